This design comes from an exercise in tuning for small area, a short achievable clock period and few clock cycles per item on the open sky130 flow, not from production work.
At most, simulation tests tie the RTL to the original design; equivalence was not proved.
The runs stand in the order in which they began. Some may have run side by side, so a run need not build on the results above it, and the first need not be the original design.
The series may have gaps, and a smaller design here may also do less where the tests do not look.
Only the layout flow was run in runs 5 to 9; the RTL was not checked for function there.
Power is estimated from default activity; no workload was simulated.

**config.mk**
```make
export PLATFORM = sky130hd
export DESIGN_NAME = sic_receiver_candidate_table
export DESIGN_NICKNAME = sic_receiver_candidate_table
export VERILOG_FILES = /design/flow/design.v
export SDC_FILE = /design/flow/constraint.sdc
export NUM_CORES = 4
export LEC_CHECK = 0
export CAP_MARGIN = 20
export CORE_MARGIN = 2
export CORE_UTILIZATION = 40
export SLEW_MARGIN = 20
```
**run.sh**
```bash
#!/bin/bash
# synth_recipe.tcl (not shown) runs the flow's synth.tcl, then flattens the netlist and writes it again
# the make line also repeats each setting of config.mk as NAME=value (left out here)
make -C /OpenROAD-flow-scripts/flow DESIGN_CONFIG=/design/flow/config.mk WORK_HOME=/design/flow/orfs CLKGATE_MAP_FILE= SYNTH_SCRIPT=/design/flow/synth_recipe.tcl finish
```
**design.v**
```verilog
`timescale 1ns / 1ps
package sic_pkg;
	localparam int MaxSignals = 8;
	localparam int PowW = 48;
	localparam int IdW = 16;
	localparam int SumW = 56;
	typedef enum logic [1:0] {
		OP_ARRIVE = 2'd0,
		OP_DECIDE = 2'd1,
		OP_TX_START = 2'd2,
		OP_TX_END = 2'd3
	} op_t;
	typedef enum logic [3:0] {
		ST_OK = 4'd0,
		ST_ASLEEP = 4'd1,
		ST_TRANSMIT = 4'd2,
		ST_UNDECODABLE = 4'd3,
		ST_WEAK = 4'd4,
		ST_CHANNEL = 4'd5,
		ST_PERIOD = 4'd6,
		ST_MODULATION = 4'd7,
		ST_FULL = 4'd8
	} status_t;
	localparam logic [2:0] REG_SLEEP = 3'd0;
	localparam logic [2:0] REG_CHANNEL = 3'd1;
	localparam logic [2:0] REG_PERIOD = 3'd2;
	localparam logic [2:0] REG_MODULATION = 3'd3;
	localparam logic [2:0] REG_SENSITIVITY = 3'd4;
	localparam logic [2:0] REG_THRESHOLD = 3'd5;
	typedef struct packed {
		logic [IdW-1:0] id;
		logic [PowW-1:0] power;
		logic [PowW-1:0] end_time;
		logic valid;
	} entry_t;
	typedef struct packed {
		logic insert;
		logic expire;
		logic shift;
		logic [PowW-1:0] now;
		entry_t item;
	} cell_cmd_t;
endpackage
`timescale 1ns / 1ps
module sic_cell (
	input  logic clk,
	input  logic arst_n,
	input  logic cmd_insert,
	input  logic cmd_expire,
	input  logic cmd_shift,
	input  logic [sic_pkg::PowW-1:0] cmd_now,
	input  logic [sic_pkg::IdW-1:0] item_id,
	input  logic [sic_pkg::PowW-1:0] item_power,
	input  logic [sic_pkg::PowW-1:0] item_end,
	input  logic [sic_pkg::IdW-1:0] prev_id,
	input  logic [sic_pkg::PowW-1:0] prev_power,
	input  logic [sic_pkg::PowW-1:0] prev_end,
	input  logic prev_valid,
	input  logic prev_ins,
	input  logic [sic_pkg::IdW-1:0] next_id,
	input  logic [sic_pkg::PowW-1:0] next_power,
	input  logic [sic_pkg::PowW-1:0] next_end,
	input  logic next_valid,
	input  logic prev_drop,
	output logic [sic_pkg::IdW-1:0] cur_id,
	output logic [sic_pkg::PowW-1:0] cur_power,
	output logic [sic_pkg::PowW-1:0] cur_end,
	output logic cur_valid,
	output logic ins,
	output logic drop
);
	logic [sic_pkg::IdW-1:0] id_q;
	logic [sic_pkg::PowW-1:0] power_q, end_q;
	logic valid_q;
	assign cur_id = id_q;
	assign cur_power = power_q;
	assign cur_end = end_q;
	assign cur_valid = valid_q;
	assign ins = !valid_q || (power_q < item_power);
	assign drop = prev_drop || !valid_q || (cmd_now > end_q);
	always_ff @(posedge clk or negedge arst_n) begin
		if (!arst_n) begin
			id_q <= '0; power_q <= '0; end_q <= '0; valid_q <= 1'b0;
		end else if (cmd_insert) begin
			if (prev_ins) begin
				id_q <= prev_id; power_q <= prev_power; end_q <= prev_end; valid_q <= prev_valid;
			end else if (ins) begin
				id_q <= item_id; power_q <= item_power; end_q <= item_end; valid_q <= 1'b1;
			end
		end else if (cmd_expire) begin
			if (drop) begin
				id_q <= next_id; power_q <= next_power; end_q <= next_end; valid_q <= next_valid;
			end
		end else if (cmd_shift) begin
			id_q <= next_id; power_q <= next_power; end_q <= next_end; valid_q <= next_valid;
		end
	end
endmodule
`timescale 1ns / 1ps
module sic_receiver_candidate_table #(
	parameter int MAX_SIGNALS = sic_pkg::MaxSignals
) (
	input  logic clk,
	input  logic arst_n,
	input  logic in_valid,
	output logic in_stall,
	input  logic [1:0] op,
	input  logic [15:0] signal_id,
	input  logic [47:0] signal_power,
	input  logic [7:0] signal_channel,
	input  logic [19:0] signal_period,
	input  logic [7:0] signal_modulation,
	input  logic [47:0] end_time,
	input  logic [47:0] now,
	input  logic [47:0] noise_power,
	output logic out_valid,
	input  logic out_stall,
	output logic [3:0] status,
	output logic [3:0] stored_count,
	input  logic cfg_valid,
	output logic cfg_ready,
	input  logic [2:0] cfg_index,
	input  logic [47:0] cfg_data
);
	localparam int CW = $clog2(MAX_SIGNALS + 1);
	localparam int PW = sic_pkg::PowW;
	localparam int SW = sic_pkg::SumW;
	localparam int PRW = SW + 16;
	typedef enum logic [2:0] {S_IDLE, S_EXPIRE, S_SUM, S_WALK, S_TEST, S_ROT, S_DONE} state_t;
	logic sleep_q;
	logic [7:0] chan_q, mod_q;
	logic [19:0] period_q;
	logic [PW-1:0] sens_q;
	logic [15:0] thr_q;
	logic tx_q;
	logic [15:0] tx_id_q;
	state_t st_q;
	logic [CW-1:0] cnt_q, step_q;
	logic [1:0] op_q;
	logic [15:0] id_q;
	logic [PW-1:0] now_q;
	logic [PW-1:0] signal_power_q, end_q;
	logic [SW-1:0] res_q;
	logic [SW-1:0] res_next;
	logic [PW-1:0] pw_s1;
	logic [15:0] eid_s1;
	logic [PRW-1:0] prod_s1;
	logic [3:0] status_q;
	logic out_q;
	logic ins_q;
	logic cmd_insert, cmd_expire, cmd_shift;
	logic [sic_pkg::IdW-1:0] cur_id [MAX_SIGNALS];
	logic [PW-1:0] cur_power [MAX_SIGNALS];
	logic [PW-1:0] cur_end [MAX_SIGNALS];
	logic [MAX_SIGNALS-1:0] cur_valid;
	logic [MAX_SIGNALS-1:0] ins;
	logic [MAX_SIGNALS-1:0] drop;
	logic [CW-1:0] nvalid;
	assign cfg_ready = 1'b1;
	assign in_stall = (st_q != S_IDLE) || out_q;
	assign out_valid = out_q;
	assign status = status_q;
	always_comb begin
		nvalid = '0;
		for (int i = 0; i < MAX_SIGNALS; i++) nvalid = nvalid + CW'(cur_valid[i]);
	end
	assign stored_count = 4'(nvalid);
	assign res_next = res_q - SW'(cur_power[0]);
	assign cmd_insert = ins_q;
	assign cmd_expire = (st_q == S_EXPIRE);
	assign cmd_shift = (st_q == S_SUM) || (st_q == S_WALK && step_q != cnt_q)
		|| (st_q == S_ROT && step_q != CW'(MAX_SIGNALS));
	for (genvar g = 0; g < MAX_SIGNALS; g++) begin : g_cell
		logic [sic_pkg::IdW-1:0] pv_id, nx_id;
		logic [PW-1:0] pv_power, nx_power, pv_end, nx_end;
		logic pv_valid, nx_valid;
		logic pins, pdrop;
		if (g == 0) begin : g_first
			assign pv_id = '0; assign pv_power = '0; assign pv_end = '0; assign pv_valid = 1'b0;
			assign pins = 1'b0;
			assign pdrop = 1'b0;
		end else begin : g_mid
			assign pv_id = cur_id[g-1]; assign pv_power = cur_power[g-1];
			assign pv_end = cur_end[g-1]; assign pv_valid = cur_valid[g-1];
			assign pins = ins[g-1];
			assign pdrop = drop[g-1];
		end
		if (g == MAX_SIGNALS - 1) begin : g_last
			assign nx_id = cmd_shift ? cur_id[0] : '0;
			assign nx_power = cmd_shift ? cur_power[0] : '0;
			assign nx_end = cmd_shift ? cur_end[0] : '0;
			assign nx_valid = cmd_shift ? cur_valid[0] : 1'b0;
		end else begin : g_inner
			assign nx_id = cur_id[g+1]; assign nx_power = cur_power[g+1];
			assign nx_end = cur_end[g+1]; assign nx_valid = cur_valid[g+1];
		end
		sic_cell u_cell (
			.clk(clk), .arst_n(arst_n),
			.cmd_insert(cmd_insert), .cmd_expire(cmd_expire), .cmd_shift(cmd_shift),
			.cmd_now(now_q), .item_id(id_q), .item_power(signal_power_q), .item_end(end_q),
			.prev_id(pv_id), .prev_power(pv_power), .prev_end(pv_end), .prev_valid(pv_valid),
			.prev_ins(pins),
			.next_id(nx_id), .next_power(nx_power), .next_end(nx_end), .next_valid(nx_valid),
			.prev_drop(pdrop),
			.cur_id(cur_id[g]), .cur_power(cur_power[g]), .cur_end(cur_end[g]),
			.cur_valid(cur_valid[g]), .ins(ins[g]), .drop(drop[g])
		);
	end
	always_ff @(posedge clk or negedge arst_n) begin
		if (!arst_n) begin
			sleep_q <= 1'b0; chan_q <= '0; period_q <= 20'd91; mod_q <= '0;
			sens_q <= 48'd631; thr_q <= 16'd256;
		end else if (cfg_valid) begin
			case (cfg_index)
				sic_pkg::REG_SLEEP: sleep_q <= cfg_data[0];
				sic_pkg::REG_CHANNEL: chan_q <= cfg_data[7:0];
				sic_pkg::REG_PERIOD: period_q <= cfg_data[19:0];
				sic_pkg::REG_MODULATION: mod_q <= cfg_data[7:0];
				sic_pkg::REG_SENSITIVITY: sens_q <= cfg_data;
				sic_pkg::REG_THRESHOLD: thr_q <= cfg_data[15:0];
				default: ;
			endcase
		end
	end
	always_ff @(posedge clk) begin
		pw_s1 <= cur_power[0];
		eid_s1 <= cur_id[0];
		prod_s1 <= PRW'(res_next) * PRW'(thr_q);
	end
	always_ff @(posedge clk) begin
		if (!in_stall && in_valid) begin
			id_q <= signal_id; now_q <= now; signal_power_q <= signal_power;
			end_q <= end_time; res_q <= SW'(noise_power);
		end else if (st_q == S_SUM) begin
			res_q <= res_q + SW'(cur_power[0] & {PW{cur_valid[0]}});
		end else if (st_q == S_WALK) begin
			res_q <= res_next;
		end
	end
	always_ff @(posedge clk or negedge arst_n) begin
		if (!arst_n) begin
			st_q <= S_IDLE; out_q <= 1'b0; status_q <= '0; tx_q <= 1'b0;
			tx_id_q <= '0; cnt_q <= '0; step_q <= '0; op_q <= '0; ins_q <= 1'b0;
		end else begin
			if (out_q && !out_stall) out_q <= 1'b0;
			case (st_q)
				S_IDLE: if (in_valid && !in_stall) begin
					op_q <= op;
					case (op)
						sic_pkg::OP_ARRIVE: begin
							if (sleep_q) begin
								status_q <= sic_pkg::ST_ASLEEP; out_q <= 1'b1;
							end else if (tx_q) begin
								status_q <= sic_pkg::ST_TRANSMIT; out_q <= 1'b1;
							end else if (signal_power < sens_q) begin
								status_q <= sic_pkg::ST_WEAK; out_q <= 1'b1;
							end else if (signal_channel != chan_q) begin
								status_q <= sic_pkg::ST_CHANNEL; out_q <= 1'b1;
							end else if (signal_period != period_q) begin
								status_q <= sic_pkg::ST_PERIOD; out_q <= 1'b1;
							end else if (signal_modulation != mod_q) begin
								status_q <= sic_pkg::ST_MODULATION; out_q <= 1'b1;
							end else if (cur_valid[MAX_SIGNALS-1]) begin
								status_q <= sic_pkg::ST_FULL; out_q <= 1'b1;
							end else begin
								status_q <= sic_pkg::ST_OK;
								ins_q <= 1'b1; st_q <= S_DONE;
							end
						end
						sic_pkg::OP_DECIDE: begin
							if (sleep_q) begin
								status_q <= sic_pkg::ST_ASLEEP; out_q <= 1'b1;
							end else if (tx_q) begin
								status_q <= sic_pkg::ST_TRANSMIT; out_q <= 1'b1;
							end else begin
								st_q <= S_EXPIRE; step_q <= '0;
							end
						end
						sic_pkg::OP_TX_START: begin
							out_q <= 1'b1;
							if (sleep_q) status_q <= sic_pkg::ST_ASLEEP;
							else begin
								status_q <= sic_pkg::ST_OK; tx_q <= 1'b1; tx_id_q <= signal_id;
							end
						end
						default: begin
							out_q <= 1'b1; status_q <= sic_pkg::ST_OK;
							if (tx_q && tx_id_q == signal_id) tx_q <= 1'b0;
						end
					endcase
				end
				S_EXPIRE: begin
					if (step_q == CW'(MAX_SIGNALS - 1)) begin
						st_q <= S_SUM; step_q <= '0;
					end else step_q <= step_q + 1'b1;
				end
				S_SUM: begin
					if (step_q == CW'(MAX_SIGNALS - 1)) begin
						st_q <= S_WALK; step_q <= '0; cnt_q <= nvalid;
					end else step_q <= step_q + 1'b1;
				end
				S_WALK: begin
					if (step_q == cnt_q) begin
						status_q <= sic_pkg::ST_UNDECODABLE; st_q <= S_ROT;
					end else st_q <= S_TEST;
				end
				S_TEST: begin
					step_q <= step_q + 1'b1;
					if ({16'd0, pw_s1, 8'd0} < prod_s1) begin
						status_q <= sic_pkg::ST_UNDECODABLE; st_q <= S_ROT;
					end else if (eid_s1 == id_q) begin
						status_q <= sic_pkg::ST_OK; st_q <= S_ROT;
					end else st_q <= S_WALK;
				end
				S_ROT: begin
					if (step_q == CW'(MAX_SIGNALS)) begin
						out_q <= 1'b1; st_q <= S_IDLE;
					end else step_q <= step_q + 1'b1;
				end
				S_DONE: begin
					ins_q <= 1'b0;
					if (op_q == sic_pkg::OP_ARRIVE && !out_q) out_q <= 1'b1;
					if (!out_q || !out_stall) st_q <= (op_q == sic_pkg::OP_ARRIVE && !out_q)
						? S_DONE : S_IDLE;
				end
				default: st_q <= S_IDLE;
			endcase
		end
	end
endmodule
```
**constraint.sdc**
```tcl
create_clock -name core_clock -period 12.0 [get_ports {clk}]
set_input_delay 2.4000 -clock core_clock [delete_from_list [all_inputs] [get_ports {clk}]]
set_output_delay 2.4000 -clock core_clock [all_outputs]
set_load 0.01 [all_outputs]
```
==> run_results.csv, run 1 <==
group,metric,value,unit
worst_setup_path,cp-startpoint,"g_cell[0].u_cell.power_q[13]$_DFFE_PN0P_",
logic_synthesis,ys.flop_type,"dfrtp_1",
drt,drtIter0Drc,7070,
status,status,"complete, no violations",
floorplan,coreArea,302000,µm²
drt,drt-pass1-iter-count,5,
timing,hold_violations,0,
logic_synthesis,synth-seq-cells,1393,
worst_setup_path,reg2reg_depth,35,
global_route,grt_util_met1,34.0,%
global_route,gr-usage-met2,39.7,%
worst_setup_path,r2r_slack,1.20,ns
drt,num_vias,94000,
logic_synthesis,mappedNetlistArea,121000,µm²
final_layout,nNetsFinal,14900,
logic_synthesis,syn_area_per_cell,9.42,µm²
global_route,grtUsageMet3,3.23,%
clock_network,ctsHoldBuffers,0,
timing,rsz0062_at_grt,"no",
logic_synthesis,syn_nets,15000,
worst_setup_path,crit_required,12.71,ns
worst_setup_path,slowest_stage,"a211oi_1",
worst_setup_path,crit_buf_inv,5,
run,max-cap-violations,0,
drt,avgRoutedWirePerCell,22.8,µm
global_route,grt_pass1_vias,94100,
floorplan,initial_utilization,40.1,%
worst_setup_path,critPathKind,"reg -> reg",
worst_setup_path,path_max_fanout,16,
global_route,grt_first_pass_wirelength,591,mm
logic_synthesis,synth_edf_count,208,
clock_network,clkSinkCount,1393,
clock_network,cts_tree,"built",
place,hpwl,277,mm
worst_setup_path,r2r-end,"prod_s1[70]$_DFF_P_",
drt,route.detailed.drc,0,
clock_network,cts_setup_buffers,0,
global_route,top_usage_layer,"met2",
timing,drv_slew,0,
floorplan,io_pins,313,
logic_synthesis,yosysWarningCount,5,
timing,max_freq,0.0926,GHz
logic_synthesis,synth_xor_area_share,1.68,%
logic_synthesis,synthSimpleGateAreaFrac,11.6,%
global_route,grt_usage,24.9,%
final_layout,fillers,29300,
logic_synthesis,synth_cells,12900,
clock_network,clkTransAtPathRegs,0.06,ns
floorplan,die_y,554,µm
clock_network,htree_levels,4,
worst_setup_path,cp-start-kind,"register",
logic_synthesis,synth-compound-area-share,12.9,%
final_layout,syn2layout_area_growth,10.3,%
logic_synthesis,synth_fa_ha_area_share,23.9,%
logic_synthesis,yosysSeqAreaShare,29.1,%
worst_setup_path,critical-path-max-stage-delay,0.75,ns
logic_synthesis,async_flop_share,74.7,%
timing,tightest_slew,1.18,ns
floorplan,dieArea,307000,µm²
clock_network,ctsResizeCount,0,
drt,drt_wl_total,385,mm
final_layout,drive_gt1_share,8.74,%
logic_synthesis,synth_comb_area_leader,"adder cells",
clock_network,insertion_delay,0.90,ns
worst_setup_path,arrival,11.51,ns
timing,period_needed,10.80,ns
floorplan,rows,202,
global_route,grt_max_degree,235,
place,io_buffers,311,
worst_setup_path,crit_top_cell,"fa_1",
worst_hold_path,hp-class,"reg -> reg",
timing,finalClockSkew,0.101,ns
drt,vias_per_cell,5.58,
worst_setup_path,worstSetupEndpoint,"prod_s1[70]$_DFF_P_",
timing,setup_tns,0,ns
logic_synthesis,synthMuxAreaShare,13.8,%
clock_network,cts_inserted_buffers,177,
drt,antenna_left,0,
worst_setup_path,end_kind,"register",
global_route,overflow,0,
place,place_congestion,0.936,
timing,setup_viol,0,
worst_setup_path,r2r-start,"g_cell[0].u_cell.power_q[13]$_DFFE_PN0P_",
worst_setup_path,cp_top_family,"compound AO/OA/AOI/OAI gates",
timing,period_share,90.0,%
floorplan,die_w,554,µm
clock_network,cts-root-buf,"clkbuf_16",
global_route,antenna_found_initial,20,
clock_network,clockBufferDepth,4,
logic_synthesis,yosysUniqueCellTypes,93,
timing,relSlewSlack,20.7,%
worst_setup_path,cp.depth,35,
layer usage:
layer	routed length [µm]	vias up
met2	175000	2664
met1	171000	47000
li1	-	43800
met5	80	-
met4	17500	14
met3	22000	618
area by class of cell:
| class | instances | area, µm² | area share, % |
|---|---|---|---|
| diodes | 9 | 22.5 | 0.0169 |
| clock buffers | 247 | 4970 | 3.72 |
| inverters | 1404 | 5280 | 3.95 |
| flip-flops and latches | 1393 | 35200 | 26.4 |
| clock inverters | 77 | 1020 | 0.761 |
| multi-input cells | 9272 | 77600 | 58.1 |
| well taps | 3978 | 4980 | 3.73 |
| repair buffers | 476 | 4490 | 3.36 |
registers in the layout (all words and copies together), names as in the netlist, 20 cells and up:
name	flops
g_cell.u_cell.end_q	384
g_cell.u_cell.power_q	384
g_cell.u_cell.id_q	128
prod_s1	72
res_q	56
end_q	48
now_q	48
pw_s1	48
sens_q	48
signal_power_q	48
period_q	20
worst reg2reg max path: cells and delay by family (launching register included):
family                     cells  cell delay [ns]
and+or+nand+nor                6             1.34
DFF                            1             0.48
buffers and inverters          5             0.49
xor gates and xnor gates       2             0.30
adders and majority gates      8             3.85
AOI/OAI and AO/OA             14             4.17
synth_stat cells (48+ instances only):
master    number  share of area [%]
clkbuf_1     617                1.9
and2_1       302                1.6
dfxtp_1      144                2.4
nor4_1        48               0.25
o221ai_1     102               0.74
mux2_1       144                1.3
dfrtp_1     1028                 21
nand3_1      194               0.80
xnor2_1      130               0.94
mux2_2       560                5.2
fa_1         760                 13
mux2i_1      816                6.7
a211oi_1     164                1.0
xor2_1       102               0.74
inv_1       1402                4.3
nor2_1       823                2.6
nor3_1        66               0.27
nand4_1      199                1.0
a21oi_1      922                3.8
nor2b_1       72               0.37
edfxtp_1     208                5.2
a21o_1       436                2.7
buf_2        113               0.47
ha_1        1100                 11
nand2_1     1247                3.9
o21ai_0      481                2.0
cells by family after synthesis:
family / count (synthesis)
xor gates and xnor gates: 232
adders and majority gates: 1860
buffers and inverters: 2190
and+or+nand+nor: 3114
AOI/OAI and AO/OA: 2502
other: 1
muxes: 1563
DFF: 1393
worst min-delay path by stage:
stage	slack, ns	start	cells past startpoint	endpoint
3_3_place_gp	0.41	g_cell[0].u_cell.id_q[1]$_DFFE_PN0P_	0	eid_s1[1]$_DFF_P_
4_1_cts	0.42	g_cell[0].u_cell.id_q[13]$_DFFE_PN0P_	0	eid_s1[13]$_DFF_P_
6_report	0.42	g_cell[0].u_cell.id_q[9]$_DFFE_PN0P_	0	eid_s1[9]$_DFF_P_
3_5_place_dp	0.41	g_cell[0].u_cell.id_q[9]$_DFFE_PN0P_	0	eid_s1[9]$_DFF_P_
5_1_grt	0.44	g_cell[0].u_cell.id_q[10]$_DFFE_PN0P_	0	eid_s1[10]$_DFF_P_
2_1_floorplan	0.39	g_cell[0].u_cell.id_q[0]$_DFFE_PN0P_	0	eid_s1[0]$_DFF_P_
cell usage in the layout, fill, tap and decap left out, drive strengths merged, types with 102 or more instances in the layout:
| cell | Yosys | layout |
|---|---|---|
| nor2 | 823 | 823 |
| ha | 1100 | 1100 |
| nand3 | 194 | 194 |
| a21o | 436 | 436 |
| fa | 760 | 760 |
| clkbuf | 618 | 247 |
| xor2 | 102 | 102 |
| dfrtp | 1028 | 1028 |
| nand4 | 199 | 199 |
| nand2 | 1247 | 1247 |
| and2 | 304 | 304 |
| xnor2 | 130 | 130 |
| o21ai | 495 | 495 |
| edfxtp | 208 | 208 |
| mux2i | 816 | 816 |
| dfxtp | 144 | 144 |
| mux2 | 747 | 747 |
| a21oi | 922 | 922 |
| clkdlybuf4s50 | 0 | 310 |
| a211oi | 164 | 164 |
| inv | 1404 | 1413 |
| o221ai | 102 | 102 |
| buf | 168 | 166 |
stage by stage:
| stage | utilization (%) | hold slack (ns) | instance area [µm²] | std cells | setup WS, ns |
|---|---|---|---|---|---|
| finish | 44.2 | 0.420 | 134000 | 16900 | 1.20 |
| global route | 44.2 | 0.441 | 134000 | 16800 | 0.484 |
| floorplan | - | 0.387 | 121000 | 12900 | 3.15 |
| global placement | 42.2 | 0.408 | 128000 | 16500 | 1.53 |
| CTS | 44.2 | 0.423 | 134000 | 16800 | 1.36 |
| detailed placement | 42.2 | 0.407 | 128000 | 16500 | 1.45 |
Testbench counts, summed over its fixed seeds: cycles 58,684, items 4,800.
Power of run 1 is not shown: default switching activity piles up to over one toggle a cycle in this logic, so the estimate is an artifact.
==> inputs of run 2 (changes only) <==
==> design.v (replaced) <==
`timescale 1ns / 1ps
package sic_pkg;
	localparam int MaxSignals = 8;
	localparam int PowW = 48;
	localparam int IdW = 16;
	localparam int SumW = 52;
	localparam logic [1:0] OP_ARRIVE = 2'd0;
	localparam logic [1:0] OP_DECIDE = 2'd1;
	localparam logic [1:0] OP_TX_START = 2'd2;
	localparam logic [1:0] OP_TX_END = 2'd3;
	localparam logic [3:0] ST_OK = 4'd0;
	localparam logic [3:0] ST_ASLEEP = 4'd1;
	localparam logic [3:0] ST_TRANSMIT = 4'd2;
	localparam logic [3:0] ST_UNDECODABLE = 4'd3;
	localparam logic [3:0] ST_WEAK = 4'd4;
	localparam logic [3:0] ST_CHANNEL = 4'd5;
	localparam logic [3:0] ST_PERIOD = 4'd6;
	localparam logic [3:0] ST_MODULATION = 4'd7;
	localparam logic [3:0] ST_FULL = 4'd8;
	localparam logic [2:0] REG_SLEEP = 3'd0;
	localparam logic [2:0] REG_CHANNEL = 3'd1;
	localparam logic [2:0] REG_PERIOD = 3'd2;
	localparam logic [2:0] REG_MODULATION = 3'd3;
	localparam logic [2:0] REG_SENSITIVITY = 3'd4;
	localparam logic [2:0] REG_THRESHOLD = 3'd5;
endpackage
`timescale 1ns / 1ps
module sic_cell (
	input  logic clk,
	input  logic we,
	input  logic [sic_pkg::IdW-1:0] in_id,
	input  logic [sic_pkg::PowW-1:0] in_power,
	input  logic [sic_pkg::PowW-1:0] in_end,
	input  logic [sic_pkg::PowW-1:0] now,
	output logic [sic_pkg::IdW-1:0] id,
	output logic [sic_pkg::PowW-1:0] power,
	output logic ge,        
	output logic expired    
);
	logic [sic_pkg::PowW-1:0] end_q;
	always_ff @(posedge clk) begin
		if (we) begin
			id <= in_id; power <= in_power; end_q <= in_end;
		end
	end
	assign ge = (power >= in_power);
	assign expired = (now > end_q);
endmodule
`timescale 1ns / 1ps
module sic_receiver_candidate_table #(
	parameter int MAX_SIGNALS = sic_pkg::MaxSignals
) (
	input  logic clk,
	input  logic arst_n,
	input  logic in_valid,
	output logic in_stall,
	input  logic [1:0] op,
	input  logic [15:0] signal_id,
	input  logic [47:0] signal_power,
	input  logic [7:0] signal_channel,
	input  logic [19:0] signal_period,
	input  logic [7:0] signal_modulation,
	input  logic [47:0] end_time,
	input  logic [47:0] now,
	input  logic [47:0] noise_power,
	output logic out_valid,
	input  logic out_stall,
	output logic [3:0] status,
	output logic [3:0] stored_count,
	input  logic cfg_valid,
	output logic cfg_ready,
	input  logic [2:0] cfg_index,
	input  logic [47:0] cfg_data
);
	localparam int N = MAX_SIGNALS;
	localparam int PW = sic_pkg::PowW;
	localparam int SW = sic_pkg::SumW;
	localparam int QD = 4;
	localparam int QW = $clog2(QD);
	logic sleep_q;
	logic [7:0] chan_q, mod_q;
	logic [19:0] period_q;
	logic [PW-1:0] sens_q;
	logic [15:0] thr_q;
	logic tx_q;
	logic [15:0] tx_id_q;
	logic [N-1:0] valid_q;
	logic [N*N-1:0] ord_q;           
	logic [N-1:0] w_q;               
	logic s2_q;                      
	logic [PW-1:0] p_q;              
	logic [15:0] eid_q;              
	logic [15:0] wid_q;              
	logic [SW-1:0] r_q;              
	logic ok_q;                      
	logic [QW-1:0] pend_q;           
	logic [3:0] q_st [QD];
	logic [3:0] q_cnt [QD];
	logic [QD-1:0] q_rdy;
	logic [QW-1:0] q_head, q_tail;
	logic [QW:0] q_occ;
	logic [15:0] s_id [N];
	logic [PW-1:0] s_pw [N];
	logic [N-1:0] ge, expd, we;
	for (genvar g = 0; g < N; g++) begin : g_slot
		sic_cell u_cell (
			.clk(clk), .we(we[g]), .in_id(signal_id), .in_power(signal_power),
			.in_end(end_time), .now(now), .id(s_id[g]), .power(s_pw[g]),
			.ge(ge[g]), .expired(expd[g])
		);
	end
	logic [N*N-1:0] ahd;
	for (genvar i = 0; i < N; i++) begin : g_ahd_r
		for (genvar j = 0; j < N; j++) begin : g_ahd_c
			if (i < j) begin : g_lt
				assign ahd[i*N+j] = ord_q[i*N+j];
			end else if (i > j) begin : g_gt
				assign ahd[i*N+j] = !ord_q[j*N+i];
			end else begin : g_eq
				assign ahd[i*N+j] = 1'b0;
			end
		end
	end
	logic take, acc, is_arr, is_dec, is_txs, is_txe, dec_run, arr_ok;
	logic [3:0] arr_st, acc_st, acc_cnt, live_cnt, valid_cnt;
	logic [N-1:0] live, free1, sel, tail;
	logic sel_any;
	assign cfg_ready = 1'b1;
	assign out_valid = q_rdy[q_head];
	assign status = q_st[q_head];
	assign stored_count = q_cnt[q_head];
	assign take = out_valid && !out_stall;
	assign in_stall = (q_occ == (QW+1)'(QD) && !take) || (op == sic_pkg::OP_DECIDE && w_q != '0);
	assign acc = in_valid && !in_stall;
	assign is_arr = acc && op == sic_pkg::OP_ARRIVE;
	assign is_dec = acc && op == sic_pkg::OP_DECIDE;
	assign is_txs = acc && op == sic_pkg::OP_TX_START;
	assign is_txe = acc && op == sic_pkg::OP_TX_END;
	assign dec_run = is_dec && !sleep_q && !tx_q;
	always_comb begin
		if (sleep_q) arr_st = sic_pkg::ST_ASLEEP;
		else if (tx_q) arr_st = sic_pkg::ST_TRANSMIT;
		else if (signal_power < sens_q) arr_st = sic_pkg::ST_WEAK;
		else if (signal_channel != chan_q) arr_st = sic_pkg::ST_CHANNEL;
		else if (signal_period != period_q) arr_st = sic_pkg::ST_PERIOD;
		else if (signal_modulation != mod_q) arr_st = sic_pkg::ST_MODULATION;
		else if (&valid_q) arr_st = sic_pkg::ST_FULL;
		else arr_st = sic_pkg::ST_OK;
	end
	assign arr_ok = (arr_st == sic_pkg::ST_OK);
	always_comb begin
		free1 = '0;
		for (int i = N - 1; i >= 0; i--) if (!valid_q[i]) free1 = N'(1) << i;
	end
	assign we = (is_arr && arr_ok) ? free1 : '0;
	assign live = valid_q & ~expd;
	always_comb begin
		valid_cnt = '0;
		live_cnt = '0;
		for (int i = 0; i < N; i++) begin
			valid_cnt = valid_cnt + 4'(valid_q[i]);
			live_cnt = live_cnt + 4'(live[i]);
		end
	end
	always_comb begin
		acc_st = sic_pkg::ST_OK;
		acc_cnt = valid_cnt;
		case (op)
			sic_pkg::OP_ARRIVE: begin
				acc_st = arr_st;
				if (arr_ok) acc_cnt = valid_cnt + 4'd1;
			end
			sic_pkg::OP_DECIDE: begin
				if (sleep_q) acc_st = sic_pkg::ST_ASLEEP;
				else if (tx_q) acc_st = sic_pkg::ST_TRANSMIT;
				else begin
					acc_st = sic_pkg::ST_UNDECODABLE;
					acc_cnt = live_cnt;
				end
			end
			sic_pkg::OP_TX_START: if (sleep_q) acc_st = sic_pkg::ST_ASLEEP;
			default: ;
		endcase
	end
	assign sel = dec_run ? live : w_q;
	assign sel_any = |sel;
	always_comb begin
		for (int i = 0; i < N; i++)
			tail[i] = sel[i] & ~|(sel & ahd[i*N +: N]);
	end
	logic [PW-1:0] pick_pw;
	logic [15:0] pick_id;
	always_comb begin
		pick_pw = '0;
		pick_id = '0;
		for (int i = 0; i < N; i++) begin
			pick_pw = pick_pw | (s_pw[i] & {PW{tail[i]}});
			pick_id = pick_id | (s_id[i] & {16{tail[i]}});
		end
	end
	logic [SW+16-1:0] prod;
	logic pass, ok_next, last;
	assign prod = (SW+16)'(r_q) * (SW+16)'(thr_q);
	assign pass = ((SW+16)'({p_q, 8'd0}) >= prod);
	assign ok_next = pass && (eid_q == wid_q || ok_q);
	assign last = s2_q && (w_q == '0);
	always_ff @(posedge clk or negedge arst_n) begin
		if (!arst_n) begin
			sleep_q <= 1'b0; chan_q <= '0; period_q <= 20'd91; mod_q <= '0;
			sens_q <= 48'd631; thr_q <= 16'd256;
		end else if (cfg_valid) begin
			case (cfg_index)
				sic_pkg::REG_SLEEP: sleep_q <= cfg_data[0];
				sic_pkg::REG_CHANNEL: chan_q <= cfg_data[7:0];
				sic_pkg::REG_PERIOD: period_q <= cfg_data[19:0];
				sic_pkg::REG_MODULATION: mod_q <= cfg_data[7:0];
				sic_pkg::REG_SENSITIVITY: sens_q <= cfg_data;
				sic_pkg::REG_THRESHOLD: thr_q <= cfg_data[15:0];
				default: ;
			endcase
		end
	end
	always_ff @(posedge clk or negedge arst_n) begin
		if (!arst_n) begin
			tx_q <= 1'b0; tx_id_q <= '0;
			valid_q <= '0;
			w_q <= '0; s2_q <= 1'b0;
		end else begin
			if (is_txs && !sleep_q) begin
				tx_q <= 1'b1; tx_id_q <= signal_id;
			end
			if (is_txe && tx_q && tx_id_q == signal_id) tx_q <= 1'b0;
			if (dec_run) valid_q <= live;
			else if (is_arr && arr_ok) valid_q <= valid_q | free1;
			w_q <= sel & ~tail;
			s2_q <= sel_any;
		end
	end
	always_ff @(posedge clk) begin
		for (int i = 0; i < N; i++)
			for (int j = i + 1; j < N; j++) begin
				if (we[j]) ord_q[i*N+j] <= ge[i];
				else if (we[i]) ord_q[i*N+j] <= !ge[j];
			end
	end
	always_ff @(posedge clk) begin
		if (sel_any) begin
			p_q <= pick_pw; eid_q <= pick_id;
		end
		if (dec_run) begin
			r_q <= SW'(noise_power); ok_q <= 1'b0; wid_q <= signal_id; pend_q <= q_tail;
		end else if (s2_q) begin
			r_q <= r_q + SW'(p_q); ok_q <= ok_next;
		end
	end
	always_ff @(posedge clk or negedge arst_n) begin
		if (!arst_n) begin
			q_rdy <= '0; q_head <= '0; q_tail <= '0; q_occ <= '0;
		end else begin
			if (take) begin
				q_rdy[q_head] <= 1'b0;
				q_head <= q_head + 1'b1;
			end
			if (acc) begin
				q_rdy[q_tail] <= !(dec_run && live != '0);
				q_tail <= q_tail + 1'b1;
			end
			if (last) q_rdy[pend_q] <= 1'b1;
			q_occ <= q_occ + (QW+1)'(acc) - (QW+1)'(take);
		end
	end
	always_ff @(posedge clk) begin
		if (acc) begin
			q_st[q_tail] <= acc_st; q_cnt[q_tail] <= acc_cnt;
		end
		if (last) q_st[pend_q] <= ok_next ? sic_pkg::ST_OK : sic_pkg::ST_UNDECODABLE;
	end
endmodule
==> run_results.csv, run 2 <==
group,metric,value,unit
timing,setup_tns,0,ns
clock_network,cts_inserted_buffers,146,
global_route,overflow,0,
status,status,"complete, no violations",
drt,antenna_left,0,
floorplan,die_y,485,µm
timing,hold_violations,0,
timing,period_needed,10.20,ns
worst_setup_path,arrival,10.84,ns
worst_setup_path,worstSetupEndpoint,"q_st[3][0]$_DFFE_PP_",
logic_synthesis,synth_common_cells,"inv_1 (1246), edfxtp_1 (1078), ha_1 (1076), nand2_1 (1001), fa_1 (708)",
global_route,grt_max_degree,87,
timing,period_share,85.0,%
logic_synthesis,synth_edf_count,1078,
worst_setup_path,r2r_slack,1.80,ns
worst_setup_path,critical-path-max-stage-delay,0.71,ns
clock_network,cts-root-buf,"clkbuf_16",
logic_synthesis,synth_cells,8432,
clock_network,insertion_delay,0.81,ns
drt,drtIter0Drc,6382,
logic_synthesis,yosys.area.top_type_share,35.0,%
place,place_congestion,0.960,
logic_synthesis,synth_largest_area_cell,"edfxtp_1",
timing,finalClockSkew,0.0636,ns
global_route,grt_first_pass_wirelength,446,mm
clock_network,clockBufferDepth,3,
final_layout,final_util,45.1,%
logic_synthesis,yosysWarningCount,4,
final_layout,nNetsFinal,10800,
logic_synthesis,yosysSeqAreaShare,39.2,%
worst_setup_path,end_kind,"register",
drt,drt-pass1-iter-count,9,
worst_setup_path,slowest_stage,"dfrtp_2",
logic_synthesis,mappedNetlistArea,92500,µm²
logic_synthesis,ys.flop_type,"edfxtp_1",
worst_setup_path,crit_top_cell,"fa_1",
floorplan,die_w,485,µm
logic_synthesis,syn_nets,10500,
final_layout,final_cell_mix,"inv_1 (1239), edfxtp_1 (1078), ha_1 (1076)",
worst_setup_path,path_max_fanout,25,
timing,max_freq,0.0981,GHz
final_layout,syn2layout_area_growth,12.2,%
global_route,antenna_found_initial,43,
logic_synthesis,syn_area_per_cell,11.0,µm²
worst_setup_path,r2r-start,"thr_q[7]$_DFFE_PN0P_",
worst_setup_path,cp-start-kind,"register",
timing,fin_ws,1.80,ns
logic_synthesis,yosysUniqueCellTypes,95,
final_layout,top_regs,"g_slot.u_cell.end_q: 384 flops, g_slot.u_cell.power: 384 flops, g_slot.u_cell.id: 128 flops",
logic_synthesis,synth-seq-cells,1237,
floorplan,io_pins,313,
drt,vias_per_cell,5.63,
worst_setup_path,cp-startpoint,"thr_q[7]$_DFFE_PN0P_",
timing,whs,0.453,ns
drt,num_vias,66800,
drt,route.detailed.drc,0,
drt,avgRoutedWirePerCell,25.1,µm
worst_setup_path,reg2reg_depth,35,
global_route,grt_pass1_vias,69400,
timing,drv_slew,0,
clock_network,clkSinkCount,1237,
logic_synthesis,async_flop_share,11.8,%
final_layout,drive_gt1_share,5.13,%
global_route,grt_usage,25.3,%
clock_network,cts_tree,"built",
floorplan,coreArea,230000,µm²
run,max-cap-violations,0,
timing,relSlewSlack,19.3,%
logic_synthesis,synth_most_common_cell,"inv_1",
worst_setup_path,r2r-end,"q_st[3][0]$_DFFE_PP_",
worst_setup_path,critPathKind,"reg -> reg",
drt,drt_wl_total,297,mm
clock_network,clkTransAtPathRegs,0.06,ns
clock_network,htree_levels,4,
clock_network,ctsResizeCount,0,
place,hpwl,226,mm
final_layout,final_common_cell,"inv_1",
timing,rsz0062_at_grt,"no",
worst_hold_path,hp-class,"reg -> reg",
place,pre_cts_ws,1.94,ns
logic_synthesis,synth_area_leaders,"edfxtp_1 (35%), fa_1 (15%), ha_1 (15%)",
clock_network,ctsHoldBuffers,0,
floorplan,initial_utilization,40.2,%
timing,tightest_slew,1.20,ns
timing,setup_viol,0,
clock_network,cts_setup_buffers,0,
worst_setup_path,crit_required,12.64,ns
floorplan,dieArea,235000,µm²
place,io_buffers,311,
floorplan,rows,176,
[run 2: changes by cell type in the layout (fill, tap and decap cells not counted), sizes merged, moves of 205 or more]
cell    previous run  this run
edfxtp           208      1078
dfrtp           1028       133
a21oi            922       443
mux2             747        72
a21o             436       231
nor2             823       202
nand2           1247      1001
mux2i            816         4
[run 2: how the worst min path moves through the flow]
stage                       startpoint  cells past startpoint                 endpoint  slack [ns]
2_1_floorplan  q_st[2][3]$_SDFFE_PP0P_                      2  q_st[2][3]$_SDFFE_PP0P_        0.43
3_3_place_gp   q_st[3][3]$_SDFFE_PP0P_                      2  q_st[3][3]$_SDFFE_PP0P_        0.44
3_5_place_dp   q_st[3][3]$_SDFFE_PP0P_                      2  q_st[3][3]$_SDFFE_PP0P_        0.44
4_1_cts        q_st[3][3]$_SDFFE_PP0P_                      2  q_st[3][3]$_SDFFE_PP0P_        0.45
5_1_grt        q_st[2][2]$_SDFFE_PP0P_                      2  q_st[2][2]$_SDFFE_PP0P_        0.48
6_report       q_st[3][3]$_SDFFE_PP0P_                      2  q_st[3][3]$_SDFFE_PP0P_        0.45
[run 2: layout make-up]
cell class,instances,area (µm²)
fill,21300,126000
inverter,1248,4720
antenna,13,32.5
multi-input combinational,5679,50500
tap,3026,3790
clock inverter,83,846
timing repair buffer,388,3720
sequential,1237,36300
clock buffer,181,3890
[run 2: routing by layer]
| layer | global-route usage [%] | routed length, µm | vias to the layer above |
|---|---|---|---|
| met5 | 0 | 136 | - |
| met4 | 11.0 | 14300 | 22 |
| met3 | 4.65 | 22000 | 507 |
| met2 | 41.6 | 140000 | 2530 |
| met1 | 32.6 | 120000 | 33700 |
| li1 | - | - | 30000 |
[run 2: cells by family after synthesis]
logic type               after synthesis  share of synthesized area [%]
multiplexers                          85                           1.14
AO/OA/AOI/OAI                       1513                           10.8
adder cells (fa/ha/maj)             1784                           29.9
buffers and inverters               1516                           6.28
other                                  1                        0.00405
flip-flops                          1237                           39.2
AND/OR/NAND/NOR                     2118                           11.0
XOR/XNOR                             178                           1.69
[run 2: metrics by stage]
stage          cell area [µm²]  cells
2_1_floorplan            92500   8432
3_3_place_gp             99000  11600
3_5_place_dp             99000  11600
4_1_cts                 104000  11800
5_1_grt                 104000  11900
6_report                104000  11900
[run 2: worst max-delay path, delay by kind of cell (launching register included)]
| family | cells | cell delay [ns] |
|---|---|---|
| adder cells (fa/ha/maj) | 8 | 3.89 |
| AO/OA/AOI/OAI | 11 | 2.72 |
| AND/OR/NAND/NOR | 10 | 1.85 |
| flip-flops | 1 | 0.71 |
| buffers and inverters | 5 | 0.65 |
| XOR/XNOR | 1 | 0.19 |
Testbench counts for the RTL of run 2, summed over its fixed seeds: cycles 7,592, items 4,800.
Power of run 2 is left out for the same reason.
==> inputs of run 3 (changes only) <==
--- a/design.v
+++ b/design.v
@@ -76,5 +76,6 @@
 	localparam int PW = sic_pkg::PowW;
 	localparam int SW = sic_pkg::SumW;
-	localparam int QD = 4;
+	localparam int MW = SW + 16;       
+	localparam int QD = 8;
 	localparam int QW = $clog2(QD);
 	logic sleep_q;
@@ -87,12 +88,23 @@
 	logic [N-1:0] valid_q;
 	logic [N*N-1:0] ord_q;           
+	logic b_v;
+	logic [N-1:0] b_mask;
+	logic [PW-1:0] b_noise;
+	logic [15:0] b_id;
+	logic [QW-1:0] b_idx;
 	logic [N-1:0] w_q;               
-	logic s2_q;                      
-	logic [PW-1:0] p_q;              
-	logic [15:0] eid_q;              
-	logic [15:0] wid_q;              
-	logic [SW-1:0] r_q;              
-	logic ok_q;                      
-	logic [QW-1:0] pend_q;           
+	logic [SW-1:0] racc_q;           
+	logic [15:0] ewid_q;             
+	logic [QW-1:0] eidx_q;           
+	logic efirst_q;                  
+	logic a_v, a_m, a_last, a_first;
+	logic [PW-1:0] a_p;
+	logic [SW-1:0] a_r;
+	logic [QW-1:0] a_idx;
+	logic b2_v, b2_m, b2_last, b2_first;
+	logic [PW-1:0] b2_p;
+	logic [MW-1:0] b2_s, b2_c;
+	logic [QW-1:0] b2_idx;
+	logic ok_q;
 	logic [3:0] q_st [QD];
 	logic [3:0] q_cnt [QD];
@@ -102,8 +114,8 @@
 	logic [15:0] s_id [N];
 	logic [PW-1:0] s_pw [N];
-	logic [N-1:0] ge, expd, we;
+	logic [N-1:0] ge, expd, free1;
 	for (genvar g = 0; g < N; g++) begin : g_slot
 		sic_cell u_cell (
-			.clk(clk), .we(we[g]), .in_id(signal_id), .in_power(signal_power),
+			.clk(clk), .we(free1[g]), .in_id(signal_id), .in_power(signal_power),
 			.in_end(end_time), .now(now), .id(s_id[g]), .power(s_pw[g]),
 			.ge(ge[g]), .expired(expd[g])
@@ -122,8 +134,8 @@
 		end
 	end
-	logic take, acc, is_arr, is_dec, is_txs, is_txe, dec_run, arr_ok;
+	logic take, acc, is_arr, is_dec, is_txs, is_txe, dec_run, dec_walk, arr_ok;
 	logic [3:0] arr_st, acc_st, acc_cnt, live_cnt, valid_cnt;
-	logic [N-1:0] live, free1, sel, tail;
-	logic sel_any;
+	logic [N-1:0] live;
+	logic eng_free;
 	assign cfg_ready = 1'b1;
 	assign out_valid = q_rdy[q_head];
@@ -131,5 +143,5 @@
 	assign stored_count = q_cnt[q_head];
 	assign take = out_valid && !out_stall;
-	assign in_stall = (q_occ == (QW+1)'(QD) && !take) || (op == sic_pkg::OP_DECIDE && w_q != '0);
+	assign in_stall = b_v || (q_occ == (QW+1)'(QD));
 	assign acc = in_valid && !in_stall;
 	assign is_arr = acc && op == sic_pkg::OP_ARRIVE;
@@ -138,4 +150,5 @@
 	assign is_txe = acc && op == sic_pkg::OP_TX_END;
 	assign dec_run = is_dec && !sleep_q && !tx_q;
+	assign dec_walk = dec_run && (live != '0);
 	always_comb begin
 		if (sleep_q) arr_st = sic_pkg::ST_ASLEEP;
@@ -151,7 +164,6 @@
 	always_comb begin
 		free1 = '0;
-		for (int i = N - 1; i >= 0; i--) if (!valid_q[i]) free1 = N'(1) << i;
+		for (int i = N - 1; i >= 0; i--) if (!valid_q[i] && !w_q[i]) free1 = N'(1) << i;
 	end
-	assign we = (is_arr && arr_ok) ? free1 : '0;
 	assign live = valid_q & ~expd;
 	always_comb begin
@@ -183,9 +195,9 @@
 		endcase
 	end
-	assign sel = dec_run ? live : w_q;
-	assign sel_any = |sel;
+	assign eng_free = ((w_q & (w_q - N'(1))) == '0);
+	logic [N-1:0] tail;
 	always_comb begin
 		for (int i = 0; i < N; i++)
-			tail[i] = sel[i] & ~|(sel & ahd[i*N +: N]);
+			tail[i] = w_q[i] & ~|(w_q & ahd[i*N +: N]);
 	end
 	logic [PW-1:0] pick_pw;
@@ -199,10 +211,58 @@
 		end
 	end
-	logic [SW+16-1:0] prod;
-	logic pass, ok_next, last;
-	assign prod = (SW+16)'(r_q) * (SW+16)'(thr_q);
-	assign pass = ((SW+16)'({p_q, 8'd0}) >= prod);
-	assign ok_next = pass && (eid_q == wid_q || ok_q);
-	assign last = s2_q && (w_q == '0);
+	logic [MW-1:0] csa_s, csa_c;
+	logic [MW-1:0] pp [16];
+	for (genvar j = 0; j < 16; j++) begin : g_pp
+		assign pp[j] = thr_q[j] ? (MW'(a_r) << j) : '0;
+	end
+	logic [MW-1:0] cs_s0, cs_c0;
+	assign cs_s0 = pp[0] ^ pp[1] ^ pp[2];
+	assign cs_c0 = ((pp[0] & pp[1]) | (pp[0] & pp[2]) | (pp[1] & pp[2])) << 1;
+	logic [MW-1:0] cs_s1, cs_c1;
+	assign cs_s1 = pp[3] ^ pp[4] ^ pp[5];
+	assign cs_c1 = ((pp[3] & pp[4]) | (pp[3] & pp[5]) | (pp[4] & pp[5])) << 1;
+	logic [MW-1:0] cs_s2, cs_c2;
+	assign cs_s2 = pp[6] ^ pp[7] ^ pp[8];
+	assign cs_c2 = ((pp[6] & pp[7]) | (pp[6] & pp[8]) | (pp[7] & pp[8])) << 1;
+	logic [MW-1:0] cs_s3, cs_c3;
+	assign cs_s3 = pp[9] ^ pp[10] ^ pp[11];
+	assign cs_c3 = ((pp[9] & pp[10]) | (pp[9] & pp[11]) | (pp[10] & pp[11])) << 1;
+	logic [MW-1:0] cs_s4, cs_c4;
+	assign cs_s4 = pp[12] ^ pp[13] ^ pp[14];
+	assign cs_c4 = ((pp[12] & pp[13]) | (pp[12] & pp[14]) | (pp[13] & pp[14])) << 1;
+	logic [MW-1:0] cs_s5, cs_c5;
+	assign cs_s5 = cs_s0 ^ cs_c0 ^ cs_s1;
+	assign cs_c5 = ((cs_s0 & cs_c0) | (cs_s0 & cs_s1) | (cs_c0 & cs_s1)) << 1;
+	logic [MW-1:0] cs_s6, cs_c6;
+	assign cs_s6 = cs_c1 ^ cs_s2 ^ cs_c2;
+	assign cs_c6 = ((cs_c1 & cs_s2) | (cs_c1 & cs_c2) | (cs_s2 & cs_c2)) << 1;
+	logic [MW-1:0] cs_s7, cs_c7;
+	assign cs_s7 = cs_s3 ^ cs_c3 ^ cs_s4;
+	assign cs_c7 = ((cs_s3 & cs_c3) | (cs_s3 & cs_s4) | (cs_c3 & cs_s4)) << 1;
+	logic [MW-1:0] cs_s8, cs_c8;
+	assign cs_s8 = cs_s5 ^ cs_c5 ^ cs_s6;
+	assign cs_c8 = ((cs_s5 & cs_c5) | (cs_s5 & cs_s6) | (cs_c5 & cs_s6)) << 1;
+	logic [MW-1:0] cs_s9, cs_c9;
+	assign cs_s9 = cs_c6 ^ cs_s7 ^ cs_c7;
+	assign cs_c9 = ((cs_c6 & cs_s7) | (cs_c6 & cs_c7) | (cs_s7 & cs_c7)) << 1;
+	logic [MW-1:0] cs_s10, cs_c10;
+	assign cs_s10 = cs_s8 ^ cs_c8 ^ cs_s9;
+	assign cs_c10 = ((cs_s8 & cs_c8) | (cs_s8 & cs_s9) | (cs_c8 & cs_s9)) << 1;
+	logic [MW-1:0] cs_s11, cs_c11;
+	assign cs_s11 = cs_c9 ^ cs_c4 ^ pp[15];
+	assign cs_c11 = ((cs_c9 & cs_c4) | (cs_c9 & pp[15]) | (cs_c4 & pp[15])) << 1;
+	logic [MW-1:0] cs_s12, cs_c12;
+	assign cs_s12 = cs_s10 ^ cs_c10 ^ cs_s11;
+	assign cs_c12 = ((cs_s10 & cs_c10) | (cs_s10 & cs_s11) | (cs_c10 & cs_s11)) << 1;
+	logic [MW-1:0] cs_s13, cs_c13;
+	assign cs_s13 = cs_s12 ^ cs_c12 ^ cs_c11;
+	assign cs_c13 = ((cs_s12 & cs_c12) | (cs_s12 & cs_c11) | (cs_c12 & cs_c11)) << 1;
+	assign csa_s = cs_s13;
+	assign csa_c = cs_c13;
+	logic [MW+1:0] diff;
+	logic pass, ok_next;
+	assign diff = (MW+2)'({b2_p, 8'd0}) - (MW+2)'(b2_s) - (MW+2)'(b2_c);
+	assign pass = !diff[MW+1];
+	assign ok_next = pass && (b2_m || (!b2_first && ok_q));
 	always_ff @(posedge clk or negedge arst_n) begin
 		if (!arst_n) begin
@@ -221,9 +281,12 @@
 		end
 	end
+	logic load_in, load_buf;
+	assign load_in = dec_run && eng_free;
+	assign load_buf = b_v && eng_free;
 	always_ff @(posedge clk or negedge arst_n) begin
 		if (!arst_n) begin
 			tx_q <= 1'b0; tx_id_q <= '0;
 			valid_q <= '0;
-			w_q <= '0; s2_q <= 1'b0;
+			b_v <= 1'b0; w_q <= '0; a_v <= 1'b0; b2_v <= 1'b0;
 		end else begin
 			if (is_txs && !sleep_q) begin
@@ -233,6 +296,11 @@
 			if (dec_run) valid_q <= live;
 			else if (is_arr && arr_ok) valid_q <= valid_q | free1;
-			w_q <= sel & ~tail;
-			s2_q <= sel_any;
+			if (dec_walk && !eng_free) b_v <= 1'b1;
+			else if (load_buf) b_v <= 1'b0;
+			if (load_in) w_q <= live;
+			else if (load_buf) w_q <= b_mask;
+			else w_q <= w_q & ~tail;
+			a_v <= (w_q != '0);
+			b2_v <= a_v;
 		end
 	end
@@ -240,18 +308,36 @@
 		for (int i = 0; i < N; i++)
 			for (int j = i + 1; j < N; j++) begin
-				if (we[j]) ord_q[i*N+j] <= ge[i];
-				else if (we[i]) ord_q[i*N+j] <= !ge[j];
+				if (free1[j]) ord_q[i*N+j] <= ge[i];
+				else if (free1[i]) ord_q[i*N+j] <= !ge[j];
 			end
 	end
 	always_ff @(posedge clk) begin
-		if (sel_any) begin
-			p_q <= pick_pw; eid_q <= pick_id;
+		if (!b_v) begin
+			b_mask <= live; b_noise <= noise_power; b_id <= signal_id; b_idx <= q_tail;
 		end
-		if (dec_run) begin
-			r_q <= SW'(noise_power); ok_q <= 1'b0; wid_q <= signal_id; pend_q <= q_tail;
-		end else if (s2_q) begin
-			r_q <= r_q + SW'(p_q); ok_q <= ok_next;
+		if (load_in) begin
+			racc_q <= SW'(noise_power); ewid_q <= signal_id; eidx_q <= q_tail; efirst_q <= 1'b1;
+		end else if (load_buf) begin
+			racc_q <= SW'(b_noise); ewid_q <= b_id; eidx_q <= b_idx; efirst_q <= 1'b1;
+		end else if (w_q != '0) begin
+			racc_q <= racc_q + SW'(pick_pw); efirst_q <= 1'b0;
 		end
+		a_p <= pick_pw;
+		a_r <= racc_q;
+		a_m <= (pick_id == ewid_q);
+		a_last <= ((w_q & ~tail) == '0);
+		a_first <= efirst_q;
+		a_idx <= eidx_q;
+		b2_p <= a_p;
+		b2_s <= csa_s;
+		b2_c <= csa_c;
+		b2_m <= a_m;
+		b2_last <= a_last;
+		b2_first <= a_first;
+		b2_idx <= a_idx;
+		if (b2_v) ok_q <= ok_next;
 	end
+	logic fin;
+	assign fin = b2_v && b2_last;
 	always_ff @(posedge clk or negedge arst_n) begin
 		if (!arst_n) begin
@@ -263,8 +349,8 @@
 			end
 			if (acc) begin
-				q_rdy[q_tail] <= !(dec_run && live != '0);
+				q_rdy[q_tail] <= !dec_walk;
 				q_tail <= q_tail + 1'b1;
 			end
-			if (last) q_rdy[pend_q] <= 1'b1;
+			if (fin) q_rdy[b2_idx] <= 1'b1;
 			q_occ <= q_occ + (QW+1)'(acc) - (QW+1)'(take);
 		end
@@ -274,5 +360,5 @@
 			q_st[q_tail] <= acc_st; q_cnt[q_tail] <= acc_cnt;
 		end
-		if (last) q_st[pend_q] <= ok_next ? sic_pkg::ST_OK : sic_pkg::ST_UNDECODABLE;
+		if (fin) q_st[b2_idx] <= ok_next ? sic_pkg::ST_OK : sic_pkg::ST_UNDECODABLE;
 	end
 endmodule
==> run_results.csv, run 3 <==
group,metric,value,unit
status,status,"complete, no violations",
clock_network,ctsResizeCount,0,
place,hpwl,224,mm
logic_synthesis,yosys.area.top_type_share,33.0,%
worst_hold_path,hp-class,"reg -> reg",
timing,period_share,74.2,%
power,swShare,38.0,%
worst_setup_path,worstPathCellList,"clkdlybuf4s50_1 -> ha_1 -> nand4_1 -> or2_2 -> nor3_1 -> inv_1 -> or3_1 -> nor3_1 -> o21ai_0 -> a31oi_1 -> nor4_1 -> a31oi_1 -> fa_1 -> fa_1 -> fa_1 -> inv_1 -> ha_1 -> inv_1 -> fa_1 -> xnor2_1 -> a22o_1 -> a22oi_1 -> o21ai_0",
clock_network,clockBufferDepth,3,
floorplan,die_y,507,µm
place,dp.cells,12300,
drt,vias_per_cell,5.46,
logic_synthesis,synth_cells,8834,
worst_setup_path,cp-start-kind,"input port",
worst_setup_path,path_max_fanout,8,
timing,max_freq,0.112,GHz
logic_synthesis,yosysWarningCount,6,
floorplan,dieArea,257000,µm²
logic_synthesis,yosysUniqueCellTypes,88,
power,clkPwrFrac,23.8,%
global_route,grt_max_degree,76,
worst_setup_path,r2r-start,"w_q[6]$_DFF_PN0_",
logic_synthesis,yosysSeqAreaShare,43.0,%
final_layout,final_cell_mix,"inv_1 (1265), edfxtp_1 (1115), ha_1 (1050)",
worst_setup_path,critical-path-max-stage-delay,0.87,ns
worst_setup_path,critPathKind,"in -> reg",
timing,rsz0062_at_grt,"no",
power,peakVddDrop,0.178,mV
drt,avgRoutedWirePerCell,24.1,µm
timing,relSlewSlack,21.3,%
power,netSwitchingPower,8580,µW
clock_network,cts_tree,"built",
power,intPower,14000,µW
clock_network,cts_inserted_buffers,171,
logic_synthesis,synth_largest_area_cell,"edfxtp_1",
timing,setup_tns,0,ns
worst_setup_path,worstSetupEndpoint,"q_cnt[3][2]$_DFFE_PP_",
global_route,grt_first_pass_wirelength,461,mm
worst_setup_path,end_kind,"register",
power,powerDensity,198,nW/µm²
logic_synthesis,synth_most_common_cell,"inv_1",
worst_setup_path,r2r_slack,4.26,ns
worst_setup_path,r2r-end,"racc_q[50]$_SDFFE_PP0P_",
power,leakagePower,0.0490,µW
logic_synthesis,async_flop_share,9.82,%
place,place_congestion,0.931,
final_layout,top_regs,"g_slot.u_cell.end_q: 384 flops, g_slot.u_cell.power: 384 flops, g_slot.u_cell.id: 128 flops",
drt,num_vias,68800,
drt,route.detailed.drc,0,
clock_network,insertion_delay,0.84,ns
timing,finalClockSkew,0.0455,ns
global_route,overflow,0,
logic_synthesis,synth_edf_count,1115,
floorplan,rows,184,
floorplan,initial_utilization,40.3,%
final_layout,nNetsFinal,11200,
timing,tightest_slew,1.17,ns
worst_setup_path,slowest_stage,"a31oi_1",
worst_setup_path,reg2reg_depth,20,
final_layout,syn2layout_area_growth,12.5,%
drt,antenna_left,0,
final_layout,final_common_cell,"inv_1",
worst_setup_path,cp-startpoint,"now[41]",
clock_network,cts-root-buf,"clkbuf_16",
clock_network,clkTransAtPathRegs,0.06,ns
floorplan,coreArea,252000,µm²
worst_setup_path,crit_required,12.46,ns
floorplan,die_w,507,µm
logic_synthesis,synth-seq-cells,1579,
worst_setup_path,crit_top_cell,"fa_1",
global_route,antenna_found_initial,58,
logic_synthesis,synth_area_leaders,"edfxtp_1 (33%), fa_1 (14%), ha_1 (13%)",
drt,drt_wl_total,304,mm
global_route,grt_pass1_vias,72700,
final_layout,drive_gt1_share,5.23,%
power,comb_power_share,46.5,%
clock_network,cts_setup_buffers,0,
clock_network,clkSinkCount,1579,
logic_synthesis,ys.flop_type,"edfxtp_1",
timing,drv_slew,0,
clock_network,htree_levels,4,
drt,drt-pass1-iter-count,5,
logic_synthesis,syn_area_per_cell,11.5,µm²
final_layout,finalNonFillerCells,12600,
timing,hold_violations,0,
timing,setup_viol,0,
global_route,grt_usage,23.7,%
logic_synthesis,synth_common_cells,"inv_1 (1274), edfxtp_1 (1115), ha_1 (1050), fa_1 (714), and2_1 (649)",
floorplan,io_pins,313,
clock_network,ctsHoldBuffers,0,
timing,period_needed,8.90,ns
worst_hold_path,hp-start,"a_p[44]$_DFF_P_",
run,max-cap-violations,0,
power,seq_power_share,29.7,%
worst_setup_path,arrival,9.36,ns
logic_synthesis,mappedNetlistArea,101000,µm²
drt,drtIter0Drc,5698,
place,io_buffers,311,
logic_synthesis,syn_nets,10900,
## run 3: routing by layer
layer | vias up | global-route usage (%) | wire (µm)
li1 | 31200 | - | -
met1 | 34900 | 30.8 | 127000
met2 | 2125 | 39.0 | 143000
met3 | 542 | 4.25 | 19400
met4 | 68 | 10.0 | 13800
met5 | - | 0 | 414
## run 3: through the flow
stage	area [µm²]	hold slack [ns]	power, µW	utilization (%)	worst slack, ns
2_1_floorplan	101000	0.310	14000	-	4.56
3_3_place_gp	108000	0.310	17300	43.0	2.31
3_5_place_dp	108000	0.312	17300	43.0	2.27
4_1_cts	114000	0.319	23000	45.3	3.18
5_1_grt	114000	0.330	25000	45.3	2.88
6_report	114000	0.320	22600	45.3	3.10
## run 3: worst min-delay path by stage
stage	endpoint	slack, ns	cells after the start
floorplan	b2_first$_DFF_P_	0.31	0
global placement	b2_p[22]$_DFF_P_	0.31	0
detailed placement	b2_p[25]$_DFF_P_	0.31	0
CTS	b2_p[44]$_DFF_P_	0.32	0
global route	b2_p[4]$_DFF_P_	0.33	0
finish	b2_p[44]$_DFF_P_	0.32	0
## run 3: cell families after synthesis
kind of cell               share of synthesized area, %
muxes                                              1.37
AOI/OAI and AO/OA                                  10.6
and+or+nand+nor                                    10.8
buffers and inverters                              5.73
DFF                                                43.0
xor gates and xnor gates                           1.47
adders and majority gates                          27.1
other                                           0.00370
## run 3: power groups by stage
stage	Clock, µW	Sequential, µW	Combinational [µW]
6_report	5380	6710	10500
5_1_grt	5680	6750	12600
4_1_cts	5490	6710	10800
3_5_place_dp	0	6820	10500
3_3_place_gp	0	6810	10500
2_1_floorplan	0	6720	7260
## run 3: final cells by class
cell class / count / area (µm²)
fillers: 23000 / 138000
multi-input cells: 5710 / 52100
flip-flops and latches: 1579 / 43600
inverters: 1274 / 4830
clock buffers: 229 / 4710
well taps: 3348 / 4190
repair buffers: 371 / 3590
clock inverters: 92 / 1010
diodes: 17 / 42.5
## run 3: worst max-delay path: cells and delay by family
family,cells,cell delay [ns]
buf+inv,4,0.86
simple gates,6,1.58
xor+xnor,1,0.14
compound gates,6,1.85
fa+ha+maj,6,2.46
Testbench counts for the RTL of run 3, summed over its fixed seeds: cycles 7,379, items 4,800.
==> inputs of run 4 (changes only) <==
--- a/design.v
+++ b/design.v
@@ -91,9 +91,9 @@
 	logic [N-1:0] b_mask;
 	logic [PW-1:0] b_noise;
-	logic [15:0] b_id;
+	logic [N-1:0] b_match;
 	logic [QW-1:0] b_idx;
 	logic [N-1:0] w_q;               
 	logic [SW-1:0] racc_q;           
-	logic [15:0] ewid_q;             
+	logic [N-1:0] wm_q;              
 	logic [QW-1:0] eidx_q;           
 	logic efirst_q;                  
@@ -143,5 +143,5 @@
 	assign stored_count = q_cnt[q_head];
 	assign take = out_valid && !out_stall;
-	assign in_stall = b_v || (q_occ == (QW+1)'(QD));
+	assign in_stall = b_v || (q_occ == (QW+1)'(QD)) || (!(&valid_q) && ((~valid_q & ~w_q) == '0));
 	assign acc = in_valid && !in_stall;
 	assign is_arr = acc && op == sic_pkg::OP_ARRIVE;
@@ -150,5 +150,10 @@
 	assign is_txe = acc && op == sic_pkg::OP_TX_END;
 	assign dec_run = is_dec && !sleep_q && !tx_q;
-	assign dec_walk = dec_run && (live != '0);
+	logic [N-1:0] idm, lmatch;
+	for (genvar g = 0; g < N; g++) begin : g_idm
+		assign idm[g] = (s_id[g] == signal_id);
+	end
+	assign lmatch = live & idm;
+	assign dec_walk = dec_run && (lmatch != '0);
 	always_comb begin
 		if (sleep_q) arr_st = sic_pkg::ST_ASLEEP;
@@ -202,12 +207,7 @@
 	end
 	logic [PW-1:0] pick_pw;
-	logic [15:0] pick_id;
 	always_comb begin
 		pick_pw = '0;
-		pick_id = '0;
-		for (int i = 0; i < N; i++) begin
-			pick_pw = pick_pw | (s_pw[i] & {PW{tail[i]}});
-			pick_id = pick_id | (s_id[i] & {16{tail[i]}});
-		end
+		for (int i = 0; i < N; i++) pick_pw = pick_pw | (s_pw[i] & {PW{tail[i]}});
 	end
 	logic [MW-1:0] csa_s, csa_c;
@@ -298,5 +298,5 @@
 			if (dec_walk && !eng_free) b_v <= 1'b1;
 			else if (load_buf) b_v <= 1'b0;
-			if (load_in) w_q <= live;
+			if (load_in) w_q <= dec_walk ? live : '0;
 			else if (load_buf) w_q <= b_mask;
 			else w_q <= w_q & ~tail;
@@ -314,10 +314,10 @@
 	always_ff @(posedge clk) begin
 		if (!b_v) begin
-			b_mask <= live; b_noise <= noise_power; b_id <= signal_id; b_idx <= q_tail;
+			b_mask <= live; b_noise <= noise_power; b_match <= lmatch; b_idx <= q_tail;
 		end
 		if (load_in) begin
-			racc_q <= SW'(noise_power); ewid_q <= signal_id; eidx_q <= q_tail; efirst_q <= 1'b1;
+			racc_q <= SW'(noise_power); wm_q <= lmatch; eidx_q <= q_tail; efirst_q <= 1'b1;
 		end else if (load_buf) begin
-			racc_q <= SW'(b_noise); ewid_q <= b_id; eidx_q <= b_idx; efirst_q <= 1'b1;
+			racc_q <= SW'(b_noise); wm_q <= b_match; eidx_q <= b_idx; efirst_q <= 1'b1;
 		end else if (w_q != '0) begin
 			racc_q <= racc_q + SW'(pick_pw); efirst_q <= 1'b0;
@@ -325,5 +325,5 @@
 		a_p <= pick_pw;
 		a_r <= racc_q;
-		a_m <= (pick_id == ewid_q);
+		a_m <= |(tail & wm_q);
 		a_last <= ((w_q & ~tail) == '0);
 		a_first <= efirst_q;
==> run_results.csv, run 4 <==
group,metric,value,unit
logic_synthesis,synth_most_common_cell,"inv_1",
logic_synthesis,synth-compound-area-share,10.2,%
logic_synthesis,synth_comb_area_leader,"adder cells",
logic_synthesis,syn_area_per_cell,11.4,µm²
timing,period_needed,8.07,ns
logic_synthesis,async_flop_share,9.92,%
logic_synthesis,yosysUniqueCellTypes,99,
timing,period_share,67.3,%
drt,antenna_left,0,
final_layout,final_cell_mix,"inv_1 (1268), edfxtp_1 (1099), ha_1 (1049)",
worst_setup_path,crit_buf_inv,3,
worst_setup_path,crit_required,12.51,ns
drt,avgRoutedWirePerCell,24.7,µm
worst_setup_path,cp-startpoint,"now[45]",
timing,max_freq,0.124,GHz
logic_synthesis,synth_cells,8951,
clock_network,cts-root-buf,"clkbuf_16",
worst_setup_path,path_max_fanout,8,
worst_setup_path,critPathKind,"in -> reg",
clock_network,clkSinkCount,1563,
place,place_congestion,0.928,
logic_synthesis,syn_nets,11000,
place,hpwl,234,mm
worst_setup_path,r2r_slack,4.62,ns
logic_synthesis,synth_area_leaders,"edfxtp_1 (32%), fa_1 (14%), ha_1 (13%)",
worst_setup_path,cp_top_family,"adder cells",
global_route,grt_first_pass_wirelength,475,mm
logic_synthesis,synth_largest_area_cell,"edfxtp_1",
logic_synthesis,synthMuxAreaShare,1.42,%
drt,drt-pass1-iter-count,6,
final_layout,nNetsFinal,11300,
status,status,"complete, no violations",
timing,setup_viol,0,
clock_network,cts_setup_buffers,0,
drt,num_vias,70100,
worst_setup_path,arrival,8.58,ns
timing,fin_ws,3.93,ns
floorplan,die_y,508,µm
worst_setup_path,cp-start-kind,"input port",
floorplan,coreArea,253000,µm²
floorplan,initial_utilization,40.2,%
timing,hold_violations,0,
final_layout,fillers,23300,
logic_synthesis,ys.flop_type,"edfxtp_1",
timing,tightest_slew,1.15,ns
global_route,grt_pass1_vias,74400,
floorplan,die_w,508,µm
clock_network,insertion_delay,0.88,ns
clock_network,htree_levels,4,
logic_synthesis,synth_fa_ha_area_share,27.0,%
logic_synthesis,synthSimpleGateAreaFrac,10.9,%
final_layout,drive_gt1_share,5.67,%
timing,rsz0062_at_grt,"no",
final_layout,top_regs,"g_slot.u_cell.end_q: 384 flops, g_slot.u_cell.power: 384 flops, g_slot.u_cell.id: 128 flops",
worst_setup_path,cp.depth,20,
worst_setup_path,r2r-end,"racc_q[39]$_DFFE_PP_",
final_layout,final_common_cell,"inv_1",
logic_synthesis,mappedNetlistArea,102000,µm²
power,powerDensity,197,nW/µm²
logic_synthesis,yosysSeqAreaShare,42.3,%
place,pre_cts_ws,2.82,ns
global_route,grt_usage,24.6,%
power,leakagePower,0.0483,µW
floorplan,io_pins,313,
timing,relSlewSlack,22.7,%
clock_network,ctsHoldBuffers,0,
worst_setup_path,r2r-start,"w_q[1]$_DFF_PN0_",
timing,finalClockSkew,0.0688,ns
floorplan,rows,185,
floorplan,dieArea,258000,µm²
worst_hold_path,hp-class,"reg -> reg",
power,peakVddDrop,0.165,mV
clock_network,cts_tree,"built",
drt,drtIter0Drc,5405,
run,max-cap-violations,0,
clock_network,cts_inserted_buffers,174,
logic_synthesis,synth_common_cells,"inv_1 (1277), edfxtp_1 (1099), ha_1 (1049), fa_1 (714), and2_1 (654)",
logic_synthesis,synth_xor_area_share,2.40,%
place,io_buffers,311,
logic_synthesis,synth-seq-cells,1563,
logic_synthesis,yosys.area.top_type_share,32.4,%
worst_setup_path,worstPathCellList,"clkdlybuf4s50_1 -> ha_1 -> nand4_1 -> nor3_1 -> nand2_1 -> nor4_1 -> a21o_1 -> o21ai_0 -> nand2_1 -> fa_1 -> fa_1 -> fa_1 -> inv_1 -> ha_1 -> inv_1 -> fa_1 -> xor2_1 -> o22ai_1 -> a221oi_1 -> o311ai_1",
clock_network,clockBufferDepth,3,
worst_setup_path,slowest_stage,"nor3_1",
clock_network,ctsResizeCount,0,
drt,drt_wl_total,315,mm
worst_setup_path,worstSetupEndpoint,"q_cnt[3][2]$_DFFE_PP_",
global_route,overflow,0,
worst_setup_path,reg2reg_depth,19,
timing,drv_slew,0,
drt,route.detailed.drc,0,
worst_setup_path,critical-path-max-stage-delay,0.87,ns
clock_network,clkTransAtPathRegs,0.06,ns
logic_synthesis,synth_edf_count,1099,
final_layout,syn2layout_area_growth,12.8,%
logic_synthesis,yosysWarningCount,6,
global_route,antenna_found_initial,67,
global_route,grt_max_degree,89,
drt,vias_per_cell,5.48,
worst_setup_path,crit_top_cell,"fa_1",
worst_setup_path,end_kind,"register",
timing,setup_tns,0,ns
run 4: cell count changes in the layout (fill, tap and decap cells not counted), moves of 26 or more:
| cell | delta |
|---|---|
| a21o_1 | -142 |
| buf_4 | +26 |
| xor2_1 | +48 |
| a211oi_1 | +27 |
| xnor2_1 | +61 |
| a21oi_1 | +69 |
run 4: cells by family (layout without fill, tap and decap cells):
logic type / after synthesis / in the layout
multiplexers: 112 / 112
AND/OR/NAND/NOR: 2115 / 2115
XOR/XNOR: 279 / 279
flip-flops: 1563 / 1563
other: 1 / 27
adder cells (fa/ha/maj): 1765 / 1765
AO/OA/AOI/OAI: 1560 / 1560
buffers and inverters: 1556 / 2002
run 4: power by group:
part / switching (µW) / internal [µW] / leakage (µW)
Combinational: 5970 / 4440 / 0.0308
Sequential: 256 / 6430 / 0.0146
Clock: 2410 / 3130 / 0.00285
run 4: layer usage:
| metal | part of all wire (%) | up-vias | track usage [%] |
|---|---|---|---|
| met2 | 49 | 2198 | 42.1 |
| met3 | 6.1 | 644 | 4.73 |
| li1 | - | 31700 | - |
| met5 | 0.12 | - | 0 |
| met1 | 39 | 35400 | 29.7 |
| met4 | 5.0 | 62 | 11.6 |
run 4: metrics by stage:
stage | area (µm²) | power [µW] | hold slack (ns) | cells | utilization, %
CTS | 115000 | 23100 | 0.294 | 12800 | 45.3
floorplan | 102000 | 14000 | 0.310 | 8951 | -
global route | 115000 | 24900 | 0.294 | 12800 | 45.3
finish | 115000 | 22600 | 0.300 | 12800 | 45.3
global placement | 109000 | 17200 | 0.310 | 12400 | 42.9
detailed placement | 109000 | 17300 | 0.312 | 12400 | 42.9
run 4: cell type report:
type / count / area, µm² / share of cell area (%)
Clock inverter: 113 / 1340 / 1.17
Tap cell: 3366 / 4210 / 3.67
Antenna cell: 26 / 65.1 / 0.0567
Sequential cell: 1563 / 43100 / 37.5
Timing Repair Buffer: 396 / 3750 / 3.27
Inverter: 1279 / 4840 / 4.22
Multi-Input combinational cell: 5832 / 52900 / 46.1
Clock buffer: 214 / 4610 / 4.01
run 4: worst min path at each step:
stage,start,to,cells past startpoint,slack [ns]
6_report,a_p[9]$_DFF_P_,b2_p[9]$_DFF_P_,0,0.30
4_1_cts,a_p[9]$_DFF_P_,b2_p[9]$_DFF_P_,0,0.29
5_1_grt,a_p[9]$_DFF_P_,b2_p[9]$_DFF_P_,0,0.29
3_5_place_dp,a_idx[1]$_DFF_P_,b2_idx[1]$_DFF_P_,0,0.31
2_1_floorplan,a_first$_DFF_P_,b2_first$_DFF_P_,0,0.31
3_3_place_gp,a_p[31]$_DFF_P_,b2_p[31]$_DFF_P_,0,0.31
Testbench counts for the RTL of run 4, summed over its fixed seeds: cycles 6,311, items 4,800.
==> inputs of run 5 (changes only) <==
--- a/design.v
+++ b/design.v
@@ -76,5 +76,5 @@
 	localparam int PW = sic_pkg::PowW;
 	localparam int SW = sic_pkg::SumW;
-	localparam int MW = SW + 16;       
+	localparam int CW = SW + 18;       
 	localparam int QD = 8;
 	localparam int QW = $clog2(QD);
@@ -103,6 +103,5 @@
 	logic [QW-1:0] a_idx;
 	logic b2_v, b2_m, b2_last, b2_first;
-	logic [PW-1:0] b2_p;
-	logic [MW-1:0] b2_s, b2_c;
+	logic [CW-1:0] b2_s, b2_c;
 	logic [QW-1:0] b2_idx;
 	logic ok_q;
@@ -211,57 +210,61 @@
 		for (int i = 0; i < N; i++) pick_pw = pick_pw | (s_pw[i] & {PW{tail[i]}});
 	end
-	logic [MW-1:0] csa_s, csa_c;
-	logic [MW-1:0] pp [16];
+	logic [CW-1:0] csa_s, csa_c;
+	logic [CW-1:0] pp [17];
 	for (genvar j = 0; j < 16; j++) begin : g_pp
-		assign pp[j] = thr_q[j] ? (MW'(a_r) << j) : '0;
+		assign pp[j] = thr_q[j] ? (CW'(a_r) << j) : '0;
 	end
-	logic [MW-1:0] cs_s0, cs_c0;
+	assign pp[16] = ~(CW'({a_p, 8'd0}));
+	logic [CW-1:0] cs_s0, cs_c0;
 	assign cs_s0 = pp[0] ^ pp[1] ^ pp[2];
 	assign cs_c0 = ((pp[0] & pp[1]) | (pp[0] & pp[2]) | (pp[1] & pp[2])) << 1;
-	logic [MW-1:0] cs_s1, cs_c1;
+	logic [CW-1:0] cs_s1, cs_c1;
 	assign cs_s1 = pp[3] ^ pp[4] ^ pp[5];
 	assign cs_c1 = ((pp[3] & pp[4]) | (pp[3] & pp[5]) | (pp[4] & pp[5])) << 1;
-	logic [MW-1:0] cs_s2, cs_c2;
+	logic [CW-1:0] cs_s2, cs_c2;
 	assign cs_s2 = pp[6] ^ pp[7] ^ pp[8];
 	assign cs_c2 = ((pp[6] & pp[7]) | (pp[6] & pp[8]) | (pp[7] & pp[8])) << 1;
-	logic [MW-1:0] cs_s3, cs_c3;
+	logic [CW-1:0] cs_s3, cs_c3;
 	assign cs_s3 = pp[9] ^ pp[10] ^ pp[11];
 	assign cs_c3 = ((pp[9] & pp[10]) | (pp[9] & pp[11]) | (pp[10] & pp[11])) << 1;
-	logic [MW-1:0] cs_s4, cs_c4;
+	logic [CW-1:0] cs_s4, cs_c4;
 	assign cs_s4 = pp[12] ^ pp[13] ^ pp[14];
 	assign cs_c4 = ((pp[12] & pp[13]) | (pp[12] & pp[14]) | (pp[13] & pp[14])) << 1;
-	logic [MW-1:0] cs_s5, cs_c5;
+	logic [CW-1:0] cs_s5, cs_c5;
 	assign cs_s5 = cs_s0 ^ cs_c0 ^ cs_s1;
 	assign cs_c5 = ((cs_s0 & cs_c0) | (cs_s0 & cs_s1) | (cs_c0 & cs_s1)) << 1;
-	logic [MW-1:0] cs_s6, cs_c6;
+	logic [CW-1:0] cs_s6, cs_c6;
 	assign cs_s6 = cs_c1 ^ cs_s2 ^ cs_c2;
 	assign cs_c6 = ((cs_c1 & cs_s2) | (cs_c1 & cs_c2) | (cs_s2 & cs_c2)) << 1;
-	logic [MW-1:0] cs_s7, cs_c7;
+	logic [CW-1:0] cs_s7, cs_c7;
 	assign cs_s7 = cs_s3 ^ cs_c3 ^ cs_s4;
 	assign cs_c7 = ((cs_s3 & cs_c3) | (cs_s3 & cs_s4) | (cs_c3 & cs_s4)) << 1;
-	logic [MW-1:0] cs_s8, cs_c8;
-	assign cs_s8 = cs_s5 ^ cs_c5 ^ cs_s6;
-	assign cs_c8 = ((cs_s5 & cs_c5) | (cs_s5 & cs_s6) | (cs_c5 & cs_s6)) << 1;
-	logic [MW-1:0] cs_s9, cs_c9;
-	assign cs_s9 = cs_c6 ^ cs_s7 ^ cs_c7;
-	assign cs_c9 = ((cs_c6 & cs_s7) | (cs_c6 & cs_c7) | (cs_s7 & cs_c7)) << 1;
-	logic [MW-1:0] cs_s10, cs_c10;
-	assign cs_s10 = cs_s8 ^ cs_c8 ^ cs_s9;
-	assign cs_c10 = ((cs_s8 & cs_c8) | (cs_s8 & cs_s9) | (cs_c8 & cs_s9)) << 1;
-	logic [MW-1:0] cs_s11, cs_c11;
-	assign cs_s11 = cs_c9 ^ cs_c4 ^ pp[15];
-	assign cs_c11 = ((cs_c9 & cs_c4) | (cs_c9 & pp[15]) | (cs_c4 & pp[15])) << 1;
-	logic [MW-1:0] cs_s12, cs_c12;
-	assign cs_s12 = cs_s10 ^ cs_c10 ^ cs_s11;
-	assign cs_c12 = ((cs_s10 & cs_c10) | (cs_s10 & cs_s11) | (cs_c10 & cs_s11)) << 1;
-	logic [MW-1:0] cs_s13, cs_c13;
-	assign cs_s13 = cs_s12 ^ cs_c12 ^ cs_c11;
-	assign cs_c13 = ((cs_s12 & cs_c12) | (cs_s12 & cs_c11) | (cs_c12 & cs_c11)) << 1;
-	assign csa_s = cs_s13;
-	assign csa_c = cs_c13;
-	logic [MW+1:0] diff;
+	logic [CW-1:0] cs_s8, cs_c8;
+	assign cs_s8 = cs_c4 ^ pp[15] ^ pp[16];
+	assign cs_c8 = ((cs_c4 & pp[15]) | (cs_c4 & pp[16]) | (pp[15] & pp[16])) << 1;
+	logic [CW-1:0] cs_s9, cs_c9;
+	assign cs_s9 = cs_s5 ^ cs_c5 ^ cs_s6;
+	assign cs_c9 = ((cs_s5 & cs_c5) | (cs_s5 & cs_s6) | (cs_c5 & cs_s6)) << 1;
+	logic [CW-1:0] cs_s10, cs_c10;
+	assign cs_s10 = cs_c6 ^ cs_s7 ^ cs_c7;
+	assign cs_c10 = ((cs_c6 & cs_s7) | (cs_c6 & cs_c7) | (cs_s7 & cs_c7)) << 1;
+	logic [CW-1:0] cs_s11, cs_c11;
+	assign cs_s11 = cs_s9 ^ cs_c9 ^ cs_s10;
+	assign cs_c11 = ((cs_s9 & cs_c9) | (cs_s9 & cs_s10) | (cs_c9 & cs_s10)) << 1;
+	logic [CW-1:0] cs_s12, cs_c12;
+	assign cs_s12 = cs_c10 ^ cs_s8 ^ cs_c8;
+	assign cs_c12 = ((cs_c10 & cs_s8) | (cs_c10 & cs_c8) | (cs_s8 & cs_c8)) << 1;
+	logic [CW-1:0] cs_s13, cs_c13;
+	assign cs_s13 = cs_s11 ^ cs_c11 ^ cs_s12;
+	assign cs_c13 = ((cs_s11 & cs_c11) | (cs_s11 & cs_s12) | (cs_c11 & cs_s12)) << 1;
+	logic [CW-1:0] cs_s14, cs_c14;
+	assign cs_s14 = cs_s13 ^ cs_c13 ^ cs_c12;
+	assign cs_c14 = ((cs_s13 & cs_c13) | (cs_s13 & cs_c12) | (cs_c13 & cs_c12)) << 1;
+	assign csa_s = cs_s14;
+	assign csa_c = cs_c14;
+	logic [CW-1:0] sum;
 	logic pass, ok_next;
-	assign diff = (MW+2)'({b2_p, 8'd0}) - (MW+2)'(b2_s) - (MW+2)'(b2_c);
-	assign pass = !diff[MW+1];
+	assign sum = b2_s + b2_c;
+	assign pass = sum[CW-1];
 	assign ok_next = pass && (b2_m || (!b2_first && ok_q));
 	always_ff @(posedge clk or negedge arst_n) begin
@@ -329,5 +332,4 @@
 		a_first <= efirst_q;
 		a_idx <= eidx_q;
-		b2_p <= a_p;
 		b2_s <= csa_s;
 		b2_c <= csa_c;
--- a/config.mk
+++ b/config.mk
@@ -9,3 +9,4 @@
 export CORE_MARGIN = 2
 export CORE_UTILIZATION = 40
+export SETUP_SLACK_MARGIN = 5
 export SLEW_MARGIN = 20
==> run_results.csv, run 5 <==
group,metric,value,unit
clock_network,insertion_delay,0.87,ns
floorplan,coreArea,251000,µm²
floorplan,die_w,506,µm
logic_synthesis,yosysWarningCount,6,
worst_setup_path,r2r-end,"racc_q[47]$_DFFE_PP_",
drt,avgRoutedWirePerCell,23.8,µm
drt,route.detailed.drc,0,
power,powerDensity,201,nW/µm²
timing,period_share,57.7,%
floorplan,dieArea,256000,µm²
logic_synthesis,async_flop_share,10.2,%
final_layout,design_area,114000,µm²
global_route,grt_max_degree,84,
clock_network,cts_inserted_buffers,173,
timing,rsz0062_at_grt,"no",
timing,setup_tns,0,ns
global_route,grt_usage,23.7,%
final_layout,regArea,42300,µm²
worst_setup_path,critical-path-max-stage-delay,0.86,ns
worst_setup_path,path_max_fanout,10,
worst_setup_path,end_kind,"register",
place,place_congestion,0.915,
worst_setup_path,critPathKind,"in -> reg",
worst_hold_path,hp-class,"reg -> reg",
logic_synthesis,syn_nets,11000,
timing,relSlewSlack,21.3,%
clock_network,clkSinkCount,1522,
logic_synthesis,yosysUniqueCellTypes,95,
drt,drtIter0Drc,5383,
worst_hold_path,hold_path_depth,0,
logic_synthesis,synth_common_cells,"inv_1 (1484), edfxtp_1 (1099), ha_1 (1021), fa_1 (761), and2_1 (691)",
drt,drt_wl_total,303,mm
timing,setup_viol,0,
global_route,antenna_found_initial,55,
logic_synthesis,synth-seq-cells,1522,
logic_synthesis,synth_area_leaders,"edfxtp_1 (33%), fa_1 (15%), ha_1 (13%)",
final_layout,final_util,45.5,%
global_route,grt_pass1_vias,71400,
floorplan,rows,184,
worst_setup_path,slowest_stage,"clkdlybuf4s50_1",
final_layout,nNetsFinal,11300,
place,place_area,108000,µm²
place,io_buffers,311,
power,peakVddDrop,0.294,mV
worst_hold_path,hp-start,"a_first$_DFF_P_",
worst_setup_path,r2r_slack,5.32,ns
logic_synthesis,yosys.area.top_type_share,32.8,%
drt,num_vias,68500,
worst_setup_path,crit_required,12.55,ns
worst_setup_path,cp-startpoint,"signal_power[7]",
global_route,grt_first_pass_wirelength,455,mm
timing,tightest_slew,1.18,ns
clock_network,cts_tree,"built",
timing,drv_slew,0,
logic_synthesis,syn_area_per_cell,11.3,µm²
final_layout,final_cell_mix,"inv_1 (1474), edfxtp_1 (1099), ha_1 (1010)",
logic_synthesis,yosysSeqAreaShare,42.0,%
timing,finalClockSkew,0.0788,ns
clock_network,cts-root-buf,"clkbuf_16",
power,leakagePower,0.0491,µW
timing,hold_violations,0,
drt,vias_per_cell,5.39,
timing,max_freq,0.144,GHz
clock_network,clockBufferDepth,3,
worst_setup_path,arrival,7.47,ns
global_route,overflow,0,
timing,fin_ws,5.07,ns
final_layout,syn2layout_area_growth,13.4,%
logic_synthesis,ys.flop_type,"edfxtp_1",
run,max-cap-violations,0,
logic_synthesis,mappedNetlistArea,101000,µm²
worst_setup_path,r2r-start,"w_q[0]$_DFF_PN0_",
final_layout,drive_gt1_share,6.61,%
worst_setup_path,reg2reg_depth,18,
clock_network,clkTransAtPathRegs,0.06,ns
floorplan,io_pins,313,
final_layout,final_common_cell,"inv_1",
drt,antenna_left,0,
logic_synthesis,synth_cells,8903,
final_layout,fillers,22900,
logic_synthesis,synth_edf_count,1099,
worst_hold_path,hold_end,"b2_first$_DFF_P_",
worst_setup_path,cp-start-kind,"input port",
timing,period_needed,6.93,ns
clock_network,htree_levels,4,
status,status,"complete, no violations",
final_layout,top_regs,"g_slot.u_cell.end_q: 384 flops, g_slot.u_cell.power: 384 flops, g_slot.u_cell.id: 128 flops",
final_layout,multiInputGateArea,52100,µm²
logic_synthesis,synth_most_common_cell,"inv_1",
drt,drt-pass1-iter-count,6,
timing,whs,0.327,ns
worst_setup_path,worstPathCellList,"clkdlybuf4s50_1 -> inv_1 -> ha_1 -> a21oi_1 -> nor3_1 -> a2111oi_0 -> buf_4 -> a2111oi_0 -> or3_1 -> a211oi_1 -> o21ai_0 -> a21oi_1 -> o21ai_0",
floorplan,initial_utilization,40.2,%
place,pre_cts_ws,3.44,ns
place,hpwl,223,mm
clock_network,ctsHoldBuffers,0,
logic_synthesis,synth_largest_area_cell,"edfxtp_1",
floorplan,die_y,506,µm
run 5: metrics by stage:
stage / cells / power (µW)
3_5_place_dp: 12400 / 17500
2_1_floorplan: 8903 / 14100
3_3_place_gp: 12400 / 17200
6_report: 12700 / 23000
5_1_grt: 12700 / 25300
4_1_cts: 12700 / 23300
run 5: layer usage:
| layer | GRT usage [%] | vias up | part of all wire, % | routed length (µm) |
|---|---|---|---|---|
| met3 | 4.77 | 525 | 7.0 | 21000 |
| met4 | 8.79 | 54 | 4.2 | 12700 |
| li1 | - | 31000 | - | - |
| met5 | 0 | - | 0.11 | 345 |
| met2 | 38.7 | 2166 | 47 | 141000 |
| met1 | 31.1 | 34700 | 42 | 127000 |
run 5: critical path: cells and delay by family:
kind / cells / cell delay (ns)
compound gates: 7 / 2.68
buf+inv: 3 / 1.47
simple gates: 2 / 0.51
fa+ha+maj: 1 / 0.40
run 5: kinds of logic (layout without fill, tap and decap cells):
kind of cell / Yosys count / count (layout) / share of synthesized area (%)
buffers and inverters: 1771 / 2216 / 6.64
flip-flops: 1522 / 1522 / 42.0
adder cells (fa/ha/maj): 1783 / 1783 / 27.8
multiplexers: 115 / 115 / 1.46
AO/OA/AOI/OAI: 1425 / 1425 / 9.27
AND/OR/NAND/NOR: 2056 / 2056 / 10.8
other: 1 / 18 / 0.00373
XOR/XNOR: 230 / 230 / 2.00
run 5: cell type report:
class,instances,share of cell area [%]
multi-input combinational,5610,45.6
clock buffer,213,4.11
tap,3348,3.67
antenna,17,0.0373
timing repair buffer,402,3.20
clock inverter,114,1.38
inverter,1487,4.93
sequential,1522,37.0
run 5: worst max-delay path by stage:
stage / endpoint / depth (start not counted)
2_1_floorplan: q_cnt[0][2]$_DFFE_PP_ / 17
3_3_place_gp: q_cnt[4][2]$_DFFE_PP_ / 17
3_5_place_dp: q_cnt[0][2]$_DFFE_PP_ / 18
4_1_cts: q_cnt[1][1]$_DFFE_PP_ / 19
5_1_grt: q_cnt[5][2]$_DFFE_PP_ / 18
6_report: ahd[7]$_DFFE_PP_ / 13
run 5: report_power, final:
| part | switching [µW] | leakage (µW) | internal (µW) |
|---|---|---|---|
| Combinational | 6080 | 0.0318 | 4470 |
| Sequential | 274 | 0.0143 | 6380 |
| Clock | 2360 | 0.00303 | 3380 |
run 5: what timing repair did:
item	CTS	global route
endpoints found under the hold margin	0	0
setup buffers	1	6
setup endpoints to repair	32	24
gates resized for setup	81	103
pin swaps	3	12
==> inputs of run 6 (changes only) <==
--- a/config.mk
+++ b/config.mk
@@ -6,4 +6,5 @@
 export NUM_CORES = 4
 export LEC_CHECK = 0
+export ABC_AREA = 1
 export CAP_MARGIN = 20
 export CORE_MARGIN = 2
==> run_results.csv, run 6 <==
group,metric,value,unit
drt,avgRoutedWirePerCell,21.2,µm
logic_synthesis,synth_area_leaders,"edfxtp_1 (32%), fa_1 (15%), ha_1 (12%)",
final_layout,syn2layout_area_growth,12.4,%
clock_network,clkSinkCount,1522,
global_route,grt_first_pass_wirelength,478,mm
logic_synthesis,yosys.area.top_type_share,31.7,%
final_layout,multiInputGateArea,50900,µm²
clock_network,ctsHoldBuffers,0,
power,comb_power_share,48.7,%
final_layout,nNetsFinal,13300,
clock_network,cts_inserted_buffers,176,
timing,drv_slew,0,
run,max-cap-violations,0,
drt,vias_per_cell,5.13,
logic_synthesis,synthMuxAreaShare,0.0108,%
final_layout,design_area,117000,µm²
final_layout,final_cell_mix,"inv_1 (2549), nand2_1 (2328), edfxtp_1 (1099)",
worst_setup_path,critPathKind,"in -> reg",
logic_synthesis,synth-compound-area-share,7.34,%
final_layout,drive_gt1_share,4.35,%
worst_setup_path,end_kind,"register",
worst_setup_path,r2r-end,"racc_q[46]$_DFFE_PP_",
clock_network,cts_tree,"built",
logic_synthesis,yosysSeqAreaShare,40.7,%
drt,drt_wl_total,314,mm
drt,drtIter0Drc,5480,
logic_synthesis,synth_cells,11000,
logic_synthesis,synth_common_cells,"inv_1 (2551), nand2_1 (2331), edfxtp_1 (1099), ha_1 (1021), fa_1 (761)",
power,clkPwrFrac,21.6,%
timing,tightest_slew,1.16,ns
timing,rsz0062_at_grt,"no",
place,hpwl,235,mm
floorplan,die_w,514,µm
timing,setup_viol,0,
power,fin_total_pwr,26100,µW
global_route,grt_max_degree,97,
logic_synthesis,yosysWarningCount,6,
worst_setup_path,r2r-start,"w_q[5]$_DFF_PN0_",
logic_synthesis,synth-seq-cells,1522,
global_route,grt_usage,23.9,%
status,status,"complete, no violations",
floorplan,coreArea,259000,µm²
worst_setup_path,critical-path-max-stage-delay,0.58,ns
timing,period_share,55.5,%
worst_setup_path,reg2reg_depth,19,
timing,max_freq,0.150,GHz
logic_synthesis,ys.flop_type,"edfxtp_1",
timing,setup_tns,0,ns
worst_hold_path,hold_end,"b2_m$_DFF_P_",
power,leakagePower,0.0565,µW
power,intPower,15300,µW
place,io_buffers,311,
logic_synthesis,synth_xor_area_share,1.37,%
timing,finalClockSkew,0.0836,ns
worst_setup_path,slowest_stage,"fa_1",
floorplan,dieArea,264000,µm²
worst_hold_path,hp-start,"a_m$_DFF_P_",
logic_synthesis,syn_area_per_cell,9.43,µm²
logic_synthesis,yosysUniqueCellTypes,68,
worst_setup_path,path_max_fanout,8,
worst_setup_path,crit_required,12.57,ns
worst_setup_path,arrival,7.23,ns
final_layout,top_regs,"g_slot.u_cell.end_q: 384 flops, g_slot.u_cell.power: 384 flops, g_slot.u_cell.id: 128 flops",
final_layout,final_common_cell,"inv_1",
worst_hold_path,hp-class,"reg -> reg",
logic_synthesis,syn_nets,13100,
logic_synthesis,synth_largest_area_cell,"edfxtp_1",
global_route,grt_pass1_vias,79400,
timing,hold_violations,0,
logic_synthesis,mappedNetlistArea,104000,µm²
global_route,overflow,0,
logic_synthesis,synthSimpleGateAreaFrac,13.1,%
clock_network,htree_levels,4,
logic_synthesis,synth_edf_count,1099,
floorplan,io_pins,313,
logic_synthesis,synth_fa_ha_area_share,26.9,%
timing,relSlewSlack,22.3,%
final_layout,fillers,24400,
worst_setup_path,crit_top_cell,"fa_1",
logic_synthesis,async_flop_share,10.2,%
drt,drt-pass1-iter-count,6,
worst_setup_path,worstPathCellList,"dlygate4sd2_1 -> ha_1 -> nand2_1 -> nor2_1 -> nand4_1 -> nor3_4 -> nand4_1 -> nand2_1 -> nand2_1 -> fa_1 -> fa_1 -> fa_1 -> inv_1 -> ha_1 -> inv_1 -> fa_1 -> xnor2_1 -> o21ai_0 -> a21oi_1 -> a31oi_1 -> nand2_2",
drt,antenna_left,0,
floorplan,initial_utilization,40.1,%
drt,route.detailed.drc,0,
floorplan,die_y,514,µm
power,netSwitchingPower,10800,µW
worst_setup_path,cp-start-kind,"input port",
final_layout,regArea,42300,µm²
place,place_congestion,0.932,
power,swShare,41.3,%
timing,period_needed,6.67,ns
clock_network,clockBufferDepth,3,
power,powerDensity,223,nW/µm²
place,place_area,111000,µm²
clock_network,clkTransAtPathRegs,0.06,ns
logic_synthesis,synth_comb_area_leader,"adder cells",
floorplan,rows,187,
global_route,antenna_found_initial,66,
power,peakVddDrop,0.255,mV
clock_network,insertion_delay,0.86,ns
power,seq_power_share,29.6,%
drt,num_vias,76100,
worst_hold_path,hold_path_depth,0,
clock_network,cts-root-buf,"clkbuf_16",
worst_setup_path,r2r_slack,5.77,ns
logic_synthesis,synth_most_common_cell,"inv_1",
-- run 6: routing by layer --
| layer | up-vias | share of wire [%] | track usage (%) |
|---|---|---|---|
| li1 | 35500 | - | - |
| met1 | 37500 | 42 | 30.5 |
| met2 | 2469 | 48 | 40.4 |
| met3 | 584 | 6.6 | 4.09 |
| met4 | 38 | 3.8 | 9.14 |
| met5 | - | 0.078 | 0 |
-- run 6: power by group through the flow --
stage	clock, µW	sequential [µW]	combinational [µW]
floorplan	0	7460	9060
global placement	0	7810	12400
detailed placement	0	7830	12900
CTS	5760	7730	13000
global route	5950	7820	15000
finish	5650	7730	12700
-- run 6: how the worst max path moves through the flow --
stage / start / end / slack (ns) / cells past startpoint
after floorplan: w_q[3]$_DFF_PN0_ / ahd[14]$_DFFE_PP_ / 4.76 / 9
after global placement: now[31] / q_cnt[0][2]$_DFFE_PP_ / 3.73 / 21
after detailed placement: now[39] / q_cnt[6][2]$_DFFE_PP_ / 3.69 / 22
after CTS: now[24] / q_cnt[4][2]$_DFFE_PP_ / 5.00 / 21
after global routing: now[2] / q_cnt[1][1]$_DFFE_PP_ / 5.01 / 26
final: now[22] / q_cnt[0][2]$_DFFE_PP_ / 5.33 / 21
-- run 6: what timing repair did --
item / CTS / global route
endpoints found under the setup margin: 16 / 16
gates cloned: 0 / 0
setup buffers: 0 / 1
resized for setup: 26 / 64
pin swaps: 0 / 3
-- run 6: cell type report --
type                       instances  area share (%)
clock inverter                   117            1.21
sequential                      1522            36.2
clock buffer                     215            4.04
tap                             3402            3.64
antenna                           28          0.0599
multi-input combinational       6614            43.6
timing repair buffer             379            3.08
inverter                        2560            8.22
-- run 6: metrics by stage --
step | setup slack, ns | std cells | hold WS (ns) | utilization (%)
after detailed placement | 3.69 | 14500 | 0.315 | 42.7
after floorplan | 4.76 | 11000 | 0.310 | -
after global routing | 5.01 | 14800 | 0.324 | 45.1
after CTS | 5.00 | 14800 | 0.312 | 45.1
after global placement | 3.73 | 14500 | 0.310 | 42.7
final | 5.33 | 14800 | 0.317 | 45.1
-- run 6: kinds of logic (layout without fill, tap and decap cells) --
group | count (synthesis) | count (layout)
buffers and inverters | 2888 | 3271
other | 1 | 29
XOR/XNOR | 163 | 163
AND/OR/NAND/NOR | 3352 | 3352
multiplexers | 1 | 1
AO/OA/AOI/OAI | 1315 | 1315
flip-flops | 1522 | 1522
adder cells (fa/ha/maj) | 1782 | 1782
-- run 6: worst max-delay path, delay by kind of cell --
family	cells	cell delay (ns)
adder cells (fa/ha/maj)	6	2.44
AND/OR/NAND/NOR	8	1.28
buffers and inverters	3	0.54
XOR/XNOR	1	0.14
AO/OA/AOI/OAI	3	0.43
==> inputs of run 7 (changes only) <==
==> flow/run.sh (new file) <==
#!/bin/bash
cp standard.sh standard.sh.txt
export SETUP_SLACK_MARGIN=8
bash standard.sh > standard.log 2>&1
==> standard.sh (new file) <==
#!/bin/bash
# synth_recipe.tcl (not shown) runs the flow's synth.tcl, then flattens the netlist and writes it again
# the make line also repeats each setting of config.mk as NAME=value (left out here)
make -C /OpenROAD-flow-scripts/flow DESIGN_CONFIG=/design/flow/config.mk WORK_HOME=/design/flow/orfs CLKGATE_MAP_FILE= SYNTH_SCRIPT=/design/flow/synth_recipe.tcl "${@:-finish}"
--- a/config.mk
+++ b/config.mk
@@ -6,8 +6,6 @@
 export NUM_CORES = 4
 export LEC_CHECK = 0
-export ABC_AREA = 1
 export CAP_MARGIN = 20
 export CORE_MARGIN = 2
 export CORE_UTILIZATION = 40
-export SETUP_SLACK_MARGIN = 5
 export SLEW_MARGIN = 20
removed: run.sh
==> run_results.csv, run 7 <==
group,metric,value,unit
status,status,"complete, no violations",
floorplan,die_y,506,µm
worst_setup_path,end_kind,"register",
final_layout,syn2layout_area_growth,27.1,%
logic_synthesis,synth_edf_count,1099,
logic_synthesis,synth_area_leaders,"edfxtp_1 (33%), fa_1 (15%), ha_1 (13%)",
global_route,overflow,0,
logic_synthesis,yosysSeqAreaShare,42.0,%
drt,num_vias,72900,
timing,relSlewSlack,18.0,%
logic_synthesis,yosysWarningCount,6,
logic_synthesis,yosys.area.top_type_share,32.8,%
logic_synthesis,synth_common_cells,"inv_1 (1484), edfxtp_1 (1099), ha_1 (1021), fa_1 (761), and2_1 (691)",
drt,drt-pass1-iter-count,6,
final_layout,fillers,21500,
clock_network,clockBufferDepth,3,
worst_hold_path,hp-start,"a_last$_DFF_P_",
final_layout,regArea,42300,µm²
worst_setup_path,critical-path-max-stage-delay,0.60,ns
floorplan,io_pins,313,
logic_synthesis,syn_nets,11000,
final_layout,top_regs,"g_slot.u_cell.end_q: 384 flops, g_slot.u_cell.power: 384 flops, g_slot.u_cell.id: 128 flops",
drt,avgRoutedWirePerCell,25.0,µm
place,hpwl,222,mm
logic_synthesis,syn_area_per_cell,11.3,µm²
final_layout,drive_gt1_share,24.9,%
floorplan,dieArea,256000,µm²
worst_setup_path,cp-startpoint,"now[5]",
timing,max_freq,0.151,GHz
power,leakagePower,0.0537,µW
floorplan,coreArea,251000,µm²
floorplan,initial_utilization,40.2,%
drt,dr_wl_met2,154,mm
drt,drtIter0Drc,5854,
logic_synthesis,synth_cells,8903,
worst_setup_path,worstPathCellList,"buf_12 -> ha_4 -> nand2_4 -> or4_4 -> or4_4 -> and3_4 -> a22oi_4 -> o211ai_4 -> fa_1 -> fa_1 -> fa_2 -> inv_2 -> ha_4 -> inv_2 -> fa_2 -> nand3_2 -> o21ai_2 -> a21oi_2 -> buf_6",
drt,route.detailed.drc,0,
worst_hold_path,hp-class,"reg -> reg",
global_route,grt_max_degree,115,
drt,antenna_left,0,
clock_network,clkSinkCount,1522,
final_layout,finalNonFillerCells,13300,
logic_synthesis,mappedNetlistArea,101000,µm²
timing,setup_tns,0,ns
timing,tightest_slew,1.22,ns
timing,period_share,55.0,%
worst_setup_path,reg2reg_depth,19,
drt,dr.max_layer_used,"met5",
power,peakVddDrop,0.255,mV
worst_setup_path,crit_required,12.64,ns
final_layout,final_common_cell,"inv_1",
clock_network,cts-root-buf,"clkbuf_16",
worst_setup_path,cp-start-kind,"input port",
final_layout,final_cell_mix,"inv_1 (1245), edfxtp_1 (1099), ha_1 (808)",
logic_synthesis,synth-seq-cells,1522,
timing,setup_viol,0,
place,io_buffers,311,
timing,finalClockSkew,0.0785,ns
worst_setup_path,critPathKind,"in -> reg",
logic_synthesis,ys.flop_type,"edfxtp_1",
logic_synthesis,synth_most_common_cell,"inv_1",
drt,dr_wl_met3,25.3,mm
place,place_congestion,0.913,
final_layout,multiInputGateArea,58600,µm²
drt,met1_length,135,mm
logic_synthesis,yosysUniqueCellTypes,95,
timing,hold_violations,0,
worst_hold_path,hold_path_depth,0,
worst_setup_path,path_max_fanout,8,
timing,rsz0062_at_grt,"yes",
worst_setup_path,r2r-start,"g_slot[1].u_cell.end_q[2]$_DFFE_PP_",
worst_setup_path,arrival,7.24,ns
final_layout,nNetsFinal,11900,
global_route,grt_pass1_vias,75700,
clock_network,cts_tree,"built",
timing,drv_slew,0,
drt,drt_wl_total,333,mm
run,max-cap-violations,0,
floorplan,die_w,506,µm
worst_setup_path,slowest_stage,"or4_4",
place,dp.cells,12400,
clock_network,htree_levels,4,
clock_network,cts_inserted_buffers,172,
global_route,antenna_found_initial,37,
logic_synthesis,synth_largest_area_cell,"edfxtp_1",
global_route,grt_usage,25.6,%
global_route,grt_first_pass_wirelength,490,mm
floorplan,rows,184,
drt,vias_per_cell,5.48,
clock_network,clkTransAtPathRegs,0.06,ns
clock_network,insertion_delay,0.91,ns
power,powerDensity,193,nW/µm²
logic_synthesis,async_flop_share,10.2,%
timing,period_needed,6.60,ns
run 7: changes by cell type after synthesis, sizes merged, moves of 160 or more:
cell,delta
a21o,+198
nand2,-1835
a21oi,-160
nor2,-246
inv,-1074
and2,+689
run 7: cell families after synthesis:
group	synth area share, %
other	0.00373
XOR/XNOR	2.00
multiplexers	1.46
AND/OR/NAND/NOR	10.8
AO/OA/AOI/OAI	9.27
buffers and inverters	6.64
flip-flops	42.0
adder cells (fa/ha/maj)	27.8
run 7: layer usage:
metal	up-vias	GRT usage, %
li1	32300	-
met4	44	11.2
met2	2769	41.6
met1	37000	33.1
met3	709	5.28
met5	-	0
run 7: what timing repair did:
item / CTS / global route
gates cloned: 43 / 4
setup buffers: 410 / 152
gates resized for setup: 1904 / 445
hold buffers: 0 / 0
endpoints found under the hold margin: 0 / 0
endpoints found under the setup margin: 525 / 436
pin swaps: 646 / 399
run 7: stage by stage:
step / total power, µW / setup slack [ns] / hold slack (ns) / cell area [µm²] / utilization (%)
finish: 24700 / 5.40 / 0.284 / 128000 / 51.0
global route: 26900 / 5.35 / 0.307 / 128000 / 51.0
CTS: 24500 / 5.38 / 0.283 / 125000 / 49.9
detailed placement: 17400 / 3.39 / 0.313 / 109000 / 43.6
global placement: 17100 / 3.47 / 0.313 / 109000 / 43.6
floorplan: 14000 / 5.11 / 0.310 / 103000 / -
run 7: cell type report:
type | instances | share of cell area [%]
multi-input cells | 5617 | 45.8
flip-flops and latches | 1522 | 33.1
repair buffers | 987 | 8.46
inverters | 1487 | 4.56
clock buffers | 210 | 3.59
well taps | 3348 | 3.27
clock inverters | 115 | 1.24
diodes | 13 | 0.0254
repair inverters | 2 | 0.00782
run 7: where the power goes:
group,total [µW],switching (µW),leakage [µW],internal [µW]
Combinational,12300,6700,0.0365,5600
Sequential,6630,254,0.0143,6380
Clock,5720,2410,0.00297,3320
run 7: path summary, 6_finish.rpt:
check	end	slack (ns)
min	b2_last$_DFF_P_	0.28
max in group asynchronous	w_q[3]$_DFF_PN0_	8.41
min in group asynchronous	mod_q[3]$_DFFE_PN0P_	1.47
max reg2reg	q_cnt[0][1]$_DFFE_PP_	6.59
min reg2reg	b2_last$_DFF_P_	0.28
max	q_cnt[0][1]$_DFFE_PP_	5.40
run 7: worst max-delay path: cells and delay by family:
family / cells / cell delay (ns)
and+or+nand+nor: 5 / 1.47
adders and majority gates: 6 / 2.44
buffers and inverters: 4 / 0.40
AOI/OAI and AO/OA: 4 / 0.52
==> inputs of run 8 (changes only) <==
--- a/design.v
+++ b/design.v
@@ -33,8 +33,10 @@
 	input  logic [sic_pkg::PowW-1:0] in_end,
 	input  logic [sic_pkg::PowW-1:0] now,
+	input  logic [sic_pkg::IdW-1:0] want_id,
 	output logic [sic_pkg::IdW-1:0] id,
 	output logic [sic_pkg::PowW-1:0] power,
 	output logic ge,        
-	output logic expired    
+	output logic expired,   
+	output logic id_eq      
 );
 	logic [sic_pkg::PowW-1:0] end_q;
@@ -46,4 +48,5 @@
 	assign ge = (power >= in_power);
 	assign expired = (now > end_q);
+	assign id_eq = (id == want_id);
 endmodule
 `timescale 1ns / 1ps
@@ -88,9 +91,11 @@
 	logic [N-1:0] valid_q;
 	logic [N*N-1:0] ord_q;           
-	logic b_v;
-	logic [N-1:0] b_mask;
-	logic [PW-1:0] b_noise;
-	logic [N-1:0] b_match;
-	logic [QW-1:0] b_idx;
+	logic [1:0] b_vld;               
+	logic b_rd, b_wr;                
+	logic [N-1:0] b_mask [2];
+	logic [PW-1:0] b_noise [2];
+	logic [N-1:0] b_match [2];
+	logic [QW-1:0] b_idx [2];
+	logic [N-1:0] held;              
 	logic [N-1:0] w_q;               
 	logic [SW-1:0] racc_q;           
@@ -111,12 +116,37 @@
 	logic [QW-1:0] q_head, q_tail;
 	logic [QW:0] q_occ;
+	logic r0_v;
+	logic [1:0] r0_op;
+	logic [15:0] r0_id;
+	logic [PW-1:0] r0_a;             
+	logic [PW-1:0] r0_b;             
+	logic r0_weak, r0_fch, r0_fper, r0_fmod;
+	always_ff @(posedge clk or negedge arst_n) begin
+		if (!arst_n) r0_v <= 1'b0;
+		else r0_v <= in_valid && !in_stall;
+	end
+	always_ff @(posedge clk) begin
+		r0_op <= op;
+		r0_id <= signal_id;
+		r0_a <= (op == sic_pkg::OP_ARRIVE) ? signal_power : noise_power;
+		r0_b <= (op == sic_pkg::OP_ARRIVE) ? end_time : now;
+		r0_weak <= (signal_power < sens_q);
+		r0_fch <= (signal_channel != chan_q);
+		r0_fper <= (signal_period != period_q);
+		r0_fmod <= (signal_modulation != mod_q);
+		expd <= (expd_in & ~free1) | (free1 & {N{exp_new}});
+		idm <= (ideq_in & ~free1) | (free1 & {N{ideq_new}});
+	end
+	assign exp_new = (now > r0_b);
+	assign ideq_new = (signal_id == r0_id);
 	logic [15:0] s_id [N];
 	logic [PW-1:0] s_pw [N];
-	logic [N-1:0] ge, expd, free1;
+	logic [N-1:0] ge, expd_in, ideq_in, expd, idm, free1;
+	logic exp_new, ideq_new;
 	for (genvar g = 0; g < N; g++) begin : g_slot
 		sic_cell u_cell (
-			.clk(clk), .we(free1[g]), .in_id(signal_id), .in_power(signal_power),
-			.in_end(end_time), .now(now), .id(s_id[g]), .power(s_pw[g]),
-			.ge(ge[g]), .expired(expd[g])
+			.clk(clk), .we(free1[g]), .in_id(r0_id), .in_power(r0_a),
+			.in_end(r0_b), .now(now), .want_id(signal_id), .id(s_id[g]), .power(s_pw[g]),
+			.ge(ge[g]), .expired(expd_in[g]), .id_eq(ideq_in[g])
 		);
 	end
@@ -138,19 +168,21 @@
 	logic eng_free;
 	assign cfg_ready = 1'b1;
-	assign out_valid = q_rdy[q_head];
-	assign status = q_st[q_head];
-	assign stored_count = q_cnt[q_head];
+	logic ov_q;
+	logic [3:0] st_q, cnt_q;
+	assign out_valid = ov_q;
+	assign status = st_q;
+	assign stored_count = cnt_q;
 	assign take = out_valid && !out_stall;
-	assign in_stall = b_v || (q_occ == (QW+1)'(QD)) || (!(&valid_q) && ((~valid_q & ~w_q) == '0));
-	assign acc = in_valid && !in_stall;
-	assign is_arr = acc && op == sic_pkg::OP_ARRIVE;
-	assign is_dec = acc && op == sic_pkg::OP_DECIDE;
-	assign is_txs = acc && op == sic_pkg::OP_TX_START;
-	assign is_txe = acc && op == sic_pkg::OP_TX_END;
+	assign held = w_q | (b_vld[0] ? b_mask[0] : '0) | (b_vld[1] ? b_mask[1] : '0);
+	assign in_stall = ((q_occ + (QW+1)'(r0_v)) >= (QW+1)'(QD))
+		|| (&b_vld) || (|b_vld && r0_v && r0_op == sic_pkg::OP_DECIDE && !eng_free)
+		|| ((~valid_q & held) != '0) || (r0_v && r0_op == sic_pkg::OP_DECIDE && (expd & held) != '0);
+	assign acc = r0_v;
+	assign is_arr = acc && r0_op == sic_pkg::OP_ARRIVE;
+	assign is_dec = acc && r0_op == sic_pkg::OP_DECIDE;
+	assign is_txs = acc && r0_op == sic_pkg::OP_TX_START;
+	assign is_txe = acc && r0_op == sic_pkg::OP_TX_END;
 	assign dec_run = is_dec && !sleep_q && !tx_q;
-	logic [N-1:0] idm, lmatch;
-	for (genvar g = 0; g < N; g++) begin : g_idm
-		assign idm[g] = (s_id[g] == signal_id);
-	end
+	logic [N-1:0] lmatch;
 	assign lmatch = live & idm;
 	assign dec_walk = dec_run && (lmatch != '0);
@@ -158,8 +190,8 @@
 		if (sleep_q) arr_st = sic_pkg::ST_ASLEEP;
 		else if (tx_q) arr_st = sic_pkg::ST_TRANSMIT;
-		else if (signal_power < sens_q) arr_st = sic_pkg::ST_WEAK;
-		else if (signal_channel != chan_q) arr_st = sic_pkg::ST_CHANNEL;
-		else if (signal_period != period_q) arr_st = sic_pkg::ST_PERIOD;
-		else if (signal_modulation != mod_q) arr_st = sic_pkg::ST_MODULATION;
+		else if (r0_weak) arr_st = sic_pkg::ST_WEAK;
+		else if (r0_fch) arr_st = sic_pkg::ST_CHANNEL;
+		else if (r0_fper) arr_st = sic_pkg::ST_PERIOD;
+		else if (r0_fmod) arr_st = sic_pkg::ST_MODULATION;
 		else if (&valid_q) arr_st = sic_pkg::ST_FULL;
 		else arr_st = sic_pkg::ST_OK;
@@ -168,5 +200,5 @@
 	always_comb begin
 		free1 = '0;
-		for (int i = N - 1; i >= 0; i--) if (!valid_q[i] && !w_q[i]) free1 = N'(1) << i;
+		for (int i = N - 1; i >= 0; i--) if (!valid_q[i] && !held[i]) free1 = N'(1) << i;
 	end
 	assign live = valid_q & ~expd;
@@ -182,5 +214,5 @@
 		acc_st = sic_pkg::ST_OK;
 		acc_cnt = valid_cnt;
-		case (op)
+		case (r0_op)
 			sic_pkg::OP_ARRIVE: begin
 				acc_st = arr_st;
@@ -285,22 +317,26 @@
 	end
 	logic load_in, load_buf;
-	assign load_in = dec_run && eng_free;
-	assign load_buf = b_v && eng_free;
+	assign load_buf = (b_vld != '0) && eng_free;
+	assign load_in = dec_run && eng_free && (b_vld == '0);
 	always_ff @(posedge clk or negedge arst_n) begin
 		if (!arst_n) begin
 			tx_q <= 1'b0; tx_id_q <= '0;
 			valid_q <= '0;
-			b_v <= 1'b0; w_q <= '0; a_v <= 1'b0; b2_v <= 1'b0;
+			b_vld <= '0; b_rd <= 1'b0; b_wr <= 1'b0; w_q <= '0; a_v <= 1'b0; b2_v <= 1'b0;
 		end else begin
 			if (is_txs && !sleep_q) begin
-				tx_q <= 1'b1; tx_id_q <= signal_id;
+				tx_q <= 1'b1; tx_id_q <= r0_id;
 			end
-			if (is_txe && tx_q && tx_id_q == signal_id) tx_q <= 1'b0;
+			if (is_txe && tx_q && tx_id_q == r0_id) tx_q <= 1'b0;
 			if (dec_run) valid_q <= live;
 			else if (is_arr && arr_ok) valid_q <= valid_q | free1;
-			if (dec_walk && !eng_free) b_v <= 1'b1;
-			else if (load_buf) b_v <= 1'b0;
+			if (load_buf) begin
+				b_vld[b_rd] <= 1'b0; b_rd <= !b_rd;
+			end
+			if (dec_walk && !load_in) begin
+				b_vld[b_wr] <= 1'b1; b_wr <= !b_wr;
+			end
 			if (load_in) w_q <= dec_walk ? live : '0;
-			else if (load_buf) w_q <= b_mask;
+			else if (load_buf) w_q <= b_mask[b_rd];
 			else w_q <= w_q & ~tail;
 			a_v <= (w_q != '0);
@@ -316,11 +352,11 @@
 	end
 	always_ff @(posedge clk) begin
-		if (!b_v) begin
-			b_mask <= live; b_noise <= noise_power; b_match <= lmatch; b_idx <= q_tail;
+		if (!b_vld[b_wr]) begin
+			b_mask[b_wr] <= live; b_noise[b_wr] <= r0_a; b_match[b_wr] <= lmatch; b_idx[b_wr] <= q_tail;
 		end
 		if (load_in) begin
-			racc_q <= SW'(noise_power); wm_q <= lmatch; eidx_q <= q_tail; efirst_q <= 1'b1;
+			racc_q <= SW'(r0_a); wm_q <= lmatch; eidx_q <= q_tail; efirst_q <= 1'b1;
 		end else if (load_buf) begin
-			racc_q <= SW'(b_noise); wm_q <= b_match; eidx_q <= b_idx; efirst_q <= 1'b1;
+			racc_q <= SW'(b_noise[b_rd]); wm_q <= b_match[b_rd]; eidx_q <= b_idx[b_rd]; efirst_q <= 1'b1;
 		end else if (w_q != '0) begin
 			racc_q <= racc_q + SW'(pick_pw); efirst_q <= 1'b0;
@@ -342,25 +378,41 @@
 	logic fin;
 	assign fin = b2_v && b2_last;
+	logic [3:0] q_st_n [QD];
+	logic [3:0] q_cnt_n [QD];
+	logic [QD-1:0] q_rdy_n;
+	logic [QW-1:0] q_head_n;
+	always_comb begin
+		for (int i = 0; i < QD; i++) begin
+			q_st_n[i] = q_st[i];
+			q_cnt_n[i] = q_cnt[i];
+			q_rdy_n[i] = q_rdy[i];
+			if (take && q_head == QW'(i)) q_rdy_n[i] = 1'b0;
+			if (acc && q_tail == QW'(i)) begin
+				q_st_n[i] = acc_st; q_cnt_n[i] = acc_cnt; q_rdy_n[i] = !dec_walk;
+			end
+			if (fin && b2_idx == QW'(i)) begin
+				q_st_n[i] = ok_next ? sic_pkg::ST_OK : sic_pkg::ST_UNDECODABLE;
+				q_rdy_n[i] = 1'b1;
+			end
+		end
+	end
+	assign q_head_n = take ? q_head + 1'b1 : q_head;
 	always_ff @(posedge clk or negedge arst_n) begin
 		if (!arst_n) begin
-			q_rdy <= '0; q_head <= '0; q_tail <= '0; q_occ <= '0;
+			q_rdy <= '0; q_head <= '0; q_tail <= '0; q_occ <= '0; ov_q <= 1'b0;
 		end else begin
-			if (take) begin
-				q_rdy[q_head] <= 1'b0;
-				q_head <= q_head + 1'b1;
-			end
-			if (acc) begin
-				q_rdy[q_tail] <= !dec_walk;
-				q_tail <= q_tail + 1'b1;
-			end
-			if (fin) q_rdy[b2_idx] <= 1'b1;
+			q_rdy <= q_rdy_n;
+			q_head <= q_head_n;
+			if (acc) q_tail <= q_tail + 1'b1;
 			q_occ <= q_occ + (QW+1)'(acc) - (QW+1)'(take);
+			ov_q <= q_rdy_n[q_head_n];
 		end
 	end
 	always_ff @(posedge clk) begin
-		if (acc) begin
-			q_st[q_tail] <= acc_st; q_cnt[q_tail] <= acc_cnt;
+		for (int i = 0; i < QD; i++) begin
+			q_st[i] <= q_st_n[i]; q_cnt[i] <= q_cnt_n[i];
 		end
-		if (fin) q_st[b2_idx] <= ok_next ? sic_pkg::ST_OK : sic_pkg::ST_UNDECODABLE;
+		st_q <= q_st_n[q_head_n];
+		cnt_q <= q_cnt_n[q_head_n];
 	end
 endmodule
==> run_results.csv, run 8 <==
group,metric,value,unit
status,status,"complete, no violations",
worst_setup_path,slowest_stage,"dfrtp_2",
worst_hold_path,hold_end,"b2_idx[0]$_DFF_P_",
timing,hold_violations,0,
timing,drv_slew,0,
worst_hold_path,hold_path_depth,0,
worst_setup_path,cp.depth,11,
drt,dr_wl_met2,160,mm
drt,route.detailed.drc,0,
logic_synthesis,synth_edf_count,1118,
power,leakagePower,0.0557,µW
logic_synthesis,synth_most_common_cell,"inv_1",
worst_setup_path,path_max_fanout,4,
final_layout,final_common_cell,"inv_1",
worst_setup_path,crit_required,9.60,ns
logic_synthesis,mappedNetlistArea,109000,µm²
logic_synthesis,yosysWarningCount,14,
clock_network,cts_tree,"built",
worst_setup_path,worstPathCellList,"maj3_2 -> a2bb2oi_1 -> o21ai_1 -> a21oi_1 -> a2bb2oi_2 -> o21ba_4 -> inv_4 -> o2111a_1 -> nor2_1 -> a2111o_1 -> buf_2",
logic_synthesis,syn_nets,11700,
worst_setup_path,r2r-end,"racc_q[44]$_DFFE_PP_",
final_layout,drive_gt1_share,18.2,%
timing,setup_tns,0,ns
place,hpwl,231,mm
worst_setup_path,crit_buf_inv,2,
floorplan,coreArea,271000,µm²
final_layout,multiInputGateArea,58900,µm²
worst_setup_path,r2r_slack,6.79,ns
logic_synthesis,yosysUniqueCellTypes,107,
logic_synthesis,yosys.area.top_type_share,30.8,%
logic_synthesis,synth_area_leaders,"edfxtp_1 (31%), fa_1 (14%), ha_1 (12%)",
final_layout,final_cell_mix,"inv_1 (1309), edfxtp_1 (1118), ha_1 (984)",
clock_network,ctsHoldBuffers,0,
drt,vias_per_cell,5.48,
global_route,grt_max_degree,96,
worst_setup_path,cp-start-kind,"register",
timing,period_needed,5.60,ns
timing,tightest_slew,1.15,ns
final_layout,regArea,46800,µm²
worst_hold_path,hp-start,"a_idx[0]$_DFF_P_",
final_layout,nNetsFinal,12200,
drt,dr_wl_met3,21.4,mm
timing,relSlewSlack,21.2,%
logic_synthesis,syn_area_per_cell,11.4,µm²
clock_network,htree_levels,4,
place,pre_cts_ws,6.05,ns
floorplan,die_w,526,µm
clock_network,clockBufferDepth,4,
place,io_buffers,311,
timing,max_freq,0.178,GHz
logic_synthesis,synth_cells,9567,
clock_network,cts-root-buf,"clkbuf_16",
logic_synthesis,yosysSeqAreaShare,42.9,%
logic_synthesis,async_flop_share,9.22,%
global_route,grt_pass1_vias,79400,
global_route,antenna_found_initial,11,
worst_setup_path,r2r-start,"w_q[4]$_DFF_PN0_",
global_route,overflow,0,
drt,dr.max_layer_used,"met5",
clock_network,insertion_delay,0.90,ns
drt,antenna_left,0,
floorplan,io_pins,313,
floorplan,initial_utilization,40.3,%
timing,fin_ws,6.40,ns
worst_hold_path,hp-class,"reg -> reg",
power,peakVddDrop,0.273,mV
drt,met1_length,142,mm
logic_synthesis,synth_largest_area_cell,"edfxtp_1",
power,powerDensity,195,nW/µm²
global_route,grt_usage,24.1,%
logic_synthesis,synth-seq-cells,1736,
final_layout,top_regs,"g_slot.u_cell.end_q: 384 flops, g_slot.u_cell.power: 384 flops, g_slot.u_cell.id: 128 flops",
floorplan,dieArea,277000,µm²
logic_synthesis,synth_common_cells,"inv_1 (1521), edfxtp_1 (1118), ha_1 (1069), fa_1 (760), and2_1 (696)",
worst_setup_path,end_kind,"output port",
drt,drt_wl_total,339,mm
timing,finalClockSkew,0.0710,ns
final_layout,syn2layout_area_growth,19.3,%
place,place_congestion,0.898,
power,fin_total_pwr,25400,µW
timing,rsz0062_at_grt,"yes",
clock_network,clkTransAtPathRegs,0.06,ns
worst_setup_path,cp_top_family,"compound AO/OA/AOI/OAI gates",
timing,period_share,46.7,%
worst_setup_path,reg2reg_depth,22,
worst_setup_path,critPathKind,"reg -> out",
worst_setup_path,critical-path-max-stage-delay,0.43,ns
final_layout,final_util,48.0,%
logic_synthesis,ys.flop_type,"edfxtp_1",
run,max-cap-violations,0,
final_layout,fillers,24200,
floorplan,die_y,526,µm
clock_network,cts_inserted_buffers,200,
timing,setup_viol,0,
worst_setup_path,arrival,3.20,ns
drt,drtIter0Drc,6324,
drt,drt-pass1-iter-count,5,
drt,num_vias,75900,
clock_network,clkSinkCount,1736,
global_route,grt_first_pass_wirelength,506,mm
floorplan,rows,191,
drt,avgRoutedWirePerCell,24.5,µm
==> run 8: stage by stage <==
stage	std cells	hold slack, ns	instance area [µm²]
2_1_floorplan	9567	0.310	110000
4_1_cts	13800	0.328	128000
5_1_grt	13900	0.336	130000
3_5_place_dp	13200	0.318	117000
3_3_place_gp	13200	0.313	117000
6_report	13900	0.326	130000
==> run 8: layout make-up <==
cell class,instances,area share (%)
multi-input cells,5996,45.2
repair inverters,6,0.0327
repair buffers,643,5.59
well taps,3570,3.43
flip-flops and latches,1736,36.0
inverters,1525,4.46
diodes,11,0.0211
clock inverters,126,1.14
clock buffers,247,4.09
==> run 8: logic make-up (layout without fill, tap and decap cells) <==
logic type,count (synthesis),in the layout,synth area share (%)
simple gates,2033,2033,10.0
buf+inv,1836,2547,6.36
fa+ha+maj,1830,1830,26.2
flops,1736,1736,42.9
compound gates,1631,1632,10.1
mux,256,256,2.57
xor+xnor,244,244,1.96
other cells,1,12,0.00344
==> run 8: metal layers <==
layer	track usage (%)	vias up
li1	-	34000
met1	31.7	38600
met2	39.9	2687
met3	3.45	650
met4	9.70	6
met5	0	-
==> run 8: how the worst max path moves through the flow <==
stage	from	end	slack (ns)
3_3_place_gp	now[43]	expd[6]$_DFF_P_	6.00
5_1_grt	w_q[6]$_DFF_PN0_	in_stall	6.33
2_1_floorplan	now[20]	expd[2]$_DFF_P_	7.56
4_1_cts	w_q[5]$_DFF_PN0_	in_stall	6.32
3_5_place_dp	now[43]	expd[6]$_DFF_P_	6.05
6_report	w_q[6]$_DFF_PN0_	in_stall	6.40
==> run 8: timing repair <==
item,in CTS,in global routing
setup buffers,161,48
pin swaps,549,354
gates cloned,39,6
endpoints found under the setup margin,684,350
hold endpoints to repair,0,0
gates resized for setup,979,390
==> run 8: where the power goes <==
part           leakage, µW  internal, µW  switching, µW
combinational       0.0362          5140           6370
clock              0.00332          3750           2650
sequential          0.0161          7180            357
total               0.0557         16100           9370
==> inputs of run 9 (changes only) <==
--- a/design.v
+++ b/design.v
@@ -123,6 +123,9 @@
 	logic r0_weak, r0_fch, r0_fper, r0_fmod;
 	always_ff @(posedge clk or negedge arst_n) begin
-		if (!arst_n) r0_v <= 1'b0;
-		else r0_v <= in_valid && !in_stall;
+		if (!arst_n) begin
+			r0_v <= 1'b0; stall_q <= 1'b0;
+		end else begin
+			r0_v <= r0v_n; stall_q <= stall_n;
+		end
 	end
 	always_ff @(posedge clk) begin
@@ -135,8 +138,9 @@
 		r0_fper <= (signal_period != period_q);
 		r0_fmod <= (signal_modulation != mod_q);
-		expd <= (expd_in & ~free1) | (free1 & {N{exp_new}});
+		expd <= expd_n;
 		idm <= (ideq_in & ~free1) | (free1 & {N{ideq_new}});
 	end
 	assign exp_new = (now > r0_b);
+	assign expd_n = (expd_in & ~free1) | (free1 & {N{exp_new}});
 	assign ideq_new = (signal_id == r0_id);
 	logic [15:0] s_id [N];
@@ -175,7 +179,13 @@
 	assign take = out_valid && !out_stall;
 	assign held = w_q | (b_vld[0] ? b_mask[0] : '0) | (b_vld[1] ? b_mask[1] : '0);
-	assign in_stall = ((q_occ + (QW+1)'(r0_v)) >= (QW+1)'(QD))
-		|| (&b_vld) || (|b_vld && r0_v && r0_op == sic_pkg::OP_DECIDE && !eng_free)
-		|| ((~valid_q & held) != '0) || (r0_v && r0_op == sic_pkg::OP_DECIDE && (expd & held) != '0);
+	logic stall_q, stall_n, r0v_n;
+	logic [N-1:0] valid_n, w_n, held_n, expd_n, bmask0_n, bmask1_n;
+	logic [1:0] b_vld_n;
+	logic [QW:0] q_occ_n;
+	assign in_stall = stall_q;
+	assign r0v_n = in_valid && !stall_q;
+	assign stall_n = ((q_occ_n + (QW+1)'(r0v_n)) >= (QW+1)'(QD))
+		|| (&b_vld_n) || (|b_vld_n && r0v_n && op == sic_pkg::OP_DECIDE && ((w_n & (w_n - N'(1))) != '0))
+		|| ((~valid_n & held_n) != '0) || (r0v_n && op == sic_pkg::OP_DECIDE && (expd_n & held_n) != '0);
 	assign acc = r0_v;
 	assign is_arr = acc && r0_op == sic_pkg::OP_ARRIVE;
@@ -319,4 +329,19 @@
 	assign load_buf = (b_vld != '0) && eng_free;
 	assign load_in = dec_run && eng_free && (b_vld == '0);
+	always_comb begin
+		if (dec_run) valid_n = live;
+		else if (is_arr && arr_ok) valid_n = valid_q | free1;
+		else valid_n = valid_q;
+		b_vld_n = b_vld;
+		if (load_buf) b_vld_n[b_rd] = 1'b0;
+		if (dec_walk && !load_in) b_vld_n[b_wr] = 1'b1;
+		if (load_in) w_n = dec_walk ? live : '0;
+		else if (load_buf) w_n = b_mask[b_rd];
+		else w_n = w_q & ~tail;
+		bmask0_n = (!b_vld[0] && !b_wr) ? live : b_mask[0];
+		bmask1_n = (!b_vld[1] && b_wr) ? live : b_mask[1];
+		held_n = w_n | (b_vld_n[0] ? bmask0_n : '0) | (b_vld_n[1] ? bmask1_n : '0);
+	end
+	assign q_occ_n = q_occ + (QW+1)'(acc) - (QW+1)'(take);
 	always_ff @(posedge clk or negedge arst_n) begin
 		if (!arst_n) begin
@@ -329,15 +354,9 @@
 			end
 			if (is_txe && tx_q && tx_id_q == r0_id) tx_q <= 1'b0;
-			if (dec_run) valid_q <= live;
-			else if (is_arr && arr_ok) valid_q <= valid_q | free1;
-			if (load_buf) begin
-				b_vld[b_rd] <= 1'b0; b_rd <= !b_rd;
-			end
-			if (dec_walk && !load_in) begin
-				b_vld[b_wr] <= 1'b1; b_wr <= !b_wr;
-			end
-			if (load_in) w_q <= dec_walk ? live : '0;
-			else if (load_buf) w_q <= b_mask[b_rd];
-			else w_q <= w_q & ~tail;
+			valid_q <= valid_n;
+			b_vld <= b_vld_n;
+			if (load_buf) b_rd <= !b_rd;
+			if (dec_walk && !load_in) b_wr <= !b_wr;
+			w_q <= w_n;
 			a_v <= (w_q != '0);
 			b2_v <= a_v;
@@ -405,5 +424,5 @@
 			q_head <= q_head_n;
 			if (acc) q_tail <= q_tail + 1'b1;
-			q_occ <= q_occ + (QW+1)'(acc) - (QW+1)'(take);
+			q_occ <= q_occ_n;
 			ov_q <= q_rdy_n[q_head_n];
 		end
==> run_results.csv, run 9 <==
group,metric,value,unit
place,io_buffers,311,
final_layout,final_cell_mix,"inv_1 (1348), edfxtp_1 (1118), ha_1 (981)",
drt,dr.max_layer_used,"met5",
logic_synthesis,yosys.area.top_type_share,30.7,%
drt,vias_per_cell,5.49,
clock_network,clkSinkCount,1737,
global_route,grt_pass1_vias,80900,
power,clkPwrFrac,19.7,%
power,seq_power_share,25.0,%
logic_synthesis,synth_edf_count,1118,
logic_synthesis,yosysWarningCount,14,
clock_network,clockBufferDepth,4,
logic_synthesis,synth_common_cells,"inv_1 (1536), edfxtp_1 (1118), ha_1 (1070), fa_1 (761), and2_1 (697)",
power,swShare,40.6,%
drt,avgRoutedWirePerCell,24.8,µm
floorplan,coreArea,271000,µm²
status,status,"complete, no violations",
clock_network,insertion_delay,0.93,ns
worst_setup_path,r2r-start,"w_q[1]$_DFF_PN0_",
worst_setup_path,path_max_fanout,7,
global_route,overflow,0,
timing,hold_violations,0,
drt,drt_wl_total,349,mm
final_layout,drive_gt1_share,19.9,%
drt,dr_wl_met2,164,mm
timing,period_needed,4.77,ns
timing,rsz0062_at_grt,"yes",
power,peakVddDrop,0.367,mV
logic_synthesis,yosysSeqAreaShare,42.8,%
run,max-cap-violations,0,
drt,dr_wl_met3,22.1,mm
timing,setup_tns,0,ns
drt,drtIter0Drc,6116,
drt,antenna_left,0,
worst_setup_path,crit_required,12.52,ns
clock_network,cts-root-buf,"clkbuf_16",
drt,route.detailed.drc,0,
drt,drt-pass1-iter-count,8,
logic_synthesis,synth_area_leaders,"edfxtp_1 (31%), fa_1 (14%), ha_1 (12%)",
logic_synthesis,synth_largest_area_cell,"edfxtp_1",
timing,drv_slew,0,
power,intPower,19300,µW
worst_setup_path,end_kind,"register",
global_route,grt_first_pass_wirelength,517,mm
power,leakagePower,0.0563,µW
timing,finalClockSkew,0.119,ns
worst_hold_path,hold_path_depth,0,
clock_network,clkTransAtPathRegs,0.06,ns
timing,period_share,39.7,%
drt,num_vias,77300,
final_layout,nNetsFinal,12500,
logic_synthesis,syn_area_per_cell,11.3,µm²
final_layout,final_common_cell,"inv_1",
logic_synthesis,yosysUniqueCellTypes,100,
power,fin_total_pwr,32500,µW
logic_synthesis,ys.flop_type,"edfxtp_1",
final_layout,top_regs,"g_slot.u_cell.end_q: 384 flops, g_slot.u_cell.power: 384 flops, g_slot.u_cell.id: 128 flops",
logic_synthesis,synth_cells,9657,
logic_synthesis,syn_nets,11800,
power,powerDensity,245,nW/µm²
logic_synthesis,async_flop_share,9.27,%
clock_network,cts_inserted_buffers,202,
floorplan,dieArea,277000,µm²
floorplan,rows,191,
timing,setup_viol,0,
floorplan,io_pins,313,
drt,met1_length,143,mm
floorplan,die_y,527,µm
clock_network,cts_tree,"built",
power,comb_power_share,55.3,%
timing,max_freq,0.210,GHz
clock_network,htree_levels,4,
logic_synthesis,synth_most_common_cell,"inv_1",
place,place_congestion,0.937,
worst_hold_path,hp-start,"a_idx[0]$_DFF_P_",
worst_setup_path,r2r_slack,7.23,ns
worst_setup_path,r2r-end,"racc_q[36]$_DFFE_PP_",
worst_hold_path,hold_end,"b2_idx[0]$_DFF_P_",
global_route,grt_usage,24.8,%
floorplan,die_w,527,µm
timing,relSlewSlack,22.8,%
worst_setup_path,cp-start-kind,"register",
logic_synthesis,mappedNetlistArea,109000,µm²
place,hpwl,233,mm
logic_synthesis,synth-seq-cells,1737,
worst_setup_path,critPathKind,"reg -> reg",
worst_setup_path,arrival,5.29,ns
global_route,grt_max_degree,80,
timing,tightest_slew,1.15,ns
worst_setup_path,reg2reg_depth,19,
floorplan,initial_utilization,40.3,%
global_route,antenna_found_initial,22,
power,netSwitchingPower,13200,µW
final_layout,syn2layout_area_growth,21.3,%
worst_hold_path,hp-class,"reg -> reg",
[run 9: final cells by class]
cell class                      instances  area (µm²)
Sequential cell                      1737       46900
Timing Repair Buffer                  760        8540
Clock buffer                          265        5730
Timing Repair inverter                  4        22.5
Fill cell                           23800      139000
Multi-Input combinational cell       6080       59800
Clock inverter                        103        1120
Tap cell                             3570        4470
Antenna cell                           12        30.0
Inverter                             1540        5870
[run 9: how the worst max path moves through the flow]
stage,endpoint,cells past startpoint,start,slack [ns]
6_report,racc_q[36]$_DFFE_PP_,19,w_q[1]$_DFF_PN0_,7.23
4_1_cts,cnt_q[2]$_DFF_P_,16,valid_q[1]$_DFF_PN0_,7.34
2_1_floorplan,stall_q$_DFF_PN0_,13,b_vld[0]$_DFF_PN0_,7.00
3_3_place_gp,stall_q$_DFF_PN0_,14,now[25],4.91
5_1_grt,racc_q[47]$_DFFE_PP_,23,w_q[5]$_DFF_PN0_,7.13
3_5_place_dp,stall_q$_DFF_PN0_,14,now[44],5.23
[run 9: cell families (layout without fill, tap and decap cells)]
family          count (synthesis)  count (layout)  share of synthesized area [%]
simple gates                 2153            2156                           10.4
buf+inv                      1843            2672                           6.39
mux                           260             260                           2.65
flops                        1737            1737                           42.8
fa+ha+maj                    1832            1832                           26.2
other cells                     1              13                        0.00343
xor+xnor                      247             247                           1.98
compound gates               1584            1584                           9.49
[run 9: what timing repair did]
item                                    in CTS  in global routing
resized for setup                         1242                431
setup buffers                              255                 69
pin swaps                                  571                344
endpoints found under the setup margin     868                341
hold buffers                                 0                  0
hold endpoints to repair                     0                  0
cloned                                      47                  2
[run 9: metal layers]
layer  up-vias  track usage [%]
met4         8             11.9
li1      34500                -
met1     39200             31.9
met3       766             3.29
met2      2840             41.4
met5         -                0
[run 9: critical path, cell delays in order (launching register included)]
cell,delay (ns)
dfrtp_2,0.41
inv_4,0.09
nor2_1,0.27
nor4_4,0.10
and2_4,0.23
buf_8,0.15
a22o_1,0.20
a221oi_2,0.23
nand3_2,0.25
ha_4,0.32
a21o_1,0.16
a21o_1,0.22
a221oi_4,0.40
o21ai_4,0.15
o22a_1,0.27
a31o_4,0.27
buf_6,0.13
xor2_4,0.16
a211oi_2,0.26
a21oi_2,0.09
[run 9: power by group through the flow]
stage          Clock [µW]  Combinational, µW  Sequential [µW]
4_1_cts              6500              17800             8110
3_5_place_dp            0              15800             8190
3_3_place_gp            0              15400             8170
2_1_floorplan           0              11000             7890
5_1_grt              6730              20700             8180
6_report             6400              18000             8120
[run 9: per-stage QoR]
stage / util, % / setup WS [ns] / hold WS, ns / std cells / area (µm²)
5_1_grt: 48.8 / 7.13 / 0.333 / 14100 / 132000
3_5_place_dp: 43.1 / 5.23 / 0.315 / 13300 / 117000
6_report: 48.8 / 7.23 / 0.327 / 14100 / 132000
2_1_floorplan: - / 7.00 / 0.310 / 9657 / 110000
4_1_cts: 48.1 / 7.34 / 0.324 / 14000 / 130000
3_3_place_gp: 43.0 / 4.91 / 0.314 / 13300 / 117000
==> inputs of run 10 (changes only) <==
--- a/design.v
+++ b/design.v
@@ -91,11 +91,9 @@
 	logic [N-1:0] valid_q;
 	logic [N*N-1:0] ord_q;           
-	logic [1:0] b_vld;               
-	logic b_rd, b_wr;                
-	logic [N-1:0] b_mask [2];
-	logic [PW-1:0] b_noise [2];
-	logic [N-1:0] b_match [2];
-	logic [QW-1:0] b_idx [2];
-	logic [N-1:0] held;              
+	logic b_v;
+	logic [N-1:0] b_mask;
+	logic [PW-1:0] b_noise;
+	logic [N-1:0] b_match;
+	logic [QW-1:0] b_idx;
 	logic [N-1:0] w_q;               
 	logic [SW-1:0] racc_q;           
@@ -123,9 +121,6 @@
 	logic r0_weak, r0_fch, r0_fper, r0_fmod;
 	always_ff @(posedge clk or negedge arst_n) begin
-		if (!arst_n) begin
-			r0_v <= 1'b0; stall_q <= 1'b0;
-		end else begin
-			r0_v <= r0v_n; stall_q <= stall_n;
-		end
+		if (!arst_n) r0_v <= 1'b0;
+		else r0_v <= in_valid && !in_stall;
 	end
 	always_ff @(posedge clk) begin
@@ -138,9 +133,8 @@
 		r0_fper <= (signal_period != period_q);
 		r0_fmod <= (signal_modulation != mod_q);
-		expd <= expd_n;
+		expd <= (expd_in & ~free1) | (free1 & {N{exp_new}});
 		idm <= (ideq_in & ~free1) | (free1 & {N{ideq_new}});
 	end
 	assign exp_new = (now > r0_b);
-	assign expd_n = (expd_in & ~free1) | (free1 & {N{exp_new}});
 	assign ideq_new = (signal_id == r0_id);
 	logic [15:0] s_id [N];
@@ -172,20 +166,10 @@
 	logic eng_free;
 	assign cfg_ready = 1'b1;
-	logic ov_q;
-	logic [3:0] st_q, cnt_q;
-	assign out_valid = ov_q;
-	assign status = st_q;
-	assign stored_count = cnt_q;
+	assign out_valid = q_rdy[q_head];
+	assign status = q_st[q_head];
+	assign stored_count = q_cnt[q_head];
 	assign take = out_valid && !out_stall;
-	assign held = w_q | (b_vld[0] ? b_mask[0] : '0) | (b_vld[1] ? b_mask[1] : '0);
-	logic stall_q, stall_n, r0v_n;
-	logic [N-1:0] valid_n, w_n, held_n, expd_n, bmask0_n, bmask1_n;
-	logic [1:0] b_vld_n;
-	logic [QW:0] q_occ_n;
-	assign in_stall = stall_q;
-	assign r0v_n = in_valid && !stall_q;
-	assign stall_n = ((q_occ_n + (QW+1)'(r0v_n)) >= (QW+1)'(QD))
-		|| (&b_vld_n) || (|b_vld_n && r0v_n && op == sic_pkg::OP_DECIDE && ((w_n & (w_n - N'(1))) != '0))
-		|| ((~valid_n & held_n) != '0) || (r0v_n && op == sic_pkg::OP_DECIDE && (expd_n & held_n) != '0);
+	assign in_stall = b_v || ((q_occ + (QW+1)'(r0_v)) >= (QW+1)'(QD))
+		|| ((~valid_q & w_q) != '0) || (r0_v && r0_op == sic_pkg::OP_DECIDE && (!eng_free || (expd & w_q) != '0));
 	assign acc = r0_v;
 	assign is_arr = acc && r0_op == sic_pkg::OP_ARRIVE;
@@ -210,5 +194,5 @@
 	always_comb begin
 		free1 = '0;
-		for (int i = N - 1; i >= 0; i--) if (!valid_q[i] && !held[i]) free1 = N'(1) << i;
+		for (int i = N - 1; i >= 0; i--) if (!valid_q[i] && !w_q[i]) free1 = N'(1) << i;
 	end
 	assign live = valid_q & ~expd;
@@ -327,26 +311,11 @@
 	end
 	logic load_in, load_buf;
-	assign load_buf = (b_vld != '0) && eng_free;
-	assign load_in = dec_run && eng_free && (b_vld == '0);
-	always_comb begin
-		if (dec_run) valid_n = live;
-		else if (is_arr && arr_ok) valid_n = valid_q | free1;
-		else valid_n = valid_q;
-		b_vld_n = b_vld;
-		if (load_buf) b_vld_n[b_rd] = 1'b0;
-		if (dec_walk && !load_in) b_vld_n[b_wr] = 1'b1;
-		if (load_in) w_n = dec_walk ? live : '0;
-		else if (load_buf) w_n = b_mask[b_rd];
-		else w_n = w_q & ~tail;
-		bmask0_n = (!b_vld[0] && !b_wr) ? live : b_mask[0];
-		bmask1_n = (!b_vld[1] && b_wr) ? live : b_mask[1];
-		held_n = w_n | (b_vld_n[0] ? bmask0_n : '0) | (b_vld_n[1] ? bmask1_n : '0);
-	end
-	assign q_occ_n = q_occ + (QW+1)'(acc) - (QW+1)'(take);
+	assign load_in = dec_run && eng_free;
+	assign load_buf = b_v && eng_free;
 	always_ff @(posedge clk or negedge arst_n) begin
 		if (!arst_n) begin
 			tx_q <= 1'b0; tx_id_q <= '0;
 			valid_q <= '0;
-			b_vld <= '0; b_rd <= 1'b0; b_wr <= 1'b0; w_q <= '0; a_v <= 1'b0; b2_v <= 1'b0;
+			b_v <= 1'b0; w_q <= '0; a_v <= 1'b0; b2_v <= 1'b0;
 		end else begin
 			if (is_txs && !sleep_q) begin
@@ -354,9 +323,11 @@
 			end
 			if (is_txe && tx_q && tx_id_q == r0_id) tx_q <= 1'b0;
-			valid_q <= valid_n;
-			b_vld <= b_vld_n;
-			if (load_buf) b_rd <= !b_rd;
-			if (dec_walk && !load_in) b_wr <= !b_wr;
-			w_q <= w_n;
+			if (dec_run) valid_q <= live;
+			else if (is_arr && arr_ok) valid_q <= valid_q | free1;
+			if (dec_walk && !eng_free) b_v <= 1'b1;
+			else if (load_buf) b_v <= 1'b0;
+			if (load_in) w_q <= dec_walk ? live : '0;
+			else if (load_buf) w_q <= b_mask;
+			else w_q <= w_q & ~tail;
 			a_v <= (w_q != '0);
 			b2_v <= a_v;
@@ -371,11 +342,11 @@
 	end
 	always_ff @(posedge clk) begin
-		if (!b_vld[b_wr]) begin
-			b_mask[b_wr] <= live; b_noise[b_wr] <= r0_a; b_match[b_wr] <= lmatch; b_idx[b_wr] <= q_tail;
+		if (!b_v) begin
+			b_mask <= live; b_noise <= r0_a; b_match <= lmatch; b_idx <= q_tail;
 		end
 		if (load_in) begin
 			racc_q <= SW'(r0_a); wm_q <= lmatch; eidx_q <= q_tail; efirst_q <= 1'b1;
 		end else if (load_buf) begin
-			racc_q <= SW'(b_noise[b_rd]); wm_q <= b_match[b_rd]; eidx_q <= b_idx[b_rd]; efirst_q <= 1'b1;
+			racc_q <= SW'(b_noise); wm_q <= b_match; eidx_q <= b_idx; efirst_q <= 1'b1;
 		end else if (w_q != '0) begin
 			racc_q <= racc_q + SW'(pick_pw); efirst_q <= 1'b0;
@@ -397,41 +368,25 @@
 	logic fin;
 	assign fin = b2_v && b2_last;
-	logic [3:0] q_st_n [QD];
-	logic [3:0] q_cnt_n [QD];
-	logic [QD-1:0] q_rdy_n;
-	logic [QW-1:0] q_head_n;
-	always_comb begin
-		for (int i = 0; i < QD; i++) begin
-			q_st_n[i] = q_st[i];
-			q_cnt_n[i] = q_cnt[i];
-			q_rdy_n[i] = q_rdy[i];
-			if (take && q_head == QW'(i)) q_rdy_n[i] = 1'b0;
-			if (acc && q_tail == QW'(i)) begin
-				q_st_n[i] = acc_st; q_cnt_n[i] = acc_cnt; q_rdy_n[i] = !dec_walk;
-			end
-			if (fin && b2_idx == QW'(i)) begin
-				q_st_n[i] = ok_next ? sic_pkg::ST_OK : sic_pkg::ST_UNDECODABLE;
-				q_rdy_n[i] = 1'b1;
-			end
-		end
-	end
-	assign q_head_n = take ? q_head + 1'b1 : q_head;
 	always_ff @(posedge clk or negedge arst_n) begin
 		if (!arst_n) begin
-			q_rdy <= '0; q_head <= '0; q_tail <= '0; q_occ <= '0; ov_q <= 1'b0;
+			q_rdy <= '0; q_head <= '0; q_tail <= '0; q_occ <= '0;
 		end else begin
-			q_rdy <= q_rdy_n;
-			q_head <= q_head_n;
-			if (acc) q_tail <= q_tail + 1'b1;
-			q_occ <= q_occ_n;
-			ov_q <= q_rdy_n[q_head_n];
+			if (take) begin
+				q_rdy[q_head] <= 1'b0;
+				q_head <= q_head + 1'b1;
+			end
+			if (acc) begin
+				q_rdy[q_tail] <= !dec_walk;
+				q_tail <= q_tail + 1'b1;
+			end
+			if (fin) q_rdy[b2_idx] <= 1'b1;
+			q_occ <= q_occ + (QW+1)'(acc) - (QW+1)'(take);
 		end
 	end
 	always_ff @(posedge clk) begin
-		for (int i = 0; i < QD; i++) begin
-			q_st[i] <= q_st_n[i]; q_cnt[i] <= q_cnt_n[i];
+		if (acc) begin
+			q_st[q_tail] <= acc_st; q_cnt[q_tail] <= acc_cnt;
 		end
-		st_q <= q_st_n[q_head_n];
-		cnt_q <= q_cnt_n[q_head_n];
+		if (fin) q_st[b2_idx] <= ok_next ? sic_pkg::ST_OK : sic_pkg::ST_UNDECODABLE;
 	end
 endmodule
==> run_results.csv, run 10 <==
group,metric,value,unit
clock_network,htree_levels,4,
timing,hold_violations,0,
global_route,grt_pass1_vias,76400,
logic_synthesis,yosysSeqAreaShare,42.5,%
drt,avgRoutedWirePerCell,24.4,µm
worst_setup_path,slowest_stage,"dfrtp_2",
logic_synthesis,synth_area_leaders,"edfxtp_1 (31%), fa_1 (14%), ha_1 (13%)",
logic_synthesis,async_flop_share,9.41,%
global_route,grt_first_pass_wirelength,490,mm
final_layout,final_util,48.2,%
worst_setup_path,end_kind,"output port",
worst_setup_path,worstPathCellList,"buf_4 -> nor3_4 -> nand4_1 -> o21ai_0 -> o21ai_2 -> nor2_2 -> a311o_1 -> nand4_1 -> buf_6 -> buf_6",
final_layout,drive_gt1_share,17.7,%
final_layout,fillers,23400,
place,place_congestion,0.946,
final_layout,nNetsFinal,12000,
timing,finalClockSkew,0.0869,ns
logic_synthesis,synth_largest_area_cell,"edfxtp_1",
final_layout,multiInputGateArea,57100,µm²
drt,antenna_left,0,
floorplan,rows,188,
final_layout,final_cell_mix,"inv_1 (1338), edfxtp_1 (1099), ha_1 (995)",
floorplan,die_y,518,µm
clock_network,clkSinkCount,1657,
logic_synthesis,mappedNetlistArea,106000,µm²
logic_synthesis,synth_most_common_cell,"inv_1",
logic_synthesis,yosysWarningCount,6,
clock_network,clockBufferDepth,3,
global_route,antenna_found_initial,17,
worst_setup_path,cp-startpoint,"w_q[0]$_DFF_PN0_",
logic_synthesis,synth_cells,9274,
drt,vias_per_cell,5.42,
power,fin_total_pwr,25800,µW
worst_setup_path,critical-path-max-stage-delay,0.43,ns
timing,rsz0062_at_grt,"yes",
power,peakVddDrop,0.303,mV
floorplan,io_pins,313,
clock_network,clkTransAtPathRegs,0.06,ns
timing,relSlewSlack,24.1,%
worst_hold_path,hp-class,"reg -> reg",
timing,tightest_slew,1.14,ns
floorplan,die_w,518,µm
logic_synthesis,yosys.area.top_type_share,31.2,%
final_layout,syn2layout_area_growth,19.6,%
logic_synthesis,syn_area_per_cell,11.4,µm²
worst_setup_path,r2r-start,"w_q[4]$_DFF_PN0_",
clock_network,cts-root-buf,"clkbuf_16",
logic_synthesis,ys.flop_type,"edfxtp_1",
drt,num_vias,73400,
final_layout,regArea,45100,µm²
drt,drt-pass1-iter-count,6,
logic_synthesis,yosysUniqueCellTypes,87,
clock_network,cts_inserted_buffers,187,
timing,max_freq,0.188,GHz
worst_setup_path,crit_required,9.60,ns
drt,drt_wl_total,331,mm
place,io_buffers,311,
status,status,"complete, no violations",
logic_synthesis,synth_common_cells,"inv_1 (1527), edfxtp_1 (1099), ha_1 (1068), fa_1 (760), and2_1 (690)",
logic_synthesis,syn_nets,11400,
floorplan,coreArea,263000,µm²
global_route,grt_usage,24.1,%
drt,drtIter0Drc,6003,
logic_synthesis,synth_edf_count,1099,
timing,setup_tns,0,ns
clock_network,ctsHoldBuffers,0,
run,max-cap-violations,0,
global_route,overflow,0,
worst_setup_path,crit_buf_inv,3,
timing,setup_viol,0,
worst_setup_path,critPathKind,"reg -> out",
final_layout,design_area,126000,µm²
timing,period_needed,5.32,ns
logic_synthesis,synth-seq-cells,1657,
drt,route.detailed.drc,0,
worst_setup_path,cp-start-kind,"register",
place,place_area,113000,µm²
floorplan,dieArea,268000,µm²
floorplan,initial_utilization,40.3,%
final_layout,final_common_cell,"inv_1",
worst_hold_path,hp-start,"a_idx[1]$_DFF_P_",
power,powerDensity,204,nW/µm²
final_layout,top_regs,"g_slot.u_cell.end_q: 384 flops, g_slot.u_cell.power: 384 flops, g_slot.u_cell.id: 128 flops",
timing,period_share,44.4,%
power,leakagePower,0.0545,µW
clock_network,insertion_delay,0.89,ns
timing,drv_slew,0,
place,hpwl,227,mm
global_route,grt_max_degree,96,
clock_network,cts_tree,"built",
worst_setup_path,arrival,2.92,ns
worst_setup_path,cp_top_family,"simple AND/OR/NAND/NOR gates",
worst_setup_path,path_max_fanout,4,
## run 10: cell count changes in the layout (fill, tap and decap cells not counted), moves of 25 or more
cell and delta:
a211oi_1 -36, a21o_1 +62, dfxtp_1 -64, and2_1 +41
and2_4 -54, a21oi_1 -25, nand3_1 -32, nor2b_1 +34
nand2_1 -30, mux2i_1 -53, nor2_1 -58, xnor2_1 -104
buf_4 -30, xor2_1 +114
## run 10: worst paths after layout
kind	cells after the start	slack [ns]	endpoint
worst max-delay path	10	6.68	in_stall
worst min-delay path	0	0.33	b2_idx[1]$_DFF_P_
worst max register to register	24	6.87	racc_q[48]$_SDFFE_PP0P_
worst min register to register	0	0.33	b2_idx[1]$_DFF_P_
max in group asynchronous	4	8.75	period_q[0]$_DFFE_PN1P_
min in group asynchronous	1	1.45	tx_id_q[5]$_DFFE_PN0P_
## run 10: layer usage
metal	GRT usage (%)	up-vias	share of wire [%]
met1	31.9	37200	41
met4	9.62	10	4.6
met2	39.5	2683	47
li1	-	32900	-
met5	0	-	0.018
met3	3.78	633	6.8
## run 10: repair_timing
| item | in CTS | in global routing |
|---|---|---|
| cloned | 28 | 7 |
| pin swaps | 412 | 281 |
| endpoints found under the setup margin | 366 | 399 |
| resized for setup | 905 | 410 |
| setup buffers | 192 | 86 |
## run 10: logic make-up (layout without fill, tap and decap cells)
| family | Yosys count | count (layout) | share of synthesized area, % |
|---|---|---|---|
| adder cells (fa/ha/maj) | 1829 | 1829 | 27.0 |
| AND/OR/NAND/NOR | 2036 | 2037 | 10.3 |
| XOR/XNOR | 251 | 251 | 2.08 |
| AO/OA/AOI/OAI | 1466 | 1466 | 9.13 |
| multiplexers | 211 | 211 | 2.41 |
| buffers and inverters | 1823 | 2569 | 6.51 |
| flip-flops | 1657 | 1657 | 42.5 |
| other | 1 | 17 | 0.00355 |
## run 10: power breakdown
| part | total [µW] | switching [µW] | internal, µW |
|---|---|---|---|
| clock network | 6030 | 2540 | 3490 |
| logic | 12000 | 6750 | 5280 |
| registers | 7750 | 510 | 7240 |
## run 10: area by class of cell
| type | instances | share of cell area (%) |
|---|---|---|
| multi-input cells | 5795 | 45.2 |
| repair buffers | 678 | 5.84 |
| diodes | 16 | 0.0317 |
| clock inverters | 88 | 1.01 |
| repair inverters | 2 | 0.00989 |
| inverters | 1535 | 4.67 |
| clock buffers | 266 | 4.16 |
| well taps | 3515 | 3.48 |
| flip-flops and latches | 1657 | 35.6 |
## run 10: per-stage QoR
step                      cells  hold slack [ns]  setup slack [ns]
after detailed placement  12900            0.314              5.96
after CTS                 13400            0.330              6.70
after global routing      13500            0.341              6.53
after global placement    12900            0.316              6.10
after floorplan            9274            0.310              7.51
final                     13600            0.325              6.68
Testbench counts for the RTL of run 10, summed over its fixed seeds: cycles 6,830, items 4,800.
==> inputs of run 11 (changes only) <==
--- a/design.v
+++ b/design.v
@@ -31,5 +31,6 @@
 	input  logic [sic_pkg::IdW-1:0] in_id,
 	input  logic [sic_pkg::PowW-1:0] in_power,
-	input  logic [sic_pkg::PowW-1:0] in_end,
+	input  logic [sic_pkg::PowW-1:0] in_power_n,  
+	input  logic [sic_pkg::PowW-1:0] in_end_n,    
 	input  logic [sic_pkg::PowW-1:0] now,
 	input  logic [sic_pkg::IdW-1:0] want_id,
@@ -40,12 +41,15 @@
 	output logic id_eq      
 );
-	logic [sic_pkg::PowW-1:0] end_q;
+	logic [sic_pkg::PowW-1:0] end_nq;    
+	logic [sic_pkg::PowW:0] ge_sum, exp_sum;
 	always_ff @(posedge clk) begin
 		if (we) begin
-			id <= in_id; power <= in_power; end_q <= in_end;
+			id <= in_id; power <= in_power; end_nq <= in_end_n;
 		end
 	end
-	assign ge = (power >= in_power);
-	assign expired = (now > end_q);
+	assign ge_sum = {1'b0, power} + {1'b0, in_power_n} + 1'b1;
+	assign ge = ge_sum[sic_pkg::PowW];
+	assign exp_sum = {1'b0, now} + {1'b0, end_nq};
+	assign expired = exp_sum[sic_pkg::PowW];
 	assign id_eq = (id == want_id);
 endmodule
@@ -80,10 +84,10 @@
 	localparam int SW = sic_pkg::SumW;
 	localparam int CW = SW + 18;       
-	localparam int QD = 8;
+	localparam int QD = 16;
 	localparam int QW = $clog2(QD);
 	logic sleep_q;
 	logic [7:0] chan_q, mod_q;
 	logic [19:0] period_q;
-	logic [PW-1:0] sens_q;
+	logic [PW-1:0] sens_nq;          
 	logic [15:0] thr_q;
 	logic tx_q;
@@ -91,14 +95,21 @@
 	logic [N-1:0] valid_q;
 	logic [N*N-1:0] ord_q;           
-	logic b_v;
-	logic [N-1:0] b_mask;
-	logic [PW-1:0] b_noise;
-	logic [N-1:0] b_match;
-	logic [QW-1:0] b_idx;
+	logic [1:0] b_vld;               
+	logic b_rd, b_wr;                
+	logic [N-1:0] b_mask [2];
+	logic [PW-1:0] b_noise [2];
+	logic [N-1:0] b_match [2];
+	logic [QW-1:0] b_idx [2];
+	logic [N-1:0] held;              
 	logic [N-1:0] w_q;               
-	logic [SW-1:0] racc_q;           
+	logic [PW-1:0] enoise_q;         
 	logic [N-1:0] wm_q;              
 	logic [QW-1:0] eidx_q;           
 	logic efirst_q;                  
+	logic t_v, t_m, t_last, t_first;
+	logic [N-1:0] t_sel;
+	logic [PW-1:0] t_noise;
+	logic [QW-1:0] t_idx;
+	logic [SW-1:0] racc_q;           
 	logic a_v, a_m, a_last, a_first;
 	logic [PW-1:0] a_p;
@@ -106,5 +117,5 @@
 	logic [QW-1:0] a_idx;
 	logic b2_v, b2_m, b2_last, b2_first;
-	logic [CW-1:0] b2_s, b2_c;
+	logic [CW-1:0] b2_r0, b2_r1, b2_r2;
 	logic [QW-1:0] b2_idx;
 	logic ok_q;
@@ -118,9 +129,12 @@
 	logic [15:0] r0_id;
 	logic [PW-1:0] r0_a;             
-	logic [PW-1:0] r0_b;             
+	logic [PW-1:0] r0_endn;          
 	logic r0_weak, r0_fch, r0_fper, r0_fmod;
 	always_ff @(posedge clk or negedge arst_n) begin
-		if (!arst_n) r0_v <= 1'b0;
-		else r0_v <= in_valid && !in_stall;
+		if (!arst_n) begin
+			r0_v <= 1'b0; stall_q <= 1'b0;
+		end else begin
+			r0_v <= r0v_n; stall_q <= stall_n;
+		end
 	end
 	always_ff @(posedge clk) begin
@@ -128,13 +142,17 @@
 		r0_id <= signal_id;
 		r0_a <= (op == sic_pkg::OP_ARRIVE) ? signal_power : noise_power;
-		r0_b <= (op == sic_pkg::OP_ARRIVE) ? end_time : now;
-		r0_weak <= (signal_power < sens_q);
+		r0_endn <= ~end_time;
+		r0_weak <= !weak_sum[PW];
 		r0_fch <= (signal_channel != chan_q);
 		r0_fper <= (signal_period != period_q);
 		r0_fmod <= (signal_modulation != mod_q);
-		expd <= (expd_in & ~free1) | (free1 & {N{exp_new}});
+		expd <= expd_n;
 		idm <= (ideq_in & ~free1) | (free1 & {N{ideq_new}});
 	end
-	assign exp_new = (now > r0_b);
+	logic [PW:0] weak_sum, expn_sum;
+	assign weak_sum = {1'b0, signal_power} + {1'b0, sens_nq} + 1'b1;
+	assign expn_sum = {1'b0, now} + {1'b0, r0_endn};
+	assign exp_new = expn_sum[PW];
+	assign expd_n = (expd_in & ~free1) | (free1 & {N{exp_new}});
 	assign ideq_new = (signal_id == r0_id);
 	logic [15:0] s_id [N];
@@ -142,8 +160,10 @@
 	logic [N-1:0] ge, expd_in, ideq_in, expd, idm, free1;
 	logic exp_new, ideq_new;
+	logic [PW-1:0] r0_an;
+	assign r0_an = ~r0_a;
 	for (genvar g = 0; g < N; g++) begin : g_slot
 		sic_cell u_cell (
-			.clk(clk), .we(free1[g]), .in_id(r0_id), .in_power(r0_a),
-			.in_end(r0_b), .now(now), .want_id(signal_id), .id(s_id[g]), .power(s_pw[g]),
+			.clk(clk), .we(free1[g]), .in_id(r0_id), .in_power(r0_a), .in_power_n(r0_an),
+			.in_end_n(r0_endn), .now(now), .want_id(signal_id), .id(s_id[g]), .power(s_pw[g]),
 			.ge(ge[g]), .expired(expd_in[g]), .id_eq(ideq_in[g])
 		);
@@ -162,14 +182,25 @@
 	end
 	logic take, acc, is_arr, is_dec, is_txs, is_txe, dec_run, dec_walk, arr_ok;
-	logic [3:0] arr_st, acc_st, acc_cnt, live_cnt, valid_cnt;
+	logic [3:0] arr_st, acc_st, valid_cnt;
 	logic [N-1:0] live;
 	logic eng_free;
 	assign cfg_ready = 1'b1;
-	assign out_valid = q_rdy[q_head];
-	assign status = q_st[q_head];
-	assign stored_count = q_cnt[q_head];
+	logic ov_q;
+	logic [3:0] st_q, cnt_q;
+	assign out_valid = ov_q;
+	assign status = st_q;
+	assign stored_count = cnt_q;
 	assign take = out_valid && !out_stall;
-	assign in_stall = b_v || ((q_occ + (QW+1)'(r0_v)) >= (QW+1)'(QD))
-		|| ((~valid_q & w_q) != '0) || (r0_v && r0_op == sic_pkg::OP_DECIDE && (!eng_free || (expd & w_q) != '0));
+	assign held = w_q | (b_vld[0] ? b_mask[0] : '0) | (b_vld[1] ? b_mask[1] : '0);
+	logic stall_q, stall_n, r0v_n;
+	logic [N-1:0] valid_n, w_n, held_n, wr_n, expd_n, bmask0_n, bmask1_n;
+	logic [1:0] b_vld_n;
+	logic [QW:0] q_occ_n;
+	assign in_stall = stall_q;
+	assign r0v_n = in_valid && !stall_q;
+	assign stall_n = ((q_occ_n + (QW+1)'(r0v_n)) >= (QW+1)'(QD))
+		|| (&b_vld_n) || (|b_vld_n && r0v_n && op == sic_pkg::OP_DECIDE && ((w_n & (w_n - N'(1))) != '0))
+		|| (((~valid_n & held_n) != '0) && ((wr_n & (wr_n - N'(1))) == '0))
+		|| (r0v_n && op == sic_pkg::OP_DECIDE && held_n != '0 && wr_n == '0);
 	assign acc = r0_v;
 	assign is_arr = acc && r0_op == sic_pkg::OP_ARRIVE;
@@ -194,22 +225,18 @@
 	always_comb begin
 		free1 = '0;
-		for (int i = N - 1; i >= 0; i--) if (!valid_q[i] && !w_q[i]) free1 = N'(1) << i;
+		for (int i = N - 1; i >= 0; i--) if (!valid_q[i] && !held[i]) free1 = N'(1) << i;
 	end
 	assign live = valid_q & ~expd;
 	always_comb begin
 		valid_cnt = '0;
-		live_cnt = '0;
 		for (int i = 0; i < N; i++) begin
 			valid_cnt = valid_cnt + 4'(valid_q[i]);
-			live_cnt = live_cnt + 4'(live[i]);
 		end
 	end
 	always_comb begin
 		acc_st = sic_pkg::ST_OK;
-		acc_cnt = valid_cnt;
 		case (r0_op)
 			sic_pkg::OP_ARRIVE: begin
 				acc_st = arr_st;
-				if (arr_ok) acc_cnt = valid_cnt + 4'd1;
 			end
 			sic_pkg::OP_DECIDE: begin
@@ -218,5 +245,4 @@
 				else begin
 					acc_st = sic_pkg::ST_UNDECODABLE;
-					acc_cnt = live_cnt;
 				end
 			end
@@ -232,9 +258,11 @@
 	end
 	logic [PW-1:0] pick_pw;
+	logic [SW-1:0] r_pick;
 	always_comb begin
 		pick_pw = '0;
-		for (int i = 0; i < N; i++) pick_pw = pick_pw | (s_pw[i] & {PW{tail[i]}});
+		for (int i = 0; i < N; i++) pick_pw = pick_pw | (s_pw[i] & {PW{t_sel[i]}});
 	end
-	logic [CW-1:0] csa_s, csa_c;
+	assign r_pick = t_first ? SW'(t_noise) : racc_q;
+	logic [CW-1:0] csa_r0, csa_r1, csa_r2;
 	logic [CW-1:0] pp [17];
 	for (genvar j = 0; j < 16; j++) begin : g_pp
@@ -284,12 +312,12 @@
 	assign cs_s13 = cs_s11 ^ cs_c11 ^ cs_s12;
 	assign cs_c13 = ((cs_s11 & cs_c11) | (cs_s11 & cs_s12) | (cs_c11 & cs_s12)) << 1;
-	logic [CW-1:0] cs_s14, cs_c14;
-	assign cs_s14 = cs_s13 ^ cs_c13 ^ cs_c12;
-	assign cs_c14 = ((cs_s13 & cs_c13) | (cs_s13 & cs_c12) | (cs_c13 & cs_c12)) << 1;
-	assign csa_s = cs_s14;
-	assign csa_c = cs_c14;
-	logic [CW-1:0] sum;
+	assign csa_r0 = cs_s13;
+	assign csa_r1 = cs_c13;
+	assign csa_r2 = cs_c12;
+	logic [CW-1:0] sum, fs, fc;
+	assign fs = b2_r0 ^ b2_r1 ^ b2_r2;
+	assign fc = ((b2_r0 & b2_r1) | (b2_r0 & b2_r2) | (b2_r1 & b2_r2)) << 1;
 	logic pass, ok_next;
-	assign sum = b2_s + b2_c;
+	assign sum = fs + fc;
 	assign pass = sum[CW-1];
 	assign ok_next = pass && (b2_m || (!b2_first && ok_q));
@@ -297,5 +325,5 @@
 		if (!arst_n) begin
 			sleep_q <= 1'b0; chan_q <= '0; period_q <= 20'd91; mod_q <= '0;
-			sens_q <= 48'd631; thr_q <= 16'd256;
+			sens_nq <= ~48'd631; thr_q <= 16'd256;
 		end else if (cfg_valid) begin
 			case (cfg_index)
@@ -304,5 +332,5 @@
 				sic_pkg::REG_PERIOD: period_q <= cfg_data[19:0];
 				sic_pkg::REG_MODULATION: mod_q <= cfg_data[7:0];
-				sic_pkg::REG_SENSITIVITY: sens_q <= cfg_data;
+				sic_pkg::REG_SENSITIVITY: sens_nq <= ~cfg_data;
 				sic_pkg::REG_THRESHOLD: thr_q <= cfg_data[15:0];
 				default: ;
@@ -311,11 +339,27 @@
 	end
 	logic load_in, load_buf;
-	assign load_in = dec_run && eng_free;
-	assign load_buf = b_v && eng_free;
+	assign load_buf = (b_vld != '0) && eng_free;
+	assign load_in = dec_run && eng_free && (b_vld == '0);
+	always_comb begin
+		if (dec_run) valid_n = live;
+		else if (is_arr && arr_ok) valid_n = valid_q | free1;
+		else valid_n = valid_q;
+		b_vld_n = b_vld;
+		if (load_buf) b_vld_n[b_rd] = 1'b0;
+		if (dec_walk && !load_in) b_vld_n[b_wr] = 1'b1;
+		if (load_in) w_n = dec_walk ? live : '0;
+		else if (load_buf) w_n = b_mask[b_rd];
+		else w_n = w_q & ~tail;
+		bmask0_n = (!b_vld[0] && !b_wr) ? live : b_mask[0];
+		bmask1_n = (!b_vld[1] && b_wr) ? live : b_mask[1];
+		held_n = w_n | (b_vld_n[0] ? bmask0_n : '0) | (b_vld_n[1] ? bmask1_n : '0);
+		wr_n = ~valid_n & ~held_n;
+	end
+	assign q_occ_n = q_occ + (QW+1)'(acc) - (QW+1)'(take);
 	always_ff @(posedge clk or negedge arst_n) begin
 		if (!arst_n) begin
 			tx_q <= 1'b0; tx_id_q <= '0;
 			valid_q <= '0;
-			b_v <= 1'b0; w_q <= '0; a_v <= 1'b0; b2_v <= 1'b0;
+			b_vld <= '0; b_rd <= 1'b0; b_wr <= 1'b0; w_q <= '0; t_v <= 1'b0; a_v <= 1'b0; b2_v <= 1'b0;
 		end else begin
 			if (is_txs && !sleep_q) begin
@@ -323,12 +367,11 @@
 			end
 			if (is_txe && tx_q && tx_id_q == r0_id) tx_q <= 1'b0;
-			if (dec_run) valid_q <= live;
-			else if (is_arr && arr_ok) valid_q <= valid_q | free1;
-			if (dec_walk && !eng_free) b_v <= 1'b1;
-			else if (load_buf) b_v <= 1'b0;
-			if (load_in) w_q <= dec_walk ? live : '0;
-			else if (load_buf) w_q <= b_mask;
-			else w_q <= w_q & ~tail;
-			a_v <= (w_q != '0);
+			valid_q <= valid_n;
+			b_vld <= b_vld_n;
+			if (load_buf) b_rd <= !b_rd;
+			if (dec_walk && !load_in) b_wr <= !b_wr;
+			w_q <= w_n;
+			t_v <= (w_q != '0);
+			a_v <= t_v;
 			b2_v <= a_v;
 		end
@@ -342,22 +385,30 @@
 	end
 	always_ff @(posedge clk) begin
-		if (!b_v) begin
-			b_mask <= live; b_noise <= r0_a; b_match <= lmatch; b_idx <= q_tail;
+		if (!b_vld[b_wr]) begin
+			b_mask[b_wr] <= live; b_noise[b_wr] <= r0_a; b_match[b_wr] <= lmatch; b_idx[b_wr] <= q_tail;
 		end
 		if (load_in) begin
-			racc_q <= SW'(r0_a); wm_q <= lmatch; eidx_q <= q_tail; efirst_q <= 1'b1;
+			enoise_q <= r0_a; wm_q <= lmatch; eidx_q <= q_tail; efirst_q <= 1'b1;
 		end else if (load_buf) begin
-			racc_q <= SW'(b_noise); wm_q <= b_match; eidx_q <= b_idx; efirst_q <= 1'b1;
+			enoise_q <= b_noise[b_rd]; wm_q <= b_match[b_rd]; eidx_q <= b_idx[b_rd]; efirst_q <= 1'b1;
 		end else if (w_q != '0) begin
-			racc_q <= racc_q + SW'(pick_pw); efirst_q <= 1'b0;
+			efirst_q <= 1'b0;
 		end
+		t_sel <= tail;
+		t_noise <= enoise_q;
+		t_m <= |(tail & wm_q);
+		t_last <= ((w_q & ~tail) == '0);
+		t_first <= efirst_q;
+		t_idx <= eidx_q;
+		if (t_v) racc_q <= r_pick + SW'(pick_pw);
 		a_p <= pick_pw;
-		a_r <= racc_q;
-		a_m <= |(tail & wm_q);
-		a_last <= ((w_q & ~tail) == '0);
-		a_first <= efirst_q;
-		a_idx <= eidx_q;
-		b2_s <= csa_s;
-		b2_c <= csa_c;
+		a_r <= r_pick;
+		a_m <= t_m;
+		a_last <= t_last;
+		a_first <= t_first;
+		a_idx <= t_idx;
+		b2_r0 <= csa_r0;
+		b2_r1 <= csa_r1;
+		b2_r2 <= csa_r2;
 		b2_m <= a_m;
 		b2_last <= a_last;
@@ -368,25 +419,54 @@
 	logic fin;
 	assign fin = b2_v && b2_last;
+	logic [3:0] q_st_n [QD];
+	logic [3:0] q_cnt_n [QD];
+	logic [QD-1:0] q_rdy_n;
+	logic [QW-1:0] q_head_n;
+	always_comb begin
+		for (int i = 0; i < QD; i++) begin
+			q_st_n[i] = q_st[i];
+			q_cnt_n[i] = q_cnt[i];
+			q_rdy_n[i] = q_rdy[i];
+			if (take && q_head == QW'(i)) q_rdy_n[i] = 1'b0;
+			if (acc && q_tail == QW'(i)) begin
+				q_st_n[i] = acc_st; q_rdy_n[i] = 1'b0;
+			end
+			if (c_v && c_idx == QW'(i)) begin
+				q_cnt_n[i] = valid_cnt; q_rdy_n[i] = !c_walk;
+			end
+			if (fin && b2_idx == QW'(i)) begin
+				q_st_n[i] = ok_next ? sic_pkg::ST_OK : sic_pkg::ST_UNDECODABLE;
+				q_rdy_n[i] = 1'b1;
+			end
+		end
+	end
+	assign q_head_n = take ? q_head + 1'b1 : q_head;
+	logic c_v, c_walk;
+	logic [QW-1:0] c_idx;
+	always_ff @(posedge clk or negedge arst_n) begin
+		if (!arst_n) c_v <= 1'b0;
+		else c_v <= acc;
+	end
+	always_ff @(posedge clk) begin
+		c_walk <= dec_walk;
+		c_idx <= q_tail;
+	end
 	always_ff @(posedge clk or negedge arst_n) begin
 		if (!arst_n) begin
-			q_rdy <= '0; q_head <= '0; q_tail <= '0; q_occ <= '0;
+			q_rdy <= '0; q_head <= '0; q_tail <= '0; q_occ <= '0; ov_q <= 1'b0;
 		end else begin
-			if (take) begin
-				q_rdy[q_head] <= 1'b0;
-				q_head <= q_head + 1'b1;
-			end
-			if (acc) begin
-				q_rdy[q_tail] <= !dec_walk;
-				q_tail <= q_tail + 1'b1;
-			end
-			if (fin) q_rdy[b2_idx] <= 1'b1;
-			q_occ <= q_occ + (QW+1)'(acc) - (QW+1)'(take);
+			q_rdy <= q_rdy_n;
+			q_head <= q_head_n;
+			if (acc) q_tail <= q_tail + 1'b1;
+			q_occ <= q_occ_n;
+			ov_q <= q_rdy_n[q_head_n];
 		end
 	end
 	always_ff @(posedge clk) begin
-		if (acc) begin
-			q_st[q_tail] <= acc_st; q_cnt[q_tail] <= acc_cnt;
+		for (int i = 0; i < QD; i++) begin
+			q_st[i] <= q_st_n[i]; q_cnt[i] <= q_cnt_n[i];
 		end
-		if (fin) q_st[b2_idx] <= ok_next ? sic_pkg::ST_OK : sic_pkg::ST_UNDECODABLE;
+		st_q <= q_st_n[q_head_n];
+		cnt_q <= q_cnt_n[q_head_n];
 	end
 endmodule
==> run_results.csv, run 11 <==
group,metric,value,unit
global_route,grt_first_pass_wirelength,504,mm
power,powerDensity,180,nW/µm²
logic_synthesis,synth_largest_area_cell,"edfxtp_1",
worst_setup_path,reg2reg_depth,18,
worst_hold_path,hold_path_depth,0,
timing,tightest_slew,1.14,ns
final_layout,finalNonFillerCells,13900,
global_route,antenna_found_initial,24,
drt,avgRoutedWirePerCell,24.4,µm
clock_network,clkSinkCount,1991,
clock_network,cts_tree,"built",
drt,antenna_left,0,
final_layout,drive_gt1_share,13.2,%
floorplan,die_y,536,µm
logic_synthesis,yosysWarningCount,14,
timing,setup_viol,0,
global_route,grt_usage,23.1,%
timing,fin_ws,7.89,ns
place,pre_cts_ws,5.51,ns
logic_synthesis,synth_area_leaders,"edfxtp_1 (31%), fa_1 (13%), ha_1 (12%)",
clock_network,htree_levels,4,
floorplan,initial_utilization,40.2,%
logic_synthesis,syn_area_per_cell,12.1,µm²
logic_synthesis,async_flop_share,8.74,%
timing,drv_slew,0,
drt,route.detailed.drc,0,
worst_setup_path,end_kind,"register",
logic_synthesis,ys.flop_type,"edfxtp_1",
place,place_congestion,0.940,
worst_setup_path,r2r_slack,7.95,ns
drt,drt_wl_total,339,mm
drt,drt-pass1-iter-count,8,
worst_setup_path,worstPathCellList,"buf_12 -> ha_4 -> a31o_4 -> a21o_1 -> a21o_1 -> a21o_1 -> a2111oi_4 -> o21ai_2 -> a221oi_4 -> o31a_1 -> o31ai_1 -> a21oi_1 -> o21ai_1",
worst_setup_path,cp-start-kind,"input port",
worst_setup_path,crit_required,12.75,ns
final_layout,top_regs,"g_slot.u_cell.end_nq: 384 flops, g_slot.u_cell.power: 384 flops, g_slot.u_cell.id: 128 flops",
floorplan,dieArea,288000,µm²
logic_synthesis,yosysSeqAreaShare,46.3,%
place,hpwl,236,mm
timing,finalClockSkew,0.0657,ns
worst_setup_path,cp_top_family,"compound AO/OA/AOI/OAI gates",
drt,num_vias,75900,
worst_setup_path,critPathKind,"in -> reg",
worst_setup_path,slowest_stage,"a2111oi_4",
logic_synthesis,synth_most_common_cell,"edfxtp_1",
global_route,grt_pass1_vias,79900,
logic_synthesis,yosysUniqueCellTypes,101,
global_route,overflow,0,
drt,vias_per_cell,5.47,
worst_setup_path,critical-path-max-stage-delay,0.37,ns
place,dp.cells,13200,
drt,drtIter0Drc,6071,
clock_network,insertion_delay,0.89,ns
clock_network,clockBufferDepth,4,
timing,relSlewSlack,23.6,%
final_layout,final_common_cell,"edfxtp_1",
floorplan,rows,195,
logic_synthesis,syn_nets,11500,
timing,period_share,34.2,%
logic_synthesis,synth-seq-cells,1991,
clock_network,cts-root-buf,"clkbuf_16",
floorplan,die_w,536,µm
timing,max_freq,0.243,GHz
final_layout,final_cell_mix,"edfxtp_1 (1173), ha_1 (1000), inv_1 (868)",
place,io_buffers,311,
worst_setup_path,cp.depth,13,
timing,period_needed,4.11,ns
run,max-cap-violations,0,
timing,whs,0.325,ns
logic_synthesis,synth_edf_count,1173,
worst_hold_path,hp-class,"reg -> reg",
clock_network,cts_inserted_buffers,219,
timing,setup_tns,0,ns
clock_network,clkTransAtPathRegs,0.06,ns
power,peakVddDrop,0.172,mV
worst_setup_path,arrival,4.86,ns
logic_synthesis,synth_cells,9364,
final_layout,syn2layout_area_growth,17.1,%
timing,hold_violations,0,
logic_synthesis,yosys.area.top_type_share,31.1,%
worst_setup_path,path_max_fanout,5,
logic_synthesis,synth_common_cells,"edfxtp_1 (1173), ha_1 (1045), inv_1 (879), fa_1 (757), and2_1 (683)",
worst_setup_path,crit_top_cell,"a21o_1",
logic_synthesis,mappedNetlistArea,113000,µm²
final_layout,nNetsFinal,12000,
global_route,grt_max_degree,75,
status,status,"complete, no violations",
floorplan,coreArea,282000,µm²
timing,rsz0062_at_grt,"yes",
floorplan,io_pins,313,
worst_setup_path,crit_buf_inv,1,
power,leakagePower,0.0548,µW
==> run 11: cell count changes in the layout (fill, tap and decap cells not counted), moves of 118 or more <==
cell,change
inv_1,-470
and2_4,-118
xnor2_1,+121
inv_2,-166
dfxtp_1,+249
a22oi_1,+120
==> run 11: logic make-up (layout without fill, tap and decap cells) <==
group | count (synthesis) | in the layout | synth area share [%]
other cells | 1 | 32 | 0.00331
simple gates | 2164 | 2164 | 10.2
mux | 304 | 304 | 2.91
compound gates | 1658 | 1658 | 9.69
fa+ha+maj | 1805 | 1805 | 24.9
flops | 1991 | 1991 | 46.3
xor+xnor | 254 | 254 | 1.96
buf+inv | 1187 | 1910 | 3.96
==> run 11: worst register-to-register path, cell delays in order (launching register included) <==
cell and delay [ns]:
dfxtp_4 0.35, buf_12 0.15, buf_12 0.16, buf_16 0.16, buf_6 0.16, buf_4 0.14, a22oi_1 0.15, nand4_1 0.24
ha_2 0.30, a21oi_4 0.15, o21bai_1 0.09, a21o_1 0.20, a21o_1 0.17, a221o_1 0.44, o21ai_4 0.20, a21oi_2 0.09
o31a_1 0.36, o2111ai_2 0.22, xnor2_1 0.09
==> run 11: worst paths after layout <==
| check | end | startpoint |
|---|---|---|
| max | expd[0]$_DFF_P_ | now[1] |
| min | b2_idx[0]$_DFF_P_ | a_idx[0]$_DFF_P_ |
| max reg2reg | racc_q[51]$_DFFE_PP_ | t_sel[4]$_DFF_P_ |
| min reg2reg | b2_idx[0]$_DFF_P_ | a_idx[0]$_DFF_P_ |
| max in group asynchronous | thr_q[11]$_DFFE_PN0P_ | arst_n |
| min in group asynchronous | mod_q[5]$_DFFE_PN0P_ | arst_n |
==> run 11: stage by stage <==
stage | util, % | total power [µW] | cell area, µm²
after floorplan | - | 14200 | 114000
final | 47.1 | 23900 | 133000
after CTS | 46.4 | 24100 | 131000
after global routing | 47.1 | 25800 | 133000
after detailed placement | 43.0 | 16900 | 121000
after global placement | 43.0 | 16600 | 121000
==> run 11: layout make-up <==
| type | count | area (µm²) |
|---|---|---|
| timing repair inverter | 3 | 26.3 |
| tap | 3743 | 4680 |
| fill | 25200 | 149000 |
| multi-input combinational | 6186 | 58200 |
| sequential | 1991 | 52600 |
| inverter | 888 | 3450 |
| antenna | 31 | 77.6 |
| clock buffer | 305 | 6420 |
| clock inverter | 96 | 992 |
| timing repair buffer | 618 | 6280 |
==> run 11: layer usage <==
layer | global-route usage (%) | routed length (µm) | part of all wire [%] | vias up
li1 | - | - | - | 34200
met5 | 0 | 112 | 0.033 | -
met1 | 29.6 | 139000 | 41 | 38600
met4 | 10.7 | 16700 | 4.9 | 16
met2 | 38.9 | 163000 | 48 | 2426
met3 | 3.02 | 19600 | 5.8 | 661
==> run 11: repair_timing <==
action,CTS,global route
resized for setup,456,238
pin swaps,76,111
endpoints found under the setup margin,655,164
hold buffers,0,0
gates cloned,13,4
setup buffers,113,97
==> run 11: report_power, final <==
part | leakage [µW] | internal, µW | switching [µW]
clock | 0.00363 | 4060 | 2880
sequential | 0.0183 | 8050 | 478
combinational | 0.0329 | 3620 | 4850
Testbench counts for the RTL of run 11, summed over its fixed seeds: cycles 5,901, items 4,800.
==> inputs of run 12 (changes only) <==
--- a/design.v
+++ b/design.v
@@ -108,5 +108,5 @@
 	logic efirst_q;                  
 	logic t_v, t_m, t_last, t_first;
-	logic [N-1:0] t_sel;
+	logic [N-1:0] t_sel, t_sel2;
 	logic [PW-1:0] t_noise;
 	logic [QW-1:0] t_idx;
@@ -257,9 +257,26 @@
 			tail[i] = w_q[i] & ~|(w_q & ahd[i*N +: N]);
 	end
-	logic [PW-1:0] pick_pw;
+	logic [N-1:0] behind, w2, tail2, pick2;
+	always_comb begin
+		for (int j = 0; j < N; j++) begin
+			behind[j] = 1'b0;
+			for (int i = 0; i < N; i++) behind[j] = behind[j] | (wm_q[i] & w_q[i] & ahd[i*N + j]);
+		end
+	end
+	assign w2 = w_q & ~tail;
+	always_comb begin
+		for (int i = 0; i < N; i++)
+			tail2[i] = w2[i] & ~|(w2 & ahd[i*N +: N]);
+	end
+	assign pick2 = ((tail2 & behind) != '0) ? tail2 : '0;
+	logic [PW-1:0] pick_pw, pick_pw2;
 	logic [SW-1:0] r_pick;
 	always_comb begin
 		pick_pw = '0;
-		for (int i = 0; i < N; i++) pick_pw = pick_pw | (s_pw[i] & {PW{t_sel[i]}});
+		pick_pw2 = '0;
+		for (int i = 0; i < N; i++) begin
+			pick_pw = pick_pw | (s_pw[i] & {PW{t_sel[i]}});
+			pick_pw2 = pick_pw2 | (s_pw[i] & {PW{t_sel2[i]}});
+		end
 	end
 	assign r_pick = t_first ? SW'(t_noise) : racc_q;
@@ -350,5 +367,5 @@
 		if (load_in) w_n = dec_walk ? live : '0;
 		else if (load_buf) w_n = b_mask[b_rd];
-		else w_n = w_q & ~tail;
+		else w_n = w_q & ~tail & ~pick2;
 		bmask0_n = (!b_vld[0] && !b_wr) ? live : b_mask[0];
 		bmask1_n = (!b_vld[1] && b_wr) ? live : b_mask[1];
@@ -396,10 +413,11 @@
 		end
 		t_sel <= tail;
+		t_sel2 <= pick2;
 		t_noise <= enoise_q;
 		t_m <= |(tail & wm_q);
-		t_last <= ((w_q & ~tail) == '0);
+		t_last <= ((w_q & ~tail & ~pick2) == '0);
 		t_first <= efirst_q;
 		t_idx <= eidx_q;
-		if (t_v) racc_q <= r_pick + SW'(pick_pw);
+		if (t_v) racc_q <= r_pick + SW'(pick_pw) + SW'(pick_pw2);
 		a_p <= pick_pw;
 		a_r <= r_pick;
==> run_results.csv, run 12 <==
group,metric,value,unit
drt,drt-pass1-iter-count,6,
logic_synthesis,syn_nets,11900,
power,powerDensity,219,nW/µm²
timing,fin_ws,7.32,ns
floorplan,initial_utilization,40.2,%
final_layout,nNetsFinal,12400,
timing,drv_slew,0,
final_layout,regArea,52800,µm²
worst_setup_path,cp-start-kind,"register",
timing,period_share,39.0,%
status,status,"complete, no violations",
worst_setup_path,crit_top_cell,"a31oi_4",
clock_network,htree_levels,4,
clock_network,clkTransAtPathRegs,0.06,ns
logic_synthesis,synth_largest_area_cell,"edfxtp_1",
run,max-cap-violations,0,
final_layout,top_regs,"g_slot.u_cell.end_nq: 384 flops, g_slot.u_cell.power: 384 flops, g_slot.u_cell.id: 128 flops",
drt,drtIter0Drc,7604,
global_route,overflow,0,
final_layout,final_cell_mix,"edfxtp_1 (1173), ha_1 (1012), inv_1 (840)",
clock_network,insertion_delay,0.94,ns
timing,rsz0062_at_grt,"yes",
logic_synthesis,yosysSeqAreaShare,45.0,%
worst_setup_path,critical-path-max-stage-delay,0.62,ns
worst_setup_path,slowest_stage,"fa_1",
timing,max_freq,0.213,GHz
worst_hold_path,hold_path_depth,0,
logic_synthesis,synth_cells,9755,
drt,antenna_left,0,
drt,vias_per_cell,5.65,
floorplan,coreArea,291000,µm²
worst_setup_path,path_max_fanout,48,
place,pre_cts_ws,5.72,ns
floorplan,dieArea,297000,µm²
logic_synthesis,mappedNetlistArea,117000,µm²
logic_synthesis,async_flop_share,8.70,%
place,hpwl,262,mm
global_route,grt_usage,24.9,%
logic_synthesis,synth_area_leaders,"edfxtp_1 (30%), fa_1 (14%), ha_1 (11%)",
power,clkPwrFrac,23.5,%
worst_setup_path,crit_required,12.63,ns
worst_setup_path,critPathKind,"reg -> reg",
worst_setup_path,worstPathCellList,"buf_12 -> a22oi_2 -> nand4_1 -> fa_1 -> ha_2 -> inv_2 -> fa_2 -> nor2b_4 -> o31a_1 -> o2111ai_2 -> nand2_2 -> a31oi_4 -> o21ai_4 -> a31oi_4 -> o211ai_1 -> buf_4 -> nand2_4 -> o21ai_2 -> xor2_1",
drt,drt_wl_total,375,mm
power,seq_power_share,30.5,%
logic_synthesis,yosys.area.top_type_share,30.1,%
drt,route.detailed.drc,0,
logic_synthesis,ys.flop_type,"edfxtp_1",
floorplan,rows,198,
clock_network,clkSinkCount,1999,
floorplan,die_w,545,µm
power,comb_power_share,46.1,%
logic_synthesis,synth_common_cells,"edfxtp_1 (1173), ha_1 (1045), inv_1 (860), fa_1 (805), and2_1 (685)",
power,intPower,18400,µW
floorplan,io_pins,313,
logic_synthesis,synth_edf_count,1173,
logic_synthesis,yosysUniqueCellTypes,106,
timing,setup_viol,0,
clock_network,cts_inserted_buffers,224,
power,swShare,38.6,%
worst_setup_path,arrival,5.32,ns
timing,finalClockSkew,0.0595,ns
final_layout,fillers,26000,
logic_synthesis,synth-seq-cells,1999,
floorplan,die_y,545,µm
timing,setup_tns,0,ns
drt,num_vias,81300,
final_layout,multiInputGateArea,61700,µm²
logic_synthesis,yosysWarningCount,14,
clock_network,clockBufferDepth,4,
power,leakagePower,0.0554,µW
global_route,grt_pass1_vias,83900,
place,dp.cells,13700,
power,fin_total_pwr,29900,µW
place,place_congestion,0.969,
global_route,grt_first_pass_wirelength,553,mm
timing,tightest_slew,1.26,ns
timing,period_needed,4.68,ns
clock_network,ctsHoldBuffers,0,
timing,hold_violations,0,
final_layout,finalNonFillerCells,14400,
final_layout,final_common_cell,"edfxtp_1",
timing,relSlewSlack,16.3,%
place,io_buffers,311,
worst_setup_path,end_kind,"register",
final_layout,syn2layout_area_growth,16.8,%
clock_network,cts_tree,"built",
power,peakVddDrop,0.264,mV
drt,avgRoutedWirePerCell,26.1,µm
worst_hold_path,hp-class,"reg -> reg",
power,netSwitchingPower,11600,µW
worst_setup_path,reg2reg_depth,19,
logic_synthesis,synth_most_common_cell,"edfxtp_1",
global_route,grt_max_degree,119,
global_route,antenna_found_initial,32,
final_layout,drive_gt1_share,12.9,%
clock_network,cts-root-buf,"clkbuf_16",
logic_synthesis,syn_area_per_cell,12.0,µm²
run 12: cell families (layout without fill, tap and decap cells):
kind of cell | after synthesis | in the layout | share of synthesized area, %
AOI/OAI and AO/OA | 1807 | 1807 | 10.5
xor gates and xnor gates | 246 | 246 | 1.84
adders and majority gates | 1852 | 1852 | 25.0
buffers and inverters | 1204 | 1871 | 3.90
DFF | 1999 | 1999 | 45.0
muxes | 361 | 361 | 3.32
other | 1 | 68 | 0.00320
and+or+nand+nor | 2285 | 2285 | 10.5
run 12: power by group through the flow:
stage	sequential, µW	clock (µW)	combinational [µW]
finish	9110	7020	13800
global route	9210	7420	16100
CTS	9110	7160	13900
detailed placement	9260	0	13500
global placement	9230	0	13200
floorplan	8850	0	9660
run 12: area by class of cell:
type	count	share of cell area (%)
Multi-Input combinational cell	6552	45.1
Sequential cell	1999	38.6
Clock buffer	305	4.66
Timing Repair Buffer	579	4.53
Tap cell	3900	3.57
Inverter	867	2.44
Clock inverter	118	0.869
Antenna cell	67	0.123
Timing Repair inverter	2	0.00732
run 12: path summary, 6_finish.rpt:
kind                       slack (ns)                    to             start
min in group asynchronous        1.50  mod_q[1]$_DFFE_PN0P_            arst_n
min                              0.32      a_idx[1]$_DFF_P_  t_idx[1]$_DFF_P_
max in group asynchronous        8.35  valid_q[1]$_DFF_PN0_            arst_n
max reg2reg                      7.32  racc_q[51]$_DFFE_PP_  t_sel[5]$_DFF_P_
max                              7.32  racc_q[51]$_DFFE_PP_  t_sel[5]$_DFF_P_
min reg2reg                      0.32      a_idx[1]$_DFF_P_  t_idx[1]$_DFF_P_
run 12: metal layers:
metal	up-vias	track usage, %	share of wire, %	wire length (µm)
li1	35800	-	-	-
met1	41100	33.0	41	155000
met2	3486	39.9	46	172000
met3	822	4.77	8.0	29900
met4	14	10.4	4.7	17500
met5	-	0	0.029	110
run 12: what timing repair did:
| item | CTS | global route |
|---|---|---|
| gates cloned | 14 | 6 |
| pin swaps | 178 | 120 |
| setup buffers | 106 | 63 |
| endpoints found under the setup margin | 576 | 239 |
| gates resized for setup | 513 | 172 |
run 12: critical path, delay by kind of cell (launching register included):
family / cells / cell delay, ns
DFF: 1 / 0.33
AOI/OAI and AO/OA: 8 / 1.62
buffers and inverters: 3 / 0.41
xor gates and xnor gates: 1 / 0.08
and+or+nand+nor: 4 / 0.60
adders and majority gates: 3 / 1.23
run 12: through the flow:
stage | cell area [µm²] | utilization (%) | hold WS, ns
2_1_floorplan | 118000 | - | 0.310
3_3_place_gp | 125000 | 42.9 | 0.313
3_5_place_dp | 125000 | 42.9 | 0.313
4_1_cts | 135000 | 46.4 | 0.310
5_1_grt | 137000 | 47.0 | 0.329
6_report | 137000 | 47.0 | 0.320
Testbench counts for the RTL of run 12, summed over its fixed seeds: cycles 5,537, items 4,800.
==> inputs of run 13 (changes only) <==
==> flow/run.sh (replaced) <==
#!/bin/bash
cp standard.sh standard.sh.txt
export SETUP_SLACK_MARGIN=7
bash standard.sh > standard.log 2>&1
==> run_results.csv, run 13 <==
group,metric,value,unit
worst_setup_path,cp-startpoint,"r0_a[16]$_DFF_P_",
place,pre_cts_ws,5.09,ns
floorplan,dieArea,297000,µm²
final_layout,final_util,45.8,%
clock_network,clockBufferDepth,4,
timing,max_freq,0.197,GHz
floorplan,die_y,545,µm
logic_synthesis,ys.flop_type,"edfxtp_1",
drt,route.detailed.drc,0,
timing,period_needed,5.06,ns
clock_network,insertion_delay,0.92,ns
logic_synthesis,synth_largest_area_cell,"edfxtp_1",
worst_setup_path,cp-start-kind,"register",
run,max-cap-violations,0,
logic_synthesis,syn_area_per_cell,12.0,µm²
final_layout,finalNonFillerCells,14200,
drt,drtIter0Drc,7782,
global_route,antenna_found_initial,33,
logic_synthesis,synth_cells,9755,
final_layout,top_regs,"g_slot.u_cell.end_nq: 384 flops, g_slot.u_cell.power: 384 flops, g_slot.u_cell.id: 128 flops",
status,status,"complete, no violations",
clock_network,clkSinkCount,1999,
global_route,overflow,0,
logic_synthesis,async_flop_share,8.70,%
worst_hold_path,hp-class,"reg -> reg",
floorplan,rows,198,
floorplan,io_pins,313,
drt,drt_wl_total,366,mm
global_route,grt_usage,24.6,%
clock_network,cts_tree,"built",
worst_setup_path,r2r-end,"ahd[21]$_DFFE_PP_",
drt,antenna_left,0,
final_layout,final_common_cell,"edfxtp_1",
drt,vias_per_cell,5.64,
final_layout,final_cell_mix,"edfxtp_1 (1173), ha_1 (1045), inv_1 (854)",
logic_synthesis,yosysSeqAreaShare,45.0,%
power,leakagePower,0.0543,µW
timing,period_share,42.2,%
timing,fin_ws,6.94,ns
clock_network,cts-root-buf,"clkbuf_16",
worst_setup_path,arrival,5.79,ns
logic_synthesis,yosysWarningCount,14,
final_layout,fillers,26200,
clock_network,clkTransAtPathRegs,0.07,ns
floorplan,initial_utilization,40.2,%
logic_synthesis,syn_nets,11900,
clock_network,htree_levels,4,
timing,setup_tns,0,ns
logic_synthesis,synth_area_leaders,"edfxtp_1 (30%), fa_1 (14%), ha_1 (11%)",
timing,relSlewSlack,22.8,%
logic_synthesis,yosys.area.top_type_share,30.1,%
final_layout,nNetsFinal,12200,
place,io_buffers,311,
drt,avgRoutedWirePerCell,25.7,µm
worst_setup_path,reg2reg_depth,13,
timing,finalClockSkew,0.0595,ns
worst_setup_path,r2r_slack,6.94,ns
worst_setup_path,end_kind,"register",
drt,num_vias,80300,
worst_setup_path,path_max_fanout,12,
worst_setup_path,crit_required,12.73,ns
logic_synthesis,yosysUniqueCellTypes,106,
timing,rsz0062_at_grt,"yes",
floorplan,die_w,545,µm
global_route,grt_pass1_vias,83500,
power,peakVddDrop,0.243,mV
global_route,grt_max_degree,135,
clock_network,cts_inserted_buffers,220,
worst_setup_path,worstSetupEndpoint,"ahd[21]$_DFFE_PP_",
logic_synthesis,synth_most_common_cell,"edfxtp_1",
logic_synthesis,mappedNetlistArea,117000,µm²
global_route,grt_first_pass_wirelength,547,mm
final_layout,syn2layout_area_growth,13.9,%
drt,drt-pass1-iter-count,10,
place,dp.cells,13700,
floorplan,coreArea,291000,µm²
worst_setup_path,critPathKind,"reg -> reg",
logic_synthesis,synth-seq-cells,1999,
place,hpwl,263,mm
timing,hold_violations,0,
power,powerDensity,224,nW/µm²
final_layout,drive_gt1_share,8.23,%
logic_synthesis,synth_common_cells,"edfxtp_1 (1173), ha_1 (1045), inv_1 (860), fa_1 (805), and2_1 (685)",
worst_setup_path,r2r-start,"r0_a[16]$_DFF_P_",
timing,drv_slew,0,
place,place_congestion,0.940,
logic_synthesis,synth_edf_count,1173,
timing,tightest_slew,1.15,ns
timing,setup_viol,0,
run 13: cell type report:
class | count | area [µm²] | share of cell area, %
well taps | 3900 | 4880 | 3.66
clock buffers | 304 | 6290 | 4.72
repair buffers | 406 | 4100 | 3.08
clock inverters | 110 | 1520 | 1.14
multi-input cells | 6552 | 60200 | 45.2
diodes | 104 | 260 | 0.195
inverters | 867 | 3310 | 2.48
flip-flops and latches | 1999 | 52700 | 39.6
run 13: worst min-delay path by stage:
stage / from / cells after the start / end / slack, ns
after floorplan: t_idx[0]$_DFF_P_ / 0 / a_idx[0]$_DFF_P_ / 0.31
after global placement: a_first$_DFF_P_ / 0 / b2_first$_DFF_P_ / 0.31
after detailed placement: a_idx[3]$_DFF_P_ / 0 / b2_idx[3]$_DFF_P_ / 0.31
after CTS: t_last$_DFF_P_ / 0 / a_last$_DFF_P_ / 0.31
after global routing: a_first$_DFF_P_ / 0 / b2_first$_DFF_P_ / 0.34
final: t_last$_DFF_P_ / 0 / a_last$_DFF_P_ / 0.32
run 13: through the flow:
stage                     hold slack [ns]  power, µW  cell area [µm²]
after floorplan                     0.310      18400           117000
after global placement              0.310      22300           124000
after detailed placement            0.315      22700           124000
after CTS                           0.314      30100           133000
after global routing                0.336      32700           133000
final                               0.317      29800           133000
run 13: critical path, stage by stage, from the launching register on:
cell and delay, ns:
dfxtp_1 0.73, inv_1 0.36, ha_1 0.29, a21o_1 0.19
a21o_1 0.18, a21o_1 0.17, a21o_1 0.17, a21oi_1 0.15
o21ai_0 0.17, a2111oi_0 0.71, o211ai_1 0.42, and4b_1 0.40
o21ai_1 0.69, a21boi_0 0.25
run 13: kinds of logic after synthesis:
group           synth area share [%]
compound gates                  10.5
fa+ha+maj                       25.0
mux                             3.32
other cells                  0.00320
xor+xnor                        1.84
simple gates                    10.5
buf+inv                         3.90
flops                           45.0
run 13: what timing repair did:
item                                    in CTS  in global routing
pin swaps                                    3                 11
endpoints found under the setup margin      35                 23
hold buffers                                 0                  0
setup buffers                               13                 12
resized for setup                           66                 47
run 13: report_power, final:
part	switching [µW]	leakage (µW)	internal, µW
Sequential	722	0.0184	8370
Combinational	7710	0.0321	5730
Clock	2950	0.00378	4330
Total	11400	0.0543	18400
run 13: per-layer routing:
metal	wire length [µm]	up-vias	global-route usage [%]
met5	36	-	0
met4	16400	6	10.4
met3	28100	846	4.41
met2	168000	3511	39.0
met1	154000	40500	33.0
li1	-	35500	-
==> inputs of run 14 (changes only) <==
--- a/design.v
+++ b/design.v
@@ -108,5 +108,5 @@
 	logic efirst_q;                  
 	logic t_v, t_m, t_last, t_first;
-	logic [N-1:0] t_sel, t_sel2;
+	logic [PW-1:0] t_p, t_p2;        
 	logic [PW-1:0] t_noise;
 	logic [QW-1:0] t_idx;
@@ -276,6 +276,6 @@
 		pick_pw2 = '0;
 		for (int i = 0; i < N; i++) begin
-			pick_pw = pick_pw | (s_pw[i] & {PW{t_sel[i]}});
-			pick_pw2 = pick_pw2 | (s_pw[i] & {PW{t_sel2[i]}});
+			pick_pw = pick_pw | (s_pw[i] & {PW{tail[i]}});
+			pick_pw2 = pick_pw2 | (s_pw[i] & {PW{pick2[i]}});
 		end
 	end
@@ -412,6 +412,6 @@
 			efirst_q <= 1'b0;
 		end
-		t_sel <= tail;
-		t_sel2 <= pick2;
+		t_p <= pick_pw;
+		t_p2 <= pick_pw2;
 		t_noise <= enoise_q;
 		t_m <= |(tail & wm_q);
@@ -419,6 +419,6 @@
 		t_first <= efirst_q;
 		t_idx <= eidx_q;
-		if (t_v) racc_q <= r_pick + SW'(pick_pw) + SW'(pick_pw2);
-		a_p <= pick_pw;
+		if (t_v) racc_q <= r_pick + SW'(t_p) + SW'(t_p2);
+		a_p <= t_p;
 		a_r <= r_pick;
 		a_m <= t_m;
@@ -435,6 +435,14 @@
 		if (b2_v) ok_q <= ok_next;
 	end
-	logic fin;
-	assign fin = b2_v && b2_last;
+	logic fin, fin_ok;
+	logic [QW-1:0] fin_idx;
+	always_ff @(posedge clk or negedge arst_n) begin
+		if (!arst_n) fin <= 1'b0;
+		else fin <= b2_v && b2_last;
+	end
+	always_ff @(posedge clk) begin
+		fin_ok <= ok_next;
+		fin_idx <= b2_idx;
+	end
 	logic [3:0] q_st_n [QD];
 	logic [3:0] q_cnt_n [QD];
@@ -453,6 +461,6 @@
 				q_cnt_n[i] = valid_cnt; q_rdy_n[i] = !c_walk;
 			end
-			if (fin && b2_idx == QW'(i)) begin
-				q_st_n[i] = ok_next ? sic_pkg::ST_OK : sic_pkg::ST_UNDECODABLE;
+			if (fin && fin_idx == QW'(i)) begin
+				q_st_n[i] = fin_ok ? sic_pkg::ST_OK : sic_pkg::ST_UNDECODABLE;
 				q_rdy_n[i] = 1'b1;
 			end
==> flow/run.sh (replaced) <==
#!/bin/bash
cp standard.sh standard.sh.txt
export SETUP_SLACK_MARGIN=8
bash standard.sh > standard.log 2>&1
==> run_results.csv, run 14 <==
group,metric,value,unit
logic_synthesis,synth_fa_ha_area_share,24.7,%
logic_synthesis,synth_area_leaders,"edfxtp_1 (30%), fa_1 (14%), dfxtp_1 (12%)",
worst_hold_path,hold_path_depth,0,
timing,tightest_slew,1.18,ns
global_route,antenna_found_initial,20,
timing,rsz0062_at_grt,"yes",
power,peakVddDrop,0.181,mV
timing,finalClockSkew,0.0472,ns
final_layout,nNetsFinal,12400,
worst_setup_path,cp.depth,17,
timing,hold_violations,0,
worst_hold_path,hold_end,"a_idx[3]$_DFF_P_",
worst_setup_path,path_max_fanout,6,
logic_synthesis,mappedNetlistArea,118000,µm²
final_layout,drive_gt1_share,12.4,%
logic_synthesis,synth_comb_area_leader,"adder cells",
final_layout,multiInputGateArea,61600,µm²
timing,setup_viol,0,
drt,antenna_left,0,
final_layout,design_area,138000,µm²
timing,period_needed,4.48,ns
clock_network,insertion_delay,0.91,ns
worst_setup_path,reg2reg_depth,17,
final_layout,syn2layout_area_growth,16.3,%
worst_setup_path,arrival,5.11,ns
clock_network,htree_levels,4,
timing,relSlewSlack,21.4,%
logic_synthesis,syn_area_per_cell,12.0,µm²
timing,period_share,37.3,%
logic_synthesis,synth_xor_area_share,1.91,%
drt,route.detailed.drc,0,
status,status,"complete, no violations",
final_layout,final_cell_mix,"edfxtp_1 (1173), ha_1 (1003), inv_1 (836)",
global_route,grt_pass1_vias,85300,
final_layout,fillers,26300,
clock_network,clkSinkCount,2085,
logic_synthesis,synth-compound-area-share,10.2,%
logic_synthesis,yosysUniqueCellTypes,99,
drt,avgRoutedWirePerCell,25.9,µm
timing,drv_slew,0,
worst_hold_path,hp-start,"t_idx[3]$_DFF_P_",
drt,vias_per_cell,5.63,
drt,drtIter0Drc,7784,
power,powerDensity,221,nW/µm²
clock_network,cts_tree,"built",
worst_hold_path,hp-class,"reg -> reg",
worst_setup_path,r2r_slack,7.52,ns
drt,num_vias,81100,
place,place_congestion,0.939,
worst_setup_path,cp_top_family,"compound AO/OA/AOI/OAI gates",
power,leakagePower,0.0563,µW
worst_setup_path,r2r-start,"t_first$_DFF_P_",
worst_setup_path,r2r-end,"racc_q[37]$_DFFE_PP_",
worst_setup_path,cp-start-kind,"register",
logic_synthesis,synth_common_cells,"edfxtp_1 (1173), ha_1 (1045), inv_1 (870), fa_1 (805), dfxtp_1 (737)",
worst_setup_path,crit_buf_inv,3,
logic_synthesis,synthSimpleGateAreaFrac,10.5,%
final_layout,final_common_cell,"edfxtp_1",
logic_synthesis,yosysSeqAreaShare,45.9,%
floorplan,rows,199,
place,io_buffers,311,
worst_setup_path,slowest_stage,"dfxtp_4",
clock_network,clkTransAtPathRegs,0.06,ns
logic_synthesis,synth_largest_area_cell,"edfxtp_1",
logic_synthesis,yosys.area.top_type_share,29.7,%
global_route,overflow,0,
worst_setup_path,end_kind,"register",
global_route,grt_first_pass_wirelength,551,mm
worst_setup_path,worstPathCellList,"buf_12 -> buf_16 -> buf_4 -> mux2_2 -> fa_1 -> ha_1 -> a21o_1 -> a21o_1 -> a21oi_1 -> o211ai_1 -> a21bo_2 -> a21o_1 -> a221o_1 -> a221oi_2 -> o21ai_1 -> a21oi_1 -> xnor2_1",
drt,drt-pass1-iter-count,10,
logic_synthesis,synthMuxAreaShare,2.85,%
global_route,grt_usage,24.3,%
floorplan,io_pins,313,
floorplan,coreArea,294000,µm²
clock_network,ctsHoldBuffers,0,
final_layout,regArea,54500,µm²
logic_synthesis,synth_edf_count,1173,
logic_synthesis,synth_cells,9838,
clock_network,clockBufferDepth,4,
clock_network,cts_inserted_buffers,228,
drt,drt_wl_total,373,mm
worst_setup_path,crit_required,12.63,ns
global_route,grt_max_degree,117,
floorplan,die_w,548,µm
logic_synthesis,yosysWarningCount,14,
logic_synthesis,async_flop_share,8.39,%
floorplan,initial_utilization,40.3,%
logic_synthesis,syn_nets,12000,
floorplan,die_y,548,µm
final_layout,top_regs,"g_slot.u_cell.end_nq: 384 flops, g_slot.u_cell.power: 384 flops, g_slot.u_cell.id: 128 flops",
logic_synthesis,ys.flop_type,"edfxtp_1",
logic_synthesis,synth_most_common_cell,"edfxtp_1",
worst_setup_path,critical-path-max-stage-delay,0.40,ns
timing,max_freq,0.223,GHz
logic_synthesis,synth-seq-cells,2085,
worst_setup_path,crit_top_cell,"a21o_1",
timing,setup_tns,0,ns
clock_network,cts-root-buf,"clkbuf_16",
floorplan,dieArea,301000,µm²
place,place_area,126000,µm²
run,max-cap-violations,0,
worst_setup_path,critPathKind,"reg -> reg",
place,hpwl,252,mm
==> run 14: metrics by stage <==
step | hold slack (ns) | power (µW) | worst slack, ns | utilization (%) | std cells
6_report | 0.326 | 30500 | 7.52 | 46.8 | 14400
5_1_grt | 0.335 | 33400 | 7.46 | 46.8 | 14400
4_1_cts | 0.325 | 30800 | 7.52 | 46.3 | 14300
3_5_place_dp | 0.312 | 23000 | 5.65 | 43.0 | 13800
3_3_place_gp | 0.312 | 22500 | 5.60 | 43.0 | 13800
2_1_floorplan | 0.310 | 18700 | 7.44 | - | 9838
==> run 14: worst max-delay path by stage <==
stage,startpoint,endpoint
5_1_grt,t_first$_DFF_P_,racc_q[37]$_DFFE_PP_
3_3_place_gp,now[1],expd[1]$_DFF_P_
2_1_floorplan,w_q[0]$_DFF_PN0_,stall_q$_DFF_PN0_
6_report,t_first$_DFF_P_,racc_q[37]$_DFFE_PP_
4_1_cts,t_first$_DFF_P_,racc_q[48]$_DFFE_PP_
3_5_place_dp,now[1],expd[1]$_DFF_P_
==> run 14: where the power goes <==
part / total (µW) / leakage, µW / switching (µW) / internal [µW]
Clock: 7360 / 0.00384 / 3050 / 4310
Sequential: 9420 / 0.0190 / 767 / 8650
Combinational: 13700 / 0.0335 / 7770 / 5950
==> run 14: area by class of cell <==
cell class	instances	area share [%]
diodes	11	0.0200
clock buffers	297	4.59
clock inverters	131	1.11
inverters	877	2.53
multi-input cells	6528	44.7
flip-flops and latches	2085	39.6
well taps	3919	3.56
repair buffers	558	3.93
repair inverters	2	0.0127
==> run 14: metal layers <==
metal  share of wire, %  global-route usage (%)  routed length (µm)
met5              0.020                       0                  74
met4                4.9                    10.1               18100
met3                7.3                    3.97               27200
met2                 47                    40.2              174000
met1                 41                    31.7              153000
==> run 14: cells by family (layout without fill, tap and decap cells) <==
logic type,Yosys count,count (layout)
AO/OA/AOI/OAI,1759,1759
adder cells (fa/ha/maj),1853,1853
multiplexers,313,313
buffers and inverters,1226,1865
other,1,12
XOR/XNOR,259,259
flip-flops,2085,2085
AND/OR/NAND/NOR,2342,2343
==> run 14: timing repair <==
action,4_1_cts,5_1_grt
setup buffers,71,89
cloned,9,0
gates resized for setup,443,202
pin swaps,98,107
endpoints found under the setup margin,585,264
hold endpoints to repair,0,0
Testbench counts for the RTL of run 14, summed over its fixed seeds: cycles 5,546, items 4,800.
==> inputs of run 15 (changes only) <==
--- a/config.mk
+++ b/config.mk
@@ -8,4 +8,4 @@
 export CAP_MARGIN = 20
 export CORE_MARGIN = 2
-export CORE_UTILIZATION = 40
+export CORE_UTILIZATION = 55
 export SLEW_MARGIN = 20
==> run_results.csv, run 15 <==
group,metric,value,unit
status,status,"complete, no violations",
floorplan,coreArea,214000,µm²
clock_network,cts_inserted_buffers,219,
final_layout,fillers,16600,
logic_synthesis,mappedNetlistArea,118000,µm²
logic_synthesis,synth_edf_count,1173,
clock_network,clockBufferDepth,3,
logic_synthesis,yosysSeqAreaShare,45.9,%
logic_synthesis,synth_largest_area_cell,"edfxtp_1",
timing,drv_slew,0,
power,powerDensity,224,nW/µm²
timing,finalClockSkew,0.0495,ns
clock_network,cts-root-buf,"clkbuf_16",
drt,num_vias,81500,
logic_synthesis,synth_area_leaders,"edfxtp_1 (30%), fa_1 (14%), dfxtp_1 (12%)",
timing,setup_viol,0,
timing,relSlewSlack,22.0,%
floorplan,dieArea,219000,µm²
final_layout,regArea,54500,µm²
place,hpwl,249,mm
timing,tightest_slew,1.17,ns
worst_setup_path,end_kind,"register",
clock_network,clkSinkCount,2085,
floorplan,die_w,468,µm
clock_network,ctsHoldBuffers,0,
drt,route.detailed.drc,0,
worst_setup_path,critPathKind,"reg -> reg",
drt,drtIter0Drc,8376,
drt,vias_per_cell,6.13,
place,io_buffers,311,
logic_synthesis,synth_common_cells,"edfxtp_1 (1173), ha_1 (1045), inv_1 (870), fa_1 (805), dfxtp_1 (737)",
logic_synthesis,syn_area_per_cell,12.0,µm²
global_route,grt_pass1_vias,83600,
place,place_area,125000,µm²
logic_synthesis,syn_nets,12000,
run,max-cap-violations,0,
global_route,overflow,0,
clock_network,htree_levels,4,
global_route,grt_max_degree,117,
worst_setup_path,crit_required,12.62,ns
timing,period_needed,4.56,ns
logic_synthesis,yosys.area.top_type_share,29.7,%
final_layout,nNetsFinal,12400,
drt,drt_wl_total,366,mm
drt,avgRoutedWirePerCell,27.5,µm
worst_setup_path,cp-start-kind,"register",
logic_synthesis,ys.flop_type,"edfxtp_1",
logic_synthesis,synth_cells,9838,
final_layout,final_util,63.6,%
timing,period_share,38.0,%
drt,drt-pass1-iter-count,11,
power,peakVddDrop,0.228,mV
final_layout,final_common_cell,"edfxtp_1",
clock_network,insertion_delay,0.88,ns
timing,whs,0.325,ns
clock_network,cts_tree,"built",
clock_network,clkTransAtPathRegs,0.06,ns
final_layout,multiInputGateArea,61800,µm²
floorplan,rows,170,
floorplan,initial_utilization,55.3,%
logic_synthesis,yosysUniqueCellTypes,99,
worst_hold_path,hp-class,"reg -> reg",
timing,max_freq,0.220,GHz
drt,antenna_left,0,
logic_synthesis,async_flop_share,8.39,%
power,leakagePower,0.0562,µW
logic_synthesis,yosysWarningCount,14,
worst_setup_path,arrival,5.17,ns
floorplan,die_y,468,µm
global_route,antenna_found_initial,23,
final_layout,drive_gt1_share,12.3,%
logic_synthesis,synth-seq-cells,2085,
worst_setup_path,path_max_fanout,7,
floorplan,io_pins,313,
global_route,grt_first_pass_wirelength,540,mm
final_layout,top_regs,"g_slot.u_cell.end_nq: 384 flops, g_slot.u_cell.power: 384 flops, g_slot.u_cell.id: 128 flops",
timing,hold_violations,0,
final_layout,final_cell_mix,"edfxtp_1 (1173), ha_1 (999), inv_1 (846)",
final_layout,design_area,136000,µm²
timing,setup_tns,0,ns
final_layout,syn2layout_area_growth,15.1,%
place,place_congestion,0.929,
timing,rsz0062_at_grt,"yes",
logic_synthesis,synth_most_common_cell,"edfxtp_1",
global_route,grt_usage,33.1,%
-- run 15: cell counts after synthesis --
No cell type changed its count.
-- run 15: path summary, 6_finish.rpt --
kind,slack (ns),cells after the start,from,to
setup reg to reg,7.44,16,t_first$_DFF_P_,racc_q[48]$_DFFE_PP_
hold reg to reg,0.33,0,t_idx[0]$_DFF_P_,a_idx[0]$_DFF_P_
setup / recovery,7.44,16,t_first$_DFF_P_,racc_q[48]$_DFFE_PP_
min in group asynchronous,1.49,1,arst_n,a_v$_DFF_PN0_
hold / removal,0.33,0,t_idx[0]$_DFF_P_,a_idx[0]$_DFF_P_
max in group asynchronous,8.33,3,arst_n,thr_q[0]$_DFFE_PN0P_
-- run 15: timing repair --
action / CTS / global route
pin swaps: 131 / 112
setup buffers: 69 / 78
endpoints found under the setup margin: 683 / 205
gates resized for setup: 473 / 189
gates cloned: 7 / 4
endpoints found under the hold margin: 0 / 0
-- run 15: power by group --
part	total [µW]	leakage [µW]	switching, µW	internal [µW]
sequential	9410	0.0190	758	8650
clock	7180	0.00378	2990	4190
combinational	14000	0.0334	7970	6030
total	30600	0.0562	11700	18900
-- run 15: kinds of logic after synthesis --
logic type	Yosys count	synth area share, %
other cells	1	0.00316
flops	2085	45.9
mux	313	2.85
simple gates	2342	10.5
compound gates	1759	10.2
xor+xnor	259	1.91
buf+inv	1226	3.89
fa+ha+maj	1853	24.7
-- run 15: final cells by class --
class                   instances  share of cell area, %
repair inverters                3                 0.0138
diodes                          8                 0.0147
multi-input cells            6529                   45.3
clock buffers                 302                   4.68
clock inverters               116                  0.985
repair buffers                550                   3.89
flip-flops and latches       2085                   40.0
well taps                    2838                   2.60
inverters                     877                   2.54
-- run 15: critical path, stage by stage, from the launching register on --
cell and delay, ns:
dfxtp_4 0.42, buf_16 0.17, mux2_4 0.33, fa_1 0.46, ha_1 0.30, a21o_1 0.17, a211oi_2 0.31, o21a_1 0.23
o21ai_4 0.08, or4b_4 0.24, nand3_4 0.14, o31ai_4 0.33, a31oi_2 0.17, or4_4 0.45, a31o_4 0.25, a21oi_2 0.14
xnor2_1 0.07
-- run 15: stage by stage --
step                      setup WS, ns  std cells  power, µW
after detailed placement          5.62      12700      23000
after global placement            5.68      12700      22700
after global routing              7.38      13300      33200
final                             7.44      13300      30600
after floorplan                   7.44       9838      18700
after CTS                         7.45      13200      30700
-- run 15: layer usage --
metal / global-route usage [%] / routed length (µm) / share of wire [%] / vias up
met3: 5.65 / 29700 / 8.1 / 754
met1: 45.3 / 151000 / 41 / 41200
met5: 0 / 88 / 0.024 / -
li1: - / - / - / 36000
met2: 53.5 / 171000 / 47 / 3635
met4: 11.6 / 14900 / 4.1 / 16

[afterwards: timing with drivers on the ports]
How much do the figures lean on ideal ports? The routed layouts below were timed once more, with nothing changed but the port constraints.
Step 1: set_driving_cell puts a clkbuf_16 on clk and a buf_2 on each other input, an assumption about the parent block.
Step 2 adds t to the input delays and takes it off the output delays; t is the mean of the earliest and latest rising clock arrival at the registers after step 1. Input paths then give back, and output paths get back, about the clock's delay inside the block.
Slacks: no drivers / after step 1 / after step 2; pairs: no drivers / after step 1.
run | t (ns) | setup WS [ns] | worst register clock-pin slew, ns | worst slew at a driven data input, ns
run 1 | 0.955 | 1.196 / 1.196 / 1.196 | 0.07 / 0.07 | 0.18
run 2 | 0.866 | 1.801 / 1.801 / 1.801 | 0.07 / 0.07 | 0.18
run 3 | 0.902 | 3.100 / 3.130 / 2.228 | 0.07 / 0.07 | 0.37
run 4 | 0.944 | 3.928 / 3.963 / 3.020 | 0.07 / 0.07 | 0.31
run 5 | 0.925 | 5.075 / 5.141 / 4.216 | 0.07 / 0.07 | 0.27
run 6 | 0.921 | 5.334 / 5.344 / 4.423 | 0.07 / 0.07 | 0.23
run 7 | 0.961 | 5.395 / 5.429 / 4.468 | 0.08 / 0.08 | 0.21
run 8 | 0.957 | 6.396 / 6.307 / 6.787 | 0.07 / 0.07 | 0.09
run 9 | 0.963 | 7.230 / 7.230 / 6.579 | 0.07 / 0.07 | 0.13
run 10 | 0.941 | 6.675 / 6.582 / 6.869 | 0.07 / 0.07 | 0.13
run 11 | 0.955 | 7.892 / 7.887 / 6.932 | 0.07 / 0.07 | 0.23
run 12 | 1.010 | 7.315 / 7.315 / 6.701 | 0.07 / 0.07 | 0.11
run 13 | 0.998 | 6.936 / 6.936 / 6.149 | 0.07 / 0.07 | 0.11
run 14 | 0.989 | 7.521 / 7.521 / 6.874 | 0.07 / 0.07 | 0.12
run 15 | 0.947 | 7.445 / 7.445 / 6.819 | 0.07 / 0.07 | 0.09
After both steps setup and hold are still met in every run listed. The setup slack of run 11, which loses most, moves by -0.005 ns with the drivers and by -0.960 ns with both steps.
